Background: an optimization exercise with open tools, aiming at small area, a short achievable clock period and few clock cycles per item. Do not read the settings as production practice.
Where RTL was checked, it was by simulation tests only, not by an equivalence proof against the original.
The runs stand in the order in which they began. Some may have run side by side, so a run need not build on the results above it, and the first need not be the original design.
Some runs may be left out. An edit can pass the tests and still lose a function that they never use.
Function not checked in runs 3 to 7, 11 to 14, 20 and 21: the RTL went through the layout flow alone.
Power figures rest on the tool's default switching activity, not on a simulated workload.

$ cat flow/config.mk
export PLATFORM = sky130hd
export DESIGN_NAME = boundary_prefix_search
export DESIGN_NICKNAME = boundary_prefix_search
export VERILOG_FILES = /design/flow/design.v
export SDC_FILE = /design/flow/constraint.sdc
export NUM_CORES = 4
export LEC_CHECK = 0
export CAP_MARGIN = 20
export CORE_MARGIN = 2
export CORE_UTILIZATION = 40
export SLEW_MARGIN = 20
$ cat flow/constraint.sdc
create_clock -name core_clock -period 7.5 [get_ports {clk_i}]
set_input_delay 1.5000 -clock core_clock [delete_from_list [all_inputs] [get_ports {clk_i}]]
set_output_delay 1.5000 -clock core_clock [all_outputs]
set_load 0.01 [all_outputs]
$ cat flow/design.v
package bps_pkg;
  localparam int unsigned PATTERN_WORDS = 7;
  localparam int unsigned CFG_DATA_W    = 64;
  localparam int unsigned CFG_IDX_W     = 3;
  localparam int unsigned LEN_W         = 6;
  localparam int unsigned START_W       = 16;
  typedef enum logic [CFG_IDX_W-1:0] {
    CFG_BOUNDARY_LENGTH = 3'd0,
    CFG_PATTERN_WORD_0  = 3'd1,
    CFG_PATTERN_WORD_1  = 3'd2,
    CFG_PATTERN_WORD_2  = 3'd3,
    CFG_PATTERN_WORD_3  = 3'd4,
    CFG_PATTERN_WORD_4  = 3'd5,
    CFG_PATTERN_WORD_5  = 3'd6,
    CFG_PATTERN_WORD_6  = 3'd7
  } cfg_idx_e;
  typedef struct packed {
    logic [7:0] data_byte;
    logic       last_byte;
  } in_t;
  typedef struct packed {
    logic               found;
    logic               full_res;
    logic [START_W-1:0] match_start;
    logic [LEN_W-1:0]   bytes_missing;
  } out_t;
endpackage
module boundary_prefix_search #(
  parameter int unsigned      MAX_BOUNDARY   = 56,
  parameter longint unsigned  MAX_STRING_LEN = 65536
) (
  input  logic                                clk_i,
  input  logic                                rst_ni,
  input  logic                                in_valid_i,
  output logic                                in_stall_o,
  input  logic [8:0]                          in_data_i,
  output logic                                out_valid_o,
  input  logic                                out_stall_i,
  output logic [23:0]                         out_data_o,
  input  logic                                cfg_we_i,
  input  logic [2:0]                          cfg_idx_i,
  input  logic [63:0]                         cfg_data_i
);
  localparam int unsigned NB = 56;
  logic [5:0]        lenm1_q;             
  logic [NB-1:0][7:0] pat_q;
  logic [6:0]        wv_q;                
  logic [5:0]        lenm1_d;
  always_comb begin
    if (cfg_data_i[5:0] == 6'd0)       lenm1_d = 6'd0;
    else if (cfg_data_i[5:0] > 6'd56)  lenm1_d = 6'd55;
    else                               lenm1_d = cfg_data_i[5:0] - 6'd1;
  end
  always_ff @(posedge clk_i or negedge rst_ni) begin
    if (!rst_ni) begin
      lenm1_q <= 6'd0;
      wv_q    <= '0;
    end else if (cfg_we_i) begin
      if (cfg_idx_i == 3'd0) lenm1_q <= lenm1_d;
      else                   wv_q[cfg_idx_i - 3'd1] <= 1'b1;
    end
  end
  always_ff @(posedge clk_i) begin
    for (int w = 0; w < 7; w++) begin
      if (cfg_we_i && cfg_idx_i == 3'(w + 1)) begin
        for (int j = 0; j < 8; j++) pat_q[w*8 + j] <= cfg_data_i[j*8 +: 8];
      end
    end
  end
  logic       stall_q;
  logic       s1_valid_q;
  logic [7:0] s1_byte_q;
  logic       s1_last_q;
  always_ff @(posedge clk_i or negedge rst_ni) begin
    if (!rst_ni) s1_valid_q <= 1'b0;
    else         s1_valid_q <= in_valid_i && !stall_q;
  end
  always_ff @(posedge clk_i) begin
    s1_byte_q <= in_data_i[8:1];
    s1_last_q <= in_data_i[0];
  end
  logic [NB-1:0] live_q, live_d, hit;
  logic [15:0]   pcnt_q, pcnt_d;          
  logic          first_q;                 
  logic          l_valid_q, l_last_q;
  logic          at_lim;
  logic          zbyte;
  always_comb begin
    zbyte = (s1_byte_q == 8'd0);
    for (int k = 0; k < NB; k++) begin
      hit[k] = wv_q[k/8] ? (pat_q[k] == s1_byte_q) : zbyte;
    end
    at_lim    = !first_q && (pcnt_q == 16'hFFFF);
    live_d[0] = hit[0] && !at_lim;
    for (int k = 1; k < NB; k++) begin
      live_d[k] = hit[k] && live_q[k-1] && !first_q && !at_lim;
    end
    if (first_q)                  pcnt_d = 16'd1;
    else if (pcnt_q == 16'hFFFF)  pcnt_d = pcnt_q;
    else                          pcnt_d = pcnt_q + 16'd1;
  end
  always_ff @(posedge clk_i or negedge rst_ni) begin
    if (!rst_ni) begin
      first_q   <= 1'b1;
      l_valid_q <= 1'b0;
      l_last_q  <= 1'b0;
    end else begin
      if (s1_valid_q) first_q <= s1_last_q;
      l_valid_q <= s1_valid_q;
      l_last_q  <= s1_valid_q && s1_last_q;
    end
  end
  always_ff @(posedge clk_i) begin
    if (s1_valid_q) begin
      live_q <= live_d;
      pcnt_q <= pcnt_d;
    end
  end
  logic [63:0] onehot, mask;
  logic        full_now;
  logic [63:0] scan;
  logic        tail_hit;
  logic [5:0]  tail_k;
  logic        full_seen_q;
  logic [15:0] fpos_q;
  logic [63:0]      pv1;  logic [31:0] v1;  logic [31:0][0:0] i1;
  logic [15:0]      v2;   logic [15:0][1:0] i2;
  logic [7:0]       v3;   logic [7:0][2:0]  i3;
  logic [3:0]       v4;   logic [3:0][3:0]  i4;
  logic [1:0]       v5;   logic [1:0][4:0]  i5;
  always_comb begin
    for (int k = 0; k < 64; k++) begin
      onehot[k] = (k < NB) && (lenm1_q == 6'(k));
      mask[k]   = (k < NB) && (6'(k) < lenm1_q);
    end
    full_now = |(live_q & onehot[NB-1:0]);
    scan     = 64'(live_q) & mask;
    for (int n = 0; n < 32; n++) begin
      v1[n] = scan[2*n+1] | scan[2*n];
      i1[n] = scan[2*n+1];
    end
    for (int n = 0; n < 16; n++) begin
      v2[n] = v1[2*n+1] | v1[2*n];
      i2[n] = v1[2*n+1] ? {1'b1, i1[2*n+1]} : {1'b0, i1[2*n]};
    end
    for (int n = 0; n < 8; n++) begin
      v3[n] = v2[2*n+1] | v2[2*n];
      i3[n] = v2[2*n+1] ? {1'b1, i2[2*n+1]} : {1'b0, i2[2*n]};
    end
    for (int n = 0; n < 4; n++) begin
      v4[n] = v3[2*n+1] | v3[2*n];
      i4[n] = v3[2*n+1] ? {1'b1, i3[2*n+1]} : {1'b0, i3[2*n]};
    end
    for (int n = 0; n < 2; n++) begin
      v5[n] = v4[2*n+1] | v4[2*n];
      i5[n] = v4[2*n+1] ? {1'b1, i4[2*n+1]} : {1'b0, i4[2*n]};
    end
    tail_hit = v5[1] | v5[0];
    tail_k   = v5[1] ? {1'b1, i5[1]} : {1'b0, i5[0]};
  end
  logic        r_valid_q, r_full_q, r_hit_q;
  logic [15:0] r_base_q;
  logic [5:0]  r_sub_q;
  logic        r_full_d;
  logic        out_valid_q;
  logic [23:0] out_q;
  logic        out_free, move;
  assign r_full_d = full_seen_q || full_now;
  assign out_free = !out_valid_q || !out_stall_i;
  assign move     = r_valid_q && out_free;
  always_ff @(posedge clk_i or negedge rst_ni) begin
    if (!rst_ni) begin
      full_seen_q <= 1'b0;
      r_valid_q   <= 1'b0;
      out_valid_q <= 1'b0;
    end else begin
      if (l_valid_q) full_seen_q <= !l_last_q && (full_seen_q || full_now);
      r_valid_q <= l_last_q || (r_valid_q && !move);
      if (move)          out_valid_q <= 1'b1;
      else if (out_free) out_valid_q <= 1'b0;
    end
  end
  always_ff @(posedge clk_i) begin
    if (l_valid_q && full_now && !full_seen_q) fpos_q <= pcnt_q;
    if (l_last_q) begin
      r_full_q <= r_full_d;
      r_hit_q  <= r_full_d || tail_hit;
      r_base_q <= full_seen_q ? fpos_q : pcnt_q;
      r_sub_q  <= r_full_d ? lenm1_q : tail_k;
    end
  end
  logic [23:0] res;
  always_comb begin
    res = '0;
    if (r_hit_q) begin
      res[23]   = 1'b1;
      res[22]   = r_full_q;
      res[21:6] = r_base_q + {10'h3FF, ~r_sub_q};
      res[5:0]  = r_full_q ? 6'd0 : (lenm1_q - r_sub_q);
    end
  end
  always_ff @(posedge clk_i) begin
    if (move) out_q <= res;
  end
  logic [1:0] outst_q, outst_d;
  logic       take_last, out_take;
  assign take_last = in_valid_i && !stall_q && in_data_i[0];
  assign out_take  = out_valid_q && !out_stall_i;
  always_comb begin
    outst_d = outst_q;
    if (take_last && !out_take)      outst_d = outst_q + 2'd1;
    else if (!take_last && out_take) outst_d = outst_q - 2'd1;
  end
  always_ff @(posedge clk_i or negedge rst_ni) begin
    if (!rst_ni) begin
      outst_q <= 2'd0;
      stall_q <= 1'b0;
    end else begin
      outst_q <= outst_d;
      stall_q <= (outst_d >= 2'd2);
    end
  end
  assign in_stall_o  = stall_q;
  assign out_valid_o = out_valid_q;
  assign out_data_o  = out_q;
endmodule
$ cat flow/run.sh
#!/bin/bash
# synth_recipe.tcl (not shown) runs the flow's synth.tcl, then flattens the netlist and writes it again
# the make line also repeats each setting of config.mk as NAME=value (left out here)
make -C /OpenROAD-flow-scripts/flow DESIGN_CONFIG=/design/flow/config.mk WORK_HOME=/design/flow/orfs CLKGATE_MAP_FILE= SYNTH_SCRIPT=/design/flow/synth_recipe.tcl finish
==> flow_summary.toml, run 1 <==
[timing]
period_needed_ps = 3610
fin_tns_setup_ps = 0
max_freq_mhz = 277
slew_violations = 0
grt_setup_unrepaired = "no"
worst_slew_margin_rel_pct = 29.2
setup_viol = 0
tightestPinTransition_ps = 1060
finalCritPeriodShare_pct = 48.1
fin_skew_ps = 30.1
hold_viol = 0

[hold_path]
holdCritPathClass = "reg2reg"

[route]
drt_pass1_iterations = 5
ant_nets = 0
drc = 0
drt_iter0_drc = 1547
vias = 16900
vias_per_cell = 5.43
wl_per_cell_um = 24.0
wl_um = 74700

[setup_path]
worstPathArrival_ps = 3890
r2r-start = "lenm1_q[4]$_DFFE_PN0P_"
crit_type = "reg2reg"
cp_max_fo = 30
rrSetupSlack_ps = 3890
critical_path_required_ps = 7780
rr_endpoint = "fpos_q[10]$_DFFE_PP_"
cp_slowest_stage_delay_ps = 760
r2r_cells = 8
worstSetupEndpointType = "flop"
crit_end = "fpos_q[10]$_DFFE_PP_"
crit_chain = "buf_4, or2_1, nor2_1, a211oi_1, o2bb2ai_1, or4_4, o21ai_0, nor2_2"
critPathSlowestCell = "dfrtp_1"
crit_start = "lenm1_q[4]$_DFFE_PN0P_"
critPathLaunchType = "flop"

[grt]
grt_overflow = 0
grt_pass1_wl_um = 110000
antenna_found_initial = 3
grt_max_degree = 66
first_global_vias = 16400
grt_usage_pct = 20.4

[pwr]
p_switching_mw = 2.39
leakage_nw = 10.8
p_per_area_nw_per_um2 = 269
finalPower_mw = 8.64
switching_share_pct = 27.6
combPwrFrac_pct = 15.0
sequentialPowerShare_pct = 50.3
clockPowerShare_pct = 34.7
ir_worst_vdd_mv = 0.123
p_int_mw = 6.25

[synthesis]
synth_nets = 2142
ys_seq_area_share_pct = 64.8
synth_cell_types = 96
synth_edf_count = 584
ys_ff_latch = 615
netlist_top_cells_area = "edfxtp_1 (62%), xor2_1 (8.6%), xnor2_1 (6.4%)"
async_flop_share_pct = 3.58
synth_area_per_cell_sq_um = 13.8
synth_top_area_share_pct = 62.2
synth_top_area_cell = "edfxtp_1"
syn_inst = 2037
yosys_warnings = 1
ys.flop_type = "edfxtp_1"
synth_area_sq_um = 28200

[layout]
diodes = 0
drive_above_1_share_pct = 8.59
final_nets = 2230
layout.cells.non_filler = 3116
final_common_cell = "edfxtp_1"
final_cell_mix = "edfxtp_1 (584), xor2_1 (277), xnor2_1 (205)"
area_growth_pct = 14.0

[floorplanning]
fp.dieH_um = 270
core_sq_um = 69900
pin_count = 107
rows = 97
die_area_sq_um = 72600
die_x_um = 270
initial_core_util_pct = 40.3

[run_status]
status = "finished clean"

[placement]
dpl.cell_count = 2996
dp_hpwl_um = 48300
gp_congestion = 0.923
port_buffers = 106

[cts]
cts_root_buf = "clkbuf_16"
cts_inserted_buffers = 67
tritoncts = "done"
h-tree-depth = 3
cts_sinks = 615
postCtsSetupRepairBufs = 0
cts_resized = 0
cts.clk_slew.worst_paths_ps = 60
clk_latency_ps = 610
cts_buffer_depth = 3
ctsHoldBuffers = 0

[run]
maxCapViolCount = 0
==> how the worst min path moves through the flow <==
stage                      start            endpoint  slack [ps]  cells after the start
2_1_floorplan  s1_last_q$_DFF_P_  l_last_q$_DFF_PN0_         440                      1
3_3_place_gp   s1_last_q$_DFF_P_  l_last_q$_DFF_PN0_         450                      1
3_5_place_dp   s1_last_q$_DFF_P_  l_last_q$_DFF_PN0_         460                      1
4_1_cts        s1_last_q$_DFF_P_  l_last_q$_DFF_PN0_         470                      1
5_1_grt        s1_last_q$_DFF_P_  l_last_q$_DFF_PN0_         490                      1
6_report       s1_last_q$_DFF_P_  l_last_q$_DFF_PN0_         470                      1
==> cell families after synthesis <==
kind of cell	Yosys count	synth area share [%]
flip-flops	615	64.8
XOR/XNOR	482	15.0
AND/OR/NAND/NOR	481	9.43
AO/OA/AOI/OAI	259	6.15
buffers and inverters	146	2.33
multiplexers	30	1.20
adder cells (fa/ha/maj)	24	1.12
==> final cells by class <==
type                    instances  area [sq um]
flip-flops and latches        615         18300
inverters                      35           131
multi-input cells            1276          9330
well taps                     940          1180
clock buffers                  85          1740
clock inverters                35           216
repair buffers                130          1240
fillers                      6215         37800
==> through the flow <==
step / util (%) / hold slack [ps] / cell area (sq um) / setup slack (ps)
4_1_cts: 46.0 / 474 / 32100 / 3590
3_3_place_gp: 43.1 / 446 / 30200 / 3680
3_5_place_dp: 43.2 / 461 / 30200 / 3580
5_1_grt: 46.0 / 493 / 32100 / 3670
6_report: 46.0 / 471 / 32100 / 3890
2_1_floorplan: - / 436 / 28200 / 3660
==> critical path: cells and delay by family (launching register included) <==
kind / cells / cell delay [ps]
buf+inv: 1 / 460
compound gates: 3 / 730
simple gates: 4 / 1310
flops: 1 / 760
==> cell usage after synthesis, drive strengths merged, types with 6 or more instances <==
| library cell | n |
|---|---|
| a32oi | 6 |
| inv | 34 |
| a211oi | 6 |
| edfxtp | 584 |
| or3 | 8 |
| nand3 | 122 |
| a21o | 14 |
| mux2i | 9 |
| or2 | 10 |
| and3 | 67 |
| a31o | 6 |
| nor2 | 57 |
| dfrtp | 21 |
| xnor2 | 205 |
| nand2 | 53 |
| buf | 63 |
| a21oi | 42 |
| xor2 | 277 |
| nand2b | 10 |
| o211ai | 11 |
| nor4 | 62 |
| clkbuf | 48 |
| nand4 | 9 |
| or4 | 6 |
| ha | 22 |
| dfxtp | 9 |
| and2 | 23 |
| nor2b | 13 |
| o31ai | 9 |
| o21ai | 83 |
| a21boi | 7 |
| a31oi | 12 |
| nor3 | 19 |
| mux2 | 20 |
| o22ai | 6 |
| o41ai | 9 |
==> flip-flops by register name, summed over array words and instances, names as in the netlist, 6 cells and up, named ones only <==
signal,flops
pat_q,448
r_sub_q,6
r_base_q,16
out_q,24
lenm1_q,6
live_q,56
pcnt_q,16
fpos_q,16
s1_byte_q,8
wv_q,7
==> per-layer routing <==
metal,up-vias,part of all wire [%],track usage [%]
met5,-,0,0
met4,0,2.1,5.64
met3,110,5.3,3.30
met2,532,46,31.6
met1,8565,47,29.7
li1,7701,-,-
==> power by group through the flow <==
| stage | sequential (mW) | combinational, mW | clock [mW] |
|---|---|---|---|
| 2_1_floorplan | 4.28 | 0.925 | 0 |
| 3_3_place_gp | 4.40 | 1.28 | 0 |
| 3_5_place_dp | 4.41 | 1.29 | 0 |
| 4_1_cts | 4.34 | 1.30 | 3.07 |
| 5_1_grt | 4.37 | 1.42 | 3.20 |
| 6_report | 4.34 | 1.30 | 3.00 |
Testbench counts, summed over its fixed seeds: cycles 139,942, bytes 139,750.
==> inputs of run 2 (changes only) <==
--- a/flow/config.mk
+++ b/flow/config.mk
@@ -6,6 +6,8 @@
 export NUM_CORES = 4
 export LEC_CHECK = 0
+export ABC_CLOCK_PERIOD_IN_PS = 2800
 export CAP_MARGIN = 20
 export CORE_MARGIN = 2
 export CORE_UTILIZATION = 40
+export SETUP_SLACK_MARGIN = 4.7
 export SLEW_MARGIN = 20
==> run 2 against run 1 <==
Still clean. Clock-buffer cell count decreased by 4. Non-clock buffer count increased by 56. Synthesized cell count unchanged. First-iteration DRC count increased by 44%. Total power increased by 5.6%. Sequential power about the same. Setup slack improved by 830 ps. Register-to-register slack improved by 850 ps. Clock skew decreased by 5.0 ps. Wire length increased by 14%. Worst hold slack about the same. Critical path type is now in2reg.
==> flow_summary.toml, run 2 <==
[run_status]
status = "finished clean"

[route]
vias_per_cell = 5.59
wl_per_cell_um = 26.6
drt_pass1_iterations = 8
ant_nets = 0
drt_iter0_drc = 2226
wl_um = 84800
vias = 17800
drc = 0

[timing]
worst_slew_margin_rel_pct = 27.2
fin_tns_setup_ps = 0
fin_skew_ps = 25.2
grt_setup_unrepaired = "no"
tightestPinTransition_ps = 1080
slew_violations = 0
max_freq_mhz = 360
finalCritPeriodShare_pct = 37.0
hold_viol = 0
fin_ws_ps = 4720
period_needed_ps = 2780
setup_viol = 0

[setup_path]
cpLargestDelayFamily = "buffers and inverters"
path_depth = 5
critPathLaunchType = "input port"
crit_type = "in2reg"
critPathSlowestCell = "clkdlybuf4s15_2"
cp_common_cell = "buf_12"
r2r_cells = 6
worstSetupEndpointType = "flop"
cp_slowest_stage_delay_ps = 530
critical_path_required_ps = 7760
worstPathArrival_ps = 3040
cp_max_fo = 16
crit_buf_inv = 3
crit_chain = "clkdlybuf4s15_2, nor2b_4, buf_12, buf_12, and2_4"

[cts]
cts_root_buf = "clkbuf_16"
clk_latency_ps = 610
ctsHoldBuffers = 0
tritoncts = "done"
cts_buffer_depth = 3
h-tree-depth = 3
cts_sinks = 615
cts.clk_slew.worst_paths_ps = 60
cts_inserted_buffers = 69

[hold_path]
whs_path_depth = 1
holdCritPathClass = "reg2reg"

[synthesis]
synth_cell_types = 96
ys_ff_latch = 615
synth_area_sq_um = 28200
async_flop_share_pct = 3.58
synth_edf_count = 584
netlist_top_cells_area = "edfxtp_1 (62%), xor2_1 (8.6%), xnor2_1 (6.4%)"
synth.most_common_cell = "edfxtp_1"
synth_top_area_share_pct = 62.2
synth_commonest_cells = "edfxtp_1 (584), xor2_1 (277), xnor2_1 (205), nand3_1 (122), o21ai_0 (79)"
synth_nets = 2142
synth_area_per_cell_sq_um = 13.8
yosys_warnings = 1
ys_seq_area_share_pct = 64.8
synth_top_area_cell = "edfxtp_1"
ys.flop_type = "edfxtp_1"
syn_inst = 2037

[floorplanning]
pin_count = 107
die_area_sq_um = 72600
fp.dieH_um = 270
die_x_um = 270
core_sq_um = 69900
rows = 97
initial_core_util_pct = 40.3

[layout]
drive_above_1_share_pct = 13.8
area_growth_pct = 19.3
diodes = 0
regMostFlops = "pat_q"
post-route-util_pct = 48.1
final_nets = 2307
final_cell_mix = "edfxtp_1 (584), xor2_1 (277), xnor2_1 (205)"
top_regs = "pat_q x448, live_q x56, out_q x24"
final_common_cell = "edfxtp_1"
largest_reg_flops = 448

[pwr]
p_per_area_nw_per_um2 = 271
finalPower_mw = 9.13
leakage_nw = 11.5
ir_worst_vdd_mv = 0.181

[grt]
grt_overflow = 0
grt_pass1_wl_um = 121000
antenna_found_initial = 1
grt_max_degree = 66
grt_usage_pct = 22.7
first_global_vias = 17300

[placement]
port_buffers = 106
pre_cts_slack_ps = 3670
dp_hpwl_um = 48900
gp_congestion = 0.927

[run]
maxCapViolCount = 0
## run 2: final cells by class
class / instances / area, sq um
clock buffers: 81 / 1770
flip-flops and latches: 615 / 18300
fillers: 6133 / 36300
inverters: 35 / 146
well taps: 940 / 1180
multi-input cells: 1295 / 9700
clock inverters: 38 / 354
repair buffers: 186 / 2170
## run 2: stage by stage
stage	instances	cell area [sq um]	hold WS (ps)
final	3190	33600	471
after global routing	3190	33600	510
after CTS	3164	33100	475
after detailed placement	2999	30200	462
after global placement	2999	30200	454
after floorplan	2037	28200	436
## run 2: worst paths after layout
| path | startpoint | to | slack, ps |
|---|---|---|---|
| min in group asynchronous | rst_ni | lenm1_q[5]$_DFFE_PN0P_ | 1300 |
| max in group asynchronous | rst_ni | lenm1_q[1]$_DFFE_PN0P_ | 5860 |
| min | s1_last_q$_DFF_P_ | l_last_q$_DFF_PN0_ | 470 |
| max | cfg_we_i | pat_q[56]$_DFFE_PP_ | 4720 |
| min reg2reg | s1_last_q$_DFF_P_ | l_last_q$_DFF_PN0_ | 470 |
| max reg2reg | s1_byte_q[4]$_DFF_P_ | live_q[16]$_DFFE_PP_ | 4740 |
## run 2: cells by family (layout without fill, tap and decap cells)
kind of cell / after synthesis / in the layout / synth area share [%]
DFF: 615 / 615 / 64.8
xor gates and xnor gates: 482 / 482 / 15.0
and+or+nand+nor: 481 / 500 / 9.43
AOI/OAI and AO/OA: 259 / 259 / 6.15
buffers and inverters: 146 / 340 / 2.33
muxes: 30 / 30 / 1.20
adders and majority gates: 24 / 24 / 1.12
## run 2: worst reg2reg max path, delay by kind of cell, from the launching register on
kind                   cells  cell delay (ps)
flip-flops                 1              660
AO/OA/AOI/OAI              1              530
buffers and inverters      1              350
XOR/XNOR                   1              160
AND/OR/NAND/NOR            3              930
## run 2: power by group
group / internal (mW) / switching [mW]
clock: 1.84 / 1.39
sequential: 4.07 / 0.241
combinational: 0.660 / 0.923
total: 6.57 / 2.55
## run 2: repair_timing
item,4_1_cts,5_1_grt
setup buffers,28,18
endpoints found under the setup margin,552,335
resized for setup,104,54
cloned,18,8
pin swaps,11,14
## run 2: per-layer routing
layer	share of wire, %	wire length [um]	global-route usage (%)
met5	0	0	0
met1	44	37100	32.3
met2	46	39400	36.0
met3	7.0	5950	3.67
met4	2.8	2340	6.54
==> inputs of run 3 (changes only) <==
--- a/flow/design.v
+++ b/flow/design.v
@@ -43,8 +43,8 @@
 );
   localparam int unsigned NB = 56;
-  logic [5:0]        lenm1_q;             
+  logic [5:0]         lenm1_q;            
   logic [NB-1:0][7:0] pat_q;
-  logic [6:0]        wv_q;                
-  logic [5:0]        lenm1_d;
+  logic [6:0]         wv_q;               
+  logic [5:0]         lenm1_d;
   always_comb begin
     if (cfg_data_i[5:0] == 6'd0)       lenm1_d = 6'd0;
@@ -68,22 +68,50 @@
     end
   end
-  logic       stall_q;
-  logic       s1_valid_q;
+  logic stall_q;
+  logic s1_valid_q, l_valid_q, l_last_q, out_valid_q;
+  logic s1_ready, l_ready, out_free, move;
+  logic s1_valid_d, l_valid_d, l_last_d, out_valid_d;
   logic [7:0] s1_byte_q;
   logic       s1_last_q;
+  assign out_free = !out_valid_q || !out_stall_i;
+  assign l_ready  = !l_valid_q || !l_last_q || out_free;
+  assign s1_ready = !s1_valid_q || l_ready;
+  assign move     = l_valid_q && l_last_q && out_free;
+  always_comb begin
+    s1_valid_d  = s1_ready ? (in_valid_i && !stall_q) : s1_valid_q;
+    l_valid_d   = l_ready ? s1_valid_q : l_valid_q;
+    l_last_d    = l_ready ? (s1_valid_q && s1_last_q) : l_last_q;
+    out_valid_d = move || (out_valid_q && out_stall_i);
+  end
   always_ff @(posedge clk_i or negedge rst_ni) begin
-    if (!rst_ni) s1_valid_q <= 1'b0;
-    else         s1_valid_q <= in_valid_i && !stall_q;
-  end
-  always_ff @(posedge clk_i) begin
-    s1_byte_q <= in_data_i[8:1];
-    s1_last_q <= in_data_i[0];
+    if (!rst_ni) begin
+      stall_q     <= 1'b0;
+      s1_valid_q  <= 1'b0;
+      l_valid_q   <= 1'b0;
+      l_last_q    <= 1'b0;
+      out_valid_q <= 1'b0;
+    end else begin
+      stall_q     <= s1_valid_d && l_valid_d && l_last_d && out_valid_d;
+      s1_valid_q  <= s1_valid_d;
+      l_valid_q   <= l_valid_d;
+      l_last_q    <= l_last_d;
+      out_valid_q <= out_valid_d;
+    end
+  end
+  always_ff @(posedge clk_i) begin
+    if (s1_ready) begin
+      s1_byte_q <= in_data_i[8:1];
+      s1_last_q <= in_data_i[0];
+    end
   end
   logic [NB-1:0] live_q, live_d, hit;
   logic [15:0]   pcnt_q, pcnt_d;          
   logic          first_q;                 
-  logic          l_valid_q, l_last_q;
+  logic          full_seen_q;
+  logic          full_now;
+  logic          l_take;
   logic          at_lim;
   logic          zbyte;
+  assign l_take = s1_valid_q && l_ready;
   always_comb begin
     zbyte = (s1_byte_q == 8'd0);
@@ -96,37 +124,32 @@
       live_d[k] = hit[k] && live_q[k-1] && !first_q && !at_lim;
     end
-    if (first_q)                  pcnt_d = 16'd1;
-    else if (pcnt_q == 16'hFFFF)  pcnt_d = pcnt_q;
-    else                          pcnt_d = pcnt_q + 16'd1;
+    if (first_q)                                                   pcnt_d = 16'd1;
+    else if (pcnt_q == 16'hFFFF || full_seen_q || (l_valid_q && full_now)) pcnt_d = pcnt_q;
+    else                                                           pcnt_d = pcnt_q + 16'd1;
   end
   always_ff @(posedge clk_i or negedge rst_ni) begin
     if (!rst_ni) begin
-      first_q   <= 1'b1;
-      l_valid_q <= 1'b0;
-      l_last_q  <= 1'b0;
+      first_q     <= 1'b1;
+      full_seen_q <= 1'b0;
     end else begin
-      if (s1_valid_q) first_q <= s1_last_q;
-      l_valid_q <= s1_valid_q;
-      l_last_q  <= s1_valid_q && s1_last_q;
-    end
-  end
-  always_ff @(posedge clk_i) begin
-    if (s1_valid_q) begin
+      if (l_take) first_q <= s1_last_q;
+      if (l_valid_q && l_ready) full_seen_q <= !l_last_q && (full_seen_q || full_now);
+    end
+  end
+  always_ff @(posedge clk_i) begin
+    if (l_take) begin
       live_q <= live_d;
       pcnt_q <= pcnt_d;
     end
   end
-  logic [63:0] onehot, mask;
-  logic        full_now;
-  logic [63:0] scan;
+  logic [63:0] onehot, mask, scan;
   logic        tail_hit;
   logic [5:0]  tail_k;
-  logic        full_seen_q;
-  logic [15:0] fpos_q;
-  logic [63:0]      pv1;  logic [31:0] v1;  logic [31:0][0:0] i1;
-  logic [15:0]      v2;   logic [15:0][1:0] i2;
-  logic [7:0]       v3;   logic [7:0][2:0]  i3;
-  logic [3:0]       v4;   logic [3:0][3:0]  i4;
-  logic [1:0]       v5;   logic [1:0][4:0]  i5;
+  logic        full;
+  logic [31:0] v1;  logic [31:0][0:0] i1;
+  logic [15:0] v2;  logic [15:0][1:0] i2;
+  logic [7:0]  v3;  logic [7:0][2:0]  i3;
+  logic [3:0]  v4;  logic [3:0][3:0]  i4;
+  logic [1:0]  v5;  logic [1:0][4:0]  i5;
   always_comb begin
     for (int k = 0; k < 64; k++) begin
@@ -159,65 +182,29 @@
     tail_k   = v5[1] ? {1'b1, i5[1]} : {1'b0, i5[0]};
   end
-  logic        r_valid_q, r_full_q, r_hit_q;
-  logic [15:0] r_base_q;
-  logic [5:0]  r_sub_q;
-  logic        r_full_d;
-  logic        out_valid_q;
+  logic [6:0]  lo_full, lo_tail;
+  logic [9:0]  hi_m1;
+  logic [15:0] start_full, start_tail;
+  logic [23:0] res;
+  always_comb begin
+    full       = full_seen_q || full_now;
+    hi_m1      = pcnt_q[15:6] - 10'd1;
+    lo_full    = {1'b0, pcnt_q[5:0]} + {1'b0, ~lenm1_q};
+    lo_tail    = {1'b0, pcnt_q[5:0]} + {1'b0, ~tail_k};
+    start_full = {lo_full[6] ? pcnt_q[15:6] : hi_m1, lo_full[5:0]};
+    start_tail = {lo_tail[6] ? pcnt_q[15:6] : hi_m1, lo_tail[5:0]};
+    res = '0;
+    if (full) begin
+      res[23]   = 1'b1;
+      res[22]   = 1'b1;
+      res[21:6] = start_full;
+    end else if (tail_hit) begin
+      res[23]   = 1'b1;
+      res[21:6] = start_tail;
+      res[5:0]  = lenm1_q - tail_k;
+    end
+  end
   logic [23:0] out_q;
-  logic        out_free, move;
-  assign r_full_d = full_seen_q || full_now;
-  assign out_free = !out_valid_q || !out_stall_i;
-  assign move     = r_valid_q && out_free;
-  always_ff @(posedge clk_i or negedge rst_ni) begin
-    if (!rst_ni) begin
-      full_seen_q <= 1'b0;
-      r_valid_q   <= 1'b0;
-      out_valid_q <= 1'b0;
-    end else begin
-      if (l_valid_q) full_seen_q <= !l_last_q && (full_seen_q || full_now);
-      r_valid_q <= l_last_q || (r_valid_q && !move);
-      if (move)          out_valid_q <= 1'b1;
-      else if (out_free) out_valid_q <= 1'b0;
-    end
-  end
-  always_ff @(posedge clk_i) begin
-    if (l_valid_q && full_now && !full_seen_q) fpos_q <= pcnt_q;
-    if (l_last_q) begin
-      r_full_q <= r_full_d;
-      r_hit_q  <= r_full_d || tail_hit;
-      r_base_q <= full_seen_q ? fpos_q : pcnt_q;
-      r_sub_q  <= r_full_d ? lenm1_q : tail_k;
-    end
-  end
-  logic [23:0] res;
-  always_comb begin
-    res = '0;
-    if (r_hit_q) begin
-      res[23]   = 1'b1;
-      res[22]   = r_full_q;
-      res[21:6] = r_base_q + {10'h3FF, ~r_sub_q};
-      res[5:0]  = r_full_q ? 6'd0 : (lenm1_q - r_sub_q);
-    end
-  end
   always_ff @(posedge clk_i) begin
     if (move) out_q <= res;
-  end
-  logic [1:0] outst_q, outst_d;
-  logic       take_last, out_take;
-  assign take_last = in_valid_i && !stall_q && in_data_i[0];
-  assign out_take  = out_valid_q && !out_stall_i;
-  always_comb begin
-    outst_d = outst_q;
-    if (take_last && !out_take)      outst_d = outst_q + 2'd1;
-    else if (!take_last && out_take) outst_d = outst_q - 2'd1;
-  end
-  always_ff @(posedge clk_i or negedge rst_ni) begin
-    if (!rst_ni) begin
-      outst_q <= 2'd0;
-      stall_q <= 1'b0;
-    end else begin
-      outst_q <= outst_d;
-      stall_q <= (outst_d >= 2'd2);
-    end
   end
   assign in_stall_o  = stall_q;
==> run 3 against run 2 <==
Clock-buffer cell count shrank 9. Register-to-register slack lost 1600 ps. Sequential share of layout area shrank 2.4 points. Combinational power grew 33%. Area after synthesis shrank 3.8%. Setup slack lost 1600 ps. Via count shrank 1.6%. Clock skew grew 0.54 ps. Clock power shrank 5%. Worst hold slack gained 22 ps. Largest cell class unchanged.
==> flow_summary.toml, run 3 <==
[pwr]
finalPower_mw = 9.04
ir_worst_vdd_mv = 0.182
p_per_area_nw_per_um2 = 275
leakage_nw = 11.4

[timing]
hold_viol = 0
tightestPinTransition_ps = 1130
max_freq_mhz = 229
setup_viol = 0
fin_tns_setup_ps = 0
fin_skew_ps = 25.7
period_needed_ps = 4370
worst_slew_margin_rel_pct = 23.7
slew_violations = 0
grt_setup_unrepaired = "yes"
finalCritPeriodShare_pct = 58.3

[grt]
grt_overflow = 0
grt_usage_pct = 23.1
grt_pass1_wl_um = 118000
antenna_found_initial = 5
grt_max_degree = 65
first_global_vias = 17400

[setup_path]
crit_chain = "clkbuf_16, o21ai_1, o221ai_2, a21oi_2, nand2_2, or3_4, a21oi_2, nand3_2, a31oi_4, ha_4, inv_2, fa_2, nor2b_2, o21ai_2, a21boi_2, o21ai_2, nor2b_4, mux2i_4, o221a_1"
critPathSlowestCell = "dfrtp_2"
rrSetupSlack_ps = 3130
r2r-start = "lenm1_q[1]$_DFFE_PN0P_"
crit_start = "lenm1_q[1]$_DFFE_PN0P_"
cp_slowest_stage_delay_ps = 470
worstSetupEndpointType = "flop"
crit_type = "reg2reg"
worstPathArrival_ps = 4850
critical_path_required_ps = 7980
critPathLaunchType = "flop"
cp_max_fo = 10

[layout]
drive_above_1_share_pct = 16.1
final_nets = 2288
final_cell_mix = "edfxtp_1 (553), xor2_1 (303), xnor2_1 (173)"
final_common_cell = "edfxtp_1"
multi_input_area_sq_um = 10000
top_regs = "pat_q x448, live_q x56, out_q x24"
largest_reg_flops = 448
nFillCells = 5756
seqCellArea_sq_um = 17100
area_growth_pct = 21.3
regMostFlops = "pat_q"
layout.cells.non_filler = 3098

[floorplanning]
fp.dieH_um = 264
rows = 95
die_x_um = 264
core_sq_um = 67200
die_area_sq_um = 69900
initial_core_util_pct = 40.4
pin_count = 107

[run]
maxCapViolCount = 0

[route]
drt_pass1_iterations = 5
drt_iter0_drc = 1650
drc = 0
ant_nets = 0
vias = 17500
wl_per_cell_um = 27.1
vias_per_cell = 5.66
wl_um = 83900

[synthesis]
synth_cell_types = 93
synth.most_common_cell = "edfxtp_1"
ys.flop_type = "edfxtp_1"
ys_seq_area_share_pct = 63.1
synth_nets = 2108
synth_area_per_cell_sq_um = 13.6
yosys_warnings = 1
synth_commonest_cells = "edfxtp_1 (553), xor2_1 (304), xnor2_1 (175), nand3_1 (115), o21ai_0 (86)"
ys_ff_latch = 573
synth_top_area_share_pct = 61.2
synth_top_area_cell = "edfxtp_1"
syn_inst = 1995
netlist_top_cells_area = "edfxtp_1 (61%), xor2_1 (9.8%), xnor2_1 (5.6%)"
synth_area_sq_um = 27100
synth_edf_count = 553
async_flop_share_pct = 3.49

[hold_path]
hp-start = "s1_last_q$_DFFE_PN_"
holdCritPathClass = "reg2reg"

[cts]
tritoncts = "done"
ctsHoldBuffers = 0
cts.clk_slew.worst_paths_ps = 60
cts_sinks = 573
cts_inserted_buffers = 60
clk_latency_ps = 630
cts_root_buf = "clkbuf_16"
cts_buffer_depth = 3
h-tree-depth = 2

[placement]
port_buffers = 106
dp_hpwl_um = 51000
gp_congestion = 0.940
dpl.cell_count = 2899

[run_status]
status = "finished clean"
==> run 3: power breakdown <==
group / switching [mW] / internal [mW] / total [mW]
clock network: 1.25 / 1.83 / 3.08
registers: 0.158 / 3.71 / 3.86
logic: 1.18 / 0.912 / 2.10
==> run 3: layout make-up <==
class	count	share of cell area, %
Multi-Input combinational cell	1277	30.4
Clock buffer	72	4.76
Timing Repair Buffer	224	7.52
Clock inverter	39	1.46
Inverter	39	0.475
Antenna cell	1	0.00760
Sequential cell	573	52.0
Tap cell	873	3.32
==> run 3: routing by layer <==
layer,vias up,track usage [%],routed length [um]
li1,7788,-,-
met1,8916,31.6,35400
met2,683,37.8,39900
met3,147,3.17,5410
met4,2,8.05,3130
met5,-,0,19
==> run 3: logic make-up after synthesis <==
group                    Yosys count  share of synthesized area (%)
AO/OA/AOI/OAI                    290                           7.65
XOR/XNOR                         479                           15.5
adder cells (fa/ha/maj)           32                           1.56
buffers and inverters            151                           2.49
flip-flops                       573                           63.1
multiplexers                      15                          0.710
AND/OR/NAND/NOR                  455                           9.07
==> run 3: path summary, 6_finish.rpt <==
kind | endpoint | depth (start not counted)
worst max register to register | out_q[20]$_DFFE_PP_ | 19
max in group asynchronous | lenm1_q[5]$_DFFE_PN0P_ | 1
worst max-delay path | out_q[20]$_DFFE_PP_ | 19
worst min register to register | first_q$_DFFE_PN1P_ | 2
worst min-delay path | first_q$_DFFE_PN1P_ | 2
min in group asynchronous | wv_q[2]$_DFFE_PN0P_ | 1
==> run 3: critical path, delay by kind of cell, from the launching register on <==
family,cells,cell delay (ps)
AOI/OAI and AO/OA,9,1760
buffers and inverters,2,250
DFF,1,470
muxes,1,300
and+or+nand+nor,5,930
adders and majority gates,2,510
==> run 3: per-stage QoR <==
stage	utilization, %	setup WS [ps]	hold WS (ps)	cell area (sq um)
detailed placement	43.4	2140	486	29200
CTS	48.3	3190	499	32400
global placement	43.4	2160	483	29200
floorplan	-	3480	455	27300
finish	49.0	3130	493	32900
global route	49.0	3030	524	32900
==> run 3: repair_timing <==
item                                    in CTS  in global routing
setup buffers                               53                 14
endpoints found under the hold margin        0                  0
endpoints found under the setup margin     500                322
pin swaps                                   44                 23
gates resized for setup                    185                 52
gates cloned                                11                  9
==> inputs of run 4 (changes only) <==
--- a/flow/design.v
+++ b/flow/design.v
@@ -143,5 +143,5 @@
     end
   end
-  logic [63:0] onehot, mask, scan;
+  logic [63:0] scan;
   logic        tail_hit;
   logic [5:0]  tail_k;
@@ -153,10 +153,6 @@
   logic [1:0]  v5;  logic [1:0][4:0]  i5;
   always_comb begin
-    for (int k = 0; k < 64; k++) begin
-      onehot[k] = (k < NB) && (lenm1_q == 6'(k));
-      mask[k]   = (k < NB) && (6'(k) < lenm1_q);
-    end
-    full_now = |(live_q & onehot[NB-1:0]);
-    scan     = 64'(live_q) & mask;
+    full_now = live_q[lenm1_q];
+    scan     = 64'(live_q);
     for (int n = 0; n < 32; n++) begin
       v1[n] = scan[2*n+1] | scan[2*n];
@@ -182,4 +178,16 @@
     tail_k   = v5[1] ? {1'b1, i5[1]} : {1'b0, i5[0]};
   end
+  function automatic logic [6:0] add_inv6(input logic [5:0] a, input logic [5:0] b);
+    logic [5:0] g, p, c;
+    logic       cy;
+    g  = a & ~b;
+    p  = a ^ ~b;
+    cy = 1'b0;
+    for (int i = 0; i < 6; i++) begin
+      c[i] = cy;
+      cy   = g[i] | (p[i] & cy);
+    end
+    add_inv6 = {cy, p ^ c};
+  endfunction
   logic [6:0]  lo_full, lo_tail;
   logic [9:0]  hi_m1;
@@ -189,6 +197,6 @@
     full       = full_seen_q || full_now;
     hi_m1      = pcnt_q[15:6] - 10'd1;
-    lo_full    = {1'b0, pcnt_q[5:0]} + {1'b0, ~lenm1_q};
-    lo_tail    = {1'b0, pcnt_q[5:0]} + {1'b0, ~tail_k};
+    lo_full    = add_inv6(pcnt_q[5:0], lenm1_q);
+    lo_tail    = add_inv6(pcnt_q[5:0], tail_k);
     start_full = {lo_full[6] ? pcnt_q[15:6] : hi_m1, lo_full[5:0]};
     start_tail = {lo_tail[6] ? pcnt_q[15:6] : hi_m1, lo_tail[5:0]};
--- a/flow/config.mk
+++ b/flow/config.mk
@@ -10,4 +10,7 @@
 export CORE_MARGIN = 2
 export CORE_UTILIZATION = 40
+export CTS_BUF_LIST = sky130_fd_sc_hd__clkbuf_8 sky130_fd_sc_hd__clkbuf_16
+export CTS_CLUSTER_DIAMETER = 50
+export CTS_CLUSTER_SIZE = 16
 export SETUP_SLACK_MARGIN = 4.7
 export SLEW_MARGIN = 20
==> run 4 against run 3 <==
Critical path depth is 3 higher. Sequential power hardly changed. Area after synthesis is 3.4% lower. Utilization is 0.24 points higher. Final area is 3.4% lower. Still clean. Die area is 3.4% lower. Global-route usage is 1.3 points lower. Synthesized cell count is 8.4% lower. Cell count is 6.2% lower. Clock-buffer cell count is 6 lower.
==> flow_summary.toml, run 4 <==
[run_status]
status = "finished clean"

[synthesis]
syn_inst = 1827
synthSimpleGateAreaFrac_pct = 8.89
synth_compound_area_share_pct = 4.50
synth_commonest_cells = "edfxtp_1 (553), xor2_1 (288), xnor2_1 (186), nand3_1 (106), nor2_1 (65)"
ys_seq_area_share_pct = 65.3
synth-xor-area-share_pct = 15.8
netlist_top_cells_area = "edfxtp_1 (63%), xor2_1 (9.6%), xnor2_1 (6.2%)"
synth_area_per_cell_sq_um = 14.3
synth_top_area_cell = "edfxtp_1"
yosys_warnings = 1
synth_comb_area_leader = "XOR/XNOR gates"
synth_mux_area_share_pct = 1.53
synth_cell_types = 80
ys_ff_latch = 573
synth_area_sq_um = 26200
synth_nets = 1938
synth_edf_count = 553
ys.flop_type = "edfxtp_1"
synth.most_common_cell = "edfxtp_1"
async_flop_share_pct = 3.49
synthAdderAreaFrac_pct = 1.75
synth_top_area_share_pct = 63.4

[timing]
period_needed_ps = 4790
slew_violations = 0
setup_viol = 0
max_freq_mhz = 209
worst_slew_margin_rel_pct = 42.8
tightestPinTransition_ps = 858
fin_tns_setup_ps = 0
finalCritPeriodShare_pct = 63.9
fin_skew_ps = 58.9
hold_viol = 0
grt_setup_unrepaired = "yes"
fin_ws_ps = 2710

[cts]
tritoncts = "done"
h-tree-depth = 3
clk_latency_ps = 630
cts_buffer_depth = 3
cts_sinks = 573
cts_root_buf = "clkbuf_16"
cts_inserted_buffers = 66
cts.clk_slew.worst_paths_ps = 60

[layout]
largest_reg_flops = 448
nFillCells = 5462
diodes = 0
final_common_cell = "edfxtp_1"
final_cell_mix = "edfxtp_1 (553), xor2_1 (288), xnor2_1 (185)"
post-route-util_pct = 49.2
drive_above_1_share_pct = 16.5
regMostFlops = "pat_q"
top_regs = "pat_q x448, live_q x56, out_q x24"
area_growth_pct = 21.4
final_nets = 2110
fin_area_sq_um = 31800

[floorplanning]
die_area_sq_um = 67600
initial_core_util_pct = 40.6
fp.dieH_um = 260
pin_count = 107
rows = 93
core_sq_um = 64600
die_x_um = 260

[route]
wl_um = 74200
vias_per_cell = 5.49
drc = 0
vias = 16000
drt_pass1_iterations = 7
ant_nets = 0
drt_iter0_drc = 1355
wl_per_cell_um = 25.5

[placement]
dpl_cell_area_sq_um = 28300
pre_cts_slack_ps = 2700
dp_hpwl_um = 42900
port_buffers = 106
gp_congestion = 0.884

[grt]
first_global_vias = 15800
grt_pass1_wl_um = 107000
grt_usage_pct = 21.8
antenna_found_initial = 2
grt_max_degree = 65
grt_overflow = 0

[setup_path]
rrSetupSlack_ps = 2710
r2r-start = "live_q[13]$_DFFE_PP_"
critical_path_required_ps = 7830
r2r_cells = 22
rr_endpoint = "out_q[20]$_DFFE_PP_"
worstPathArrival_ps = 5120
crit_end = "out_q[20]$_DFFE_PP_"
cp_max_fo = 4
crit_type = "reg2reg"
crit_start = "live_q[13]$_DFFE_PP_"
critPathLaunchType = "flop"
worstSetupEndpointType = "flop"

[pwr]
finalPower_mw = 8.24
p_per_area_nw_per_um2 = 259
leakage_nw = 10.9
ir_worst_vdd_mv = 0.197

[run]
maxCapViolCount = 0

[hold_path]
holdCritPathClass = "reg2reg"
-- run 4: cell types whose count changed after synthesis, sizes merged, moves of 11 or more --
cell and delta:
nand2 -29, o21ai -27, xor2 -16, nor2 +15
nor3 +13, and3 -12, buf -12, xnor2 +11
-- run 4: final cells by class --
class / count / area [sq um] / share of cell area [%]
clock buffer: 66 / 1650 / 5.19
clock inverter: 54 / 636 / 2.00
inverter: 42 / 164 / 0.515
multi-input combinational: 1137 / 9170 / 28.8
sequential: 573 / 17100 / 53.8
tap: 855 / 1070 / 3.36
timing repair buffer: 179 / 1990 / 6.27
-- run 4: worst min-delay path by stage --
stage,endpoint,slack [ps],start,cells past startpoint
2_1_floorplan,full_seen_q$_DFFE_PN0P_,460,l_last_q$_DFF_PN0_,1
3_3_place_gp,full_seen_q$_DFFE_PN0P_,490,l_last_q$_DFF_PN0_,1
3_5_place_dp,full_seen_q$_DFFE_PN0P_,500,l_last_q$_DFF_PN0_,1
4_1_cts,full_seen_q$_DFFE_PN0P_,510,l_last_q$_DFF_PN0_,1
5_1_grt,full_seen_q$_DFFE_PN0P_,530,l_last_q$_DFF_PN0_,1
6_report,full_seen_q$_DFFE_PN0P_,500,l_last_q$_DFF_PN0_,1
-- run 4: power breakdown --
part	total, mW	internal [mW]	switching (mW)
Sequential	3.83	3.69	0.145
Combinational	1.09	0.467	0.627
Clock	3.31	1.87	1.44
-- run 4: repair_timing --
item / in CTS / in global routing
pin swaps: 27 / 13
hold buffers: 0 / 0
cloned: 17 / 4
endpoints found under the setup margin: 571 / 293
gates resized for setup: 129 / 58
setup buffers: 30 / 12
-- run 4: kinds of logic (layout without fill, tap and decap cells) --
family | count (synthesis) | count (layout)
DFF | 573 | 573
xor gates and xnor gates | 474 | 474
muxes | 27 | 27
and+or+nand+nor | 423 | 441
buffers and inverters | 135 | 341
AOI/OAI and AO/OA | 165 | 165
adders and majority gates | 30 | 30
-- run 4: worst max-delay path: stages, from the launching register on --
cell and delay [ps]:
edfxtp_1 420, or4_4 590, buf_6 150, nor4b_4 290, a2111oi_4 90, o32a_1 350, o221a_4 250, ha_4 150
inv_2 40, fa_2 180, inv_2 40, fa_2 350, inv_2 60, fa_2 200, fa_2 200, inv_2 40
fa_2 410, buf_4 170, buf_6 110, nand2_2 50, o21ai_1 60, a21o_2 200, o211a_1 100
-- run 4: per-stage QoR --
step                      std cells  hold WS (ps)
after floorplan                1827           464
after global placement         2723           494
after detailed placement       2723           500
after CTS                      2890           509
after global routing           2906           535
final                          2906           504
-- run 4: metal layers --
layer  global-route usage (%)  share of wire, %  vias to the layer above
li1                         -                 -                     7111
met1                     29.1                42                     8084
met2                     35.0                48                      611
met3                     4.22               6.6                      142
met4                     9.05               4.0                        2
met5                        0             0.018                        -
==> inputs of run 5 (changes only) <==
--- a/flow/config.mk
+++ b/flow/config.mk
@@ -10,7 +10,4 @@
 export CORE_MARGIN = 2
 export CORE_UTILIZATION = 40
-export CTS_BUF_LIST = sky130_fd_sc_hd__clkbuf_8 sky130_fd_sc_hd__clkbuf_16
-export CTS_CLUSTER_DIAMETER = 50
-export CTS_CLUSTER_SIZE = 16
 export SETUP_SLACK_MARGIN = 4.7
 export SLEW_MARGIN = 20
==> run 5 against run 4 <==
Still clean on timing, DRC and antenna. Sequential power hardly changed. Wire length down 1.5%. Combinational power is essentially flat. Cell count fell by 0.52%. Clock power down 15%. Final area down 1.9%. Non-clock buffer count down 4. Register-to-register slack improved by 60 ps. Largest cell class unchanged. Largest power group unchanged.
==> flow_summary.toml, run 5 <==
[run_status]
status = "finished clean"

[layout]
seqCellArea_sq_um = 17100
final_common_cell = "edfxtp_1"
drive_above_1_share_pct = 15.0
final_nets = 2100
final_cell_mix = "edfxtp_1 (553), xor2_1 (288), xnor2_1 (185)"
nFillCells = 5514
area_growth_pct = 19.0
regMostFlops = "pat_q"
post-route-util_pct = 48.3
fin_area_sq_um = 31200
largest_reg_flops = 448
multi_input_area_sq_um = 9140
top_regs = "pat_q x448, live_q x56, out_q x24"

[grt]
first_global_vias = 15800
grt_pass1_wl_um = 106000
grt_usage_pct = 21.4
grt_overflow = 0
grt_max_degree = 65
antenna_found_initial = 1

[cts]
h-tree-depth = 2
tritoncts = "done"
cts_inserted_buffers = 61
cts_root_buf = "clkbuf_16"
cts.clk_slew.worst_paths_ps = 60
clk_latency_ps = 650
ctsHoldBuffers = 0
cts_sinks = 573
cts_buffer_depth = 3

[synthesis]
synth_nets = 1938
ys_seq_area_share_pct = 65.3
ys_ff_latch = 573
synth_area_per_cell_sq_um = 14.3
async_flop_share_pct = 3.49
syn_inst = 1827
synth_cell_types = 80
synth_edf_count = 553
synth_top_area_share_pct = 63.4
synth_commonest_cells = "edfxtp_1 (553), xor2_1 (288), xnor2_1 (186), nand3_1 (106), nor2_1 (65)"
synth_area_sq_um = 26200
yosys_warnings = 1
netlist_top_cells_area = "edfxtp_1 (63%), xor2_1 (9.6%), xnor2_1 (6.2%)"
synth.most_common_cell = "edfxtp_1"
synth_top_area_cell = "edfxtp_1"
ys.flop_type = "edfxtp_1"

[route]
drt_iter0_drc = 1373
wl_um = 73100
vias_per_cell = 5.46
ant_nets = 0
drt_pass1_iterations = 8
vias = 15800
wl_per_cell_um = 25.3
drc = 0

[run]
maxCapViolCount = 0

[hold_path]
holdPathEnd = "full_seen_q$_DFFE_PN0P_"
whs_path_depth = 1
hp-start = "l_last_q$_DFF_PN0_"
holdCritPathClass = "reg2reg"

[timing]
hold_ws_ps = 504
period_needed_ps = 4730
grt_setup_unrepaired = "yes"
fin_tns_setup_ps = 0
tightestPinTransition_ps = 989
setup_viol = 0
max_freq_mhz = 212
slew_violations = 0
worst_slew_margin_rel_pct = 33.8
hold_viol = 0
fin_skew_ps = 24.1
finalCritPeriodShare_pct = 63.0

[setup_path]
r2r-start = "live_q[13]$_DFFE_PP_"
critPathLaunchType = "flop"
worstSetupEndpointType = "flop"
crit_type = "reg2reg"
r2r_cells = 19
critical_path_required_ps = 7880
worstPathArrival_ps = 5100
cp_max_fo = 4
rr_endpoint = "out_q[15]$_DFFE_PP_"
rrSetupSlack_ps = 2770

[floorplanning]
fp.dieH_um = 260
pin_count = 107
core_sq_um = 64600
rows = 93
die_area_sq_um = 67600
initial_core_util_pct = 40.6
die_x_um = 260

[placement]
gp_congestion = 0.884
port_buffers = 106
dp_hpwl_um = 42900
dpl_cell_area_sq_um = 28300

[pwr]
leakage_nw = 10.6
ir_worst_vdd_mv = 0.200
p_per_area_nw_per_um2 = 247
==> run 5: cell count changes in the layout (fill, tap and decap cells not counted), sizes merged <==
cell,delta
clkinvlp,+3
clkinv,+12
dlygate4sd2,-16
clkdlybuf4s15,+11
and2,-1
clkdlybuf4s18,+1
clkbuf,+5
clkdlybuf4s50,+1
inv,-28
diode,+1
bufinv,-4
==> run 5: per-layer routing <==
layer / vias up / global-route usage, % / wire, um
met4: 2 / 7.55 / 2050
met5: - / 0 / 9
met3: 103 / 2.66 / 3870
met2: 524 / 35.2 / 35500
met1: 8099 / 29.4 / 31700
li1: 7057 / - / -
==> run 5: repair_timing <==
item / 4_1_cts / 5_1_grt
cloned: 17 / 1
setup endpoints to repair: 571 / 324
setup buffers: 23 / 17
gates resized for setup: 148 / 53
pin swaps: 24 / 11
==> run 5: cell families after synthesis <==
logic type	Yosys count	synth area share [%]
buffers and inverters	135	2.17
AOI/OAI and AO/OA	165	4.50
DFF	573	65.3
muxes	27	1.53
adders and majority gates	30	1.75
xor gates and xnor gates	474	15.8
and+or+nand+nor	423	8.89
==> run 5: how the worst max path moves through the flow <==
stage	slack, ps	endpoint	start
4_1_cts	2780	out_q[15]$_DFFE_PP_	live_q[13]$_DFFE_PP_
3_3_place_gp	2770	out_q[15]$_DFFE_PP_	live_q[49]$_DFFE_PP_
3_5_place_dp	2700	out_q[15]$_DFFE_PP_	live_q[49]$_DFFE_PP_
6_report	2770	out_q[15]$_DFFE_PP_	live_q[13]$_DFFE_PP_
5_1_grt	2650	out_q[15]$_DFFE_PP_	live_q[13]$_DFFE_PP_
2_1_floorplan	3100	out_q[15]$_DFFE_PP_	live_q[42]$_DFFE_PP_
==> run 5: cell type report <==
type	count	area share, %
Clock inverter	37	0.806
Tap cell	855	3.43
Clock buffer	72	5.13
Timing Repair Buffer	175	5.92
Sequential cell	573	54.9
Multi-Input combinational cell	1136	29.3
Antenna cell	1	0.00802
Inverter	42	0.526
==> run 5: power by group <==
| group | total [mW] | switching [mW] | leakage [nW] | internal [mW] |
|---|---|---|---|---|
| clock network | 2.80 | 1.25 | 0.893 | 1.55 |
| registers | 3.83 | 0.143 | 5.34 | 3.69 |
| logic | 1.08 | 0.623 | 4.39 | 0.455 |
==> run 5: metrics by stage <==
stage          cells  power (mW)  setup slack [ps]
6_report        2891        7.70              2770
5_1_grt         2890        7.98              2650
4_1_cts         2872        7.71              2780
3_5_place_dp    2723        4.85              2700
3_3_place_gp    2723        4.82              2770
2_1_floorplan   1827        4.49              3100
==> run 5: worst max-delay path: stages, from the launching register on <==
cell       delay, ps
edfxtp_1         410
or4_4            590
nor3_4           170
a2111oi_2        110
o41ai_2          260
a211oi_1         170
o41a_1           470
fa_2             370
inv_2             70
fa_2             190
inv_2             40
fa_2             340
fa_2             350
inv_2             60
fa_2             300
inv_4             70
nor2_4           110
o21ai_1           70
o221a_2          230
o211a_1          110
==> inputs of run 6 (changes only) <==
--- a/flow/design.v
+++ b/flow/design.v
@@ -69,17 +69,19 @@
   end
   logic stall_q;
-  logic s1_valid_q, l_valid_q, l_last_q, out_valid_q;
+  logic s1_valid_q, l_valid_q, l_last_q, l_ph_q, out_valid_q;
   logic s1_ready, l_ready, out_free, move;
-  logic s1_valid_d, l_valid_d, l_last_d, out_valid_d;
+  logic s1_valid_d, l_valid_d, l_last_d, l_ph_d, out_valid_d;
   logic [7:0] s1_byte_q;
+  logic [7:0] s1_nbyte_q;                 
   logic       s1_last_q;
   assign out_free = !out_valid_q || !out_stall_i;
-  assign l_ready  = !l_valid_q || !l_last_q || out_free;
+  assign l_ready  = !l_valid_q || !l_last_q || (l_ph_q && out_free);
   assign s1_ready = !s1_valid_q || l_ready;
-  assign move     = l_valid_q && l_last_q && out_free;
+  assign move     = l_valid_q && l_last_q && l_ph_q && out_free;
   always_comb begin
     s1_valid_d  = s1_ready ? (in_valid_i && !stall_q) : s1_valid_q;
     l_valid_d   = l_ready ? s1_valid_q : l_valid_q;
     l_last_d    = l_ready ? (s1_valid_q && s1_last_q) : l_last_q;
+    l_ph_d      = l_valid_q && l_last_q && !l_ready;
     out_valid_d = move || (out_valid_q && out_stall_i);
   end
@@ -90,7 +92,9 @@
       l_valid_q   <= 1'b0;
       l_last_q    <= 1'b0;
+      l_ph_q      <= 1'b0;
       out_valid_q <= 1'b0;
     end else begin
-      stall_q     <= s1_valid_d && l_valid_d && l_last_d && out_valid_d;
+      stall_q     <= s1_valid_d && l_valid_d && l_last_d && (!l_ph_d || out_valid_d);
+      l_ph_q      <= l_ph_d;
       s1_valid_q  <= s1_valid_d;
       l_valid_q   <= l_valid_d;
@@ -101,5 +105,6 @@
   always_ff @(posedge clk_i) begin
     if (s1_ready) begin
-      s1_byte_q <= in_data_i[8:1];
+      s1_byte_q  <= in_data_i[8:1];
+      s1_nbyte_q <= ~in_data_i[8:1];
       s1_last_q <= in_data_i[0];
     end
@@ -117,5 +122,6 @@
     zbyte = (s1_byte_q == 8'd0);
     for (int k = 0; k < NB; k++) begin
-      hit[k] = wv_q[k/8] ? (pat_q[k] == s1_byte_q) : zbyte;
+      if (k < NB/2) hit[k] = wv_q[k/8] ? (pat_q[k] == s1_byte_q) : zbyte;
+      else          hit[k] = wv_q[k/8] ? (pat_q[k] == ~s1_nbyte_q) : zbyte;
     end
     at_lim    = !first_q && (pcnt_q == 16'hFFFF);
@@ -194,9 +200,16 @@
   logic [15:0] start_full, start_tail;
   logic [23:0] res;
-  always_comb begin
-    full       = full_seen_q || full_now;
+  logic        r_full_q, r_hit_q;
+  logic [5:0]  r_k_q;
+  always_ff @(posedge clk_i) begin
+    r_full_q <= full_seen_q || full_now;
+    r_hit_q  <= tail_hit;
+    r_k_q    <= tail_k;
+  end
+  always_comb begin
+    full       = r_full_q;
     hi_m1      = pcnt_q[15:6] - 10'd1;
     lo_full    = add_inv6(pcnt_q[5:0], lenm1_q);
-    lo_tail    = add_inv6(pcnt_q[5:0], tail_k);
+    lo_tail    = add_inv6(pcnt_q[5:0], r_k_q);
     start_full = {lo_full[6] ? pcnt_q[15:6] : hi_m1, lo_full[5:0]};
     start_tail = {lo_tail[6] ? pcnt_q[15:6] : hi_m1, lo_tail[5:0]};
@@ -206,8 +219,8 @@
       res[22]   = 1'b1;
       res[21:6] = start_full;
-    end else if (tail_hit) begin
+    end else if (r_hit_q) begin
       res[23]   = 1'b1;
       res[21:6] = start_tail;
-      res[5:0]  = lenm1_q - tail_k;
+      res[5:0]  = lenm1_q - r_k_q;
     end
   end
==> run 6 against run 5 <==
Via count fell by 0.89%. Final area decreased by 0.23%. Clock-buffer cell count rose by 8. Cell count down 1.1%. Die area is 0.62% higher. Total power grew 25%. Worst hold slack got worse by 11 ps. Maximum frequency up 47%. Largest cell class unchanged. Critical path depth decreased by 5. Highest routed layer is now met4. Non-clock buffer count down 17.
==> flow_summary.toml, run 6 <==
[placement]
port_buffers = 106
pre_cts_slack_ps = 3470
dp_hpwl_um = 43200
dpl.cell_count = 2696
gp_congestion = 0.877
dpl_cell_area_sq_um = 28400

[cts]
cts.clk_slew.worst_paths_ps = 60
cts_root_buf = "clkbuf_16"
h-tree-depth = 2
cts_sinks = 590
cts_inserted_buffers = 61
cts_buffer_depth = 3
clk_latency_ps = 640
tritoncts = "done"

[synthesis]
synth_area_per_cell_sq_um = 14.7
synth_edf_count = 561
ys.flop_type = "edfxtp_1"
async_flop_share_pct = 3.56
netlist_top_cells_area = "edfxtp_1 (64%), xnor2_1 (8.2%), xor2_1 (7.5%)"
syn_inst = 1791
synth_commonest_cells = "edfxtp_1 (561), xnor2_1 (247), xor2_1 (227), nand3_1 (95), nor4_1 (68)"
synth_cell_types = 62
synth_area_sq_um = 26400
synth_top_area_cell = "edfxtp_1"
ys_ff_latch = 590
yosys_warnings = 1
synth.most_common_cell = "edfxtp_1"
synth_top_area_share_pct = 63.9
ys_seq_area_share_pct = 66.5
synth_nets = 1902

[layout]
final_nets = 2056
layout.cells.non_filler = 2860
fin_area_sq_um = 31100
largest_reg_flops = 448
top_regs = "pat_q x448, live_q x56, out_q x24"
diodes = 0
regMostFlops = "pat_q"
drive_above_1_share_pct = 11.8
final_common_cell = "edfxtp_1"
nFillCells = 5584
final_cell_mix = "edfxtp_1 (561), xnor2_1 (246), xor2_1 (227)"
post-route-util_pct = 47.5
area_growth_pct = 18.0

[setup_path]
path_depth = 14
rrSetupSlack_ps = 4280
crit_chain = "inv_8, ha_4, inv_2, fa_2, fa_2, fa_2, fa_2, inv_2, fa_2, nand2_4, o21a_4, nand3_2, xor2_1, nor2_1"
crit_start = "lenm1_q[0]$_DFFE_PN0P_"
rr_endpoint = "out_q[20]$_DFFE_PP_"
crit_type = "reg2reg"
cp_max_fo = 6
cp_slowest_stage_delay_ps = 500
cpLargestDelayFamily = "adder cells"
r2r-start = "lenm1_q[0]$_DFFE_PN0P_"
worstPathArrival_ps = 3590
critPathSlowestCell = "dfrtp_4"
r2r_cells = 14
critical_path_required_ps = 7870
worstSetupEndpointType = "flop"
cp_common_cell = "fa_2"
crit_buf_inv = 3
critPathLaunchType = "flop"
crit_end = "out_q[20]$_DFFE_PP_"

[grt]
grt_overflow = 0
grt_max_degree = 60
grtUsageMet1_pct = 28.9
grt_util_met2_pct = 35.1
grt_usage_pct = 21.1
use_met3_pct = 2.87
first_global_vias = 15200
antenna_found_initial = 5
grt_pass1_wl_um = 104000
grt.busiest_layer = "met2"

[route]
wl_per_cell_um = 25.7
vias = 15600
wl_um = 73400
drc = 0
ant_nets = 0
drt_pass1_iterations = 6
drt_iter0_drc = 1536
vias_per_cell = 5.47

[timing]
fin_ws_ps = 4280
max_freq_mhz = 310
fin_skew_ps = 24.7
worst_slew_margin_rel_pct = 30.8
period_needed_ps = 3220
tightestPinTransition_ps = 1040
slew_violations = 0
hold_viol = 0
fin_tns_setup_ps = 0
finalCritPeriodShare_pct = 42.9
setup_viol = 0
grt_setup_unrepaired = "yes"

[run_status]
status = "finished clean"

[floorplanning]
fp.dieH_um = 261
core_sq_um = 65500
die_x_um = 261
initial_core_util_pct = 40.2
die_area_sq_um = 68000
pin_count = 107
rows = 94

[pwr]
ir_worst_vdd_mv = 0.199
leakage_nw = 10.6
p_per_area_nw_per_um2 = 309

[run]
maxCapViolCount = 0

[hold_path]
hp-start = "l_last_q$_DFF_PN0_"
holdCritPathClass = "reg2reg"
run 6: per-stage QoR:
stage               total power [mW]  hold WS (ps)
floorplan                       5.83           420
global placement                6.45           496
detailed placement              6.51           496
CTS                             9.60           498
global route                    10.0           512
finish                          9.63           493
run 6: routing by layer:
layer	part of all wire [%]	vias to the layer above
met5	0	-
met4	2.8	0
met3	5.9	124
met2	48	562
met1	43	8046
li1	-	6913
run 6: how the worst min path moves through the flow:
stage | end | slack [ps] | cells after the start
CTS | full_seen_q$_DFFE_PN0P_ | 500 | 1
detailed placement | full_seen_q$_DFFE_PN0P_ | 500 | 1
global placement | full_seen_q$_DFFE_PN0P_ | 500 | 1
global route | full_seen_q$_DFFE_PN0P_ | 510 | 1
finish | full_seen_q$_DFFE_PN0P_ | 490 | 1
floorplan | out_q[22]$_DFFE_PP_ | 420 | 0
run 6: final cells by class:
cell class | count | area, sq um | area share [%]
clock buffers | 80 | 1640 | 5.27
clock inverters | 34 | 343 | 1.10
inverters | 51 | 199 | 0.639
multi-input cells | 1083 | 8670 | 27.9
flip-flops and latches | 590 | 17500 | 56.4
well taps | 864 | 1080 | 3.47
repair buffers | 158 | 1640 | 5.26
run 6: cells by family (layout without fill, tap and decap cells):
logic type / after synthesis / in the layout / synth area share [%]
and+or+nand+nor: 378 / 396 / 7.81
DFF: 590 / 590 / 66.5
muxes: 26 / 26 / 1.90
xor gates and xnor gates: 474 / 474 / 15.7
buffers and inverters: 136 / 323 / 2.24
AOI/OAI and AO/OA: 157 / 157 / 4.04
adders and majority gates: 30 / 30 / 1.74
run 6: timing repair:
action,CTS,global route
setup buffers,15,15
gates resized for setup,75,40
pin swaps,16,9
setup endpoints to repair,579,378
hold buffers,0,0
gates cloned,13,6
run 6: worst register-to-register path: cells and delay by family (launching register included):
| kind | cells | cell delay (ps) |
|---|---|---|
| DFF | 1 | 500 |
| AOI/OAI and AO/OA | 1 | 180 |
| and+or+nand+nor | 3 | 190 |
| buffers and inverters | 3 | 180 |
| adders and majority gates | 6 | 1770 |
| xor gates and xnor gates | 1 | 150 |
run 6: power by group:
part	total, mW	switching (mW)	internal, mW
registers	4.45	0.405	4.05
clock network	3.02	1.28	1.74
logic	2.15	1.23	0.917
==> inputs of run 7 (changes only) <==
--- a/flow/config.mk
+++ b/flow/config.mk
@@ -6,8 +6,8 @@
 export NUM_CORES = 4
 export LEC_CHECK = 0
-export ABC_CLOCK_PERIOD_IN_PS = 2800
+export ABC_CLOCK_PERIOD_IN_PS = 2500
 export CAP_MARGIN = 20
 export CORE_MARGIN = 2
 export CORE_UTILIZATION = 40
-export SETUP_SLACK_MARGIN = 4.7
+export SETUP_SLACK_MARGIN = 5.0
 export SLEW_MARGIN = 20
==> run 7 against run 6 <==
Non-clock buffer count grew 2. Cell count grew 0.21%. Sequential power is essentially flat. Clock power is essentially flat. Worst hold slack gained 5.4 ps. Sequential share of layout area is essentially flat. Register-to-register slack gained 40 ps. Critical endpoint unchanged. First-iteration DRC count grew 9.0%. Die area is the same. Synthesized cell count is the same.
==> flow_summary.toml, run 7 <==
[timing]
grt_setup_unrepaired = "yes"
worst_slew_margin_rel_pct = 26.0
fin_ws_ps = 4320
hold_viol = 0
setup_viol = 0
tightestPinTransition_ps = 1110
slew_violations = 0
fin_skew_ps = 33.6
finalCritPeriodShare_pct = 42.4
max_freq_mhz = 315
hold_ws_ps = 499
fin_tns_setup_ps = 0
period_needed_ps = 3180

[setup_path]
cp_common_cell = "fa_2"
cp_max_fo = 6
crit_buf_inv = 3
crit_type = "reg2reg"
critPathLaunchType = "flop"
worstSetupEndpointType = "flop"
cpLargestDelayFamily = "adder cells"
critPathSlowestCell = "dfrtp_4"
crit_chain = "inv_8, ha_4, inv_2, fa_2, fa_2, fa_2, fa_2, inv_2, fa_2, nand2_4, o21a_4, nand3_1, xor2_1, nor2_1"
worstPathArrival_ps = 3550
critical_path_required_ps = 7880
cp_slowest_stage_delay_ps = 500

[pwr]
sequentialPowerShare_pct = 45.8
p_int_mw = 6.75
p_switching_mw = 2.98
switching_share_pct = 30.6
finalPower_mw = 9.73
p_per_area_nw_per_um2 = 312
ir_worst_vdd_mv = 0.214
clockPowerShare_pct = 30.9
leakage_nw = 10.6
combPwrFrac_pct = 23.4

[layout]
area_growth_pct = 18.1
regMostFlops = "pat_q"
final_common_cell = "edfxtp_1"
layout.cells.non_filler = 2866
final_nets = 2061
largest_reg_flops = 448
top_regs = "pat_q x448, live_q x56, out_q x24"
fin_area_sq_um = 31100
post-route-util_pct = 47.5
final_cell_mix = "edfxtp_1 (561), xnor2_1 (246), xor2_1 (227)"
drive_above_1_share_pct = 14.7

[floorplanning]
core_sq_um = 65500
die_x_um = 261
initial_core_util_pct = 40.2
die_area_sq_um = 68000
rows = 94
fp.dieH_um = 261
pin_count = 107

[grt]
first_global_vias = 15500
grt_overflow = 0
grt_max_degree = 56
grt_usage_pct = 21.7
antenna_found_initial = 6
grt_pass1_wl_um = 107000

[placement]
pre_cts_slack_ps = 3480
port_buffers = 106
dpl_cell_area_sq_um = 28500
gp_congestion = 0.868
dpl.cell_count = 2695
dp_hpwl_um = 42700

[cts]
ctsHoldBuffers = 0
cts_sinks = 590
cts_inserted_buffers = 60
tritoncts = "done"
clk_latency_ps = 640
cts.clk_slew.worst_paths_ps = 60
cts_buffer_depth = 3
h-tree-depth = 2
cts_root_buf = "clkbuf_16"

[synthesis]
netlist_top_cells_area = "edfxtp_1 (64%), xnor2_1 (8.2%), xor2_1 (7.5%)"
async_flop_share_pct = 3.56
synth.most_common_cell = "edfxtp_1"
ys.flop_type = "edfxtp_1"
yosys_warnings = 1
synth_area_per_cell_sq_um = 14.7
synth_cell_types = 62
synth_top_area_share_pct = 63.9
synth-xor-area-share_pct = 15.7
synth_area_sq_um = 26400
ys_ff_latch = 590
synth_nets = 1902
ys_seq_area_share_pct = 66.5
synth_mux_area_share_pct = 1.90
synth_commonest_cells = "edfxtp_1 (561), xnor2_1 (247), xor2_1 (227), nand3_1 (95), nor4_1 (68)"
synth_edf_count = 561
syn_inst = 1791
synth_comb_area_leader = "XOR/XNOR gates"
synth_top_area_cell = "edfxtp_1"
synthSimpleGateAreaFrac_pct = 7.81
synth_compound_area_share_pct = 4.04
synthAdderAreaFrac_pct = 1.74

[route]
wl_um = 73900
drt_iter0_drc = 1675
drc = 0
ant_nets = 0
vias_per_cell = 5.47
wl_per_cell_um = 25.8
drt_pass1_iterations = 5
vias = 15700

[hold_path]
holdCritPathClass = "reg2reg"

[run_status]
status = "finished clean"

[run]
maxCapViolCount = 0
==> run 7: cells by family after synthesis <==
logic type | after synthesis
fa+ha+maj | 30
flops | 590
xor+xnor | 474
simple gates | 378
buf+inv | 136
mux | 26
compound gates | 157
==> run 7: repair_timing <==
| item | CTS | global route |
|---|---|---|
| pin swaps | 15 | 4 |
| cloned | 24 | 2 |
| setup buffers | 28 | 2 |
| gates resized for setup | 175 | 35 |
| setup endpoints to repair | 672 | 178 |
==> run 7: worst reg2reg max path, cell delays in order (launching register included) <==
cell	delay, ps
dfrtp_4	500
inv_8	70
ha_4	120
inv_2	30
fa_2	340
fa_2	350
fa_2	350
fa_2	340
inv_2	70
fa_2	230
nand2_4	60
o21a_4	170
nand3_1	100
xor2_1	150
nor2_1	50
==> run 7: path summary, 6_finish.rpt <==
path                                            to  cells past startpoint  slack (ps)              startpoint
max reg2reg                    out_q[20]$_DFFE_PP_                     14        4320  lenm1_q[0]$_DFFE_PN0P_
max                            out_q[20]$_DFFE_PP_                     14        4320  lenm1_q[0]$_DFFE_PN0P_
min                        full_seen_q$_DFFE_PN0P_                      1         500      l_last_q$_DFF_PN0_
min reg2reg                full_seen_q$_DFFE_PN0P_                      1         500      l_last_q$_DFF_PN0_
max in group asynchronous   lenm1_q[0]$_DFFE_PN0P_                      1        6290                  rst_ni
min in group asynchronous  full_seen_q$_DFFE_PN0P_                      1         830                  rst_ni
==> run 7: power groups by stage <==
stage               clock, mW  combinational, mW  sequential (mW)
floorplan                   0               1.53             4.30
detailed placement          0               2.00             4.52
finish                   3.00               2.27             4.45
global route             3.18               2.48             4.49
CTS                      3.04               2.23             4.44
global placement            0               1.95             4.51
==> run 7: area by class of cell <==
type,count,area [sq um]
Antenna cell,1,2.50
Timing Repair Buffer,160,1550
Clock inverter,35,330
Inverter,51,231
Multi-Input combinational cell,1087,8760
Sequential cell,590,17500
Fill cell,5604,34400
Tap cell,864,1080
Clock buffer,78,1640
==> run 7: layer usage <==
layer  vias to the layer above  global-route usage, %  routed length [um]
met3                       132                   3.15                5170
met1                      7969                   29.7               30600
met2                       642                   35.3               35200
met5                         -                      0                   0
met4                         0                   8.11                2940
li1                       6934                      -                   -
==> inputs of run 8 (changes only) <==
--- a/flow/design.v
+++ b/flow/design.v
@@ -184,15 +184,30 @@
     tail_k   = v5[1] ? {1'b1, i5[1]} : {1'b0, i5[0]};
   end
-  function automatic logic [6:0] add_inv6(input logic [5:0] a, input logic [5:0] b);
-    logic [5:0] g, p, c;
-    logic       cy;
-    g  = a & ~b;
-    p  = a ^ ~b;
-    cy = 1'b0;
+  function automatic logic [6:0] add_inv6(input logic [5:0] a, input logic [5:0] b,
+                                          input logic ci);
+    logic [5:0] x, g0, t0, g1, t1, g2, t2, g3;
+    logic [6:0] c;
+    x  = a ^ ~b;
+    g0 = a & ~b;
+    t0 = a | ~b;
+    g0[0] = g0[0] | (t0[0] & ci);
     for (int i = 0; i < 6; i++) begin
-      c[i] = cy;
-      cy   = g[i] | (p[i] & cy);
-    end
-    add_inv6 = {cy, p ^ c};
+      g1[i] = (i >= 1) ? (g0[i] | (t0[i] & g0[i-1])) : g0[i];
+      t1[i] = (i >= 1) ? (t0[i] & t0[i-1]) : 1'b0;
+    end
+    for (int i = 0; i < 6; i++) begin
+      g2[i] = (i >= 2) ? (g1[i] | (t1[i] & g1[i-2])) : g1[i];
+      t2[i] = (i >= 2) ? (t1[i] & t1[i-2]) : 1'b0;
+    end
+    for (int i = 0; i < 6; i++) begin
+      g3[i] = (i >= 4) ? (g2[i] | (t2[i] & g2[i-4])) : g2[i];
+    end
+    c = {g3, ci};
+    add_inv6 = {c[6], x ^ c[5:0]};
+  endfunction
+  function automatic logic [9:0] dec10(input logic [9:0] a);
+    for (int i = 0; i < 10; i++) begin
+      dec10[i] = a[i] ^ ~(|(a & ((10'd1 << i) - 10'd1)));
+    end
   endfunction
   logic [6:0]  lo_full, lo_tail;
@@ -209,7 +224,7 @@
   always_comb begin
     full       = r_full_q;
-    hi_m1      = pcnt_q[15:6] - 10'd1;
-    lo_full    = add_inv6(pcnt_q[5:0], lenm1_q);
-    lo_tail    = add_inv6(pcnt_q[5:0], r_k_q);
+    hi_m1      = dec10(pcnt_q[15:6]);
+    lo_full    = add_inv6(pcnt_q[5:0], lenm1_q, 1'b0);
+    lo_tail    = add_inv6(pcnt_q[5:0], r_k_q, 1'b0);
     start_full = {lo_full[6] ? pcnt_q[15:6] : hi_m1, lo_full[5:0]};
     start_tail = {lo_tail[6] ? pcnt_q[15:6] : hi_m1, lo_tail[5:0]};
@@ -222,5 +237,5 @@
       res[23]   = 1'b1;
       res[21:6] = start_tail;
-      res[5:0]  = lenm1_q - r_k_q;
+      res[5:0]  = add_inv6(lenm1_q, r_k_q, 1'b1);
     end
   end
--- a/flow/config.mk
+++ b/flow/config.mk
@@ -6,8 +6,8 @@
 export NUM_CORES = 4
 export LEC_CHECK = 0
-export ABC_CLOCK_PERIOD_IN_PS = 2500
+export ABC_CLOCK_PERIOD_IN_PS = 2800
 export CAP_MARGIN = 20
 export CORE_MARGIN = 2
 export CORE_UTILIZATION = 40
-export SETUP_SLACK_MARGIN = 5.0
+export SETUP_SLACK_MARGIN = 4.7
 export SLEW_MARGIN = 20
==> run 8 against run 7 <==
Utilization about the same. Register-to-register slack better by 530 ps. Clock skew is 11 ps lower. Clock-buffer cell count is 6 higher. First-iteration DRC count down 21%. Final area is essentially flat. Critical endpoint is now pat_q[440]$_DFFE_PP_. Synthesized cell count increased by 0.78%. Area after synthesis barely moved. Combinational power shrank 4%. Critical path depth down 11.
==> flow_summary.toml, run 8 <==
[timing]
fin_ws_ps = 4630
finalCritPeriodShare_pct = 38.2
grt_setup_unrepaired = "yes"
fin_skew_ps = 22.8
setup_viol = 0
tightestPinTransition_ps = 972
max_freq_mhz = 349
fin_tns_setup_ps = 0
hold_viol = 0
worst_slew_margin_rel_pct = 35.2
slew_violations = 0
period_needed_ps = 2870

[synthesis]
synth_area_per_cell_sq_um = 14.6
synth_edf_count = 561
synth_area_sq_um = 26400
synth_cell_types = 68
synth_nets = 1935
synth_commonest_cells = "edfxtp_1 (561), xor2_1 (246), xnor2_1 (235), nand4_1 (114), o21ai_0 (71)"
synth.most_common_cell = "edfxtp_1"
ys_seq_area_share_pct = 66.5
synth_top_area_share_pct = 63.9
synth_top_area_cell = "edfxtp_1"
ys_ff_latch = 590
syn_inst = 1805
ys.flop_type = "edfxtp_1"
netlist_top_cells_area = "edfxtp_1 (64%), xor2_1 (8.2%), xnor2_1 (7.8%)"
async_flop_share_pct = 3.56
yosys_warnings = 1

[layout]
regMostFlops = "pat_q"
diodes = 0
post-route-util_pct = 47.6
top_regs = "pat_q x448, live_q x56, out_q x24"
nFillCells = 5684
area_growth_pct = 18.1
final_common_cell = "edfxtp_1"
layout.cells.non_filler = 2888
final_cell_mix = "edfxtp_1 (561), xor2_1 (246), xnor2_1 (235)"
largest_reg_flops = 448
drive_above_1_share_pct = 9.93
final_nets = 2108

[placement]
pre_cts_slack_ps = 3630
dp_hpwl_um = 41500
gp_congestion = 0.829
port_buffers = 106
dpl.cell_count = 2726

[route]
vias_per_cell = 5.42
vias = 15700
drt_pass1_iterations = 7
ant_nets = 0
drc = 0
wl_per_cell_um = 25.2
drt_iter0_drc = 1318
wl_um = 72900

[pwr]
leakage_nw = 10.8
p_per_area_nw_per_um2 = 309
finalPower_mw = 9.62
ir_worst_vdd_mv = 0.172

[floorplanning]
fp.dieH_um = 261
core_sq_um = 65500
pin_count = 107
die_x_um = 261
die_area_sq_um = 68000
initial_core_util_pct = 40.3
rows = 94

[setup_path]
cp_max_fo = 16
worstSetupEndpointType = "flop"
critical_path_required_ps = 7740
rr_endpoint = "pcnt_q[1]$_SDFFCE_PP0P_"
worstPathArrival_ps = 3110
rrSetupSlack_ps = 4850
crit_type = "in2reg"
r2r-start = "lenm1_q[0]$_DFFE_PN0P_"
critPathLaunchType = "input port"
r2r_cells = 8

[cts]
cts_sinks = 590
ctsHoldBuffers = 0
cts.clk_slew.worst_paths_ps = 50
h-tree-depth = 3
cts_root_buf = "clkbuf_16"
tritoncts = "done"
cts_inserted_buffers = 66
clk_latency_ps = 600
cts_buffer_depth = 3

[hold_path]
holdPathEnd = "s1_valid_q$_DFF_PN0_"
hp-start = "stall_q$_DFF_PN0_"
holdCritPathClass = "reg2reg"
whs_path_depth = 1

[grt]
antenna_found_initial = 5
first_global_vias = 15400
grt_pass1_wl_um = 103000
grt_max_degree = 33
grt_overflow = 0
grt_usage_pct = 21.2

[run]
maxCapViolCount = 0

[run_status]
status = "finished clean"
## run 8: critical path: stages
cell and delay [ps]:
clkdlybuf4s50_1 570, ha_2 520, and3_4 490
## run 8: metrics by stage
stage                     instance area (sq um)  hold slack, ps
after floorplan                           26500             406
after global placement                    28400             481
after detailed placement                  28400             481
after CTS                                 30700             501
after global routing                      31200             534
final                                     31200             498
## run 8: where the power goes
part / switching (mW) / total [mW] / internal [mW]
sequential: 0.377 / 4.41 / 4.03
clock: 1.25 / 3.03 / 1.77
combinational: 1.31 / 2.18 / 0.873
total: 2.94 / 9.62 / 6.68
## run 8: cell type report
class                           instances  area (sq um)  share of cell area (%)
Inverter                               60           225                   0.723
Multi-Input combinational cell       1109          8670                    27.8
Timing Repair Buffer                  151          1620                    5.20
Sequential cell                       590         17500                    56.3
Clock inverter                         30           209                   0.671
Tap cell                              864          1080                    3.47
Clock buffer                           84          1810                    5.82
## run 8: how the worst max path moves through the flow
stage                             from                       end  cells past startpoint
after floorplan            out_stall_i   pcnt_q[0]$_SDFFCE_PP1P_                      5
after global placement     out_stall_i  pcnt_q[15]$_SDFFCE_PP0P_                      7
after detailed placement   out_stall_i  pcnt_q[15]$_SDFFCE_PP0P_                      7
after CTS                 cfg_idx_i[0]      pat_q[383]$_DFFE_PP_                      4
after global routing      cfg_idx_i[0]      pat_q[440]$_DFFE_PP_                      3
final                     cfg_idx_i[0]      pat_q[440]$_DFFE_PP_                      3
## run 8: kinds of logic (layout without fill, tap and decap cells)
logic type / after synthesis / count (layout) / synth area share (%)
AO/OA/AOI/OAI: 188 / 189 / 4.48
XOR/XNOR: 481 / 481 / 16.0
adder cells (fa/ha/maj): 49 / 49 / 2.41
buffers and inverters: 128 / 325 / 2.03
flip-flops: 590 / 590 / 66.5
multiplexers: 29 / 29 / 1.15
AND/OR/NAND/NOR: 340 / 361 / 7.49
## run 8: repair_timing
action / in CTS / in global routing
cloned: 18 / 6
setup endpoints to repair: 494 / 350
resized for setup: 59 / 28
pin swaps: 9 / 7
setup buffers: 6 / 18
## run 8: metal layers
| metal | vias to the layer above | GRT usage [%] | routed length (um) |
|---|---|---|---|
| met5 | - | 0 | 13 |
| met4 | 2 | 8.79 | 2530 |
| met3 | 128 | 2.83 | 3860 |
| met2 | 509 | 36.6 | 36400 |
| met1 | 8012 | 26.9 | 30100 |
| li1 | 7002 | - | - |
Testbench counts for the RTL of run 8, summed over its fixed seeds: cycles 140,479, bytes 139,750.
==> inputs of run 9 (changes only) <==
--- a/flow/config.mk
+++ b/flow/config.mk
@@ -6,8 +6,8 @@
 export NUM_CORES = 4
 export LEC_CHECK = 0
-export ABC_CLOCK_PERIOD_IN_PS = 2800
+export ABC_CLOCK_PERIOD_IN_PS = 2500
 export CAP_MARGIN = 20
 export CORE_MARGIN = 2
 export CORE_UTILIZATION = 40
-export SETUP_SLACK_MARGIN = 4.7
+export SETUP_SLACK_MARGIN = 5.0
 export SLEW_MARGIN = 20
==> run 9 against run 8 <==
Critical path depth shrank 2. Utilization shrank 0.44 points. Flip-flop and latch count is the same. Total power is essentially flat. Die area is the same. Maximum frequency grew 6.8%. Worst hold slack gained 6.7 ps. Clock-buffer cell count shrank 12. Largest cell class unchanged.
==> flow_summary.toml, run 9 <==
[setup_path]
crit_chain = "buf_6"
critical_path_required_ps = 6000
critPathSlowestCell = "dfrtp_2"
cp_slowest_stage_delay_ps = 430
worstSetupEndpointType = "output pin"
critPathLaunchType = "flop"
cpLargestDelayFamily = "flip-flops"
crit_type = "reg2out"
cp_max_fo = 2
crit_buf_inv = 1
worstPathArrival_ps = 1180

[synthesis]
synth_nets = 1935
synth_top_area_cell = "edfxtp_1"
yosys_warnings = 1
ys.flop_type = "edfxtp_1"
synth_area_sq_um = 26400
synth_cell_types = 68
synth.most_common_cell = "edfxtp_1"
synth_top_area_share_pct = 63.9
synth_area_per_cell_sq_um = 14.6
ys_seq_area_share_pct = 66.5
netlist_top_cells_area = "edfxtp_1 (64%), xor2_1 (8.2%), xnor2_1 (7.8%)"
async_flop_share_pct = 3.56
ys_ff_latch = 590
synth_edf_count = 561
syn_inst = 1805
synth_commonest_cells = "edfxtp_1 (561), xor2_1 (246), xnor2_1 (235), nand4_1 (114), o21ai_0 (71)"

[route]
ant_nets = 0
vias_per_cell = 5.36
drt_pass1_iterations = 5
drt_iter0_drc = 1209
vias = 15400
wl_um = 72600
drc = 0
wl_per_cell_um = 25.3

[timing]
fin_ws_ps = 4820
slew_violations = 0
max_freq_mhz = 373
finalCritPeriodShare_pct = 35.8
fin_skew_ps = 27.9
fin_tns_setup_ps = 0
hold_viol = 0
period_needed_ps = 2680
hold_ws_ps = 505
tightestPinTransition_ps = 1030
grt_setup_unrepaired = "yes"
setup_viol = 0
worst_slew_margin_rel_pct = 31.5

[layout]
nFillCells = 5644
final_cell_mix = "edfxtp_1 (561), xor2_1 (246), xnor2_1 (235)"
regMostFlops = "pat_q"
final_nets = 2094
final_common_cell = "edfxtp_1"
drive_above_1_share_pct = 13.0
fin_area_sq_um = 30900
area_growth_pct = 17.0
largest_reg_flops = 448
top_regs = "pat_q x448, live_q x56, out_q x24"

[pwr]
ir_worst_vdd_mv = 0.192
finalPower_mw = 9.62
leakage_nw = 10.6
p_per_area_nw_per_um2 = 312

[run_status]
status = "finished clean"

[floorplanning]
fp.dieH_um = 261
initial_core_util_pct = 40.3
pin_count = 107
die_area_sq_um = 68000
core_sq_um = 65500
rows = 94
die_x_um = 261

[cts]
cts_inserted_buffers = 61
cts_root_buf = "clkbuf_16"
tritoncts = "done"
clk_latency_ps = 640
cts.clk_slew.worst_paths_ps = 60
h-tree-depth = 2
cts_buffer_depth = 3
cts_sinks = 590
ctsHoldBuffers = 0

[grt]
antenna_found_initial = 6
grt_max_degree = 37
grt_overflow = 0
grt_usage_pct = 21.1
grt_pass1_wl_um = 103000
first_global_vias = 15300

[hold_path]
holdCritPathClass = "reg2reg"

[run]
maxCapViolCount = 0

[placement]
dpl_cell_area_sq_um = 28500
pre_cts_slack_ps = 3590
port_buffers = 106
gp_congestion = 0.835
dp_hpwl_um = 42100
[run 9: cell counts after synthesis]
Identical to the previous run, type by type.
[run 9: layer usage]
layer	share of wire [%]	up-vias	track usage, %	wire, um
met5	0.052	-	0	38
met2	48	550	35.0	35200
met4	3.9	6	9.19	2870
li1	-	6971	-	-
met3	6.4	139	3.66	4650
met1	41	7769	27.2	29900
[run 9: what timing repair did]
item / CTS / global route
setup buffers: 13 / 4
endpoints found under the setup margin: 590 / 351
resized for setup: 157 / 46
cloned: 18 / 4
pin swaps: 10 / 16
[run 9: layout make-up]
cell class	instances	area (sq um)	share of cell area (%)
inverters	60	258	0.835
clock inverters	39	378	1.22
clock buffers	72	1570	5.08
flip-flops and latches	590	17500	56.8
diodes	1	2.50	0.00811
repair buffers	142	1220	3.96
multi-input cells	1109	8830	28.6
well taps	864	1080	3.50
[run 9: kinds of logic (layout without fill, tap and decap cells)]
group                      Yosys count  after routing  share of synthesized area, %
AOI/OAI and AO/OA                  188            188                          4.48
xor gates and xnor gates           481            481                          16.0
adders and majority gates           49             49                          2.41
buffers and inverters              128            313                          2.03
DFF                                590            590                          66.5
muxes                               29             29                          1.15
other                                0              1                             0
and+or+nand+nor                    340            362                          7.49
[run 9: final timing paths]
path | from | endpoint | slack (ps) | cells past startpoint
setup / recovery | out_valid_q$_DFF_PN0_ | out_valid_o | 4820 | 1
hold / removal | l_last_q$_DFF_PN0_ | full_seen_q$_DFFE_PN0P_ | 510 | 1
setup reg to reg | pcnt_q[0]$_SDFFCE_PP1P_ | out_q[21]$_DFFE_PP_ | 5030 | 10
hold reg to reg | l_last_q$_DFF_PN0_ | full_seen_q$_DFFE_PN0P_ | 510 | 1
max in group asynchronous | rst_ni | lenm1_q[2]$_DFFE_PN0P_ | 6250 | 1
min in group asynchronous | rst_ni | wv_q[4]$_DFFE_PN0P_ | 850 | 1
[run 9: through the flow]
stage | cells | util (%)
2_1_floorplan | 1805 | -
3_3_place_gp | 2726 | 43.6
3_5_place_dp | 2726 | 43.6
4_1_cts | 2868 | 46.9
5_1_grt | 2876 | 47.1
6_report | 2877 | 47.1
[run 9: power breakdown]
| group | internal (mW) | switching, mW | total [mW] |
|---|---|---|---|
| registers | 4.04 | 0.393 | 4.43 |
| logic | 0.881 | 1.35 | 2.23 |
| clock network | 1.70 | 1.26 | 2.96 |
| total | 6.61 | 3.01 | 9.62 |
==> inputs of run 10 (changes only) <==
--- a/flow/config.mk
+++ b/flow/config.mk
@@ -10,4 +10,6 @@
 export CORE_MARGIN = 2
 export CORE_UTILIZATION = 40
+export CTS_CLUSTER_DIAMETER = 100
+export CTS_CLUSTER_SIZE = 30
 export SETUP_SLACK_MARGIN = 5.0
 export SLEW_MARGIN = 20
==> run 10 against run 9 <==
Critical path depth unchanged. Total power shrank 13%. Final area down 3.6%. Die area did not move. Area after synthesis stayed put. Register-to-register slack about the same. Non-clock buffer count up 3. Still clean. Worst hold slack improved by 7.1 ps. Synthesized cell count is the same. Via count is 2.0% lower.
==> flow_summary.toml, run 10 <==
[run_status]
status = "finished clean"

[grt]
first_global_vias = 14800
grt_max_degree = 37
grt_overflow = 0
antenna_found_initial = 3
grt_usage_pct = 20.6
grt_pass1_wl_um = 102000

[synthesis]
synth.most_common_cell = "edfxtp_1"
synth_edf_count = 561
ys_seq_area_share_pct = 66.5
yosys_warnings = 1
syn_inst = 1805
synth_nets = 1935
netlist_top_cells_area = "edfxtp_1 (64%), xor2_1 (8.2%), xnor2_1 (7.8%)"
synth_area_sq_um = 26400
synth_commonest_cells = "edfxtp_1 (561), xor2_1 (246), xnor2_1 (235), nand4_1 (114), o21ai_0 (71)"
synth_area_per_cell_sq_um = 14.6
async_flop_share_pct = 3.56
synth_top_area_cell = "edfxtp_1"
ys_ff_latch = 590
synth_cell_types = 68
synth_top_area_share_pct = 63.9
ys.flop_type = "edfxtp_1"

[timing]
grt_setup_unrepaired = "yes"
finalCritPeriodShare_pct = 35.5
worst_slew_margin_rel_pct = 30.5
period_needed_ps = 2660
hold_viol = 0
max_freq_mhz = 376
fin_skew_ps = 32.2
tightestPinTransition_ps = 1040
hold_ws_ps = 512
fin_ws_ps = 4840
setup_viol = 0
slew_violations = 0
fin_tns_setup_ps = 0

[placement]
gp_congestion = 0.835
port_buffers = 106
dpl.cell_count = 2726
dp_hpwl_um = 42100
dpl_cell_area_sq_um = 28500
pre_cts_slack_ps = 3590

[setup_path]
worstSetupEndpointType = "output pin"
critPathLaunchType = "flop"
critical_path_required_ps = 6000
crit_type = "reg2out"
crit_chain = "buf_6"
cp_slowest_stage_delay_ps = 450
rrSetupSlack_ps = 5030
worstPathArrival_ps = 1160
cp_max_fo = 2
critPathSlowestCell = "dfrtp_2"
crit_buf_inv = 1
cpLargestDelayFamily = "flip-flops"

[floorplanning]
die_x_um = 261
die_area_sq_um = 68000
rows = 94
pin_count = 107
core_sq_um = 65500
initial_core_util_pct = 40.3
fp.dieH_um = 261

[route]
wl_per_cell_um = 25.3
drc = 0
drt_iter0_drc = 1156
vias_per_cell = 5.38
drt_pass1_iterations = 6
ant_nets = 0
wl_um = 71100
vias = 15100

[cts]
clk_latency_ps = 610
tritoncts = "done"
ctsHoldBuffers = 0
cts_root_buf = "clkbuf_16"
cts_buffer_depth = 3
h-tree-depth = 1
cts.clk_slew.worst_paths_ps = 110
cts_inserted_buffers = 27
cts_sinks = 590

[pwr]
ir_worst_vdd_mv = 0.169
combPwrFrac_pct = 26.6
switching_share_pct = 33.3
p_int_mw = 5.61
sequentialPowerShare_pct = 52.5
clockPowerShare_pct = 20.9
leakage_nw = 10.1
p_switching_mw = 2.80
p_per_area_nw_per_um2 = 283

[layout]
final_nets = 2063
final_cell_mix = "edfxtp_1 (561), xor2_1 (246), xnor2_1 (235)"
regMostFlops = "pat_q"
layout.cells.non_filler = 2811
fin_area_sq_um = 29800
top_regs = "pat_q x448, live_q x56, out_q x24"
drive_above_1_share_pct = 10.9
largest_reg_flops = 448
area_growth_pct = 12.9
final_common_cell = "edfxtp_1"

[hold_path]
holdCritPathClass = "reg2reg"

[run]
maxCapViolCount = 0
[run 10: cell counts after synthesis]
No cell type changed its count.
[run 10: path summary, 6_finish.rpt]
path | start | end | cells past startpoint
worst min-delay path | l_last_q$_DFF_PN0_ | full_seen_q$_DFFE_PN0P_ | 1
worst min register to register | l_last_q$_DFF_PN0_ | full_seen_q$_DFFE_PN0P_ | 1
worst max-delay path | out_valid_q$_DFF_PN0_ | out_valid_o | 1
max in group asynchronous | rst_ni | out_valid_q$_DFF_PN0_ | 1
worst max register to register | lenm1_q[0]$_DFFE_PN0P_ | out_q[18]$_DFFE_PP_ | 11
min in group asynchronous | rst_ni | wv_q[4]$_DFFE_PN0P_ | 1
[run 10: logic make-up after synthesis]
group / share of synthesized area [%]
multiplexers: 1.15
AO/OA/AOI/OAI: 4.48
flip-flops: 66.5
buffers and inverters: 2.03
adder cells (fa/ha/maj): 2.41
XOR/XNOR: 16.0
AND/OR/NAND/NOR: 7.49
[run 10: metal layers]
layer,part of all wire (%),track usage (%),vias up
li1,-,-,6869
met1,43,27.6,7740
met2,49,35.5,441
met3,5.1,2.43,81
met4,3.0,5.46,0
met5,0,0,-
[run 10: through the flow]
step	util [%]	power, mW
after floorplan	-	5.76
after global placement	43.6	6.50
after detailed placement	43.6	6.54
after CTS	45.2	8.40
after global routing	45.4	8.79
final	45.5	8.41
[run 10: power by group through the flow]
stage               combinational (mW)  sequential [mW]  clock (mW)
floorplan                         1.46             4.30           0
CTS                               2.20             4.40        1.80
global route                      2.43             4.46        1.90
finish                            2.24             4.42        1.76
global placement                  2.03             4.46           0
detailed placement                2.07             4.48           0
[run 10: what timing repair did]
action	4_1_cts	5_1_grt
gates cloned	18	4
setup buffers	12	8
gates resized for setup	151	45
endpoints found under the setup margin	590	490
pin swaps	9	17
[run 10: cell type report]
| type | instances | area, sq um |
|---|---|---|
| antenna | 1 | 2.50 |
| clock buffer | 28 | 679 |
| clock inverter | 14 | 161 |
| inverter | 60 | 258 |
| sequential | 590 | 17500 |
| tap | 864 | 1080 |
| fill | 5739 | 35700 |
| multi-input combinational | 1109 | 8800 |
| timing repair buffer | 145 | 1260 |
==> inputs of run 11 (changes only) <==
--- a/flow/design.v
+++ b/flow/design.v
@@ -69,18 +69,14 @@
   end
   logic stall_q;
-  logic s1_valid_q, l_valid_q, l_last_q, l_ph_q, out_valid_q;
-  logic s1_ready, l_ready, out_free, move;
-  logic s1_valid_d, l_valid_d, l_last_d, l_ph_d, out_valid_d;
-  logic [7:0] s1_byte_q;
-  logic [7:0] s1_nbyte_q;                 
-  logic       s1_last_q;
+  logic l_valid_q, l_last_q, l_ph_q, out_valid_q;
+  logic take, l_ready, out_free, move;
+  logic l_valid_d, l_last_d, l_ph_d, out_valid_d;
+  assign take     = in_valid_i && !stall_q;
   assign out_free = !out_valid_q || !out_stall_i;
   assign l_ready  = !l_valid_q || !l_last_q || (l_ph_q && out_free);
-  assign s1_ready = !s1_valid_q || l_ready;
   assign move     = l_valid_q && l_last_q && l_ph_q && out_free;
   always_comb begin
-    s1_valid_d  = s1_ready ? (in_valid_i && !stall_q) : s1_valid_q;
-    l_valid_d   = l_ready ? s1_valid_q : l_valid_q;
-    l_last_d    = l_ready ? (s1_valid_q && s1_last_q) : l_last_q;
+    l_valid_d   = l_ready ? take : l_valid_q;
+    l_last_d    = l_ready ? (take && in_data_i[0]) : l_last_q;
     l_ph_d      = l_valid_q && l_last_q && !l_ready;
     out_valid_d = move || (out_valid_q && out_stall_i);
@@ -89,5 +85,4 @@
     if (!rst_ni) begin
       stall_q     <= 1'b0;
-      s1_valid_q  <= 1'b0;
       l_valid_q   <= 1'b0;
       l_last_q    <= 1'b0;
@@ -95,17 +90,9 @@
       out_valid_q <= 1'b0;
     end else begin
-      stall_q     <= s1_valid_d && l_valid_d && l_last_d && (!l_ph_d || out_valid_d);
+      stall_q     <= l_valid_d && l_last_d && (!l_ph_d || out_valid_d);
       l_ph_q      <= l_ph_d;
-      s1_valid_q  <= s1_valid_d;
       l_valid_q   <= l_valid_d;
       l_last_q    <= l_last_d;
       out_valid_q <= out_valid_d;
-    end
-  end
-  always_ff @(posedge clk_i) begin
-    if (s1_ready) begin
-      s1_byte_q  <= in_data_i[8:1];
-      s1_nbyte_q <= ~in_data_i[8:1];
-      s1_last_q <= in_data_i[0];
     end
   end
@@ -118,10 +105,9 @@
   logic          at_lim;
   logic          zbyte;
-  assign l_take = s1_valid_q && l_ready;
-  always_comb begin
-    zbyte = (s1_byte_q == 8'd0);
+  assign l_take = take;                   
+  always_comb begin
+    zbyte = (in_data_i[8:1] == 8'd0);
     for (int k = 0; k < NB; k++) begin
-      if (k < NB/2) hit[k] = wv_q[k/8] ? (pat_q[k] == s1_byte_q) : zbyte;
-      else          hit[k] = wv_q[k/8] ? (pat_q[k] == ~s1_nbyte_q) : zbyte;
+      hit[k] = wv_q[k/8] ? (pat_q[k] == in_data_i[8:1]) : zbyte;
     end
     at_lim    = !first_q && (pcnt_q == 16'hFFFF);
@@ -139,5 +125,5 @@
       full_seen_q <= 1'b0;
     end else begin
-      if (l_take) first_q <= s1_last_q;
+      if (l_take) first_q <= in_data_i[0];
       if (l_valid_q && l_ready) full_seen_q <= !l_last_q && (full_seen_q || full_now);
     end
@@ -152,5 +138,4 @@
   logic        tail_hit;
   logic [5:0]  tail_k;
-  logic        full;
   logic [31:0] v1;  logic [31:0][0:0] i1;
   logic [15:0] v2;  logic [15:0][1:0] i2;
@@ -211,31 +196,23 @@
     end
   endfunction
-  logic [6:0]  lo_full, lo_tail;
+  logic        r_full_q, r_hit_q;
+  logic [5:0]  r_sub_q;
+  always_ff @(posedge clk_i) begin
+    r_full_q <= full_seen_q || full_now;
+    r_hit_q  <= full_seen_q || full_now || tail_hit;
+    r_sub_q  <= (full_seen_q || full_now) ? lenm1_q : tail_k;
+  end
+  logic [6:0]  lo;
   logic [9:0]  hi_m1;
-  logic [15:0] start_full, start_tail;
   logic [23:0] res;
-  logic        r_full_q, r_hit_q;
-  logic [5:0]  r_k_q;
-  always_ff @(posedge clk_i) begin
-    r_full_q <= full_seen_q || full_now;
-    r_hit_q  <= tail_hit;
-    r_k_q    <= tail_k;
-  end
-  always_comb begin
-    full       = r_full_q;
-    hi_m1      = dec10(pcnt_q[15:6]);
-    lo_full    = add_inv6(pcnt_q[5:0], lenm1_q, 1'b0);
-    lo_tail    = add_inv6(pcnt_q[5:0], r_k_q, 1'b0);
-    start_full = {lo_full[6] ? pcnt_q[15:6] : hi_m1, lo_full[5:0]};
-    start_tail = {lo_tail[6] ? pcnt_q[15:6] : hi_m1, lo_tail[5:0]};
-    res = '0;
-    if (full) begin
+  always_comb begin
+    hi_m1 = dec10(pcnt_q[15:6]);
+    lo    = add_inv6(pcnt_q[5:0], r_sub_q, 1'b0);
+    res   = '0;
+    if (r_hit_q) begin
       res[23]   = 1'b1;
-      res[22]   = 1'b1;
-      res[21:6] = start_full;
-    end else if (r_hit_q) begin
-      res[23]   = 1'b1;
-      res[21:6] = start_tail;
-      res[5:0]  = add_inv6(lenm1_q, r_k_q, 1'b1);
+      res[22]   = r_full_q;
+      res[21:6] = {lo[6] ? pcnt_q[15:6] : hi_m1, lo[5:0]};
+      res[5:0]  = add_inv6(lenm1_q, r_sub_q, 1'b1);
     end
   end
--- a/flow/config.mk
+++ b/flow/config.mk
@@ -6,5 +6,5 @@
 export NUM_CORES = 4
 export LEC_CHECK = 0
-export ABC_CLOCK_PERIOD_IN_PS = 2500
+export ABC_CLOCK_PERIOD_IN_PS = 2650
 export CAP_MARGIN = 20
 export CORE_MARGIN = 2
@@ -12,4 +12,4 @@
 export CTS_CLUSTER_DIAMETER = 100
 export CTS_CLUSTER_SIZE = 30
-export SETUP_SLACK_MARGIN = 5.0
+export SETUP_SLACK_MARGIN = 4.85
 export SLEW_MARGIN = 20
==> run 11 against run 10 <==
Critical endpoint is now pcnt_q[5]$_SDFFCE_PP0P_. Worst hold slack improved by 11 ps. Still clean. Global-route usage up 0.27 points. Largest cell class unchanged. Total power down 17%. Critical path type is now reg2reg.
==> flow_summary.toml, run 11 <==
[run_status]
status = "finished clean"

[timing]
period_needed_ps = 2780
max_freq_mhz = 359
hold_ws_ps = 524
fin_skew_ps = 28.0
fin_tns_setup_ps = 0
tightestPinTransition_ps = 909
setup_viol = 0
finalCritPeriodShare_pct = 37.1
slew_violations = 0
grt_setup_unrepaired = "yes"
hold_viol = 0
worst_slew_margin_rel_pct = 39.2

[hold_path]
holdPathEnd = "out_q[22]$_SDFFCE_PN0P_"
holdCritPathClass = "reg2reg"
whs_path_depth = 1
hp-start = "r_full_q$_DFF_P_"

[cts]
cts_sinks = 572
cts_buffer_depth = 3
clk_latency_ps = 610
cts_inserted_buffers = 25
h-tree-depth = 1
ctsHoldBuffers = 0
cts_root_buf = "clkbuf_16"
tritoncts = "done"
cts.clk_slew.worst_paths_ps = 110

[route]
drt_iter0_drc = 1479
drc = 0
vias_per_cell = 5.45
drt_pass1_iterations = 7
vias = 15000
wl_um = 70900
ant_nets = 0
wl_per_cell_um = 25.8

[setup_path]
rrSetupSlack_ps = 4720
r2r-start = "live_q[49]$_DFFE_PP_"
cp_slowest_stage_delay_ps = 580
critical_path_required_ps = 7830
r2r_cells = 9
critPathLaunchType = "flop"
worstPathArrival_ps = 3110
crit_chain = "mux4_2, a22o_1, a31oi_1, o2111ai_1, and3_4, and2_4, o41ai_4, buf_4, clkbuf_16"
crit_type = "reg2reg"
critPathSlowestCell = "edfxtp_1"
worstSetupEndpointType = "flop"
cp_max_fo = 8
rr_endpoint = "pcnt_q[5]$_SDFFCE_PP0P_"

[floorplanning]
core_sq_um = 63100
die_area_sq_um = 65700
initial_core_util_pct = 40.4
rows = 92
pin_count = 107
fp.dieH_um = 256
die_x_um = 256

[synthesis]
async_flop_share_pct = 3.50
synth_area_sq_um = 25500
ys.flop_type = "edfxtp_1"
synth_area_per_cell_sq_um = 14.7
synth_commonest_cells = "edfxtp_1 (544), xnor2_1 (460), nand4_1 (116), o21ai_0 (70), and3_1 (62)"
ys_ff_latch = 572
synth_nets = 1855
netlist_top_cells_area = "edfxtp_1 (64%), xnor2_1 (16%), nand4_1 (2.8%)"
yosys_warnings = 1
synth_top_area_share_pct = 64.1
synth_cell_types = 57
synth_edf_count = 544
synth.most_common_cell = "edfxtp_1"
syn_inst = 1737
synth_top_area_cell = "edfxtp_1"
ys_seq_area_share_pct = 66.7

[grt]
first_global_vias = 14600
grt_util_met2_pct = 35.1
antenna_found_initial = 6
grt_overflow = 0
grtUsageMet1_pct = 28.7
use_met3_pct = 2.57
grt_pass1_wl_um = 102000
grt.busiest_layer = "met2"
grt_max_degree = 60
grt_usage_pct = 20.9

[layout]
final_nets = 2008
area_growth_pct = 15.7
nFillCells = 5556
regMostFlops = "pat_q"
largest_reg_flops = 448
drive_above_1_share_pct = 11.7
final_common_cell = "edfxtp_1"
final_cell_mix = "edfxtp_1 (544), xnor2_1 (460), nand4_1 (116)"
diodes = 0
top_regs = "pat_q x448, live_q x56, out_q x24"

[placement]
port_buffers = 106
gp_congestion = 0.872
dp_hpwl_um = 43200

[pwr]
combPwrFrac_pct = 18.7
p_switching_mw = 1.95
sequentialPowerShare_pct = 57.7
switching_share_pct = 27.9
ir_worst_vdd_mv = 0.186
p_int_mw = 5.03
p_per_area_nw_per_um2 = 236
leakage_nw = 9.45
finalPower_mw = 6.97
clockPowerShare_pct = 23.6

[run]
maxCapViolCount = 0
[run 11: layout make-up]
cell class	instances	area (sq um)	share of cell area, %
clock inverters	9	116	0.395
well taps	846	1060	3.59
clock buffers	28	637	2.16
repair buffers	184	2090	7.10
flip-flops and latches	572	17000	57.7
inverters	44	189	0.641
multi-input cells	1063	8400	28.5
[run 11: worst max-delay path by stage]
stage                                 from  slack (ps)                        to  cells past startpoint
floorplan                       in_valid_i        4420   pcnt_q[0]$_SDFFCE_PP1P_                      4
global placement              in_data_i[2]        3560      live_q[34]$_DFFE_PP_                      6
detailed placement            in_data_i[4]        3530      live_q[34]$_DFFE_PP_                      6
CTS                 lenm1_q[0]$_DFFE_PN0P_        4720  pcnt_q[14]$_SDFFCE_PP0P_                      8
global route        lenm1_q[0]$_DFFE_PN0P_        4610   pcnt_q[7]$_SDFFCE_PP0P_                      9
finish                live_q[49]$_DFFE_PP_        4720   pcnt_q[5]$_SDFFCE_PP0P_                      9
[run 11: critical path, delay by kind of cell (launching register included)]
family          cells  cell delay [ps]
buf+inv             2              330
simple gates        2              360
mux                 1              550
compound gates      4              690
flops               1              580
[run 11: layer usage]
layer / up-vias / part of all wire [%]
li1: 6658 / -
met1: 7640 / 41
met2: 567 / 49
met3: 89 / 6.8
met4: 0 / 3.1
met5: - / 0
[run 11: cell families (layout without fill, tap and decap cells)]
| logic type | after synthesis | count (layout) | synth area share, % |
|---|---|---|---|
| and+or+nand+nor | 363 | 374 | 8.06 |
| AOI/OAI and AO/OA | 148 | 148 | 3.56 |
| muxes | 23 | 23 | 1.55 |
| xor gates and xnor gates | 481 | 481 | 16.5 |
| DFF | 572 | 572 | 66.7 |
| adders and majority gates | 37 | 37 | 1.88 |
| buffers and inverters | 113 | 265 | 1.73 |
[run 11: power by group through the flow]
stage | Sequential [mW] | Combinational [mW] | Clock (mW)
6_report | 4.03 | 1.30 | 1.64
5_1_grt | 4.05 | 1.43 | 1.77
4_1_cts | 4.02 | 1.27 | 1.68
3_5_place_dp | 4.09 | 1.16 | 0
3_3_place_gp | 4.09 | 1.14 | 0
2_1_floorplan | 3.95 | 0.861 | 0
[run 11: timing repair]
action / in CTS / in global routing
setup buffers: 22 / 32
cloned: 16 / 5
pin swaps: 10 / 4
gates resized for setup: 208 / 36
setup endpoints to repair: 558 / 237
[run 11: stage by stage]
step / cell area (sq um) / setup slack (ps) / cells / util, %
6_report: 29500 / 4720 / 2746 / 46.8
5_1_grt: 29500 / 4610 / 2746 / 46.8
4_1_cts: 29000 / 4720 / 2709 / 45.9
3_5_place_dp: 27600 / 3530 / 2634 / 43.7
3_3_place_gp: 27600 / 3560 / 2634 / 43.7
2_1_floorplan: 25800 / 4420 / 1737 / -
==> inputs of run 12 (changes only) <==
--- a/flow/config.mk
+++ b/flow/config.mk
@@ -6,5 +6,5 @@
 export NUM_CORES = 4
 export LEC_CHECK = 0
-export ABC_CLOCK_PERIOD_IN_PS = 2650
+export ABC_CLOCK_PERIOD_IN_PS = 2500
 export CAP_MARGIN = 20
 export CORE_MARGIN = 2
@@ -12,4 +12,4 @@
 export CTS_CLUSTER_DIAMETER = 100
 export CTS_CLUSTER_SIZE = 30
-export SETUP_SLACK_MARGIN = 4.85
+export SETUP_SLACK_MARGIN = 5.0
 export SLEW_MARGIN = 20
==> run 12 against run 11 <==
Area after synthesis unchanged. Utilization about the same. First-iteration DRC count up 19%. Clock-buffer cell count unchanged. Flip-flop and latch count unchanged. Non-clock buffer count down 13. Sequential share of layout area about the same. Via count up 1.8%. Final area about the same. Critical endpoint is now pcnt_q[9]$_SDFFCE_PP0P_. Worst hold slack worse by 1.9 ps. Clock skew down 4.1 ps.
==> flow_summary.toml, run 12 <==
[run_status]
status = "finished clean"

[cts]
cts.clk_slew.worst_paths_ps = 110
cts_inserted_buffers = 26
h-tree-depth = 1
cts_root_buf = "clkbuf_16"
cts_buffer_depth = 3
cts_sinks = 572
clk_latency_ps = 620
ctsHoldBuffers = 0
tritoncts = "done"

[placement]
gp_congestion = 0.872
port_buffers = 106
pre_cts_slack_ps = 3540
dp_hpwl_um = 42000

[synthesis]
syn_inst = 1737
synth_top_area_cell = "edfxtp_1"
netlist_top_cells_area = "edfxtp_1 (64%), xnor2_1 (16%), nand4_1 (2.8%)"
synth_area_per_cell_sq_um = 14.7
synth_cell_types = 57
synth_nets = 1855
synth_edf_count = 544
synth.most_common_cell = "edfxtp_1"
ys_ff_latch = 572
yosys_warnings = 1
synth_commonest_cells = "edfxtp_1 (544), xnor2_1 (460), nand4_1 (116), o21ai_0 (70), and3_1 (62)"
ys.flop_type = "edfxtp_1"
synth_area_sq_um = 25500
async_flop_share_pct = 3.50
ys_seq_area_share_pct = 66.7
synth_top_area_share_pct = 64.1

[layout]
area_growth_pct = 15.8
drive_above_1_share_pct = 12.8
post-route-util_pct = 46.8
largest_reg_flops = 448
final_nets = 2007
diodes = 0
regMostFlops = "pat_q"
top_regs = "pat_q x448, live_q x56, out_q x24"
final_cell_mix = "edfxtp_1 (544), xnor2_1 (460), nand4_1 (116)"
final_common_cell = "edfxtp_1"

[timing]
hold_viol = 0
hold_ws_ps = 522
tightestPinTransition_ps = 966
fin_skew_ps = 23.8
fin_tns_setup_ps = 0
grt_setup_unrepaired = "yes"
worst_slew_margin_rel_pct = 35.6
setup_viol = 0
finalCritPeriodShare_pct = 36.5
fin_ws_ps = 4760
max_freq_mhz = 365
period_needed_ps = 2740
slew_violations = 0

[setup_path]
rrSetupSlack_ps = 4760
worstPathArrival_ps = 3090
r2r-start = "lenm1_q[0]$_DFFE_PN0P_"
critPathLaunchType = "flop"
crit_type = "reg2reg"
crit_start = "lenm1_q[0]$_DFFE_PN0P_"
rr_endpoint = "pcnt_q[9]$_SDFFCE_PP0P_"
r2r_cells = 9
cp_max_fo = 8
worstSetupEndpointType = "flop"
critical_path_required_ps = 7850
crit_end = "pcnt_q[9]$_SDFFCE_PP0P_"

[pwr]
p_per_area_nw_per_um2 = 244
ir_worst_vdd_mv = 0.221
leakage_nw = 9.42

[floorplanning]
initial_core_util_pct = 40.4
fp.dieH_um = 256
rows = 92
core_sq_um = 63100
die_x_um = 256
die_area_sq_um = 65700
pin_count = 107

[route]
wl_um = 74500
ant_nets = 0
vias = 15200
drt_iter0_drc = 1763
drc = 0
wl_per_cell_um = 27.1
drt_pass1_iterations = 6
vias_per_cell = 5.54

[grt]
grt_pass1_wl_um = 106000
grt_overflow = 0
first_global_vias = 14700
grt_usage_pct = 22.0
antenna_found_initial = 5
grt_max_degree = 59

[hold_path]
holdCritPathClass = "reg2reg"

[run]
maxCapViolCount = 0
[run 12: cell families (layout without fill, tap and decap cells)]
family	after synthesis	count (layout)	share of synthesized area, %
xor+xnor	481	481	16.5
buf+inv	113	256	1.73
flops	572	572	66.7
fa+ha+maj	37	37	1.88
mux	23	23	1.55
compound gates	148	149	3.56
simple gates	363	384	8.06
[run 12: timing repair]
action                     4_1_cts  5_1_grt
setup endpoints to repair      629      265
pin swaps                       13       14
setup buffers                   31       17
resized for setup              248       41
cloned                          25        5
[run 12: how the worst min path moves through the flow]
| stage | from | end | slack [ps] | cells past startpoint |
|---|---|---|---|---|
| 2_1_floorplan | r_hit_q$_DFF_P_ | out_q[23]$_DFFE_PP_ | 470 | 0 |
| 3_3_place_gp | r_full_q$_DFF_P_ | out_q[22]$_SDFFCE_PN0P_ | 490 | 1 |
| 3_5_place_dp | r_full_q$_DFF_P_ | out_q[22]$_SDFFCE_PN0P_ | 500 | 1 |
| 4_1_cts | r_full_q$_DFF_P_ | out_q[22]$_SDFFCE_PN0P_ | 520 | 1 |
| 5_1_grt | r_full_q$_DFF_P_ | out_q[22]$_SDFFCE_PN0P_ | 540 | 1 |
| 6_report | r_full_q$_DFF_P_ | out_q[22]$_SDFFCE_PN0P_ | 520 | 1 |
[run 12: layout make-up]
cell class                 count  area (sq um)
timing repair buffer         171          1890
multi-input combinational   1074          8530
sequential                   572         17000
tap                          846          1060
inverter                      44           201
clock buffer                  28           679
fill                        5621         33600
clock inverter                13           144
[run 12: power breakdown]
group          switching [mW]  leakage, nW  internal, mW  total, mW
registers               0.250         5.29          3.76       4.01
logic                   0.746         3.73         0.674       1.42
clock network            1.06        0.397         0.691       1.75
[run 12: routing by layer]
layer / vias to the layer above / wire [um] / global-route usage (%)
met1: 7769 / 32500 / 31.8
met4: 4 / 2500 / 6.27
met2: 656 / 34000 / 34.5
li1: 6683 / - / -
met5: - / 27 / 0
met3: 108 / 5470 / 3.33
[run 12: worst max-delay path, cell delays in order, from the launching register on]
cell and delay (ps):
dfrtp_4 490, buf_4 180, mux4_1 590, a22oi_1 180
nand3_1 120, and3_4 220, and2_4 170, o41ai_4 220
buf_4 170, clkbuf_16 140
[run 12: stage by stage]
stage	total power, mW	area (sq um)	instances
finish	7.19	29500	2748
global route	7.46	29500	2748
CTS	7.10	29200	2726
detailed placement	5.26	27500	2629
global placement	5.25	27500	2629
floorplan	4.82	25900	1737
==> inputs of run 13 (changes only) <==
--- a/flow/design.v
+++ b/flow/design.v
@@ -68,21 +68,29 @@
     end
   end
-  logic stall_q;
-  logic l_valid_q, l_last_q, l_ph_q, out_valid_q;
-  logic take, l_ready, out_free, move;
-  logic l_valid_d, l_last_d, l_ph_d, out_valid_d;
-  assign take     = in_valid_i && !stall_q;
-  assign out_free = !out_valid_q || !out_stall_i;
+  logic stall_q, ready_q;
+  logic s1_valid_q, l_valid_q, l_last_q, l_ph_q, out_valid_q, out_idle_q;
+  logic stall_d;
+  logic s1_ready, l_ready, out_free, move;
+  logic s1_valid_d, l_valid_d, l_last_d, l_ph_d, out_valid_d;
+  logic [7:0] s1_byte_q;
+  logic       s1_last_q;
+  assign out_free = out_idle_q || !out_stall_i;
   assign l_ready  = !l_valid_q || !l_last_q || (l_ph_q && out_free);
+  assign s1_ready = !s1_valid_q || l_ready;
   assign move     = l_valid_q && l_last_q && l_ph_q && out_free;
   always_comb begin
-    l_valid_d   = l_ready ? take : l_valid_q;
-    l_last_d    = l_ready ? (take && in_data_i[0]) : l_last_q;
+    s1_valid_d  = s1_ready ? (in_valid_i && ready_q) : s1_valid_q;
+    l_valid_d   = l_ready ? s1_valid_q : l_valid_q;
+    l_last_d    = l_ready ? (s1_valid_q && s1_last_q) : l_last_q;
     l_ph_d      = l_valid_q && l_last_q && !l_ready;
-    out_valid_d = move || (out_valid_q && out_stall_i);
+    out_valid_d = move || (!out_idle_q && out_stall_i);
+    stall_d     = s1_valid_d && l_valid_d && l_last_d && (!l_ph_d || out_valid_d);
   end
   always_ff @(posedge clk_i or negedge rst_ni) begin
     if (!rst_ni) begin
       stall_q     <= 1'b0;
+      ready_q     <= 1'b1;
+      out_idle_q  <= 1'b1;
+      s1_valid_q  <= 1'b0;
       l_valid_q   <= 1'b0;
       l_last_q    <= 1'b0;
@@ -90,6 +98,9 @@
       out_valid_q <= 1'b0;
     end else begin
-      stall_q     <= l_valid_d && l_last_d && (!l_ph_d || out_valid_d);
+      stall_q     <= stall_d;
+      ready_q     <= !stall_d;
+      out_idle_q  <= !out_valid_d;
       l_ph_q      <= l_ph_d;
+      s1_valid_q  <= s1_valid_d;
       l_valid_q   <= l_valid_d;
       l_last_q    <= l_last_d;
@@ -97,17 +108,23 @@
     end
   end
+  always_ff @(posedge clk_i) begin
+    if (s1_ready) begin
+      s1_byte_q  <= in_data_i[8:1];
+      s1_last_q <= in_data_i[0];
+    end
+  end
   logic [NB-1:0] live_q, live_d, hit;
   logic [15:0]   pcnt_q, pcnt_d;          
   logic          first_q;                 
-  logic          full_seen_q;
+  logic          full_seen_q, extra_q;
   logic          full_now;
   logic          l_take;
   logic          at_lim;
   logic          zbyte;
-  assign l_take = take;                   
-  always_comb begin
-    zbyte = (in_data_i[8:1] == 8'd0);
+  assign l_take = s1_valid_q && l_ready;
+  always_comb begin
+    zbyte = (s1_byte_q == 8'd0);
     for (int k = 0; k < NB; k++) begin
-      hit[k] = wv_q[k/8] ? (pat_q[k] == in_data_i[8:1]) : zbyte;
+      hit[k] = wv_q[k/8] ? (pat_q[k] == s1_byte_q) : zbyte;
     end
     at_lim    = !first_q && (pcnt_q == 16'hFFFF);
@@ -117,5 +134,5 @@
     end
     if (first_q)                                                   pcnt_d = 16'd1;
-    else if (pcnt_q == 16'hFFFF || full_seen_q || (l_valid_q && full_now)) pcnt_d = pcnt_q;
+    else if (pcnt_q == 16'hFFFF || full_seen_q)                   pcnt_d = pcnt_q;
     else                                                           pcnt_d = pcnt_q + 16'd1;
   end
@@ -124,7 +141,12 @@
       first_q     <= 1'b1;
       full_seen_q <= 1'b0;
+      extra_q     <= 1'b0;
     end else begin
-      if (l_take) first_q <= in_data_i[0];
-      if (l_valid_q && l_ready) full_seen_q <= !l_last_q && (full_seen_q || full_now);
+      if (l_take) first_q <= s1_last_q;
+      if (l_valid_q && l_ready) begin
+        full_seen_q <= !l_last_q && (full_seen_q || full_now);
+        extra_q     <= !l_last_q && (extra_q || (full_now && !full_seen_q && l_take &&
+                                                 pcnt_q != 16'hFFFF));
+      end
     end
   end
@@ -201,5 +223,5 @@
     r_full_q <= full_seen_q || full_now;
     r_hit_q  <= full_seen_q || full_now || tail_hit;
-    r_sub_q  <= (full_seen_q || full_now) ? lenm1_q : tail_k;
+    r_sub_q  <= (full_seen_q || full_now) ? (extra_q ? lenm1_q + 6'd1 : lenm1_q) : tail_k;
   end
   logic [6:0]  lo;
@@ -214,5 +236,5 @@
       res[22]   = r_full_q;
       res[21:6] = {lo[6] ? pcnt_q[15:6] : hi_m1, lo[5:0]};
-      res[5:0]  = add_inv6(lenm1_q, r_sub_q, 1'b1);
+      res[5:0]  = r_full_q ? 6'd0 : add_inv6(lenm1_q, r_sub_q, 1'b1);
     end
   end
==> run 13 against run 12 <==
Non-clock buffer count up 5. Sequential power up 8.7%. Clock-buffer cell count up 4. Cell count up 4.1%. Critical endpoint is now in_stall_o. Highest routed layer is now met4. Synthesized cell count up 6.2%. Critical path depth down 8.
==> flow_summary.toml, run 13 <==
[run_status]
status = "finished clean"

[synthesis]
ys_ff_latch = 585
synth_edf_count = 553
async_flop_share_pct = 4.10
synth_cell_types = 67
synth_area_sq_um = 26400
synth_comb_area_leader = "XOR/XNOR gates"
synth_commonest_cells = "edfxtp_1 (553), xor2_1 (295), xnor2_1 (187), nand3_1 (93), nor4_1 (66)"
synth_nets = 1963
synth_top_area_share_pct = 63.0
ys.flop_type = "edfxtp_1"
synth_area_per_cell_sq_um = 14.3
syn_inst = 1844
ys_seq_area_share_pct = 65.9
synth-xor-area-share_pct = 16.0
synth.most_common_cell = "edfxtp_1"
synthAdderAreaFrac_pct = 1.86
synth_mux_area_share_pct = 1.43
synth_compound_area_share_pct = 4.22
yosys_warnings = 1
synth_top_area_cell = "edfxtp_1"
synthSimpleGateAreaFrac_pct = 8.39
netlist_top_cells_area = "edfxtp_1 (63%), xor2_1 (9.8%), xnor2_1 (6.2%)"

[pwr]
p_int_mw = 5.63
ir_worst_vdd_mv = 0.155
p_switching_mw = 2.77
switching_share_pct = 33.0
p_per_area_nw_per_um2 = 278
sequentialPowerShare_pct = 52.0
leakage_nw = 10.2
combPwrFrac_pct = 28.0
clockPowerShare_pct = 20.1

[layout]
final_nets = 2102
final_common_cell = "edfxtp_1"
final_cell_mix = "edfxtp_1 (553), xor2_1 (295), xnor2_1 (187)"
area_growth_pct = 14.7
diodes = 0
largest_reg_flops = 448
top_regs = "pat_q x448, live_q x56, out_q x24"
post-route-util_pct = 46.2
drive_above_1_share_pct = 12.7
regMostFlops = "pat_q"

[setup_path]
crit_chain = "buf_2"
cpLargestDelayFamily = "flip-flops"
critical_path_required_ps = 6000
worstPathArrival_ps = 1150
crit_type = "reg2out"
critPathLaunchType = "flop"
cp_max_fo = 1
cp_slowest_stage_delay_ps = 410
worstSetupEndpointType = "output pin"
crit_buf_inv = 1
critPathSlowestCell = "dfrtp_1"

[cts]
cts_inserted_buffers = 25
cts_root_buf = "clkbuf_16"
tritoncts = "done"
cts.clk_slew.worst_paths_ps = 110
cts_buffer_depth = 3
ctsHoldBuffers = 0
cts_sinks = 585
h-tree-depth = 1
clk_latency_ps = 620

[hold_path]
holdCritPathClass = "reg2reg"

[placement]
gp_congestion = 0.898
dp_hpwl_um = 42600
port_buffers = 106

[grt]
first_global_vias = 15300
grt_pass1_wl_um = 108000
grt_max_degree = 45
antenna_found_initial = 0
grt_usage_pct = 21.9
grt_overflow = 0

[route]
ant_nets = 0
drt_pass1_iterations = 8
vias_per_cell = 5.54
vias = 15900
wl_um = 75700
drc = 0
drt_iter0_drc = 1635
wl_per_cell_um = 26.5

[timing]
max_freq_mhz = 377
slew_violations = 0
finalCritPeriodShare_pct = 35.3
fin_tns_setup_ps = 0
fin_skew_ps = 37.3
grt_setup_unrepaired = "yes"
hold_viol = 0
worst_slew_margin_rel_pct = 33.0
period_needed_ps = 2650
setup_viol = 0
tightestPinTransition_ps = 1010

[floorplanning]
core_sq_um = 65500
die_x_um = 261
pin_count = 107
die_area_sq_um = 68000
initial_core_util_pct = 40.3
fp.dieH_um = 261
rows = 94

[run]
maxCapViolCount = 0
## run 13: cell types whose count changed after synthesis, sizes merged, moves of 11 or more
cell	change
xor2	+274
xnor2	-273
nand4	-100
nand3	+80
nor4	+48
buf	+20
o21ai	-19
nor2	+16
a2111oi	+14
mux2i	+13
a21oi	+12
and2	-11
## run 13: cell families (layout without fill, tap and decap cells)
logic type | Yosys count | after routing
adder cells (fa/ha/maj) | 38 | 38
XOR/XNOR | 482 | 482
flip-flops | 585 | 585
AO/OA/AOI/OAI | 167 | 169
buffers and inverters | 141 | 270
multiplexers | 31 | 31
AND/OR/NAND/NOR | 400 | 422
## run 13: worst paths after layout
path                                        start                     end  slack [ps]  depth (start not counted)
setup / recovery                stall_q$_DFF_PN0_              in_stall_o        4850                          1
hold / removal                    r_hit_q$_DFF_P_     out_q[23]$_DFFE_PP_         540                          0
setup reg to reg           s1_byte_q[4]$_DFFE_PN_    live_q[10]$_DFFE_PP_        5040                          6
hold reg to reg                   r_hit_q$_DFF_P_     out_q[23]$_DFFE_PP_         540                          0
max in group asynchronous                  rst_ni  lenm1_q[2]$_DFFE_PN0P_        6200                          1
min in group asynchronous                  rst_ni  lenm1_q[4]$_DFFE_PN0P_         880                          1
## run 13: power by group through the flow
stage	Sequential, mW	Combinational [mW]	Clock (mW)
after global routing	4.40	2.56	1.81
after global placement	4.46	1.90	0
after CTS	4.35	2.18	1.71
after detailed placement	4.46	1.92	0
final	4.36	2.35	1.68
after floorplan	4.24	1.46	0
## run 13: repair_timing
action | in CTS | in global routing
pin swaps | 12 | 18
setup endpoints to repair | 664 | 158
setup buffers | 19 | 26
resized for setup | 206 | 63
gates cloned | 25 | 4
endpoints found under the hold margin | 0 | 0
## run 13: cell type report
| type | instances | area [sq um] |
|---|---|---|
| clock buffers | 32 | 652 |
| clock inverters | 9 | 109 |
| fillers | 5732 | 35300 |
| inverters | 53 | 241 |
| multi-input cells | 1142 | 9050 |
| flip-flops and latches | 585 | 17400 |
| well taps | 864 | 1080 |
| repair buffers | 176 | 1740 |
## run 13: metal layers
| layer | part of all wire, % | routed length [um] | up-vias | GRT usage (%) |
|---|---|---|---|---|
| met5 | 0 | 0 | - | 0 |
| met4 | 3.0 | 2250 | 0 | 5.87 |
| met3 | 5.3 | 4040 | 99 | 1.93 |
| met2 | 49 | 36900 | 558 | 37.2 |
| met1 | 43 | 32400 | 8167 | 30.2 |
| li1 | - | - | 7029 | - |
## run 13: metrics by stage
stage	hold slack [ps]	total power [mW]	instance area, sq um	setup slack (ps)	instances
floorplan	455	5.69	26600	4280	1844
global placement	515	6.35	28400	3620	2746
global route	576	8.76	30300	4820	2861
finish	538	8.39	30300	4850	2861
detailed placement	531	6.39	28400	3570	2746
CTS	548	8.25	29800	4810	2831
==> inputs of run 14 (changes only) <==
--- a/flow/design.v
+++ b/flow/design.v
@@ -69,21 +69,18 @@
   end
   logic stall_q, ready_q;
-  logic s1_valid_q, l_valid_q, l_last_q, l_ph_q, out_valid_q, out_idle_q;
+  logic l_valid_q, l_last_q, l_ph_q, out_valid_q, out_idle_q;
   logic stall_d;
-  logic s1_ready, l_ready, out_free, move;
-  logic s1_valid_d, l_valid_d, l_last_d, l_ph_d, out_valid_d;
-  logic [7:0] s1_byte_q;
-  logic       s1_last_q;
+  logic take, l_ready, out_free, move;
+  logic l_valid_d, l_last_d, l_ph_d, out_valid_d;
+  assign take     = in_valid_i && ready_q;
   assign out_free = out_idle_q || !out_stall_i;
   assign l_ready  = !l_valid_q || !l_last_q || (l_ph_q && out_free);
-  assign s1_ready = !s1_valid_q || l_ready;
   assign move     = l_valid_q && l_last_q && l_ph_q && out_free;
   always_comb begin
-    s1_valid_d  = s1_ready ? (in_valid_i && ready_q) : s1_valid_q;
-    l_valid_d   = l_ready ? s1_valid_q : l_valid_q;
-    l_last_d    = l_ready ? (s1_valid_q && s1_last_q) : l_last_q;
+    l_valid_d   = l_ready ? take : l_valid_q;
+    l_last_d    = l_ready ? (take && in_data_i[0]) : l_last_q;
     l_ph_d      = l_valid_q && l_last_q && !l_ready;
     out_valid_d = move || (!out_idle_q && out_stall_i);
-    stall_d     = s1_valid_d && l_valid_d && l_last_d && (!l_ph_d || out_valid_d);
+    stall_d     = l_valid_d && l_last_d && (!l_ph_d || out_valid_d);
   end
   always_ff @(posedge clk_i or negedge rst_ni) begin
@@ -92,5 +89,4 @@
       ready_q     <= 1'b1;
       out_idle_q  <= 1'b1;
-      s1_valid_q  <= 1'b0;
       l_valid_q   <= 1'b0;
       l_last_q    <= 1'b0;
@@ -102,14 +98,7 @@
       out_idle_q  <= !out_valid_d;
       l_ph_q      <= l_ph_d;
-      s1_valid_q  <= s1_valid_d;
       l_valid_q   <= l_valid_d;
       l_last_q    <= l_last_d;
       out_valid_q <= out_valid_d;
-    end
-  end
-  always_ff @(posedge clk_i) begin
-    if (s1_ready) begin
-      s1_byte_q  <= in_data_i[8:1];
-      s1_last_q <= in_data_i[0];
     end
   end
@@ -122,9 +111,9 @@
   logic          at_lim;
   logic          zbyte;
-  assign l_take = s1_valid_q && l_ready;
-  always_comb begin
-    zbyte = (s1_byte_q == 8'd0);
+  assign l_take = take;                   
+  always_comb begin
+    zbyte = (in_data_i[8:1] == 8'd0);
     for (int k = 0; k < NB; k++) begin
-      hit[k] = wv_q[k/8] ? (pat_q[k] == s1_byte_q) : zbyte;
+      hit[k] = wv_q[k/8] ? (pat_q[k] == in_data_i[8:1]) : zbyte;
     end
     at_lim    = !first_q && (pcnt_q == 16'hFFFF);
@@ -143,5 +132,5 @@
       extra_q     <= 1'b0;
     end else begin
-      if (l_take) first_q <= s1_last_q;
+      if (l_take) first_q <= in_data_i[0];
       if (l_valid_q && l_ready) begin
         full_seen_q <= !l_last_q && (full_seen_q || full_now);
==> run 14 against run 13 <==
Setup slack got worse by 1.8 ps. Clock skew grew 18 ps. Register-to-register slack worse by 20 ps. Global-route usage rose by 2.2 points. Still clean on timing, DRC and antenna. Utilization is 3.0 points higher. First-iteration DRC count rose by 25%. Synthesized cell count fell by 0.27%.
==> flow_summary.toml, run 14 <==
[cts]
clk_latency_ps = 630
cts_buffer_depth = 3
tritoncts = "done"
cts_root_buf = "clkbuf_16"
cts_sinks = 575
ctsHoldBuffers = 0
cts.clk_slew.worst_paths_ps = 110
h-tree-depth = 1
cts_inserted_buffers = 25

[timing]
slew_violations = 0
worst_slew_margin_rel_pct = 28.2
fin_skew_ps = 55.0
hold_viol = 0
period_needed_ps = 2650
max_freq_mhz = 377
setup_viol = 0
grt_setup_unrepaired = "yes"
tightestPinTransition_ps = 1080
hold_ws_ps = 548
finalCritPeriodShare_pct = 35.3
fin_tns_setup_ps = 0

[setup_path]
worstSetupEndpointType = "flop"
critPathSlowestCell = "a2111oi_4"
cp_slowest_stage_delay_ps = 360
cp_max_fo = 5
crit_buf_inv = 4
rr_endpoint = "r_sub_q[0]$_DFF_P_"
crit_chain = "buf_16, buf_16, buf_12, buf_4, xor2_1, nor4_2, nand4_1, a2111oi_4"
r2r-start = "live_q[20]$_DFFE_PP_"
cpLargestDelayFamily = "buffers and inverters"
rrSetupSlack_ps = 5020
r2r_cells = 6
critical_path_required_ps = 7930
cp_common_cell = "buf_16"
worstPathArrival_ps = 3080
critPathLaunchType = "input port"
crit_type = "in2reg"

[grt]
first_global_vias = 15900
antenna_found_initial = 1
grt_max_degree = 32
grt_usage_pct = 24.1
grt_overflow = 0
grt_pass1_wl_um = 117000

[placement]
dp_hpwl_um = 45100
port_buffers = 106
gp_congestion = 0.914

[synthesis]
ys_seq_area_share_pct = 65.5
synth_comb_area_leader = "XOR/XNOR gates"
synth_top_area_share_pct = 62.7
yosys_warnings = 1
synth_cell_types = 65
synth-xor-area-share_pct = 16.1
synth_mux_area_share_pct = 1.48
ys.flop_type = "edfxtp_1"
syn_inst = 1839
synth_nets = 1958
synth_edf_count = 544
synth_commonest_cells = "edfxtp_1 (544), xor2_1 (278), xnor2_1 (201), nand3_1 (105), nor4_1 (69)"
synth_compound_area_share_pct = 4.13
ys_ff_latch = 575
netlist_top_cells_area = "edfxtp_1 (63%), xor2_1 (9.3%), xnor2_1 (6.8%)"
synth.most_common_cell = "edfxtp_1"
synthAdderAreaFrac_pct = 1.88
synth_area_per_cell_sq_um = 14.2
synthSimpleGateAreaFrac_pct = 8.68
async_flop_share_pct = 4.00
synth_top_area_cell = "edfxtp_1"
synth_area_sq_um = 26100

[floorplanning]
pin_count = 107
die_area_sq_um = 67200
core_sq_um = 64500
initial_core_util_pct = 40.4
rows = 93
fp.dieH_um = 259
die_x_um = 259

[hold_path]
whs_path_depth = 0
holdCritPathClass = "reg2reg"
hp-start = "r_hit_q$_DFF_P_"
holdPathEnd = "out_q[23]$_DFFE_PP_"

[pwr]
p_per_area_nw_per_um2 = 220
clockPowerShare_pct = 24.6
p_int_mw = 4.97
p_switching_mw = 2.00
finalPower_mw = 6.98
ir_worst_vdd_mv = 0.181
sequentialPowerShare_pct = 56.9
switching_share_pct = 28.7
combPwrFrac_pct = 18.5
leakage_nw = 10.9

[run_status]
status = "finished clean"

[layout]
area_growth_pct = 21.7
top_regs = "pat_q x448, live_q x56, out_q x24"
final_common_cell = "edfxtp_1"
drive_above_1_share_pct = 20.0
final_nets = 2175
final_cell_mix = "edfxtp_1 (544), xor2_1 (270), xnor2_1 (201)"
regMostFlops = "pat_q"
largest_reg_flops = 448
post-route-util_pct = 49.2
diodes = 0
nFillCells = 5490

[run]
maxCapViolCount = 0

[route]
drt_pass1_iterations = 5
drc = 0
ant_nets = 0
drt_iter0_drc = 2044
wl_um = 81800
vias = 16600
wl_per_cell_um = 28.0
vias_per_cell = 5.66
run 14: kinds of logic after synthesis:
logic type / count (synthesis)
AO/OA/AOI/OAI: 169
XOR/XNOR: 479
adder cells (fa/ha/maj): 38
buffers and inverters: 142
flip-flops: 575
multiplexers: 28
AND/OR/NAND/NOR: 408
run 14: repair_timing:
| item | CTS | global route |
|---|---|---|
| pin swaps | 50 | 67 |
| setup buffers | 71 | 44 |
| gates resized for setup | 278 | 73 |
| gates cloned | 41 | 2 |
| setup endpoints to repair | 664 | 170 |
run 14: worst register-to-register path: stages, from the launching register on:
cell and delay, ps:
edfxtp_1 540, nor4_4 410, nand3_2 180, or3_2 500, a2111o_1 360, and3_1 190
a31oi_1 200
run 14: layer usage:
layer / GRT usage, % / share of wire [%] / vias to the layer above / routed length (um)
met3: 3.12 / 7.7 / 132 / 6310
met5: 0 / 0 / - / 0
met4: 6.77 / 3.3 / 0 / 2730
met1: 34.2 / 42 / 8453 / 34600
li1: - / - / 7169 / -
met2: 39.1 / 47 / 799 / 38200
run 14: final cells by class:
cell class                 count  area, sq um  area share, %
timing repair inverter         1         7.51         0.0237
clock inverter                 9          109          0.343
sequential                   575        17100           53.9
inverter                      54          239          0.754
tap                          855         1070           3.37
multi-input combinational   1146         9460           29.8
clock buffer                  29          683           2.15
timing repair buffer         253         3060           9.65
run 14: worst max path at each step:
stage,start,endpoint,depth (start not counted)
2_1_floorplan,in_data_i[5],live_q[19]$_DFFE_PP_,5
3_3_place_gp,in_data_i[5],live_q[27]$_DFFE_PP_,7
3_5_place_dp,in_data_i[5],live_q[27]$_DFFE_PP_,7
4_1_cts,out_q[19]$_SDFFCE_PN0P_,out_data_o[19],1
5_1_grt,in_data_i[3],live_q[19]$_DFFE_PP_,8
6_report,in_data_i[3],live_q[19]$_DFFE_PP_,8
run 14: power by group through the flow:
| stage | clock (mW) | sequential, mW | combinational, mW |
|---|---|---|---|
| global route | 1.83 | 3.99 | 1.39 |
| floorplan | 0 | 3.90 | 0.752 |
| CTS | 1.73 | 3.96 | 1.19 |
| detailed placement | 0 | 4.05 | 1.01 |
| finish | 1.72 | 3.97 | 1.29 |
| global placement | 0 | 4.04 | 0.990 |
run 14: metrics by stage:
step | worst slack (ps) | instance area (sq um) | std cells
after floorplan | 4720 | 26800 | 1839
after global placement | 3340 | 28200 | 2725
after detailed placement | 3310 | 28200 | 2726
after CTS | 4830 | 31000 | 2876
after global routing | 4820 | 31700 | 2922
final | 4850 | 31700 | 2922
==> inputs of run 15 (changes only) <==
--- a/flow/design.v
+++ b/flow/design.v
@@ -68,25 +68,25 @@
     end
   end
-  logic stall_q, ready_q;
-  logic l_valid_q, l_last_q, l_ph_q, out_valid_q, out_idle_q;
-  logic stall_d;
-  logic take, l_ready, out_free, move;
-  logic l_valid_d, l_last_d, l_ph_d, out_valid_d;
-  assign take     = in_valid_i && ready_q;
-  assign out_free = out_idle_q || !out_stall_i;
+  logic stall_q;
+  logic s1_valid_q, l_valid_q, l_last_q, l_ph_q, out_valid_q;
+  logic s1_ready, l_ready, out_free, move;
+  logic s1_valid_d, l_valid_d, l_last_d, l_ph_d, out_valid_d;
+  logic [7:0] s1_byte_q;
+  logic       s1_last_q;
+  assign out_free = !out_valid_q || !out_stall_i;
   assign l_ready  = !l_valid_q || !l_last_q || (l_ph_q && out_free);
+  assign s1_ready = !s1_valid_q || l_ready;
   assign move     = l_valid_q && l_last_q && l_ph_q && out_free;
   always_comb begin
-    l_valid_d   = l_ready ? take : l_valid_q;
-    l_last_d    = l_ready ? (take && in_data_i[0]) : l_last_q;
+    s1_valid_d  = s1_ready ? (in_valid_i && !stall_q) : s1_valid_q;
+    l_valid_d   = l_ready ? s1_valid_q : l_valid_q;
+    l_last_d    = l_ready ? (s1_valid_q && s1_last_q) : l_last_q;
     l_ph_d      = l_valid_q && l_last_q && !l_ready;
-    out_valid_d = move || (!out_idle_q && out_stall_i);
-    stall_d     = l_valid_d && l_last_d && (!l_ph_d || out_valid_d);
+    out_valid_d = move || (out_valid_q && out_stall_i);
   end
   always_ff @(posedge clk_i or negedge rst_ni) begin
     if (!rst_ni) begin
       stall_q     <= 1'b0;
-      ready_q     <= 1'b1;
-      out_idle_q  <= 1'b1;
+      s1_valid_q  <= 1'b0;
       l_valid_q   <= 1'b0;
       l_last_q    <= 1'b0;
@@ -94,8 +94,7 @@
       out_valid_q <= 1'b0;
     end else begin
-      stall_q     <= stall_d;
-      ready_q     <= !stall_d;
-      out_idle_q  <= !out_valid_d;
+      stall_q     <= s1_valid_d && l_valid_d && l_last_d && (!l_ph_d || out_valid_d);
       l_ph_q      <= l_ph_d;
+      s1_valid_q  <= s1_valid_d;
       l_valid_q   <= l_valid_d;
       l_last_q    <= l_last_d;
@@ -103,17 +102,23 @@
     end
   end
+  always_ff @(posedge clk_i) begin
+    if (s1_ready) begin
+      s1_byte_q  <= in_data_i[8:1];
+      s1_last_q <= in_data_i[0];
+    end
+  end
   logic [NB-1:0] live_q, live_d, hit;
   logic [15:0]   pcnt_q, pcnt_d;          
   logic          first_q;                 
-  logic          full_seen_q, extra_q;
+  logic          full_seen_q;
   logic          full_now;
   logic          l_take;
   logic          at_lim;
   logic          zbyte;
-  assign l_take = take;                   
-  always_comb begin
-    zbyte = (in_data_i[8:1] == 8'd0);
+  assign l_take = s1_valid_q && l_ready;
+  always_comb begin
+    zbyte = (s1_byte_q == 8'd0);
     for (int k = 0; k < NB; k++) begin
-      hit[k] = wv_q[k/8] ? (pat_q[k] == in_data_i[8:1]) : zbyte;
+      hit[k] = wv_q[k/8] ? (pat_q[k] == s1_byte_q) : zbyte;
     end
     at_lim    = !first_q && (pcnt_q == 16'hFFFF);
@@ -123,5 +128,5 @@
     end
     if (first_q)                                                   pcnt_d = 16'd1;
-    else if (pcnt_q == 16'hFFFF || full_seen_q)                   pcnt_d = pcnt_q;
+    else if (pcnt_q == 16'hFFFF || full_seen_q || (l_valid_q && full_now)) pcnt_d = pcnt_q;
     else                                                           pcnt_d = pcnt_q + 16'd1;
   end
@@ -130,12 +135,7 @@
       first_q     <= 1'b1;
       full_seen_q <= 1'b0;
-      extra_q     <= 1'b0;
     end else begin
-      if (l_take) first_q <= in_data_i[0];
-      if (l_valid_q && l_ready) begin
-        full_seen_q <= !l_last_q && (full_seen_q || full_now);
-        extra_q     <= !l_last_q && (extra_q || (full_now && !full_seen_q && l_take &&
-                                                 pcnt_q != 16'hFFFF));
-      end
+      if (l_take) first_q <= s1_last_q;
+      if (l_valid_q && l_ready) full_seen_q <= !l_last_q && (full_seen_q || full_now);
     end
   end
@@ -212,5 +212,5 @@
     r_full_q <= full_seen_q || full_now;
     r_hit_q  <= full_seen_q || full_now || tail_hit;
-    r_sub_q  <= (full_seen_q || full_now) ? (extra_q ? lenm1_q + 6'd1 : lenm1_q) : tail_k;
+    r_sub_q  <= (full_seen_q || full_now) ? lenm1_q : tail_k;
   end
   logic [6:0]  lo;
@@ -225,5 +225,5 @@
       res[22]   = r_full_q;
       res[21:6] = {lo[6] ? pcnt_q[15:6] : hi_m1, lo[5:0]};
-      res[5:0]  = r_full_q ? 6'd0 : add_inv6(lenm1_q, r_sub_q, 1'b1);
+      res[5:0]  = add_inv6(lenm1_q, r_sub_q, 1'b1);
     end
   end
==> run 15 against run 14 <==
Global-route usage decreased by 4.8 points. Clock skew decreased by 16 ps. Die area decreased by 0.69%. Clock power decreased by 2%. Sequential share of layout area increased by 4.9 points. Flip-flop and latch count increased by 7. Clock-buffer cell count increased by 2. Via count decreased by 9.7%. Cell count decreased by 5.1%. Combinational power increased by 84%. Total power increased by 20%.
==> flow_summary.toml, run 15 <==
[route]
vias = 14900
drc = 0
drt_iter0_drc = 1355
wl_per_cell_um = 24.0
vias_per_cell = 5.39
wl_um = 66600
drt_pass1_iterations = 6
ant_nets = 0

[synthesis]
synth_nets = 1891
syn_inst = 1773
ys_seq_area_share_pct = 66.9
async_flop_share_pct = 3.61
synth_commonest_cells = "edfxtp_1 (553), xnor2_1 (459), nand4_1 (114), and3_1 (66), o21ai_0 (66)"
synth_edf_count = 553
yosys_warnings = 1
synth_cell_types = 61
ys.flop_type = "edfxtp_1"
synth_top_area_share_pct = 64.2
ys_ff_latch = 582
synth_top_area_cell = "edfxtp_1"
synth_area_per_cell_sq_um = 14.6
synth_area_sq_um = 25900
netlist_top_cells_area = "edfxtp_1 (64%), xnor2_1 (16%), nand4_1 (2.8%)"
synth.most_common_cell = "edfxtp_1"

[layout]
final_cell_mix = "edfxtp_1 (553), xnor2_1 (459), nand4_1 (114)"
largest_reg_flops = 448
regMostFlops = "pat_q"
nFillCells = 5659
final_nets = 2021
top_regs = "pat_q x448, live_q x56, out_q x24"
final_common_cell = "edfxtp_1"
drive_above_1_share_pct = 9.72
area_growth_pct = 13.9
layout.cells.non_filler = 2773

[setup_path]
critPathSlowestCell = "dfrtp_2"
crit_buf_inv = 1
r2r_cells = 8
path_depth = 1
critPathLaunchType = "flop"
worstPathArrival_ps = 1150
cp_slowest_stage_delay_ps = 420
crit_type = "reg2out"
cpLargestDelayFamily = "flip-flops"
cp_max_fo = 2
critical_path_required_ps = 6000
worstSetupEndpointType = "output pin"
crit_chain = "buf_6"

[timing]
max_freq_mhz = 378
finalCritPeriodShare_pct = 35.3
slew_violations = 0
tightestPinTransition_ps = 894
setup_viol = 0
worst_slew_margin_rel_pct = 40.4
hold_viol = 0
fin_tns_setup_ps = 0
fin_ws_ps = 4850
period_needed_ps = 2650
fin_skew_ps = 38.6
grt_setup_unrepaired = "yes"
hold_ws_ps = 549

[grt]
grt_overflow = 0
grt_max_degree = 65
grt_pass1_wl_um = 95900
first_global_vias = 14600
grt_usage_pct = 19.4
antenna_found_initial = 7

[pwr]
ir_worst_vdd_mv = 0.192
sequentialPowerShare_pct = 51.6
combPwrFrac_pct = 28.4
switching_share_pct = 32.1
p_int_mw = 5.69
p_switching_mw = 2.68
clockPowerShare_pct = 20.0
leakage_nw = 9.46
p_per_area_nw_per_um2 = 284

[floorplanning]
initial_core_util_pct = 40.3
die_area_sq_um = 66700
die_x_um = 258
rows = 93
core_sq_um = 64200
fp.dieH_um = 258
pin_count = 107

[cts]
cts_sinks = 582
cts_buffer_depth = 3
cts_root_buf = "clkbuf_16"
ctsHoldBuffers = 0
cts.clk_slew.worst_paths_ps = 110
h-tree-depth = 1
cts_inserted_buffers = 25
tritoncts = "done"
clk_latency_ps = 620

[hold_path]
holdCritPathClass = "reg2reg"
whs_path_depth = 1

[run]
maxCapViolCount = 0

[placement]
pre_cts_slack_ps = 3580
gp_congestion = 0.851
dp_hpwl_um = 40500
port_buffers = 106
dpl.cell_count = 2693

[run_status]
status = "finished clean"
run 15: changes by cell type in the layout (fill, tap and decap cells not counted), moves of 14 or more:
cell     delta
xnor2_1   +258
nand4_1    +98
nor4_1     -20
o21ai_0    +22
buf_12     -16
buf_16     -15
nand3_1    -82
and3_1     +14
mux2i_1    +23
buf_4      -63
nor4_2     -27
xor2_1    -250
run 15: repair_timing:
action                     in CTS  in global routing
resized for setup             199                 45
setup endpoints to repair     655                197
pin swaps                       6                  9
cloned                         10                  5
setup buffers                   7                 16
run 15: worst paths after layout:
check	startpoint	endpoint	slack, ps
hold / removal	s1_last_q$_DFFE_PN_	l_last_q$_DFF_PN0_	550
max in group asynchronous	rst_ni	lenm1_q[1]$_DFFE_PN0P_	6210
setup / recovery	out_valid_q$_DFF_PN0_	out_valid_o	4850
hold reg to reg	s1_last_q$_DFFE_PN_	l_last_q$_DFF_PN0_	550
setup reg to reg	lenm1_q[0]$_DFFE_PN0P_	pcnt_q[4]$_SDFFCE_PP0P_	5030
min in group asynchronous	rst_ni	out_valid_q$_DFF_PN0_	860
run 15: layer usage:
metal | global-route usage [%] | vias to the layer above | wire length, um
met1 | 27.5 | 7665 | 29000
met3 | 1.65 | 70 | 3720
li1 | - | 6748 | -
met4 | 4.08 | 0 | 1660
met2 | 32.7 | 458 | 32200
met5 | 0 | - | 0
run 15: logic make-up after synthesis:
logic type                 share of synthesized area (%)
AOI/OAI and AO/OA                                   3.92
adders and majority gates                           1.85
and+or+nand+nor                                     7.86
DFF                                                 66.9
buffers and inverters                               1.87
muxes                                               1.43
xor gates and xnor gates                            16.2
run 15: metrics by stage:
stage | power [mW] | util (%) | area, sq um
3_5_place_dp | 6.51 | 43.6 | 28000
5_1_grt | 8.79 | 45.8 | 29400
3_3_place_gp | 6.46 | 43.6 | 28000
6_report | 8.37 | 45.9 | 29500
2_1_floorplan | 5.80 | - | 26100
4_1_cts | 8.32 | 45.4 | 29100
run 15: power by group through the flow:
stage | Sequential, mW | Combinational (mW) | Clock (mW)
global route | 4.36 | 2.60 | 1.83
CTS | 4.30 | 2.30 | 1.72
floorplan | 4.26 | 1.54 | 0
finish | 4.32 | 2.38 | 1.68
global placement | 4.37 | 2.09 | 0
detailed placement | 4.38 | 2.13 | 0
run 15: area by class of cell:
type | count | area (sq um) | share of cell area [%]
antenna | 4 | 10.0 | 0.0340
inverter | 55 | 239 | 0.811
sequential | 582 | 17300 | 58.7
clock inverter | 7 | 113 | 0.382
clock buffer | 31 | 658 | 2.23
tap | 855 | 1070 | 3.63
multi-input combinational | 1086 | 8530 | 28.9
timing repair buffer | 153 | 1540 | 5.24
Testbench counts for the RTL of run 15, summed over its fixed seeds: cycles 140,479, bytes 139,750.
==> inputs of run 16 (changes only) <==
==> flow/flow/run.sh (new file) <==
#!/bin/bash
# The standard layout (standard.sh: standard synthesis and ORFS on every step), with one
# change: the port buffers that ORFS inserts at placement are the platform's plain buf_1 rather
# than the delay cell buffer_ports picks by default; timing repair resizes them as usual.
set -euo pipefail
export BUFFER_PORTS_ARGS="-buffer_cell sky130_fd_sc_hd__buf_1"
bash standard.sh finish > standard_flow.log 2>&1
==> flow/standard.sh (new file) <==
#!/bin/bash
# synth_recipe.tcl (not shown) runs the flow's synth.tcl, then flattens the netlist and writes it again
# the make line also repeats each setting of config.mk as NAME=value (left out here)
make -C /OpenROAD-flow-scripts/flow DESIGN_CONFIG=/design/flow/config.mk WORK_HOME=/design/flow/orfs CLKGATE_MAP_FILE= SYNTH_SCRIPT=/design/flow/synth_recipe.tcl "${@:-finish}"
removed: flow/run.sh
==> run 16 against run 15 <==
Still clean. First-iteration DRC count up 12%. Clock-buffer cell count down 1. Via count decreased by 1.2%. Clock power increased by 8%. Critical path depth stayed put. Combinational power is 4% lower. Sequential share of layout area is 0.98 points higher. Non-clock buffer count shrank 2. Register-to-register slack got worse by 140 ps.
==> flow_summary.toml, run 16 <==
[cts]
cts_sinks = 582
cts_buffer_depth = 3
ctsHoldBuffers = 0
h-tree-depth = 1
tritoncts = "done"
cts.clk_slew.worst_paths_ps = 100
cts_inserted_buffers = 27
clk_latency_ps = 630
cts_root_buf = "clkbuf_16"

[pwr]
leakage_nw = 9.21
switching_share_pct = 32.5
combPwrFrac_pct = 27.1
p_int_mw = 5.68
ir_worst_vdd_mv = 0.186
p_per_area_nw_per_um2 = 290
sequentialPowerShare_pct = 51.4
p_switching_mw = 2.74
clockPowerShare_pct = 21.5

[synthesis]
synth_mux_area_share_pct = 1.43
ys_seq_area_share_pct = 66.9
async_flop_share_pct = 3.61
ys_ff_latch = 582
synth_top_area_cell = "edfxtp_1"
yosys_warnings = 1
synthAdderAreaFrac_pct = 1.85
synthSimpleGateAreaFrac_pct = 7.86
synth_top_area_share_pct = 64.2
synth_compound_area_share_pct = 3.92
synth_comb_area_leader = "XOR/XNOR gates"
synth_nets = 1891
ys.flop_type = "edfxtp_1"
syn_inst = 1773
synth-xor-area-share_pct = 16.2
netlist_top_cells_area = "edfxtp_1 (64%), xnor2_1 (16%), nand4_1 (2.8%)"
synth_area_sq_um = 25900
synth_edf_count = 553
synth_commonest_cells = "edfxtp_1 (553), xnor2_1 (459), nand4_1 (114), and3_1 (66), o21ai_0 (66)"
synth_cell_types = 61
synth.most_common_cell = "edfxtp_1"
synth_area_per_cell_sq_um = 14.6

[placement]
port_buffers = 106
dp_hpwl_um = 40300
pre_cts_slack_ps = 3900
gp_congestion = 0.860

[timing]
grt_setup_unrepaired = "yes"
setup_viol = 0
hold_ws_ps = 543
tightestPinTransition_ps = 961
fin_ws_ps = 4870
fin_skew_ps = 33.9
slew_violations = 0
fin_tns_setup_ps = 0
max_freq_mhz = 380
worst_slew_margin_rel_pct = 36.0
hold_viol = 0
finalCritPeriodShare_pct = 35.1
period_needed_ps = 2630

[setup_path]
worstSetupEndpointType = "output pin"
worstPathArrival_ps = 1130
cp_max_fo = 2
crit_type = "reg2out"
crit_buf_inv = 1
critical_path_required_ps = 6000
critPathLaunchType = "flop"
critPathSlowestCell = "dfrtp_2"
crit_chain = "buf_6"
cp_slowest_stage_delay_ps = 420
cpLargestDelayFamily = "flip-flops"

[route]
vias_per_cell = 5.33
drt_iter0_drc = 1523
ant_nets = 0
vias = 14800
wl_per_cell_um = 23.5
drt_pass1_iterations = 5
drc = 0
wl_um = 65100

[grt]
grt_max_degree = 65
antenna_found_initial = 5
grt_usage_pct = 19.3
first_global_vias = 14700
grt_overflow = 0
grt_pass1_wl_um = 95800

[floorplanning]
die_area_sq_um = 66700
core_sq_um = 64200
rows = 93
pin_count = 107
fp.dieH_um = 258
initial_core_util_pct = 40.3
die_x_um = 258

[layout]
final_common_cell = "edfxtp_1"
drive_above_1_share_pct = 9.16
final_nets = 2017
top_regs = "pat_q x448, live_q x56, out_q x24"
area_growth_pct = 12.0
final_cell_mix = "edfxtp_1 (553), xnor2_1 (459), nand4_1 (114)"
regMostFlops = "pat_q"
largest_reg_flops = 448

[run_status]
status = "finished clean"

[hold_path]
holdCritPathClass = "reg2reg"

[run]
maxCapViolCount = 0
## run 16: cell counts after synthesis
No cell type changed its count.
## run 16: kinds of logic after synthesis
family	Yosys count
compound gates	162
xor+xnor	479
fa+ha+maj	37
buf+inv	116
flops	582
mux	35
simple gates	362
## run 16: path summary, 6_finish.rpt
check / end / cells past startpoint / slack [ps] / start
max reg2reg: pcnt_q[4]$_SDFFCE_PP0P_ / 9 / 4890 / lenm1_q[0]$_DFFE_PN0P_
min in group asynchronous: full_seen_q$_DFFE_PN0P_ / 2 / 860 / rst_ni
min reg2reg: l_last_q$_DFF_PN0_ / 1 / 540 / s1_last_q$_DFFE_PN_
max: out_valid_o / 1 / 4870 / out_valid_q$_DFF_PN0_
min: l_last_q$_DFF_PN0_ / 1 / 540 / s1_last_q$_DFFE_PN_
max in group asynchronous: first_q$_DFFE_PN1P_ / 2 / 6360 / rst_ni
## run 16: layout make-up
cell class                 instances  area, sq um
multi-input combinational       1082         8480
clock buffer                      30          687
inverter                          55          239
tap                              855         1070
fill                            5756        35300
sequential                       582        17300
antenna                            1         2.50
clock inverter                    11          203
timing repair buffer             151          991
## run 16: repair_timing
action,in CTS,in global routing
pin swaps,7,11
resized for setup,69,54
gates cloned,9,2
setup buffers,6,13
endpoints found under the setup margin,563,116
## run 16: power by group through the flow
| stage | logic (mW) | registers (mW) | clock network [mW] |
|---|---|---|---|
| 6_report | 2.28 | 4.33 | 1.81 |
| 5_1_grt | 2.51 | 4.37 | 1.94 |
| 4_1_cts | 2.18 | 4.32 | 1.84 |
| 3_5_place_dp | 2.06 | 4.39 | 0 |
| 3_3_place_gp | 2.02 | 4.38 | 0 |
| 2_1_floorplan | 1.54 | 4.26 | 0 |
## run 16: metrics by stage
stage	power, mW	instance area (sq um)	utilization (%)	instances
2_1_floorplan	5.80	26100	-	1773
3_3_place_gp	6.40	27400	42.6	2695
3_5_place_dp	6.45	27400	42.6	2695
4_1_cts	8.34	28700	44.6	2751
5_1_grt	8.82	29000	45.1	2766
6_report	8.41	29000	45.1	2767
## run 16: layer usage
metal  up-vias  track usage [%]  wire length (um)
met5         -                0                27
li1       6722                -                 -
met1      7538             26.6             28600
met3        82             2.20              2930
met2       411             32.9             31700
met4         4             4.69              1790
==> inputs of run 17 (changes only) <==
--- a/flow/config.mk
+++ b/flow/config.mk
@@ -9,7 +9,7 @@
 export CAP_MARGIN = 20
 export CORE_MARGIN = 2
-export CORE_UTILIZATION = 40
-export CTS_CLUSTER_DIAMETER = 100
-export CTS_CLUSTER_SIZE = 30
-export SETUP_SLACK_MARGIN = 5.0
+export CORE_UTILIZATION = 55
+export CTS_CLUSTER_DIAMETER = 80
+export CTS_CLUSTER_SIZE = 26
+export SETUP_SLACK_MARGIN = 4.88
 export SLEW_MARGIN = 20
==> run 17 against run 16 <==
Still clean on timing, DRC and antenna. Clock-buffer cell count is 11 higher. Utilization is 17 points higher. Combinational power shrank 4%. Flip-flop and latch count unchanged. Maximum frequency about the same. Register-to-register slack better by 50 ps. Critical path depth increased by 3. Global-route usage up 8.8 points. Die area down 27%. Non-clock buffer count fell by 18. First-iteration DRC count fell by 8.5%. Critical path type is now in2reg.
==> flow_summary.toml, run 17 <==
[placement]
port_buffers = 106
gp_congestion = 0.927
dp_hpwl_um = 42300

[grt]
first_global_vias = 14700
grt_overflow = 0
antenna_found_initial = 2
grt_usage_pct = 28.2
grt_max_degree = 60
grt_pass1_wl_um = 99800

[timing]
slew_violations = 0
fin_skew_ps = 33.6
worst_slew_margin_rel_pct = 27.2
tightestPinTransition_ps = 1080
grt_setup_unrepaired = "yes"
hold_viol = 0
fin_tns_setup_ps = 0
max_freq_mhz = 380
period_needed_ps = 2630
finalCritPeriodShare_pct = 35.1
setup_viol = 0

[synthesis]
synth_area_per_cell_sq_um = 14.6
syn_inst = 1773
synth_top_area_cell = "edfxtp_1"
synth_area_sq_um = 25900
synth_edf_count = 553
synth.most_common_cell = "edfxtp_1"
synth_top_area_share_pct = 64.2
async_flop_share_pct = 3.61
synthSimpleGateAreaFrac_pct = 7.86
yosys_warnings = 1
synth-xor-area-share_pct = 16.2
synth_nets = 1891
ys_seq_area_share_pct = 66.9
synth_comb_area_leader = "XOR/XNOR gates"
synth_compound_area_share_pct = 3.92
synthAdderAreaFrac_pct = 1.85
ys_ff_latch = 582
netlist_top_cells_area = "edfxtp_1 (64%), xnor2_1 (16%), nand4_1 (2.8%)"
ys.flop_type = "edfxtp_1"
synth_mux_area_share_pct = 1.43
synth_commonest_cells = "edfxtp_1 (553), xnor2_1 (459), nand4_1 (114), and3_1 (66), o21ai_0 (66)"
synth_cell_types = 61

[cts]
clk_latency_ps = 590
ctsHoldBuffers = 0
cts_inserted_buffers = 35
cts.clk_slew.worst_paths_ps = 90
cts_root_buf = "clkbuf_16"
tritoncts = "done"
cts_buffer_depth = 3
cts_sinks = 582
h-tree-depth = 2

[floorplanning]
core_sq_um = 46500
die_x_um = 221
fp.dieH_um = 221
pin_count = 107
rows = 79
initial_core_util_pct = 55.7
die_area_sq_um = 48800

[route]
wl_um = 68700
drc = 0
ant_nets = 0
vias_per_cell = 5.90
drt_iter0_drc = 1393
wl_per_cell_um = 27.2
drt_pass1_iterations = 7
vias = 14900

[setup_path]
crit_buf_inv = 2
worstSetupEndpointType = "flop"
critical_path_required_ps = 7710
crit_chain = "clkdlybuf4s15_2, nor2b_4, buf_12, and2_4"
critPathSlowestCell = "and2_4"
cp_slowest_stage_delay_ps = 510
cpLargestDelayFamily = "simple AND/OR/NAND/NOR gates"
cp_max_fo = 32
worstPathArrival_ps = 2840
critPathLaunchType = "input port"
crit_type = "in2reg"

[run]
maxCapViolCount = 0

[layout]
final_cell_mix = "edfxtp_1 (553), xnor2_1 (459), nand4_1 (114)"
post-route-util_pct = 61.7
regMostFlops = "pat_q"
largest_reg_flops = 448
drive_above_1_share_pct = 7.82
area_growth_pct = 10.8
nFillCells = 3625
final_common_cell = "edfxtp_1"
top_regs = "pat_q x448, live_q x56, out_q x24"
final_nets = 2014

[pwr]
ir_worst_vdd_mv = 0.255
p_per_area_nw_per_um2 = 300
leakage_nw = 9.18

[run_status]
status = "finished clean"

[hold_path]
holdCritPathClass = "reg2reg"
-- run 17: per-layer routing --
metal	track usage, %	routed length (um)
met1	38.6	29000
met2	47.1	33400
met3	4.20	4190
met4	8.03	2090
met5	0	0
-- run 17: through the flow --
step / power, mW / instances / area, sq um / setup slack (ps) / hold WS, ps
2_1_floorplan: 5.80 / 1773 / 26100 / 4150 / 473
3_3_place_gp: 6.43 / 2446 / 27100 / 3930 / 491
3_5_place_dp: 6.48 / 2446 / 27100 / 3910 / 491
4_1_cts: 8.62 / 2520 / 28500 / 4750 / 496
5_1_grt: 9.02 / 2526 / 28600 / 4860 / 513
6_report: 8.61 / 2527 / 28700 / 4870 / 494
-- run 17: cells by family (layout without fill, tap and decap cells) --
family | after synthesis | after routing
multiplexers | 35 | 35
adder cells (fa/ha/maj) | 37 | 37
buffers and inverters | 116 | 248
AO/OA/AOI/OAI | 162 | 164
XOR/XNOR | 479 | 479
other | 0 | 1
AND/OR/NAND/NOR | 362 | 374
flip-flops | 582 | 582
-- run 17: layout make-up --
type / instances / area, sq um / share of cell area (%)
antenna: 1 / 2.50 / 0.00873
clock buffer: 41 / 961 / 3.35
clock inverter: 19 / 194 / 0.677
inverter: 55 / 239 / 0.834
multi-input combinational: 1089 / 8460 / 29.5
sequential: 582 / 17300 / 60.4
tap: 607 / 759 / 2.65
timing repair buffer: 133 / 736 / 2.57
-- run 17: path summary, 6_finish.rpt --
check	startpoint	end	slack, ps	cells after the start
worst max register to register	lenm1_q[2]$_DFFE_PN0P_	pcnt_q[0]$_SDFFCE_PP1P_	4940	6
min in group asynchronous	rst_ni	s1_valid_q$_DFF_PN0_	900	2
worst max-delay path	cfg_idx_i[2]	pat_q[22]$_DFFE_PP_	4870	4
max in group asynchronous	rst_ni	first_q$_DFFE_PN1P_	6320	2
worst min-delay path	r_full_q$_DFF_P_	out_q[22]$_SDFFCE_PN0P_	490	1
worst min register to register	r_full_q$_DFF_P_	out_q[22]$_SDFFCE_PN0P_	490	1
-- run 17: power breakdown --
part	switching, mW	internal, mW	total, mW
clock network	1.11	0.963	2.07
registers	0.338	3.99	4.33
logic	1.30	0.902	2.20
total	2.75	5.86	8.61
-- run 17: what timing repair did --
action,4_1_cts,5_1_grt
resized for setup,52,22
hold endpoints to repair,0,0
pin swaps,9,6
setup buffers,2,3
gates cloned,12,3
endpoints found under the setup margin,535,251
-- run 17: worst register-to-register path, stage by stage, from the launching register on --
cell	delay, ps
dfrtp_1	590
nor2_1	250
a22oi_1	240
a211oi_1	160
o41ai_4	490
nand2_4	170
o311a_4	410
==> inputs of run 18 (changes only) <==
--- a/flow/config.mk
+++ b/flow/config.mk
@@ -9,7 +9,7 @@
 export CAP_MARGIN = 20
 export CORE_MARGIN = 2
-export CORE_UTILIZATION = 55
-export CTS_CLUSTER_DIAMETER = 80
-export CTS_CLUSTER_SIZE = 26
-export SETUP_SLACK_MARGIN = 4.88
+export CORE_UTILIZATION = 40
+export CTS_CLUSTER_DIAMETER = 100
+export CTS_CLUSTER_SIZE = 30
+export SETUP_SLACK_MARGIN = 4.87
 export SLEW_MARGIN = 20
==> run 18 against run 17 <==
Still clean on timing, DRC and antenna. Global-route usage down 9.2 points. Final area down 0.14%. Non-clock buffer count up 6. First-iteration DRC count down 6.3%. Area after synthesis unchanged. Via count down 2.5%. Wire length down 6.8%. Utilization down 17 points. Critical path type is now reg2out. Largest power group unchanged. Highest routed layer is now met5.
==> flow_summary.toml, run 18 <==
[synthesis]
synth_area_sq_um = 25900
ys_ff_latch = 582
syn_inst = 1773
synth_commonest_cells = "edfxtp_1 (553), xnor2_1 (459), nand4_1 (114), and3_1 (66), o21ai_0 (66)"
ys_seq_area_share_pct = 66.9
synth_compound_area_share_pct = 3.92
async_flop_share_pct = 3.61
synth_edf_count = 553
synth_top_area_share_pct = 64.2
synth_comb_area_leader = "XOR/XNOR gates"
yosys_warnings = 1
synth_mux_area_share_pct = 1.43
synthSimpleGateAreaFrac_pct = 7.86
synth_area_per_cell_sq_um = 14.6
synth.most_common_cell = "edfxtp_1"
synth_nets = 1891
ys.flop_type = "edfxtp_1"
synthAdderAreaFrac_pct = 1.85
synth_cell_types = 61
netlist_top_cells_area = "edfxtp_1 (64%), xnor2_1 (16%), nand4_1 (2.8%)"
synth_top_area_cell = "edfxtp_1"
synth-xor-area-share_pct = 16.2

[cts]
cts.clk_slew.worst_paths_ps = 110
cts_sinks = 582
ctsHoldBuffers = 0
cts_buffer_depth = 3
clk_latency_ps = 600
cts_root_buf = "clkbuf_16"
cts_inserted_buffers = 27
tritoncts = "done"
h-tree-depth = 1

[setup_path]
worstSetupEndpointType = "output pin"
critical_path_required_ps = 6000
cp_slowest_stage_delay_ps = 420
cpLargestDelayFamily = "flip-flops"
cp_max_fo = 2
critPathLaunchType = "flop"
crit_type = "reg2out"
crit_chain = "buf_1"
critPathSlowestCell = "dfrtp_2"
worstPathArrival_ps = 1140
crit_buf_inv = 1

[timing]
hold_ws_ps = 547
fin_skew_ps = 20.3
period_needed_ps = 2640
finalCritPeriodShare_pct = 35.2
hold_viol = 0
slew_violations = 0
grt_setup_unrepaired = "yes"
setup_viol = 0
fin_tns_setup_ps = 0
max_freq_mhz = 379
worst_slew_margin_rel_pct = 34.6
tightestPinTransition_ps = 981

[route]
ant_nets = 0
vias_per_cell = 5.29
wl_per_cell_um = 23.3
drt_iter0_drc = 1305
wl_um = 64000
drc = 0
drt_pass1_iterations = 5
vias = 14600

[layout]
final_nets = 2003
multi_input_area_sq_um = 8380
post-route-util_pct = 44.5
seqCellArea_sq_um = 17300
fin_area_sq_um = 28600
final_common_cell = "edfxtp_1"
regMostFlops = "pat_q"
largest_reg_flops = 448
area_growth_pct = 10.6
layout.cells.non_filler = 2753
final_cell_mix = "edfxtp_1 (553), xnor2_1 (459), nand4_1 (114)"
nFillCells = 5784
drive_above_1_share_pct = 7.38
top_regs = "pat_q x448, live_q x56, out_q x24"

[placement]
gp_congestion = 0.874
dpl_cell_area_sq_um = 27400
dp_hpwl_um = 40700
port_buffers = 106
dpl.cell_count = 2696

[floorplanning]
die_area_sq_um = 66700
fp.dieH_um = 258
core_sq_um = 64200
initial_core_util_pct = 40.3
die_x_um = 258
rows = 93
pin_count = 107

[run]
maxCapViolCount = 0

[pwr]
leakage_nw = 9.07
p_per_area_nw_per_um2 = 288
ir_worst_vdd_mv = 0.192

[run_status]
status = "finished clean"

[hold_path]
holdCritPathClass = "reg2reg"

[grt]
grt_pass1_wl_um = 94100
grt_overflow = 0
first_global_vias = 14400
grt_max_degree = 65
grt_usage_pct = 19.0
antenna_found_initial = 13
-- run 18: stage by stage --
| step | total power [mW] | worst slack, ps |
|---|---|---|
| final | 8.25 | 4860 |
| after global routing | 8.66 | 4810 |
| after CTS | 8.26 | 4720 |
| after detailed placement | 6.45 | 3830 |
| after global placement | 6.41 | 3910 |
| after floorplan | 5.80 | 4150 |
-- run 18: area by class of cell --
cell class,instances,area share (%)
sequential,582,60.5
multi-input combinational,1080,29.3
tap,855,3.74
timing repair buffer,139,2.65
clock buffer,28,2.37
inverter,55,0.835
clock inverter,13,0.634
antenna,1,0.00875
-- run 18: timing repair --
action,4_1_cts,5_1_grt
hold endpoints to repair,0,0
pin swaps,6,3
setup endpoints to repair,515,302
resized for setup,38,34
setup buffers,5,4
cloned,4,2
-- run 18: metal layers --
layer	GRT usage, %	routed length [um]
met3	2.70	3320
met1	26.2	28400
met5	0	46
met2	31.7	30700
met4	4.77	1480
-- run 18: worst paths after layout --
check,startpoint,end,slack [ps],depth (start not counted)
worst max-delay path,out_valid_q$_DFF_PN0_,out_valid_o,4860,1
worst min register to register,r_full_q$_DFF_P_,out_q[22]$_SDFFCE_PN0P_,550,1
max in group asynchronous,rst_ni,first_q$_DFFE_PN1P_,6350,2
worst max register to register,lenm1_q[1]$_DFFE_PN0P_,pcnt_q[4]$_SDFFCE_PP0P_,4960,6
min in group asynchronous,rst_ni,l_valid_q$_DFF_PN0_,860,2
worst min-delay path,r_full_q$_DFF_P_,out_q[22]$_SDFFCE_PN0P_,550,1
-- run 18: cell families after synthesis --
family,after synthesis
and+or+nand+nor,362
muxes,35
AOI/OAI and AO/OA,162
adders and majority gates,37
DFF,582
xor gates and xnor gates,479
buffers and inverters,116
-- run 18: power breakdown --
group	internal [mW]	total [mW]	switching, mW
logic	0.897	2.16	1.26
clock network	0.702	1.77	1.07
registers	3.99	4.32	0.332
==> inputs of run 19 (changes only) <==
==> flow/flow/run.sh (replaced) <==
#!/bin/bash
# The standard layout (standard.sh: standard synthesis and ORFS on every step), with two
# changes: the port buffers that ORFS inserts at placement are the platform's plain buf_1 rather
# than the delay cell buffer_ports picks by default (timing repair resizes them as usual), and
# clock tree synthesis adds no dummy loads.
set -euo pipefail
export BUFFER_PORTS_ARGS="-buffer_cell sky130_fd_sc_hd__buf_1"
export CTS_ARGS="-sink_clustering_enable -repair_clock_nets -sink_clustering_size 30 -sink_clustering_max_diameter 100 -dont_use_dummy_load"
bash standard.sh finish > standard_flow.log 2>&1
==> run 19 against run 18 <==
Worst hold slack worse by 2.8 ps. Setup slack worse by 1.6 ps. Non-clock buffer count is 1 lower. Cell count is 0.54% lower. Via count is 0.27% lower. Critical path depth is 5 higher. Wire length is 0.21% higher. Die area stayed put. Critical endpoint is now live_q[23]$_DFFE_PP_. Largest power group unchanged.
==> flow_summary.toml, run 19 <==
[layout]
fin_area_sq_um = 28400
post-route-util_pct = 44.2
regMostFlops = "pat_q"
final_nets = 2002
area_growth_pct = 9.72
top_regs = "pat_q x448, live_q x56, out_q x24"
drive_above_1_share_pct = 6.43
largest_reg_flops = 448
final_cell_mix = "edfxtp_1 (553), xnor2_1 (459), nand4_1 (114)"
layout.cells.non_filler = 2738
final_common_cell = "edfxtp_1"

[pwr]
ir_worst_vdd_mv = 0.192
p_per_area_nw_per_um2 = 284
leakage_nw = 8.95

[setup_path]
worstPathArrival_ps = 3070
r2r_cells = 6
critical_path_required_ps = 7930
critPathLaunchType = "flop"
worstSetupEndpointType = "flop"
cp_max_fo = 36
crit_type = "reg2reg"

[floorplanning]
fp.dieH_um = 258
rows = 93
die_area_sq_um = 66700
pin_count = 107
initial_core_util_pct = 40.3
die_x_um = 258
core_sq_um = 64200

[cts]
h-tree-depth = 1
cts_sinks = 582
cts_inserted_buffers = 27
cts_root_buf = "clkbuf_16"
ctsHoldBuffers = 0
tritoncts = "done"
cts.clk_slew.worst_paths_ps = 110
clk_latency_ps = 600
cts_buffer_depth = 3

[hold_path]
whs_path_depth = 1
holdCritPathClass = "reg2reg"

[synthesis]
synth_area_sq_um = 25900
synth_area_per_cell_sq_um = 14.6
async_flop_share_pct = 3.61
synth_top_area_share_pct = 64.2
ys_ff_latch = 582
synth_cell_types = 61
synth_top_area_cell = "edfxtp_1"
yosys_warnings = 1
syn_inst = 1773
synth.most_common_cell = "edfxtp_1"
netlist_top_cells_area = "edfxtp_1 (64%), xnor2_1 (16%), nand4_1 (2.8%)"
synth_edf_count = 553
synth_nets = 1891
synth_commonest_cells = "edfxtp_1 (553), xnor2_1 (459), nand4_1 (114), and3_1 (66), o21ai_0 (66)"
ys_seq_area_share_pct = 66.9
ys.flop_type = "edfxtp_1"

[placement]
dp_hpwl_um = 40700
gp_congestion = 0.874
port_buffers = 106
pre_cts_slack_ps = 3830
dpl_cell_area_sq_um = 27400
dpl.cell_count = 2696

[timing]
finalCritPeriodShare_pct = 35.2
max_freq_mhz = 379
worst_slew_margin_rel_pct = 33.1
setup_viol = 0
fin_skew_ps = 47.4
grt_setup_unrepaired = "yes"
slew_violations = 0
fin_tns_setup_ps = 0
hold_viol = 0
fin_ws_ps = 4860
tightestPinTransition_ps = 1000
period_needed_ps = 2640

[route]
drt_iter0_drc = 1174
vias_per_cell = 5.30
wl_per_cell_um = 23.4
drt_pass1_iterations = 5
ant_nets = 0
vias = 14500
wl_um = 64200
drc = 0

[grt]
grt_usage_pct = 19.1
grt_pass1_wl_um = 94700
grt_overflow = 0
grt_max_degree = 65
first_global_vias = 14300
antenna_found_initial = 13

[run]
maxCapViolCount = 0

[run_status]
status = "finished clean"
==> run 19: kinds of logic (layout without fill, tap and decap cells) <==
family                     after synthesis  count (layout)  share of synthesized area (%)
adders and majority gates               37              37                           1.85
AOI/OAI and AO/OA                      162             164                           3.92
and+or+nand+nor                        362             365                           7.86
other                                    0               1                              0
muxes                                   35              35                           1.43
DFF                                    582             582                           66.9
xor gates and xnor gates               479             479                           16.2
buffers and inverters                  116             220                           1.87
==> run 19: path summary, 6_finish.rpt <==
check / startpoint / to / slack (ps)
max in group asynchronous: rst_ni / lenm1_q[0]$_DFFE_PN0P_ / 6330
max: s1_byte_q[4]$_DFFE_PN_ / live_q[23]$_DFFE_PP_ / 4860
min: r_full_q$_DFF_P_ / out_q[22]$_SDFFCE_PN0P_ / 540
min in group asynchronous: rst_ni / l_valid_q$_DFF_PN0_ / 860
max reg2reg: s1_byte_q[4]$_DFFE_PN_ / live_q[23]$_DFFE_PP_ / 4860
min reg2reg: r_full_q$_DFF_P_ / out_q[22]$_SDFFCE_PN0P_ / 540
==> run 19: where the power goes <==
| part | total (mW) | switching, mW | internal, mW |
|---|---|---|---|
| logic | 2.15 | 1.26 | 0.888 |
| clock network | 1.60 | 0.952 | 0.643 |
| registers | 4.32 | 0.332 | 3.99 |
| total | 8.06 | 2.54 | 5.52 |
==> run 19: timing repair <==
action	4_1_cts	5_1_grt
gates cloned	5	1
resized for setup	40	23
setup buffers	5	3
pin swaps	4	4
endpoints found under the hold margin	0	0
setup endpoints to repair	511	97
==> run 19: through the flow <==
step	power, mW	hold WS (ps)
after global placement	6.41	521
after global routing	8.48	592
after detailed placement	6.45	521
after CTS	8.09	540
final	8.06	544
after floorplan	5.80	473
==> run 19: layer usage <==
metal  GRT usage, %  wire length, um
met5              0               46
met3           2.80             3580
met1           26.6            28400
met2           31.8            30700
met4           4.56             1400
==> run 19: worst max-delay path, stage by stage, from the launching register on <==
cell and delay [ps]:
edfxtp_1 400, buf_6 290, buf_6 300, nor4_1 360, nand2_1 360, a21oi_2 510, and3_1 230
==> run 19: final cells by class <==
class | instances | area [sq um]
antenna | 1 | 2.50
tap | 855 | 1070
inverter | 55 | 239
sequential | 582 | 17300
timing repair buffer | 138 | 742
fill | 5814 | 35900
clock buffer | 27 | 676
multi-input combinational | 1080 | 8360
==> inputs of run 20 (changes only) <==
==> flow/design.v: back to that of run 11 <==
==> flow/flow/run.sh (replaced) <==
#!/bin/bash
# The standard layout (standard.sh: standard synthesis and ORFS on every step), with one
# change: the port buffers that ORFS inserts at placement are the platform's plain buf_1 rather
# than the delay cell buffer_ports picks by default; timing repair resizes them as usual.
set -euo pipefail
export BUFFER_PORTS_ARGS="-buffer_cell sky130_fd_sc_hd__buf_1"
bash standard.sh finish > standard_flow.log 2>&1
==> run 20 against run 19 <==
Total power down 13%. Still clean on timing, DRC and antenna. Wire length up 12%. Final area up 1.4%. Via count up 3.6%. Largest cell class unchanged. Flip-flop and latch count down 10. Area after synthesis down 1.5%. Utilization up 1.4 points. Maximum frequency down 4.3%. Global-route usage up 2.4 points.
==> flow_summary.toml, run 20 <==
[floorplanning]
rows = 92
fp.dieH_um = 256
pin_count = 107
die_x_um = 256
core_sq_um = 63100
die_area_sq_um = 65700
initial_core_util_pct = 40.4

[layout]
final_cell_mix = "edfxtp_1 (544), xnor2_1 (460), nand4_1 (116)"
area_growth_pct = 12.9
regMostFlops = "pat_q"
final_common_cell = "edfxtp_1"
final_nets = 1986
drive_above_1_share_pct = 9.95
nFillCells = 5671
top_regs = "pat_q x448, live_q x56, out_q x24"
largest_reg_flops = 448
multi_input_area_sq_um = 8410
seqCellArea_sq_um = 17000

[timing]
slew_violations = 0
worst_slew_margin_rel_pct = 39.8
max_freq_mhz = 363
fin_skew_ps = 47.0
hold_viol = 0
grt_setup_unrepaired = "yes"
fin_ws_ps = 4740
setup_viol = 0
period_needed_ps = 2760
tightestPinTransition_ps = 903
fin_tns_setup_ps = 0
finalCritPeriodShare_pct = 36.8

[synthesis]
ys.flop_type = "edfxtp_1"
synth_area_sq_um = 25500
synth_nets = 1855
syn_inst = 1737
synth.most_common_cell = "edfxtp_1"
async_flop_share_pct = 3.50
netlist_top_cells_area = "edfxtp_1 (64%), xnor2_1 (16%), nand4_1 (2.8%)"
synth_top_area_share_pct = 64.1
synth_cell_types = 57
ys_ff_latch = 572
ys_seq_area_share_pct = 66.7
synth_area_per_cell_sq_um = 14.7
synth_commonest_cells = "edfxtp_1 (544), xnor2_1 (460), nand4_1 (116), o21ai_0 (70), and3_1 (62)"
yosys_warnings = 1
synth_top_area_cell = "edfxtp_1"
synth_edf_count = 544

[placement]
pre_cts_slack_ps = 3340
port_buffers = 106
gp_congestion = 0.904
dp_hpwl_um = 43100

[cts]
cts_inserted_buffers = 25
ctsHoldBuffers = 0
cts_sinks = 572
cts_buffer_depth = 3
tritoncts = "done"
cts_root_buf = "clkbuf_16"
cts.clk_slew.worst_paths_ps = 120
h-tree-depth = 1
clk_latency_ps = 640

[pwr]
leakage_nw = 9.08
p_per_area_nw_per_um2 = 244
ir_worst_vdd_mv = 0.170

[grt]
first_global_vias = 15000
grt_overflow = 0
grt_usage_pct = 21.5
grt_pass1_wl_um = 104000
grt_max_degree = 65
antenna_found_initial = 5

[setup_path]
critPathSlowestCell = "dfrtp_4"
rr_endpoint = "pcnt_q[14]$_SDFFCE_PP0P_"
r2r_cells = 9
r2r-start = "lenm1_q[0]$_DFFE_PN0P_"
crit_end = "pcnt_q[14]$_SDFFCE_PP0P_"
critPathLaunchType = "flop"
cp_slowest_stage_delay_ps = 500
worstSetupEndpointType = "flop"
rrSetupSlack_ps = 4740
cp_common_cell = "buf_12"
crit_type = "reg2reg"
cp_max_fo = 16
critical_path_required_ps = 7830
crit_start = "lenm1_q[0]$_DFFE_PN0P_"
worstPathArrival_ps = 3080
crit_chain = "buf_12, mux4_2, a22o_1, a31oi_1, o2111ai_1, and3_4, and2_1, o41ai_4, buf_12"

[route]
wl_met1_um = 30300
vias = 15000
drc = 0
wl_met2_um = 34000
wl_um = 71600
ant_nets = 0
wl_per_cell_um = 26.2
drt_pass1_iterations = 5
highest-signal-layer = "met5"
drt_iter0_drc = 1828
vias_per_cell = 5.51
dr_wl_met3_um = 4910

[hold_path]
holdCritPathClass = "reg2reg"

[run_status]
status = "finished clean"

[run]
maxCapViolCount = 0
==> run 20: stage by stage <==
stage	cells	hold WS, ps	utilization, %	power, mW	cell area [sq um]
2_1_floorplan	1737	468	-	4.81	25800
3_3_place_gp	2631	509	42.7	5.21	27000
3_5_place_dp	2633	524	42.8	5.24	27000
4_1_cts	2717	551	45.4	7.01	28600
5_1_grt	2725	577	45.6	7.29	28800
6_report	2728	552	45.6	7.02	28800
==> run 20: worst min-delay path by stage <==
stage / startpoint / end / slack (ps) / cells after the start
2_1_floorplan: r_hit_q$_DFF_P_ / out_q[23]$_DFFE_PP_ / 470 / 0
4_1_cts: r_full_q$_DFF_P_ / out_q[22]$_SDFFCE_PN0P_ / 550 / 1
3_5_place_dp: r_full_q$_DFF_P_ / out_q[22]$_SDFFCE_PN0P_ / 520 / 1
5_1_grt: r_full_q$_DFF_P_ / out_q[22]$_SDFFCE_PN0P_ / 580 / 1
3_3_place_gp: r_full_q$_DFF_P_ / out_q[22]$_SDFFCE_PN0P_ / 510 / 1
6_report: r_full_q$_DFF_P_ / out_q[22]$_SDFFCE_PN0P_ / 550 / 1
==> run 20: report_power, final <==
part / switching, mW / internal [mW]
Clock: 1.04 / 0.683
Combinational: 0.700 / 0.580
Sequential: 0.256 / 3.76
==> run 20: metal layers <==
| metal | GRT usage [%] | vias to the layer above |
|---|---|---|
| met2 | 35.5 | 597 |
| met3 | 2.43 | 122 |
| met1 | 30.0 | 7684 |
| met4 | 6.22 | 2 |
| li1 | - | 6628 |
| met5 | 0 | - |
==> run 20: area by class of cell <==
type / count / share of cell area, %
flip-flops and latches: 572 / 59.1
inverters: 44 / 0.700
clock buffers: 30 / 2.24
diodes: 3 / 0.0261
multi-input cells: 1064 / 29.2
repair buffers: 161 / 4.52
well taps: 846 / 3.68
clock inverters: 8 / 0.504
==> run 20: cells by family after synthesis <==
group / Yosys count / share of synthesized area [%]
DFF: 572 / 66.7
xor gates and xnor gates: 481 / 16.5
and+or+nand+nor: 363 / 8.06
AOI/OAI and AO/OA: 148 / 3.56
buffers and inverters: 113 / 1.73
adders and majority gates: 37 / 1.88
muxes: 23 / 1.55
==> run 20: timing repair <==
item	CTS	global route
setup buffers	29	7
endpoints found under the setup margin	551	96
pin swaps	12	5
gates resized for setup	86	33
gates cloned	17	1
==> run 20: critical path, delay by kind of cell (launching register included) <==
kind,cells,cell delay [ps]
and+or+nand+nor,2,390
AOI/OAI and AO/OA,4,780
buffers and inverters,2,350
DFF,1,500
muxes,1,460
==> inputs of run 21 (changes only) <==
--- a/flow/design.v
+++ b/flow/design.v
@@ -69,14 +69,18 @@
   end
   logic stall_q;
-  logic l_valid_q, l_last_q, l_ph_q, out_valid_q;
-  logic take, l_ready, out_free, move;
-  logic l_valid_d, l_last_d, l_ph_d, out_valid_d;
-  assign take     = in_valid_i && !stall_q;
+  logic s1_valid_q, l_valid_q, l_last_q, l_ph_q, out_valid_q;
+  logic s1_ready, l_ready, out_free, move;
+  logic s1_valid_d, l_valid_d, l_last_d, l_ph_d, out_valid_d;
+  logic [7:0] s1_byte_q;
+  logic       s1_zero_q;                  
+  logic       s1_last_q;
   assign out_free = !out_valid_q || !out_stall_i;
   assign l_ready  = !l_valid_q || !l_last_q || (l_ph_q && out_free);
+  assign s1_ready = !s1_valid_q || l_ready;
   assign move     = l_valid_q && l_last_q && l_ph_q && out_free;
   always_comb begin
-    l_valid_d   = l_ready ? take : l_valid_q;
-    l_last_d    = l_ready ? (take && in_data_i[0]) : l_last_q;
+    s1_valid_d  = s1_ready ? (in_valid_i && !stall_q) : s1_valid_q;
+    l_valid_d   = l_ready ? s1_valid_q : l_valid_q;
+    l_last_d    = l_ready ? (s1_valid_q && s1_last_q) : l_last_q;
     l_ph_d      = l_valid_q && l_last_q && !l_ready;
     out_valid_d = move || (out_valid_q && out_stall_i);
@@ -85,4 +89,5 @@
     if (!rst_ni) begin
       stall_q     <= 1'b0;
+      s1_valid_q  <= 1'b0;
       l_valid_q   <= 1'b0;
       l_last_q    <= 1'b0;
@@ -90,9 +95,17 @@
       out_valid_q <= 1'b0;
     end else begin
-      stall_q     <= l_valid_d && l_last_d && (!l_ph_d || out_valid_d);
+      stall_q     <= s1_valid_d && l_valid_d && l_last_d && (!l_ph_d || out_valid_d);
       l_ph_q      <= l_ph_d;
+      s1_valid_q  <= s1_valid_d;
       l_valid_q   <= l_valid_d;
       l_last_q    <= l_last_d;
       out_valid_q <= out_valid_d;
+    end
+  end
+  always_ff @(posedge clk_i) begin
+    if (s1_ready) begin
+      s1_byte_q  <= in_data_i[8:1];
+      s1_zero_q  <= (in_data_i[8:1] == 8'd0);
+      s1_last_q <= in_data_i[0];
     end
   end
@@ -105,9 +118,9 @@
   logic          at_lim;
   logic          zbyte;
-  assign l_take = take;                   
-  always_comb begin
-    zbyte = (in_data_i[8:1] == 8'd0);
+  assign l_take = s1_valid_q && l_ready;
+  always_comb begin
+    zbyte = s1_zero_q;
     for (int k = 0; k < NB; k++) begin
-      hit[k] = wv_q[k/8] ? (pat_q[k] == in_data_i[8:1]) : zbyte;
+      hit[k] = wv_q[k/8] ? (pat_q[k] == s1_byte_q) : zbyte;
     end
     at_lim    = !first_q && (pcnt_q == 16'hFFFF);
@@ -125,5 +138,5 @@
       full_seen_q <= 1'b0;
     end else begin
-      if (l_take) first_q <= in_data_i[0];
+      if (l_take) first_q <= s1_last_q;
       if (l_valid_q && l_ready) full_seen_q <= !l_last_q && (full_seen_q || full_now);
     end
==> run 21 against run 20 <==
Non-clock buffer count rose by 7. Critical path type unchanged. Still clean on timing, DRC and antenna. Final area rose by 1.2%. Largest cell class unchanged. Critical endpoint is now pcnt_q[11]$_SDFFCE_PP0P_. Die area rose by 2.3%.
==> flow_summary.toml, run 21 <==
[route]
wl_um = 69900
wl_per_cell_um = 25.0
vias = 15000
drc = 0
vias_per_cell = 5.37
drt_iter0_drc = 1621
drt_pass1_iterations = 5
ant_nets = 0

[run_status]
status = "finished clean"

[grt]
grt_overflow = 0
grt_usage_pct = 20.6
antenna_found_initial = 3
grt_pass1_wl_um = 101000
first_global_vias = 14600
grt_max_degree = 65

[placement]
port_buffers = 106
dp_hpwl_um = 43400
dpl.cell_count = 2727
gp_congestion = 0.892

[floorplanning]
rows = 93
initial_core_util_pct = 40.5
pin_count = 107
fp.dieH_um = 259
core_sq_um = 64500
die_x_um = 259
die_area_sq_um = 67300

[timing]
finalCritPeriodShare_pct = 36.1
setup_viol = 0
slew_violations = 0
fin_tns_setup_ps = 0
hold_viol = 0
fin_skew_ps = 37.0
max_freq_mhz = 369
tightestPinTransition_ps = 950
grt_setup_unrepaired = "yes"
worst_slew_margin_rel_pct = 36.7
period_needed_ps = 2710

[cts]
ctsHoldBuffers = 0
cts_buffer_depth = 3
cts.clk_slew.worst_paths_ps = 110
h-tree-depth = 1
clk_latency_ps = 620
cts_inserted_buffers = 25
cts_sinks = 583
tritoncts = "done"
cts_root_buf = "clkbuf_16"

[pwr]
sequentialPowerShare_pct = 53.0
finalPower_mw = 8.21
clockPowerShare_pct = 20.8
switching_share_pct = 32.6
p_int_mw = 5.53
p_per_area_nw_per_um2 = 282
leakage_nw = 9.75
p_switching_mw = 2.68
combPwrFrac_pct = 26.2
ir_worst_vdd_mv = 0.188

[layout]
final_nets = 2049
nFillCells = 5797
layout.cells.non_filler = 2794
largest_reg_flops = 448
drive_above_1_share_pct = 9.91
final_common_cell = "edfxtp_1"
regMostFlops = "pat_q"
top_regs = "pat_q x448, live_q x56, out_q x24"
final_cell_mix = "edfxtp_1 (554), xor2_1 (297), xnor2_1 (183)"
area_growth_pct = 11.6

[synthesis]
synth_compound_area_share_pct = 3.99
synth_mux_area_share_pct = 1.53
synth_area_sq_um = 26100
ys_seq_area_share_pct = 66.4
ys_ff_latch = 583
netlist_top_cells_area = "edfxtp_1 (64%), xor2_1 (10%), xnor2_1 (6.1%)"
synth_commonest_cells = "edfxtp_1 (554), xor2_1 (297), xnor2_1 (183), nand3_1 (91), nor4_1 (68)"
synthAdderAreaFrac_pct = 1.83
yosys_warnings = 1
synth_top_area_share_pct = 63.8
syn_inst = 1803
synth_top_area_cell = "edfxtp_1"
synthSimpleGateAreaFrac_pct = 8.18
synth_edf_count = 554
synth_area_per_cell_sq_um = 14.5
synth_cell_types = 69
synth.most_common_cell = "edfxtp_1"
async_flop_share_pct = 3.60
synth-xor-area-share_pct = 16.1
ys.flop_type = "edfxtp_1"
synth_comb_area_leader = "XOR/XNOR gates"
synth_nets = 1921

[setup_path]
critPathLaunchType = "flop"
crit_type = "reg2reg"
cp_max_fo = 8
worstPathArrival_ps = 3050
worstSetupEndpointType = "flop"
critical_path_required_ps = 7840

[hold_path]
holdCritPathClass = "reg2reg"

[run]
maxCapViolCount = 0
run 21: changes by cell type in the layout (fill, tap and decap cells not counted), sizes merged, moves of 12 or more:
cell    change
nand2b     +14
nand3      +78
nor2       +12
o21ai      -17
nand4     -100
nor4       +49
xor2      +276
xnor2     -277
run 21: per-stage QoR:
stage | area, sq um | setup WS (ps) | hold WS [ps] | utilization [%]
2_1_floorplan | 26300 | 4130 | 479 | -
3_3_place_gp | 27700 | 3850 | 507 | 42.9
3_5_place_dp | 27700 | 3760 | 527 | 42.9
4_1_cts | 28900 | 4690 | 541 | 44.9
5_1_grt | 29100 | 4700 | 558 | 45.2
6_report | 29100 | 4790 | 533 | 45.2
run 21: final timing paths:
| kind | start | endpoint | slack [ps] | cells after the start |
|---|---|---|---|---|
| worst min-delay path | l_ph_q$_DFF_PN0_ | l_ph_q$_DFF_PN0_ | 530 | 1 |
| min in group asynchronous | rst_ni | wv_q[3]$_DFFE_PN0P_ | 850 | 2 |
| worst max register to register | lenm1_q[0]$_DFFE_PN0P_ | pcnt_q[11]$_SDFFCE_PP0P_ | 4790 | 9 |
| worst max-delay path | lenm1_q[0]$_DFFE_PN0P_ | pcnt_q[11]$_SDFFCE_PP0P_ | 4790 | 9 |
| max in group asynchronous | rst_ni | first_q$_DFFE_PN1P_ | 6330 | 2 |
| worst min register to register | l_ph_q$_DFF_PN0_ | l_ph_q$_DFF_PN0_ | 530 | 1 |
run 21: cell type report:
| class | count | area [sq um] | area share [%] |
|---|---|---|---|
| antenna | 1 | 2.50 | 0.00860 |
| clock buffer | 26 | 629 | 2.16 |
| clock inverter | 8 | 143 | 0.490 |
| inverter | 53 | 235 | 0.808 |
| multi-input combinational | 1100 | 8540 | 29.3 |
| sequential | 583 | 17300 | 59.5 |
| tap | 855 | 1070 | 3.67 |
| timing repair buffer | 168 | 1160 | 3.99 |
run 21: routing by layer:
metal	track usage, %	part of all wire, %
met2	33.4	47
met5	0.0712	0
met1	29.3	45
met4	5.30	2.6
met3	2.52	5.2
run 21: power by group through the flow:
| stage | logic, mW | registers, mW | clock network (mW) |
|---|---|---|---|
| after detailed placement | 1.94 | 4.44 | 0 |
| after global placement | 1.91 | 4.43 | 0 |
| final | 2.15 | 4.35 | 1.70 |
| after global routing | 2.35 | 4.39 | 1.85 |
| after CTS | 2.14 | 4.34 | 1.74 |
| after floorplan | 1.42 | 4.25 | 0 |
run 21: cell families after synthesis:
kind of cell | Yosys count
mux | 30
fa+ha+maj | 37
simple gates | 395
flops | 583
xor+xnor | 480
compound gates | 153
buf+inv | 125
run 21: what timing repair did:
action | 4_1_cts | 5_1_grt
resized for setup | 55 | 49
pin swaps | 8 | 3
gates cloned | 8 | 0
endpoints found under the setup margin | 527 | 167
setup buffers | 18 | 6
run 21: critical path, cell delays in order, from the launching register on:
cell and delay [ps]:
dfrtp_2 430, buf_12 140, mux4_2 490, or2_0 220, a41oi_2 200, nand4_2 120, and3_4 220, o41ai_4 300
buf_4 190, clkbuf_16 150
==> inputs of run 22 (changes only) <==
--- a/flow/design.v
+++ b/flow/design.v
@@ -73,5 +73,4 @@
   logic s1_valid_d, l_valid_d, l_last_d, l_ph_d, out_valid_d;
   logic [7:0] s1_byte_q;
-  logic       s1_zero_q;                  
   logic       s1_last_q;
   assign out_free = !out_valid_q || !out_stall_i;
@@ -106,5 +105,4 @@
     if (s1_ready) begin
       s1_byte_q  <= in_data_i[8:1];
-      s1_zero_q  <= (in_data_i[8:1] == 8'd0);
       s1_last_q <= in_data_i[0];
     end
@@ -120,5 +118,5 @@
   assign l_take = s1_valid_q && l_ready;
   always_comb begin
-    zbyte = s1_zero_q;
+    zbyte = (s1_byte_q == 8'd0);
     for (int k = 0; k < NB; k++) begin
       hit[k] = wv_q[k/8] ? (pat_q[k] == s1_byte_q) : zbyte;
--- a/flow/config.mk
+++ b/flow/config.mk
@@ -12,4 +12,5 @@
 export CTS_CLUSTER_DIAMETER = 100
 export CTS_CLUSTER_SIZE = 30
+export GPL_TIMING_DRIVEN = 0
 export SETUP_SLACK_MARGIN = 4.87
 export SLEW_MARGIN = 20
==> run 22 against run 21 <==
Clock skew increased by 32 ps. Still clean. Critical path depth is 3 lower. Flip-flop and latch count fell by 1. Area after synthesis down 0.83%. Die area down 0.82%. Total power up 0.75%. Clock power shrank 5%. Wire length up 7.7%. Register-to-register slack improved by 60 ps. Final area down 1.3%. Global-route usage rose by 1.6 points. First-iteration DRC count decreased by 4.8%.
==> flow_summary.toml, run 22 <==
[run_status]
status = "finished clean"

[synthesis]
async_flop_share_pct = 3.61
synth_nets = 1891
netlist_top_cells_area = "edfxtp_1 (64%), xnor2_1 (16%), nand4_1 (2.8%)"
synth_top_area_share_pct = 64.2
ys_seq_area_share_pct = 66.9
yosys_warnings = 1
synth.most_common_cell = "edfxtp_1"
synth_commonest_cells = "edfxtp_1 (553), xnor2_1 (459), nand4_1 (114), and3_1 (66), o21ai_0 (66)"
synth_cell_types = 61
syn_inst = 1773
ys_ff_latch = 582
synth_area_sq_um = 25900
synth_area_per_cell_sq_um = 14.6
synth_edf_count = 553
ys.flop_type = "edfxtp_1"
synth_top_area_cell = "edfxtp_1"

[layout]
final_nets = 2053
drive_above_1_share_pct = 8.96
final_common_cell = "edfxtp_1"
nFillCells = 5831
regMostFlops = "pat_q"
largest_reg_flops = 448
area_growth_pct = 11.1
layout.cells.non_filler = 2796
top_regs = "pat_q x448, live_q x56, out_q x24"
post-route-util_pct = 44.7
diodes = 0
fin_area_sq_um = 28700
final_cell_mix = "edfxtp_1 (553), xnor2_1 (459), nand4_1 (114)"

[run]
maxCapViolCount = 0

[floorplanning]
fp.dieH_um = 258
rows = 93
die_x_um = 258
initial_core_util_pct = 40.3
die_area_sq_um = 66700
core_sq_um = 64200
pin_count = 107

[route]
drt_iter0_drc = 1544
drc = 0
dr_wl_met3_um = 4700
ant_nets = 0
wl_um = 75300
wl_met1_um = 31000
wl_per_cell_um = 26.9
highest-signal-layer = "met5"
vias = 15300
vias_per_cell = 5.48
drt_pass1_iterations = 5
wl_met2_um = 37000

[grt]
antenna_found_initial = 5
grt_usage_pct = 22.1
first_global_vias = 14700
grt_overflow = 0
grt_max_degree = 33
grt_pass1_wl_um = 106000

[placement]
port_buffers = 105
gp_congestion = 0.905
dp_hpwl_um = 47600
dpl.cell_count = 2735
pre_cts_slack_ps = 3850
dpl_cell_area_sq_um = 27600

[timing]
tightestPinTransition_ps = 1090
hold_ws_ps = 560
grt_setup_unrepaired = "yes"
period_needed_ps = 2650
setup_viol = 0
fin_ws_ps = 4850
fin_skew_ps = 68.9
slew_violations = 0
worst_slew_margin_rel_pct = 27.6
max_freq_mhz = 378
finalCritPeriodShare_pct = 35.3
hold_viol = 0
fin_tns_setup_ps = 0

[cts]
cts_inserted_buffers = 24
cts_sinks = 582
clk_latency_ps = 650
cts_buffer_depth = 3
cts.clk_slew.worst_paths_ps = 120
tritoncts = "done"
cts_root_buf = "clkbuf_16"
ctsHoldBuffers = 0
h-tree-depth = 1

[setup_path]
critPathLaunchType = "flop"
cp_slowest_stage_delay_ps = 570
cp_max_fo = 10
rrSetupSlack_ps = 4850
worstSetupEndpointType = "flop"
worstPathArrival_ps = 3120
critical_path_required_ps = 7970
crit_chain = "buf_2, clkdlybuf4s15_2, xnor2_1, nand4_1, o21ai_1, and3_1"
critPathSlowestCell = "clkdlybuf4s15_2"
crit_type = "reg2reg"

[pwr]
p_int_mw = 5.55
finalPower_mw = 8.27
p_per_area_nw_per_um2 = 288
ir_worst_vdd_mv = 0.208
clockPowerShare_pct = 19.6
switching_share_pct = 32.9
combPwrFrac_pct = 28.6
leakage_nw = 9.18
sequentialPowerShare_pct = 51.8
p_switching_mw = 2.72

[hold_path]
holdCritPathClass = "reg2reg"
## run 22: cell count changes in the layout (fill, tap and decap cells not counted), moves of 13 or more
cell and delta:
xor2_1 -277, xnor2_1 +276, nand4_1 +99, nand3_1 -72, nor4_1 -47, buf_2 +19, buf_4 -17, mux2i_1 +15
nor3_1 -14, o21ai_1 +14, and3_1 +13
## run 22: path summary, 6_finish.rpt
check	from	endpoint	cells after the start
min	s1_last_q$_DFFE_PN_	l_last_q$_DFF_PN0_	1
max reg2reg	s1_byte_q[0]$_DFFE_PN_	live_q[51]$_DFFE_PP_	6
max	s1_byte_q[0]$_DFFE_PN_	live_q[51]$_DFFE_PP_	6
max in group asynchronous	rst_ni	lenm1_q[1]$_DFFE_PN0P_	1
min reg2reg	s1_last_q$_DFFE_PN_	l_last_q$_DFF_PN0_	1
min in group asynchronous	rst_ni	full_seen_q$_DFFE_PN0P_	1
## run 22: power by group through the flow
stage	logic [mW]	registers, mW	clock network [mW]
final	2.37	4.28	1.62
after global placement	2.18	4.34	0
after detailed placement	2.24	4.35	0
after global routing	2.57	4.33	1.74
after floorplan	1.54	4.26	0
after CTS	2.31	4.27	1.64
## run 22: kinds of logic (layout without fill, tap and decap cells)
kind of cell             count (synthesis)  after routing  synth area share (%)
AND/OR/NAND/NOR                        362            376                  7.86
multiplexers                            35             35                  1.43
AO/OA/AOI/OAI                          162            164                  3.92
adder cells (fa/ha/maj)                 37             37                  1.85
buffers and inverters                  116            268                  1.87
flip-flops                             582            582                  66.9
XOR/XNOR                               479            479                  16.2
## run 22: metal layers
layer | vias up | GRT usage, %
met1 | 7795 | 29.8
met5 | - | 0
met2 | 607 | 38.0
met4 | 4 | 6.36
li1 | 6802 | -
met3 | 112 | 2.47
## run 22: cell type report
class | instances | area (sq um) | share of cell area (%)
Multi-Input combinational cell | 1091 | 8430 | 29.3
Tap cell | 855 | 1070 | 3.72
Clock inverter | 5 | 86.3 | 0.300
Clock buffer | 27 | 622 | 2.16
Timing Repair Buffer | 120 | 579 | 2.02
Inverter | 55 | 239 | 0.832
Buffer | 61 | 410 | 1.43
Sequential cell | 582 | 17300 | 60.2
## run 22: worst max-delay path, delay by kind of cell, from the launching register on
kind	cells	cell delay, ps
xor+xnor	1	180
compound gates	1	530
buf+inv	2	980
simple gates	2	340
flops	1	440
## run 22: what timing repair did
item | 4_1_cts | 5_1_grt
setup buffers | 2 | 11
setup endpoints to repair | 529 | 221
cloned | 12 | 4
pin swaps | 9 | 6
resized for setup | 65 | 38
Testbench counts for the RTL of run 22, summed over its fixed seeds: cycles 140,479, bytes 139,750.
==> inputs of run 23 (changes only) <==
--- a/flow/config.mk
+++ b/flow/config.mk
@@ -9,8 +9,7 @@
 export CAP_MARGIN = 20
 export CORE_MARGIN = 2
-export CORE_UTILIZATION = 40
+export CORE_UTILIZATION = 48
 export CTS_CLUSTER_DIAMETER = 100
 export CTS_CLUSTER_SIZE = 30
-export GPL_TIMING_DRIVEN = 0
 export SETUP_SLACK_MARGIN = 4.87
 export SLEW_MARGIN = 20
==> run 23 against run 22 <==
Still clean. Clock power is essentially flat. Area after synthesis is the same. Maximum frequency grew 0.43%. Final area shrank 1.8%. Register-to-register slack gained 110 ps. Utilization grew 7.9 points. Cell count shrank 7.5%. Via count shrank 4.7%. Worst hold slack lost 23 ps. Wire length shrank 15%. Critical path depth shrank 5. Flip-flop and latch count is the same. Largest power group unchanged.
==> flow_summary.toml, run 23 <==
[grt]
grt_max_degree = 65
antenna_found_initial = 6
first_global_vias = 14100
grt_pass1_wl_um = 93900
grt_usage_pct = 22.8
grt_overflow = 0

[synthesis]
synth_mux_area_share_pct = 1.43
synth-xor-area-share_pct = 16.2
ys_seq_area_share_pct = 66.9
yosys_warnings = 1
synth_cell_types = 61
synth_compound_area_share_pct = 3.92
synth_nets = 1891
syn_inst = 1773
async_flop_share_pct = 3.61
ys.flop_type = "edfxtp_1"
synthAdderAreaFrac_pct = 1.85
synth_comb_area_leader = "XOR/XNOR gates"
synth.most_common_cell = "edfxtp_1"
netlist_top_cells_area = "edfxtp_1 (64%), xnor2_1 (16%), nand4_1 (2.8%)"
synth_top_area_cell = "edfxtp_1"
synth_edf_count = 553
synth_area_per_cell_sq_um = 14.6
synth_commonest_cells = "edfxtp_1 (553), xnor2_1 (459), nand4_1 (114), and3_1 (66), o21ai_0 (66)"
ys_ff_latch = 582
synthSimpleGateAreaFrac_pct = 7.86
synth_top_area_share_pct = 64.2
synth_area_sq_um = 25900

[timing]
hold_viol = 0
setup_viol = 0
finalCritPeriodShare_pct = 35.2
slew_violations = 0
tightestPinTransition_ps = 1070
fin_ws_ps = 4860
max_freq_mhz = 379
worst_slew_margin_rel_pct = 28.5
fin_tns_setup_ps = 0
fin_skew_ps = 37.8
hold_ws_ps = 536
grt_setup_unrepaired = "yes"
period_needed_ps = 2640

[route]
wl_per_cell_um = 24.8
ant_nets = 0
drc = 0
vias_per_cell = 5.64
wl_um = 64000
vias = 14600
drt_pass1_iterations = 5
drt_iter0_drc = 1147

[pwr]
clockPowerShare_pct = 20.1
ir_worst_vdd_mv = 0.189
p_int_mw = 5.52
switching_share_pct = 31.9
p_per_area_nw_per_um2 = 287
p_switching_mw = 2.58
combPwrFrac_pct = 26.5
leakage_nw = 9.01
sequentialPowerShare_pct = 53.4

[setup_path]
crit_type = "reg2out"
critical_path_required_ps = 6000
crit_buf_inv = 1
cp_slowest_stage_delay_ps = 410
crit_chain = "clkbuf_2"
critPathLaunchType = "flop"
cpLargestDelayFamily = "flip-flops"
cp_max_fo = 1
critPathSlowestCell = "edfxtp_1"
worstPathArrival_ps = 1140
worstSetupEndpointType = "output pin"

[floorplanning]
rows = 85
core_sq_um = 53600
fp.dieH_um = 236
die_area_sq_um = 55800
pin_count = 107
die_x_um = 236
initial_core_util_pct = 48.3

[layout]
regMostFlops = "pat_q"
final_nets = 1999
area_growth_pct = 9.08
drive_above_1_share_pct = 7.25
largest_reg_flops = 448
final_common_cell = "edfxtp_1"
final_cell_mix = "edfxtp_1 (553), xnor2_1 (459), nand4_1 (114)"
diodes = 0
top_regs = "pat_q x448, live_q x56, out_q x24"

[cts]
cts_root_buf = "clkbuf_16"
h-tree-depth = 1
clk_latency_ps = 610
cts_inserted_buffers = 24
cts.clk_slew.worst_paths_ps = 120
ctsHoldBuffers = 0
cts_sinks = 582
cts_buffer_depth = 3
tritoncts = "done"

[hold_path]
holdCritPathClass = "reg2reg"

[placement]
pre_cts_slack_ps = 3850
dp_hpwl_um = 39500
port_buffers = 106
gp_congestion = 0.853

[run]
maxCapViolCount = 0

[run_status]
status = "finished clean"
[run 23: cell counts after synthesis]
No cell type changed its count.
[run 23: per-layer routing]
| metal | up-vias | routed length (um) | track usage, % |
|---|---|---|---|
| met3 | 84 | 3180 | 2.45 |
| met2 | 434 | 30100 | 37.0 |
| met4 | 2 | 2040 | 6.58 |
| met1 | 7394 | 28600 | 32.9 |
| li1 | 6682 | - | - |
| met5 | - | 13 | 0 |
[run 23: cell families after synthesis]
| group | after synthesis |
|---|---|
| and+or+nand+nor | 362 |
| adders and majority gates | 37 |
| muxes | 35 |
| DFF | 582 |
| buffers and inverters | 116 |
| AOI/OAI and AO/OA | 162 |
| xor gates and xnor gates | 479 |
[run 23: timing repair]
item                                    4_1_cts  5_1_grt
setup buffers                                 3        5
endpoints found under the setup margin      502       78
pin swaps                                     4        2
gates resized for setup                      33       39
gates cloned                                  5        2
[run 23: power groups by stage]
stage,clock network [mW],logic [mW],registers (mW)
after floorplan,0,1.54,4.26
after global placement,0,2.02,4.38
after detailed placement,0,2.05,4.39
after CTS,1.67,2.11,4.32
after global routing,1.77,2.37,4.36
final,1.63,2.15,4.33
[run 23: through the flow]
stage | util, % | instance area, sq um | total power, mW | std cells
after floorplan | - | 26100 | 5.80 | 1773
after global placement | 50.7 | 27200 | 6.40 | 2536
after detailed placement | 50.7 | 27200 | 6.44 | 2536
after CTS | 52.4 | 28100 | 8.10 | 2579
after global routing | 52.6 | 28200 | 8.51 | 2586
final | 52.6 | 28200 | 8.11 | 2586
[run 23: layout make-up]
| type | count | area [sq um] |
|---|---|---|
| multi-input combinational | 1081 | 8330 |
| clock buffer | 27 | 612 |
| tap | 696 | 871 |
| inverter | 55 | 239 |
| fill | 4520 | 25400 |
| clock inverter | 8 | 101 |
| timing repair buffer | 137 | 761 |
| sequential | 582 | 17300 |
[run 23: path summary, 6_finish.rpt]
check | from | to | slack (ps) | cells past startpoint
setup / recovery | out_q[15]$_SDFFCE_PN0P_ | out_data_o[15] | 4860 | 1
hold / removal | r_full_q$_DFF_P_ | out_q[22]$_SDFFCE_PN0P_ | 540 | 1
setup reg to reg | s1_byte_q[6]$_DFFE_PN_ | live_q[12]$_DFFE_PP_ | 4960 | 6
hold reg to reg | r_full_q$_DFF_P_ | out_q[22]$_SDFFCE_PN0P_ | 540 | 1
max in group asynchronous | rst_ni | first_q$_DFFE_PN1P_ | 6340 | 2
min in group asynchronous | rst_ni | wv_q[6]$_DFFE_PN0P_ | 890 | 2
==> inputs of run 24 (changes only) <==
--- a/flow/config.mk
+++ b/flow/config.mk
@@ -9,7 +9,7 @@
 export CAP_MARGIN = 20
 export CORE_MARGIN = 2
-export CORE_UTILIZATION = 48
-export CTS_CLUSTER_DIAMETER = 100
-export CTS_CLUSTER_SIZE = 30
+export CORE_UTILIZATION = 52
+export CTS_CLUSTER_DIAMETER = 90
+export CTS_CLUSTER_SIZE = 28
 export SETUP_SLACK_MARGIN = 4.87
 export SLEW_MARGIN = 20
==> run 24 against run 23 <==
Maximum frequency is 0.65% lower. Area after synthesis did not move. Register-to-register slack barely moved. Wire length rose by 6.4%. Sequential share of layout area down 0.29 points. Largest power group unchanged. Via count up 1.4%. Cell count is 0.93% lower. Flip-flop and latch count stayed put.
==> flow_summary.toml, run 24 <==
[layout]
final_common_cell = "edfxtp_1"
largest_reg_flops = 448
drive_above_1_share_pct = 8.11
final_nets = 2008
area_growth_pct = 9.62
diodes = 0
top_regs = "pat_q x448, live_q x56, out_q x24"
final_cell_mix = "edfxtp_1 (553), xnor2_1 (459), nand4_1 (114)"
layout.cells.non_filler = 2562
fin_area_sq_um = 28400
regMostFlops = "pat_q"
post-route-util_pct = 57.8

[floorplanning]
die_x_um = 227
rows = 81
pin_count = 107
fp.dieH_um = 227
initial_core_util_pct = 52.7
die_area_sq_um = 51500
core_sq_um = 49100

[synthesis]
synth_commonest_cells = "edfxtp_1 (553), xnor2_1 (459), nand4_1 (114), and3_1 (66), o21ai_0 (66)"
ys.flop_type = "edfxtp_1"
netlist_top_cells_area = "edfxtp_1 (64%), xnor2_1 (16%), nand4_1 (2.8%)"
ys_seq_area_share_pct = 66.9
synth_top_area_cell = "edfxtp_1"
synth_top_area_share_pct = 64.2
ys_ff_latch = 582
syn_inst = 1773
synth_nets = 1891
synth_area_per_cell_sq_um = 14.6
yosys_warnings = 1
synth_cell_types = 61
synth_edf_count = 553
async_flop_share_pct = 3.61
synth.most_common_cell = "edfxtp_1"
synth_area_sq_um = 25900

[pwr]
finalPower_mw = 8.24
leakage_nw = 9.08
p_per_area_nw_per_um2 = 291
ir_worst_vdd_mv = 0.225

[grt]
grt_pass1_wl_um = 96000
grt_overflow = 0
first_global_vias = 14200
grt_max_degree = 65
antenna_found_initial = 4
grt_usage_pct = 26.0

[placement]
dpl_cell_area_sq_um = 27100
port_buffers = 106
gp_congestion = 0.878
pre_cts_slack_ps = 3880
dp_hpwl_um = 41500
dpl.cell_count = 2501

[timing]
tightestPinTransition_ps = 943
fin_ws_ps = 4850
slew_violations = 0
worst_slew_margin_rel_pct = 37.1
hold_viol = 0
hold_ws_ps = 518
fin_tns_setup_ps = 0
period_needed_ps = 2650
finalCritPeriodShare_pct = 35.4
fin_skew_ps = 20.6
grt_setup_unrepaired = "yes"
max_freq_mhz = 377
setup_viol = 0

[route]
ant_nets = 0
wl_per_cell_um = 26.6
drc = 0
drt_iter0_drc = 1418
vias = 14800
wl_um = 68100
vias_per_cell = 5.78
drt_pass1_iterations = 7

[cts]
ctsHoldBuffers = 0
clk_latency_ps = 610
tritoncts = "done"
cts_sinks = 582
cts_inserted_buffers = 27
cts_buffer_depth = 3
cts_root_buf = "clkbuf_16"
h-tree-depth = 1
cts.clk_slew.worst_paths_ps = 100

[run]
maxCapViolCount = 0

[setup_path]
r2r-start = "s1_byte_q[1]$_DFFE_PN_"
cp_slowest_stage_delay_ps = 430
cp_max_fo = 2
critical_path_required_ps = 6000
crit_buf_inv = 1
worstPathArrival_ps = 1150
crit_type = "reg2out"
crit_start = "out_valid_q$_DFF_PN0_"
worstSetupEndpointType = "output pin"
rrSetupSlack_ps = 4950
rr_endpoint = "live_q[52]$_DFFE_PP_"
critPathSlowestCell = "dfrtp_2"
crit_end = "out_valid_o"
critPathLaunchType = "flop"
path_depth = 1
r2r_cells = 6
cpLargestDelayFamily = "flip-flops"
crit_chain = "buf_6"

[run_status]
status = "finished clean"

[hold_path]
holdCritPathClass = "reg2reg"
[run 24: cell counts after synthesis]
No cell type changed its count.
[run 24: layout make-up]
cell class | instances | area, sq um
multi-input cells | 1090 | 8470
well taps | 664 | 831
clock buffers | 27 | 676
repair buffers | 134 | 703
flip-flops and latches | 582 | 17300
clock inverters | 10 | 138
inverters | 55 | 239
fillers | 4001 | 20700
[run 24: worst min-delay path by stage]
| stage | start | to | depth (start not counted) |
|---|---|---|---|
| floorplan | s1_last_q$_DFFE_PN_ | l_last_q$_DFF_PN0_ | 1 |
| global placement | r_full_q$_DFF_P_ | out_q[22]$_SDFFCE_PN0P_ | 1 |
| detailed placement | r_full_q$_DFF_P_ | out_q[22]$_SDFFCE_PN0P_ | 1 |
| CTS | r_full_q$_DFF_P_ | out_q[22]$_SDFFCE_PN0P_ | 1 |
| global route | r_full_q$_DFF_P_ | out_q[22]$_SDFFCE_PN0P_ | 1 |
| finish | r_full_q$_DFF_P_ | out_q[22]$_SDFFCE_PN0P_ | 1 |
[run 24: routing by layer]
layer	part of all wire (%)	GRT usage, %
met3	6.2	2.88
met4	1.7	4.43
met1	43	36.6
met2	50	44.5
met5	0	0
[run 24: repair_timing]
action | in CTS | in global routing
cloned | 6 | 9
resized for setup | 40 | 45
endpoints found under the hold margin | 0 | 0
pin swaps | 5 | 10
setup buffers | 5 | 4
setup endpoints to repair | 555 | 396
[run 24: cells by family (layout without fill, tap and decap cells)]
logic type / count (synthesis) / after routing / share of synthesized area (%)
multiplexers: 35 / 35 / 1.43
buffers and inverters: 116 / 226 / 1.87
adder cells (fa/ha/maj): 37 / 37 / 1.85
AO/OA/AOI/OAI: 162 / 164 / 3.92
AND/OR/NAND/NOR: 362 / 375 / 7.86
XOR/XNOR: 479 / 479 / 16.2
flip-flops: 582 / 582 / 66.9
[run 24: power by group]
part | switching [mW] | internal (mW) | total (mW)
sequential | 0.347 | 3.99 | 4.34
clock | 1.03 | 0.715 | 1.74
combinational | 1.27 | 0.890 | 2.16
==> inputs of run 25 (changes only) <==
==> flow/flow/run.sh (replaced) <==
#!/bin/bash
# The standard layout (standard.sh: standard synthesis and ORFS on every step), with two
# changes: the port buffers that ORFS inserts at placement are the platform's plain buf_1 rather
# than the delay cell buffer_ports picks by default (timing repair resizes them as usual), and
# clock tree synthesis adds no dummy loads.
set -euo pipefail
export BUFFER_PORTS_ARGS="-buffer_cell sky130_fd_sc_hd__buf_1"
export CTS_ARGS="-sink_clustering_enable -repair_clock_nets -sink_clustering_size 30 -sink_clustering_max_diameter 100 -dont_use_dummy_load"
bash standard.sh finish > standard_flow.log 2>&1
--- a/flow/config.mk
+++ b/flow/config.mk
@@ -9,7 +9,7 @@
 export CAP_MARGIN = 20
 export CORE_MARGIN = 2
-export CORE_UTILIZATION = 52
-export CTS_CLUSTER_DIAMETER = 90
-export CTS_CLUSTER_SIZE = 28
+export CORE_UTILIZATION = 48
+export CTS_CLUSTER_DIAMETER = 100
+export CTS_CLUSTER_SIZE = 30
 export SETUP_SLACK_MARGIN = 4.87
 export SLEW_MARGIN = 20
==> run 25 against run 24 <==
Largest power group unchanged. First-iteration DRC count is 18% lower. Synthesized cell count is the same. Via count decreased by 1.4%. Maximum frequency is 1.5% higher.
==> flow_summary.toml, run 25 <==
[floorplanning]
die_x_um = 236
pin_count = 107
rows = 85
core_sq_um = 53600
initial_core_util_pct = 48.3
die_area_sq_um = 55800
fp.dieH_um = 236

[cts]
tritoncts = "done"
h-tree-depth = 1
clk_latency_ps = 610
ctsHoldBuffers = 0
cts_inserted_buffers = 24
cts_sinks = 582
cts_buffer_depth = 3
cts.clk_slew.worst_paths_ps = 120
cts_root_buf = "clkbuf_16"

[synthesis]
synth_cell_types = 61
netlist_top_cells_area = "edfxtp_1 (64%), xnor2_1 (16%), nand4_1 (2.8%)"
synth_top_area_cell = "edfxtp_1"
synth_nets = 1891
ys.flop_type = "edfxtp_1"
syn_inst = 1773
ys_seq_area_share_pct = 66.9
yosys_warnings = 1
async_flop_share_pct = 3.61
synth_area_sq_um = 25900
synth_top_area_share_pct = 64.2
ys_ff_latch = 582
synth_area_per_cell_sq_um = 14.6
synth_commonest_cells = "edfxtp_1 (553), xnor2_1 (459), nand4_1 (114), and3_1 (66), o21ai_0 (66)"
synth_edf_count = 553
synth.most_common_cell = "edfxtp_1"

[pwr]
p_per_area_nw_per_um2 = 285
clockPowerShare_pct = 19.0
leakage_nw = 8.93
sequentialPowerShare_pct = 54.1
switching_share_pct = 31.8
combPwrFrac_pct = 26.9
ir_worst_vdd_mv = 0.202
p_int_mw = 5.46
p_switching_mw = 2.54

[setup_path]
rr_endpoint = "live_q[16]$_DFFE_PP_"
crit_buf_inv = 2
r2r-start = "pcnt_q[0]$_SDFFCE_PP1P_"
crit_start = "cfg_we_i"
worstPathArrival_ps = 2860
cp_slowest_stage_delay_ps = 400
path_depth = 4
crit_type = "in2reg"
rrSetupSlack_ps = 4910
cpLargestDelayFamily = "simple AND/OR/NAND/NOR gates"
critical_path_required_ps = 7750
critPathLaunchType = "input port"
worstSetupEndpointType = "flop"
crit_chain = "buf_2, nor2b_4, and2_4, buf_12"
crit_end = "pat_q[79]$_DFFE_PP_"
r2r_cells = 6
cp_max_fo = 56
critPathSlowestCell = "nor2b_4"

[route]
wl_um = 64200
ant_nets = 0
drt_pass1_iterations = 5
drc = 0
drt_iter0_drc = 1165
wl_per_cell_um = 25.0
vias_per_cell = 5.67
vias = 14600

[layout]
drive_above_1_share_pct = 6.18
diodes = 0
final_nets = 1998
final_common_cell = "edfxtp_1"
regMostFlops = "pat_q"
post-route-util_pct = 52.4
nFillCells = 4518
fin_area_sq_um = 28100
top_regs = "pat_q x448, live_q x56, out_q x24"
layout.cells.non_filler = 2574
area_growth_pct = 8.61
final_cell_mix = "edfxtp_1 (553), xnor2_1 (459), nand4_1 (114)"
largest_reg_flops = 448

[timing]
fin_tns_setup_ps = 0
period_needed_ps = 2620
hold_viol = 0
fin_skew_ps = 80.5
tightestPinTransition_ps = 1100
max_freq_mhz = 382
finalCritPeriodShare_pct = 34.9
hold_ws_ps = 536
grt_setup_unrepaired = "yes"
slew_violations = 0
worst_slew_margin_rel_pct = 27.0
setup_viol = 0

[grt]
grt_usage_pct = 22.9
first_global_vias = 14200
grt_pass1_wl_um = 93900
grt_max_degree = 65
grt_overflow = 0
antenna_found_initial = 6

[placement]
port_buffers = 106
gp_congestion = 0.853
dp_hpwl_um = 39500
dpl_cell_area_sq_um = 27200
dpl.cell_count = 2536

[run]
maxCapViolCount = 0

[run_status]
status = "finished clean"

[hold_path]
holdCritPathClass = "reg2reg"
-- run 25: cell counts after synthesis --
No cell type changed its count.
-- run 25: worst reg2reg max path, cell delays in order (launching register included) --
cell,delay [ps]
edfxtp_1,450
ha_1,300
nand4_1,220
nor2_1,120
a31o_2,350
a21oi_1,720
and3_1,310
-- run 25: power groups by stage --
stage                     registers [mW]  logic [mW]  clock network [mW]
final                               4.33        2.15                1.52
after global routing                4.37        2.37                1.65
after CTS                           4.32        2.12                1.55
after detailed placement            4.39        2.05                   0
after global placement              4.38        2.02                   0
after floorplan                     4.26        1.54                   0
-- run 25: layer usage --
metal | share of wire, % | wire [um] | global-route usage (%) | up-vias
li1 | - | - | - | 6669
met1 | 45 | 28700 | 32.6 | 7423
met2 | 47 | 30400 | 37.4 | 413
met3 | 4.8 | 3090 | 2.63 | 89
met4 | 3.1 | 2010 | 6.46 | 4
met5 | 0.042 | 27 | 0 | -
-- run 25: worst min path at each step --
stage | startpoint | end | slack [ps] | cells past startpoint
floorplan | s1_last_q$_DFFE_PN_ | l_last_q$_DFF_PN0_ | 470 | 1
global placement | r_full_q$_DFF_P_ | out_q[22]$_SDFFCE_PN0P_ | 520 | 1
detailed placement | r_full_q$_DFF_P_ | out_q[22]$_SDFFCE_PN0P_ | 500 | 1
CTS | r_full_q$_DFF_P_ | out_q[22]$_SDFFCE_PN0P_ | 530 | 1
global route | r_full_q$_DFF_P_ | out_q[22]$_SDFFCE_PN0P_ | 560 | 1
finish | r_full_q$_DFF_P_ | out_q[22]$_SDFFCE_PN0P_ | 540 | 1
-- run 25: cell families (layout without fill, tap and decap cells) --
kind of cell    Yosys count  after routing  synth area share, %
xor+xnor                479            479                 16.2
fa+ha+maj                37             37                 1.85
mux                      35             35                 1.43
buf+inv                 116            215                 1.87
compound gates          162            164                 3.92
simple gates            362            366                 7.86
flops                   582            582                 66.9
-- run 25: what timing repair did --
action                                  CTS  global route
setup buffers                             3             4
cloned                                    6             1
resized for setup                        36            27
pin swaps                                 4             3
endpoints found under the setup margin  496            45
-- run 25: metrics by stage --
stage	power, mW	setup slack [ps]
final	8.00	4880
after global routing	8.39	4840
after floorplan	5.80	4150
after detailed placement	6.44	3850
after global placement	6.40	3910
after CTS	7.98	4830
-- run 25: layout make-up --
type | count | area, sq um | share of cell area [%]
clock buffer | 24 | 601 | 2.14
tap | 696 | 871 | 3.10
multi-input combinational | 1081 | 8330 | 29.7
sequential | 582 | 17300 | 61.6
inverter | 55 | 239 | 0.851
timing repair buffer | 136 | 756 | 2.69
==> inputs of run 26 (changes only) <==
==> flow/flow/run.sh (replaced) <==
#!/bin/bash
# The standard layout (standard.sh: standard synthesis and ORFS on every step), with one
# change: the port buffers that ORFS inserts at placement are the platform's plain buf_1 rather
# than the delay cell buffer_ports picks by default; timing repair resizes them as usual.
set -euo pipefail
export BUFFER_PORTS_ARGS="-buffer_cell sky130_fd_sc_hd__buf_1"
bash standard.sh finish > standard_flow.log 2>&1
--- a/flow/config.mk
+++ b/flow/config.mk
@@ -9,5 +9,5 @@
 export CAP_MARGIN = 20
 export CORE_MARGIN = 2
-export CORE_UTILIZATION = 48
+export CORE_UTILIZATION = 45
 export CTS_CLUSTER_DIAMETER = 100
 export CTS_CLUSTER_SIZE = 30
==> run 26 against run 25 <==
Flip-flop and latch count unchanged. Register-to-register slack about the same. Utilization down 2.1 points. Sequential power about the same. Worst hold slack better by 12 ps. Via count down 0.27%. Final area up 1.5%. Largest cell class unchanged. Largest power group unchanged.
==> flow_summary.toml, run 26 <==
[run_status]
status = "finished clean"

[synthesis]
synth_edf_count = 553
async_flop_share_pct = 3.61
netlist_top_cells_area = "edfxtp_1 (64%), xnor2_1 (16%), nand4_1 (2.8%)"
synth_nets = 1891
synth_top_area_cell = "edfxtp_1"
ys_seq_area_share_pct = 66.9
synth_area_sq_um = 25900
ys_ff_latch = 582
synth_area_per_cell_sq_um = 14.6
synth_commonest_cells = "edfxtp_1 (553), xnor2_1 (459), nand4_1 (114), and3_1 (66), o21ai_0 (66)"
synth_cell_types = 61
synth_top_area_share_pct = 64.2
syn_inst = 1773
yosys_warnings = 1
synth.most_common_cell = "edfxtp_1"
ys.flop_type = "edfxtp_1"

[route]
vias = 14600
wl_um = 62900
vias_per_cell = 5.48
drt_iter0_drc = 1252
drc = 0
wl_per_cell_um = 23.7
ant_nets = 0
drt_pass1_iterations = 5

[timing]
hold_viol = 0
max_freq_mhz = 380
fin_skew_ps = 58.6
fin_tns_setup_ps = 0
worst_slew_margin_rel_pct = 35.7
grt_setup_unrepaired = "yes"
tightestPinTransition_ps = 964
slew_violations = 0
finalCritPeriodShare_pct = 35.1
setup_viol = 0
period_needed_ps = 2630

[setup_path]
crit_chain = "buf_2, nor2b_4, and2_2"
critPathSlowestCell = "and2_2"
crit_buf_inv = 1
cp_max_fo = 32
r2r_cells = 6
worstPathArrival_ps = 2860
cp_slowest_stage_delay_ps = 780
critPathLaunchType = "input port"
crit_type = "in2reg"
critical_path_required_ps = 7730
r2r-start = "lenm1_q[2]$_DFFE_PN0P_"
cpLargestDelayFamily = "simple AND/OR/NAND/NOR gates"
rr_endpoint = "pcnt_q[13]$_SDFFCE_PP0P_"
worstSetupEndpointType = "flop"
rrSetupSlack_ps = 4910
path_depth = 3

[layout]
largest_reg_flops = 448
final_common_cell = "edfxtp_1"
nFillCells = 4871
layout.cells.non_filler = 2657
top_regs = "pat_q x448, live_q x56, out_q x24"
final_cell_mix = "edfxtp_1 (553), xnor2_1 (459), nand4_1 (114)"
drive_above_1_share_pct = 7.00
final_nets = 1998
regMostFlops = "pat_q"
area_growth_pct = 10.2

[grt]
grt_usage_pct = 20.8
use_met3_pct = 3.13
grt_util_met2_pct = 34.1
grt.busiest_layer = "met2"
grt_pass1_wl_um = 92200
grt_overflow = 0
first_global_vias = 14300
grtUsageMet1_pct = 28.5
grt_max_degree = 65
antenna_found_initial = 5

[hold_path]
holdPathEnd = "l_last_q$_DFF_PN0_"
hp-start = "s1_last_q$_DFFE_PN_"
whs_path_depth = 1
holdCritPathClass = "reg2reg"

[floorplanning]
rows = 87
fp.dieH_um = 244
pin_count = 107
core_sq_um = 56600
initial_core_util_pct = 45.7
die_x_um = 244
die_area_sq_um = 59400

[pwr]
ir_worst_vdd_mv = 0.191
finalPower_mw = 8.26
p_per_area_nw_per_um2 = 290
leakage_nw = 9.07

[cts]
cts_root_buf = "clkbuf_16"
cts.clk_slew.worst_paths_ps = 100
tritoncts = "done"
cts_inserted_buffers = 26
cts_buffer_depth = 3
h-tree-depth = 1
clk_latency_ps = 640
ctsHoldBuffers = 0
cts_sinks = 582

[placement]
dpl.cell_count = 2596
port_buffers = 106
dp_hpwl_um = 39000
gp_congestion = 0.885

[run]
maxCapViolCount = 0
[run 26: cell count changes in the layout (fill, tap and decap cells not counted), moves of 3 or more]
cell	previous run	this run
buf_6	5	8
clkbuf_16	24	28
clkinv_16	0	3
clkbuf_1	0	12
a21oi_1	30	24
clkbuf_2	12	15
a21oi_4	1	8
buf_1	90	85
buf_4	16	13
[run 26: layout make-up]
cell class / count / area, sq um / share of cell area (%)
Tap cell: 756 / 946 / 3.32
Multi-Input combinational cell: 1081 / 8390 / 29.4
Sequential cell: 582 / 17300 / 60.7
Clock inverter: 8 / 148 / 0.518
Timing Repair Buffer: 134 / 747 / 2.62
Clock buffer: 40 / 734 / 2.58
Antenna cell: 1 / 2.50 / 0.00878
Inverter: 55 / 239 / 0.838
[run 26: worst max path at each step]
stage / start / to / slack [ps]
2_1_floorplan: out_stall_i / pcnt_q[0]$_SDFFCE_PP1P_ / 4150
3_3_place_gp: cfg_idx_i[0] / pat_q[289]$_DFFE_PP_ / 3840
3_5_place_dp: cfg_idx_i[0] / pat_q[289]$_DFFE_PP_ / 3810
4_1_cts: out_valid_q$_DFF_PN0_ / out_valid_o / 4780
5_1_grt: out_valid_q$_DFF_PN0_ / out_valid_o / 4800
6_report: cfg_we_i / pat_q[5]$_DFFE_PP_ / 4870
[run 26: metrics by stage]
stage	setup WS [ps]	instance area (sq um)	hold WS, ps	utilization, %
after floorplan	4150	26100	473	-
after global placement	3840	27300	523	48.2
after detailed placement	3810	27300	536	48.2
after CTS	4780	28300	559	50.0
after global routing	4800	28500	583	50.3
final	4870	28500	549	50.4
[run 26: power breakdown]
| group | leakage (nW) | internal, mW | switching, mW |
|---|---|---|---|
| registers | 5.40 | 3.99 | 0.332 |
| clock network | 0.419 | 0.725 | 1.06 |
| logic | 3.26 | 0.891 | 1.26 |
[run 26: kinds of logic (layout without fill, tap and decap cells)]
family | count (synthesis) | after routing | synth area share (%)
flops | 582 | 582 | 66.9
other cells | 0 | 1 | 0
mux | 35 | 35 | 1.43
buf+inv | 116 | 237 | 1.87
simple gates | 362 | 366 | 7.86
compound gates | 162 | 164 | 3.92
fa+ha+maj | 37 | 37 | 1.85
xor+xnor | 479 | 479 | 16.2
[run 26: metal layers]
| metal | routed length, um | part of all wire [%] |
|---|---|---|
| met4 | 2220 | 3.5 |
| met3 | 3510 | 5.6 |
| met1 | 27500 | 44 |
| met5 | 0 | 0 |
| met2 | 29600 | 47 |
[run 26: repair_timing]
action	CTS	global route
pin swaps	4	2
cloned	4	3
resized for setup	36	34
setup buffers	2	3
endpoints found under the setup margin	511	140
==> inputs of run 27 (changes only) <==
--- a/flow/config.mk
+++ b/flow/config.mk
@@ -9,7 +9,7 @@
 export CAP_MARGIN = 20
 export CORE_MARGIN = 2
-export CORE_UTILIZATION = 45
-export CTS_CLUSTER_DIAMETER = 100
-export CTS_CLUSTER_SIZE = 30
+export CORE_UTILIZATION = 48
+export CTS_CLUSTER_DIAMETER = 70
+export CTS_CLUSTER_SIZE = 36
 export SETUP_SLACK_MARGIN = 4.87
 export SLEW_MARGIN = 20
==> run 27 against run 26 <==
Worst hold slack worse by 28 ps. Setup slack better by 26 ps. Cell count fell by 1.6%. Wire length rose by 2.5%. Clock skew fell by 25 ps. Largest power group unchanged. Global-route usage up 2.4 points. Sequential power hardly changed.
==> flow_summary.toml, run 27 <==
[run]
maxCapViolCount = 0

[timing]
fin_tns_setup_ps = 0
hold_viol = 0
tightestPinTransition_ps = 1080
slew_violations = 0
period_needed_ps = 2610
hold_ws_ps = 521
grt_setup_unrepaired = "yes"
fin_skew_ps = 33.7
fin_ws_ps = 4890
finalCritPeriodShare_pct = 34.8
setup_viol = 0
max_freq_mhz = 384
worst_slew_margin_rel_pct = 27.9

[layout]
drive_above_1_share_pct = 7.47
final_cell_mix = "edfxtp_1 (553), xnor2_1 (459), nand4_1 (114)"
final_nets = 2006
largest_reg_flops = 448
final_common_cell = "edfxtp_1"
area_growth_pct = 11.0
nFillCells = 4424
regMostFlops = "pat_q"
top_regs = "pat_q x448, live_q x56, out_q x24"

[synthesis]
synth.most_common_cell = "edfxtp_1"
ys_seq_area_share_pct = 66.9
syn_inst = 1773
netlist_top_cells_area = "edfxtp_1 (64%), xnor2_1 (16%), nand4_1 (2.8%)"
synth_cell_types = 61
ys.flop_type = "edfxtp_1"
synth_nets = 1891
yosys_warnings = 1
synth_top_area_cell = "edfxtp_1"
synth_commonest_cells = "edfxtp_1 (553), xnor2_1 (459), nand4_1 (114), and3_1 (66), o21ai_0 (66)"
synth_top_area_share_pct = 64.2
synth_edf_count = 553
synth_area_sq_um = 25900
synth_area_per_cell_sq_um = 14.6
async_flop_share_pct = 3.61
ys_ff_latch = 582

[route]
vias_per_cell = 5.64
wl_per_cell_um = 24.7
drt_pass1_iterations = 5
drt_iter0_drc = 1230
wl_um = 64500
ant_nets = 0
vias = 14800
drc = 0

[placement]
port_buffers = 106
pre_cts_slack_ps = 3850
gp_congestion = 0.853
dp_hpwl_um = 39500

[setup_path]
critPathLaunchType = "flop"
cpLargestDelayFamily = "flip-flops"
critical_path_required_ps = 6000
crit_buf_inv = 1
cp_max_fo = 1
worstSetupEndpointType = "output pin"
crit_type = "reg2out"
critPathSlowestCell = "edfxtp_1"
crit_chain = "clkbuf_2"
cp_slowest_stage_delay_ps = 400
worstPathArrival_ps = 1110

[grt]
use_met3_pct = 2.72
grt_util_met2_pct = 37.4
grt.busiest_layer = "met2"
grt_pass1_wl_um = 94600
grt_usage_pct = 23.2
first_global_vias = 14400
grt_overflow = 0
grtUsageMet1_pct = 32.9
antenna_found_initial = 5
grt_max_degree = 65

[floorplanning]
pin_count = 107
rows = 85
fp.dieH_um = 236
die_area_sq_um = 55800
core_sq_um = 53600
die_x_um = 236
initial_core_util_pct = 48.3

[cts]
cts.clk_slew.worst_paths_ps = 80
cts_inserted_buffers = 36
cts_root_buf = "clkbuf_16"
tritoncts = "done"
h-tree-depth = 2
cts_buffer_depth = 3
cts_sinks = 582
clk_latency_ps = 590

[hold_path]
holdCritPathClass = "reg2reg"

[pwr]
p_per_area_nw_per_um2 = 302
ir_worst_vdd_mv = 0.187
leakage_nw = 9.19

[run_status]
status = "finished clean"
==> run 27: cell counts after synthesis <==
Identical to the previous run, type by type.
==> run 27: repair_timing <==
action                                  CTS  global route
endpoints found under the setup margin  490            51
pin swaps                                 4             2
cloned                                    6             1
setup buffers                             3             0
resized for setup                        35            23
hold buffers                              0             0
==> run 27: cell type report <==
| class | instances | area [sq um] | area share, % |
|---|---|---|---|
| Antenna cell | 4 | 10.0 | 0.0348 |
| Timing Repair Buffer | 132 | 716 | 2.49 |
| Inverter | 55 | 239 | 0.832 |
| Clock inverter | 24 | 310 | 1.08 |
| Tap cell | 696 | 871 | 3.03 |
| Sequential cell | 582 | 17300 | 60.2 |
| Multi-Input combinational cell | 1081 | 8340 | 29.0 |
| Clock buffer | 40 | 941 | 3.28 |
==> run 27: kinds of logic after synthesis <==
logic type / share of synthesized area [%]
DFF: 66.9
xor gates and xnor gates: 16.2
and+or+nand+nor: 7.86
AOI/OAI and AO/OA: 3.92
buffers and inverters: 1.87
adders and majority gates: 1.85
muxes: 1.43
==> run 27: per-layer routing <==
metal  vias to the layer above  wire length (um)
li1                       6720                 -
met1                      7510             28300
met2                       450             30800
met3                        71              3660
met4                         2              1740
met5                         -                13
==> run 27: power by group <==
part	internal, mW	leakage [nW]	total (mW)	switching, mW
logic	0.880	3.20	2.14	1.26
clock network	1.04	0.598	2.21	1.17
registers	3.99	5.39	4.33	0.337
==> run 27: final timing paths <==
kind                                             to  slack [ps]               startpoint  depth (start not counted)
hold reg to reg             out_q[22]$_SDFFCE_PN0P_         520         r_full_q$_DFF_P_                          1
setup / recovery                     out_data_o[15]        4890  out_q[15]$_SDFFCE_PN0P_                          1
min in group asynchronous         stall_q$_DFF_PN0_         940                   rst_ni                          2
hold / removal              out_q[22]$_SDFFCE_PN0P_         520         r_full_q$_DFF_P_                          1
max in group asynchronous       first_q$_DFFE_PN1P_        6290                   rst_ni                          2
setup reg to reg           pcnt_q[15]$_SDFFCE_PP0P_        4970   lenm1_q[0]$_DFFE_PN0P_                          7
==> run 27: stage by stage <==
stage	instance area [sq um]	cells	utilization, %	power, mW
CTS	28600	2609	53.4	8.70
global placement	27200	2536	50.7	6.40
detailed placement	27200	2536	50.7	6.44
floorplan	26100	1773	-	5.80
finish	28700	2614	53.6	8.68
global route	28700	2610	53.6	9.09
==> run 27: worst register-to-register path, cell delays in order (launching register included) <==
cell and delay (ps):
dfrtp_2 450, buf_12 190, mux4_1 570, nand2b_1 160, a41oi_1 230, o211ai_1 200, nand2_4 190, o311a_4 250
==> inputs of run 28 (changes only) <==
--- a/flow/config.mk
+++ b/flow/config.mk
@@ -10,6 +10,6 @@
 export CORE_MARGIN = 2
 export CORE_UTILIZATION = 48
-export CTS_CLUSTER_DIAMETER = 70
-export CTS_CLUSTER_SIZE = 36
+export CTS_CLUSTER_DIAMETER = 80
+export CTS_CLUSTER_SIZE = 40
 export SETUP_SLACK_MARGIN = 4.87
 export SLEW_MARGIN = 20
==> run 28 against run 27 <==
Combinational power is essentially flat. First-iteration DRC count fell by 11%. Register-to-register slack about the same. Global-route usage is 0.81 points lower. Worst hold slack better by 11 ps. Utilization fell by 0.12 points. Critical path type is now in2reg. Largest cell class unchanged. Largest power group unchanged. Highest routed layer unchanged.
==> flow_summary.toml, run 28 <==
[layout]
seqCellArea_sq_um = 17300
regMostFlops = "pat_q"
final_nets = 2000
area_growth_pct = 10.8
drive_above_1_share_pct = 8.18
largest_reg_flops = 448
multi_input_area_sq_um = 8310
nFillCells = 4458
final_common_cell = "edfxtp_1"
top_regs = "pat_q x448, live_q x56, out_q x24"
final_cell_mix = "edfxtp_1 (553), xnor2_1 (459), nand4_1 (114)"
diodes = 0
layout.cells.non_filler = 2602

[route]
ant_nets = 0
vias_per_cell = 5.59
vias = 14500
drt_iter0_drc = 1095
wl_um = 62700
drt_pass1_iterations = 5
wl_per_cell_um = 24.1
drc = 0

[timing]
grt_setup_unrepaired = "yes"
fin_tns_setup_ps = 0
fin_ws_ps = 4690
worst_slew_margin_rel_pct = 26.5
tightestPinTransition_ps = 1100
slew_violations = 0
setup_viol = 0
finalCritPeriodShare_pct = 37.5
hold_viol = 0
hold_ws_ps = 532
period_needed_ps = 2810
fin_skew_ps = 33.5
max_freq_mhz = 356

[setup_path]
crit_type = "in2reg"
crit_start = "cfg_we_i"
r2r-start = "lenm1_q[0]$_DFFE_PN0P_"
worstPathArrival_ps = 3060
critPathLaunchType = "input port"
rrSetupSlack_ps = 4970
crit_end = "pat_q[51]$_DFFE_PP_"
r2r_cells = 7
cp_max_fo = 64
worstSetupEndpointType = "flop"
rr_endpoint = "pcnt_q[15]$_SDFFCE_PP0P_"
critical_path_required_ps = 7750

[floorplanning]
pin_count = 107
initial_core_util_pct = 48.3
fp.dieH_um = 236
rows = 85
core_sq_um = 53600
die_x_um = 236
die_area_sq_um = 55800

[pwr]
p_int_mw = 5.75
ir_worst_vdd_mv = 0.211
clockPowerShare_pct = 24.8
p_per_area_nw_per_um2 = 300
combPwrFrac_pct = 24.8
switching_share_pct = 33.0
p_switching_mw = 2.84
leakage_nw = 9.20
sequentialPowerShare_pct = 50.4

[placement]
dpl.cell_count = 2536
gp_congestion = 0.853
dp_hpwl_um = 39500
port_buffers = 106
pre_cts_slack_ps = 3850

[synthesis]
synth_nets = 1891
synth.most_common_cell = "edfxtp_1"
synth_top_area_cell = "edfxtp_1"
yosys_warnings = 1
async_flop_share_pct = 3.61
ys_ff_latch = 582
synth_area_sq_um = 25900
synth_commonest_cells = "edfxtp_1 (553), xnor2_1 (459), nand4_1 (114), and3_1 (66), o21ai_0 (66)"
ys.flop_type = "edfxtp_1"
syn_inst = 1773
netlist_top_cells_area = "edfxtp_1 (64%), xnor2_1 (16%), nand4_1 (2.8%)"
synth_area_per_cell_sq_um = 14.6
synth_top_area_share_pct = 64.2
synth_cell_types = 61
ys_seq_area_share_pct = 66.9
synth_edf_count = 553

[run]
maxCapViolCount = 0

[grt]
grt_usage_pct = 22.4
first_global_vias = 14200
grt_max_degree = 65
grt_overflow = 0
grt_pass1_wl_um = 92500
antenna_found_initial = 4

[cts]
h-tree-depth = 1
tritoncts = "done"
cts.clk_slew.worst_paths_ps = 100
cts_buffer_depth = 3
clk_latency_ps = 640
cts_sinks = 582
cts_inserted_buffers = 31
cts_root_buf = "clkbuf_16"
ctsHoldBuffers = 0

[run_status]
status = "finished clean"

[hold_path]
whs_path_depth = 1
holdCritPathClass = "reg2reg"
==> run 28: cell counts after synthesis <==
Identical to the previous run, type by type.
==> run 28: final cells by class <==
cell class	count	area share [%]
multi-input cells	1078	29.0
repair buffers	134	2.61
inverters	55	0.834
clock inverters	26	1.46
clock buffers	31	2.71
flip-flops and latches	582	60.3
well taps	696	3.04
==> run 28: cells by family (layout without fill, tap and decap cells) <==
group                      count (synthesis)  count (layout)  share of synthesized area [%]
DFF                                      582             582                           66.9
xor gates and xnor gates                 479             479                           16.2
and+or+nand+nor                          362             363                           7.86
AOI/OAI and AO/OA                        162             164                           3.92
buffers and inverters                    116             246                           1.87
adders and majority gates                 37              37                           1.85
muxes                                     35              35                           1.43
==> run 28: layer usage <==
metal	routed length [um]	GRT usage (%)	part of all wire, %	up-vias
li1	-	-	-	6704
met1	28200	32.2	45	7358
met2	29600	36.3	47	403
met3	3150	2.24	5.0	75
met4	1850	6.56	2.9	2
met5	13	0	0.021	-
==> run 28: power groups by stage <==
| stage | logic, mW | clock network, mW | registers [mW] |
|---|---|---|---|
| 2_1_floorplan | 1.54 | 0 | 4.26 |
| 4_1_cts | 2.11 | 2.17 | 4.32 |
| 3_5_place_dp | 2.05 | 0 | 4.39 |
| 5_1_grt | 2.36 | 2.28 | 4.37 |
| 3_3_place_gp | 2.02 | 0 | 4.38 |
| 6_report | 2.13 | 2.13 | 4.33 |
==> run 28: metrics by stage <==
stage                     utilization, %  instance area, sq um  total power [mW]
final                               53.5                 28700              8.59
after global routing                53.5                 28700              9.00
after CTS                           53.2                 28500              8.60
after detailed placement            50.7                 27200              6.44
after global placement              50.7                 27200              6.40
after floorplan                        -                 26100              5.80
==> run 28: worst min-delay path by stage <==
stage / start / to / slack (ps)
floorplan: s1_last_q$_DFFE_PN_ / l_last_q$_DFF_PN0_ / 470
global placement: r_full_q$_DFF_P_ / out_q[22]$_SDFFCE_PN0P_ / 520
detailed placement: r_full_q$_DFF_P_ / out_q[22]$_SDFFCE_PN0P_ / 500
CTS: r_full_q$_DFF_P_ / out_q[22]$_SDFFCE_PN0P_ / 530
global route: r_full_q$_DFF_P_ / out_q[22]$_SDFFCE_PN0P_ / 550
finish: r_full_q$_DFF_P_ / out_q[22]$_SDFFCE_PN0P_ / 530
==> run 28: worst max-delay path, cell delays in order <==
cell     delay [ps]
buf_1           390
nor2b_4         310
and2_4          750
==> run 28: repair_timing <==
item                                    4_1_cts  5_1_grt
gates cloned                                  2        2
setup buffers                                 3        2
endpoints found under the setup margin      513      229
resized for setup                            32       42
pin swaps                                     5        4

==> static timing again, ports no longer ideal <==
The flow's constraints put no driver on any port. The routed layouts listed below were extracted and timed again, unchanged, in two steps. Step 1, drivers: a clkbuf_16 drives clk_i and a buf_2 each remaining input, both assumed. Step 2 times the ports against the registers' clock, not the clock port: input delays grow and output delays shrink by t, the midpoint of the rising clock arrivals with the driver on. Three values: ideal ports, drivers, drivers and shift; two values: the first two.
run | t, ns | slack for setup (ns) | hold slack, ns | worst setup path after step 2
run 1 | 0.661 | 3.890 / 3.890 / 3.670 | 0.471 / 0.471 / 0.471 | input to register
run 2 | 0.664 | 4.724 / 4.685 / 4.092 | 0.471 / 0.471 / 0.471 | input to register
run 3 | 0.681 | 3.127 / 3.127 / 3.127 | 0.493 / 0.493 / 0.493 | register to register
run 4 | 0.663 | 2.710 / 2.710 / 2.710 | 0.504 / 0.504 / 0.504 | register to register
run 5 | 0.696 | 2.772 / 2.772 / 2.772 | 0.504 / 0.504 / 0.504 | register to register
run 6 | 0.682 | 4.279 / 4.279 / 3.992 | 0.493 / 0.493 / 0.493 | input to register
run 7 | 0.687 | 4.321 / 4.321 / 4.172 | 0.499 / 0.499 / 0.499 | input to register
run 8 | 0.649 | 4.634 / 4.673 / 4.024 | 0.498 / 0.498 / 0.498 | input to register
run 9 | 0.691 | 4.816 / 4.753 / 4.370 | 0.505 / 0.505 / 0.505 | input to register
run 10 | 0.657 | 4.839 / 4.779 / 4.367 | 0.512 / 0.512 / 0.512 | input to register
run 11 | 0.658 | 4.718 / 4.718 / 4.097 | 0.524 / 0.524 / 0.524 | input to register
run 12 | 0.665 | 4.763 / 4.763 / 4.221 | 0.522 / 0.522 / 0.522 | input to register
run 13 | 0.663 | 4.851 / 4.787 / 4.366 | 0.538 / 0.538 / 0.538 | input to register
run 14 | 0.666 | 4.849 / 4.789 / 4.128 | 0.548 / 0.548 / 0.548 | input to register
run 15 | 0.667 | 4.853 / 4.786 / 4.339 | 0.549 / 0.549 / 0.549 | input to register
run 16 | 0.670 | 4.868 / 4.805 / 4.406 | 0.543 / 0.543 / 0.543 | input to register
run 17 | 0.629 | 4.869 / 4.855 / 4.272 | 0.494 / 0.494 / 0.494 | input to register
run 18 | 0.653 | 4.862 / 4.800 / 4.307 | 0.547 / 0.547 / 0.547 | input to register
run 19 | 0.641 | 4.860 / 4.799 / 4.315 | 0.544 / 0.544 / 0.544 | input to register
run 20 | 0.661 | 4.742 / 4.742 / 4.111 | 0.552 / 0.552 / 0.552 | input to register
run 21 | 0.667 | 4.793 / 4.781 / 4.251 | 0.533 / 0.533 / 0.533 | input to register
run 22 | 0.675 | 4.852 / 4.821 / 4.274 | 0.560 / 0.560 / 0.560 | input to register
run 23 | 0.655 | 4.863 / 4.802 / 4.295 | 0.536 / 0.536 / 0.536 | input to register
run 24 | 0.657 | 4.846 / 4.788 / 4.350 | 0.518 / 0.518 / 0.518 | input to register
run 25 | 0.636 | 4.885 / 4.828 / 4.286 | 0.536 / 0.536 / 0.536 | input to register
run 26 | 0.666 | 4.866 / 4.809 / 4.219 | 0.549 / 0.549 / 0.549 | input to register
run 27 | 0.631 | 4.892 / 4.832 / 4.299 | 0.521 / 0.521 / 0.521 | input to register
run 28 | 0.683 | 4.689 / 4.727 / 4.043 | 0.532 / 0.532 / 0.532 | input to register
After both steps every run listed still meets setup and hold. The setup slack of run 14, which loses most, moves by -0.060 ns with the drivers and by -0.721 ns with both steps.
